Context: an optimization exercise on an open-source flow, tuned for small area, a short achievable clock period and few clock cycles per item. The choices shown serve that exercise and are no tape-out recipe.
In this exercise RTL edits were held to simulation tests only and were not proved equivalent to the original.
Runs are listed by start time; runs that overlapped did not see each other's results, and the first one shown may already differ from the original design.
Not every run is shown, and edits may drop behaviour that the tests do not exercise.

<file path="design/flow/constraint.sdc">
create_clock -name core_clock -period 12.0 [get_ports {clock}]
set_input_delay 2.4000 -clock core_clock [delete_from_list [all_inputs] [get_ports {clock}]]
set_output_delay 2.4000 -clock core_clock [all_outputs]
set_load 0.01 [all_outputs]
</file>
<file path="design/flow/run.sh">
#!/bin/bash
# synth_recipe.tcl (not shown) runs the flow's synth.tcl, then flattens the netlist and writes it again
# the make line also repeats each setting of config.mk as NAME=value (left out here)
make -C /OpenROAD-flow-scripts/flow DESIGN_CONFIG=/design/flow/config.mk WORK_HOME=/design/flow/orfs CLKGATE_MAP_FILE= SYNTH_SCRIPT=/design/flow/synth_recipe.tcl finish
</file>
<file path="design/flow/config.mk">
export PLATFORM = sky130hd
export DESIGN_NAME = fraction_arithmetic_unit
export DESIGN_NICKNAME = fraction_arithmetic_unit
export VERILOG_FILES = /design/flow/design.v
export SDC_FILE = /design/flow/constraint.sdc
export NUM_CORES = 4
export LEC_CHECK = 0
export CAP_MARGIN = 20
export CORE_MARGIN = 2
export CORE_UTILIZATION = 40
export SLEW_MARGIN = 20
</file>
<file path="design/flow/design.v">
package fau_pkg;
   localparam int OPERAND_BITS_DEF = 16;
   localparam int NUM_W = 34;
   localparam int DEN_W = 31;
   localparam int TYPE_W = 2;
   localparam int RSP_FIELDS_W = NUM_W + DEN_W + 1;
   localparam int RSP_TDATA_W = ((RSP_FIELDS_W + 7) / 8) * 8;
   localparam logic [TYPE_W-1:0] OP_ADD = 2'd0;
   localparam logic [TYPE_W-1:0] OP_SUB = 2'd1;
   localparam logic [TYPE_W-1:0] OP_MUL = 2'd2;
   localparam logic [TYPE_W-1:0] OP_DIV = 2'd3;
   localparam logic [1:0] MUL_NUM0 = 2'd0;
   localparam logic [1:0] MUL_NUM1 = 2'd1;
   localparam logic [1:0] MUL_DEN  = 2'd2;
   localparam logic DIV_SEL_NUM = 1'b0;
   localparam logic DIV_SEL_DEN = 1'b1;
   typedef struct packed {
      logic       load;
      logic       mul_en;
      logic [1:0] mul_sel;
      logic       sum_en;
      logic       gcd_init;
      logic       gcd_step;
      logic       div_init;
      logic       div_sel;
      logic       div_step;
      logic       save_num;
      logic       out_load;
   } cmd_type;
   typedef struct packed {
      logic gcd_done;
      logic div_last;
   } status_type;
endpackage
module fau_ctrl (
   input  logic                clock,
   input  logic                reset,
   input  logic                req_tvalid,
   output logic                req_tready,
   output logic                rsp_tvalid,
   input  logic                rsp_tready,
   input  fau_pkg::status_type status,
   output fau_pkg::cmd_type    cmd
);
   localparam logic [3:0] S_IDLE = 4'd0;
   localparam logic [3:0] S_MUL0 = 4'd1;
   localparam logic [3:0] S_MUL1 = 4'd2;
   localparam logic [3:0] S_MUL2 = 4'd3;
   localparam logic [3:0] S_SUM  = 4'd4;
   localparam logic [3:0] S_GINI = 4'd5;
   localparam logic [3:0] S_GCD  = 4'd6;
   localparam logic [3:0] S_DIVN = 4'd7;
   localparam logic [3:0] S_SWAP = 4'd8;
   localparam logic [3:0] S_DIVD = 4'd9;
   localparam logic [3:0] S_DONE = 4'd10;
   logic [3:0] state_ff;
   logic [3:0] state_in;
   logic       rsp_valid_ff;
   logic       rsp_valid_in;
   assign req_tready = (state_ff == S_IDLE) && !reset;
   assign rsp_tvalid = rsp_valid_ff;
   always_comb begin
      cmd = '0;
      cmd.mul_sel = fau_pkg::MUL_NUM0;
      cmd.div_sel = fau_pkg::DIV_SEL_NUM;
      state_in = state_ff;
      unique case (state_ff)
         S_IDLE: begin
            if (req_tvalid) begin
               cmd.load = 1'b1;
               state_in = S_MUL0;
            end
         end
         S_MUL0: begin
            cmd.mul_en = 1'b1;
            cmd.mul_sel = fau_pkg::MUL_NUM0;
            state_in = S_MUL1;
         end
         S_MUL1: begin
            cmd.mul_en = 1'b1;
            cmd.mul_sel = fau_pkg::MUL_NUM1;
            state_in = S_MUL2;
         end
         S_MUL2: begin
            cmd.mul_en = 1'b1;
            cmd.mul_sel = fau_pkg::MUL_DEN;
            state_in = S_SUM;
         end
         S_SUM: begin
            cmd.sum_en = 1'b1;
            state_in = S_GINI;
         end
         S_GINI: begin
            cmd.gcd_init = 1'b1;
            state_in = S_GCD;
         end
         S_GCD: begin
            if (status.gcd_done) begin
               cmd.div_init = 1'b1;
               cmd.div_sel = fau_pkg::DIV_SEL_NUM;
               state_in = S_DIVN;
            end else begin
               cmd.gcd_step = 1'b1;
            end
         end
         S_DIVN: begin
            cmd.div_step = 1'b1;
            if (status.div_last) begin
               state_in = S_SWAP;
            end
         end
         S_SWAP: begin
            cmd.save_num = 1'b1;
            cmd.div_init = 1'b1;
            cmd.div_sel = fau_pkg::DIV_SEL_DEN;
            state_in = S_DIVD;
         end
         S_DIVD: begin
            cmd.div_step = 1'b1;
            if (status.div_last) begin
               state_in = S_DONE;
            end
         end
         S_DONE: begin
            if (!rsp_valid_ff || rsp_tready) begin
               cmd.out_load = 1'b1;
               state_in = S_IDLE;
            end
         end
         default: begin
            state_in = S_IDLE;
         end
      endcase
   end
   always_comb begin
      rsp_valid_in = rsp_valid_ff;
      if (cmd.out_load) begin
         rsp_valid_in = 1'b1;
      end else if (rsp_tready) begin
         rsp_valid_in = 1'b0;
      end
   end
   always_ff @(posedge clock) begin
      if (reset) begin
         state_ff <= S_IDLE;
         rsp_valid_ff <= 1'b0;
      end else begin
         state_ff <= state_in;
         rsp_valid_ff <= rsp_valid_in;
      end
   end
endmodule
module fau_dp #(
   parameter int OPERAND_BITS = fau_pkg::OPERAND_BITS_DEF
) (
   input  logic                            clock,
   input  logic                            reset,
   input  fau_pkg::cmd_type                cmd,
   output fau_pkg::status_type             status,
   input  logic [fau_pkg::TYPE_W-1:0]      req_type,
   input  logic signed [OPERAND_BITS-1:0]  a_num,
   input  logic signed [OPERAND_BITS-1:0]  a_den,
   input  logic signed [OPERAND_BITS-1:0]  b_num,
   input  logic signed [OPERAND_BITS-1:0]  b_den,
   output logic signed [fau_pkg::NUM_W-1:0] res_num,
   output logic [fau_pkg::DEN_W-1:0]       res_den,
   output logic                            zero_den
);
   localparam int B = OPERAND_BITS;
   localparam int MAG_W = 2 * B;
   localparam int KW = $clog2(MAG_W + 1);
   localparam int CW = $clog2(MAG_W);
   localparam int EXT_W = (MAG_W > fau_pkg::NUM_W) ? MAG_W : fau_pkg::NUM_W;
   logic [fau_pkg::TYPE_W-1:0] op_ff, op_in;
   logic [B-1:0] an_ff, an_in, ad_ff, ad_in, bn_ff, bn_in, bd_ff, bd_in;
   logic [MAG_W-1:0] p0_mag_ff, p0_mag_in, p1_mag_ff, p1_mag_in;
   logic p0_neg_ff, p0_neg_in, p1_neg_ff, p1_neg_in;
   logic [MAG_W-1:0] den_mag_ff, den_mag_in, num_mag_ff, num_mag_in;
   logic den_neg_ff, den_neg_in, num_neg_ff, num_neg_in;
   logic [MAG_W-1:0] u_ff, u_in, v_ff, v_in, g_ff, g_in;
   logic [KW-1:0] k_ff, k_in;
   logic gcd_done_ff, gcd_done_in;
   logic [MAG_W-1:0] rem_ff, rem_in, quo_ff, quo_in, nm_ff, nm_in;
   logic [CW-1:0] cnt_ff, cnt_in;
   logic signed [fau_pkg::NUM_W-1:0] res_num_ff, res_num_in;
   logic [fau_pkg::DEN_W-1:0] res_den_ff, res_den_in;
   logic zero_den_ff, zero_den_in;
   logic [B-1:0] mx, my;
   logic mx_s, my_s;
   logic [B-1:0] mx_mag, my_mag;
   logic [MAG_W-1:0] prod;
   logic prod_neg;
   logic t_neg;
   logic [MAG_W-1:0] s_mag;
   logic s_neg;
   logic [MAG_W:0] trial;
   logic [MAG_W:0] trial_diff;
   logic [MAG_W-1:0] u_minus_v, v_minus_u;
   logic out_neg;
   logic [EXT_W-1:0] nm_ext, dm_ext, nout;
   assign status.gcd_done = gcd_done_ff;
   assign status.div_last = (cnt_ff == CW'(MAG_W - 1));
   assign res_num = res_num_ff;
   assign res_den = res_den_ff;
   assign zero_den = zero_den_ff;
   always_comb begin
      unique case (cmd.mul_sel)
         fau_pkg::MUL_NUM0: begin
            mx = an_ff;
            my = (op_ff == fau_pkg::OP_MUL) ? bn_ff : bd_ff;
         end
         fau_pkg::MUL_NUM1: begin
            mx = bn_ff;
            my = ad_ff;
         end
         fau_pkg::MUL_DEN: begin
            mx = ad_ff;
            my = (op_ff == fau_pkg::OP_DIV) ? bn_ff : bd_ff;
         end
         default: begin
            mx = an_ff;
            my = bd_ff;
         end
      endcase
      mx_s = mx[B-1];
      my_s = my[B-1];
      mx_mag = mx_s ? (~mx + 1'b1) : mx;
      my_mag = my_s ? (~my + 1'b1) : my;
      prod = MAG_W'(mx_mag) * MAG_W'(my_mag);
      prod_neg = (mx_s != my_s) && (prod != '0);
   end
   always_comb begin
      t_neg = p1_neg_ff;
      if (op_ff == fau_pkg::OP_SUB) begin
         t_neg = !p1_neg_ff && (p1_mag_ff != '0);
      end
      if (p0_neg_ff == t_neg) begin
         s_mag = p0_mag_ff + p1_mag_ff;
         s_neg = p0_neg_ff;
      end else if (p0_mag_ff >= p1_mag_ff) begin
         s_mag = p0_mag_ff - p1_mag_ff;
         s_neg = p0_neg_ff;
      end else begin
         s_mag = p1_mag_ff - p0_mag_ff;
         s_neg = t_neg;
      end
      if (s_mag == '0) begin
         s_neg = 1'b0;
      end
   end
   assign u_minus_v = u_ff - v_ff;
   assign v_minus_u = v_ff - u_ff;
   assign trial = {rem_ff, quo_ff[MAG_W-1]};
   assign trial_diff = trial - {1'b0, g_ff};
   assign out_neg = (num_neg_ff != den_neg_ff) && (nm_ff != '0);
   assign nm_ext = EXT_W'(nm_ff);
   assign dm_ext = EXT_W'(quo_ff);
   assign nout = out_neg ? (~nm_ext + 1'b1) : nm_ext;
   always_comb begin
      op_in = op_ff;
      an_in = an_ff;
      ad_in = ad_ff;
      bn_in = bn_ff;
      bd_in = bd_ff;
      p0_mag_in = p0_mag_ff;
      p0_neg_in = p0_neg_ff;
      p1_mag_in = p1_mag_ff;
      p1_neg_in = p1_neg_ff;
      den_mag_in = den_mag_ff;
      den_neg_in = den_neg_ff;
      num_mag_in = num_mag_ff;
      num_neg_in = num_neg_ff;
      u_in = u_ff;
      v_in = v_ff;
      k_in = k_ff;
      g_in = g_ff;
      gcd_done_in = gcd_done_ff;
      rem_in = rem_ff;
      quo_in = quo_ff;
      cnt_in = cnt_ff;
      nm_in = nm_ff;
      res_num_in = res_num_ff;
      res_den_in = res_den_ff;
      zero_den_in = zero_den_ff;
      if (cmd.load) begin
         op_in = req_type;
         an_in = a_num;
         ad_in = a_den;
         bn_in = b_num;
         bd_in = b_den;
      end
      if (cmd.mul_en) begin
         unique case (cmd.mul_sel)
            fau_pkg::MUL_NUM0: begin
               p0_mag_in = prod;
               p0_neg_in = prod_neg;
            end
            fau_pkg::MUL_NUM1: begin
               p1_mag_in = prod;
               p1_neg_in = prod_neg;
            end
            fau_pkg::MUL_DEN: begin
               den_mag_in = prod;
               den_neg_in = prod_neg;
            end
            default: begin
               den_mag_in = den_mag_ff;
            end
         endcase
      end
      if (cmd.sum_en) begin
         if (op_ff == fau_pkg::OP_ADD || op_ff == fau_pkg::OP_SUB) begin
            num_mag_in = s_mag;
            num_neg_in = s_neg;
         end else begin
            num_mag_in = p0_mag_ff;
            num_neg_in = p0_neg_ff;
         end
      end
      if (cmd.gcd_init) begin
         u_in = num_mag_ff;
         v_in = den_mag_ff;
         k_in = '0;
         gcd_done_in = 1'b0;
         if (num_mag_ff == '0 && den_mag_ff == '0) begin
            g_in = MAG_W'(1);
            gcd_done_in = 1'b1;
         end else if (num_mag_ff == '0) begin
            g_in = den_mag_ff;
            gcd_done_in = 1'b1;
         end else if (den_mag_ff == '0) begin
            g_in = num_mag_ff;
            gcd_done_in = 1'b1;
         end
      end
      if (cmd.gcd_step) begin
         priority if (!u_ff[0] && !v_ff[0]) begin
            u_in = u_ff >> 1;
            v_in = v_ff >> 1;
            k_in = k_ff + 1'b1;
         end else if (!u_ff[0]) begin
            u_in = u_ff >> 1;
         end else if (!v_ff[0]) begin
            v_in = v_ff >> 1;
         end else if (u_ff == v_ff) begin
            g_in = u_ff << k_ff;
            gcd_done_in = 1'b1;
         end else if (u_ff > v_ff) begin
            u_in = u_minus_v >> 1;
         end else begin
            v_in = v_minus_u >> 1;
         end
      end
      if (cmd.save_num) begin
         nm_in = quo_ff;
      end
      if (cmd.div_init) begin
         quo_in = (cmd.div_sel == fau_pkg::DIV_SEL_DEN) ? den_mag_ff : num_mag_ff;
         rem_in = '0;
         cnt_in = '0;
      end
      if (cmd.div_step) begin
         if (!trial_diff[MAG_W]) begin
            rem_in = trial_diff[MAG_W-1:0];
            quo_in = {quo_ff[MAG_W-2:0], 1'b1};
         end else begin
            rem_in = trial[MAG_W-1:0];
            quo_in = {quo_ff[MAG_W-2:0], 1'b0};
         end
         cnt_in = cnt_ff + 1'b1;
      end
      if (cmd.out_load) begin
         res_num_in = nout[fau_pkg::NUM_W-1:0];
         res_den_in = dm_ext[fau_pkg::DEN_W-1:0];
         zero_den_in = (quo_ff == '0);
      end
   end
   always_ff @(posedge clock) begin
      if (reset) begin
         gcd_done_ff <= 1'b0;
         cnt_ff <= '0;
      end else begin
         gcd_done_ff <= gcd_done_in;
         cnt_ff <= cnt_in;
      end
   end
   always_ff @(posedge clock) begin
      op_ff <= op_in;
      an_ff <= an_in;
      ad_ff <= ad_in;
      bn_ff <= bn_in;
      bd_ff <= bd_in;
      p0_mag_ff <= p0_mag_in;
      p0_neg_ff <= p0_neg_in;
      p1_mag_ff <= p1_mag_in;
      p1_neg_ff <= p1_neg_in;
      den_mag_ff <= den_mag_in;
      den_neg_ff <= den_neg_in;
      num_mag_ff <= num_mag_in;
      num_neg_ff <= num_neg_in;
      u_ff <= u_in;
      v_ff <= v_in;
      k_ff <= k_in;
      g_ff <= g_in;
      rem_ff <= rem_in;
      quo_ff <= quo_in;
      nm_ff <= nm_in;
      res_num_ff <= res_num_in;
      res_den_ff <= res_den_in;
      zero_den_ff <= zero_den_in;
   end
endmodule
module fraction_arithmetic_unit #(
   parameter int OPERAND_BITS = fau_pkg::OPERAND_BITS_DEF
) (
   input  logic clock,
   input  logic reset,
   input  logic req_tvalid,
   output logic req_tready,
   input  logic [((fau_pkg::TYPE_W + 4 * OPERAND_BITS + 7) / 8) * 8 - 1:0] req_tdata,
   output logic rsp_tvalid,
   input  logic rsp_tready,
   output logic [fau_pkg::RSP_TDATA_W-1:0] rsp_tdata
);
   localparam int B = OPERAND_BITS;
   localparam int TW = fau_pkg::TYPE_W;
   localparam int RSP_PAD = fau_pkg::RSP_TDATA_W - fau_pkg::RSP_FIELDS_W;
   fau_pkg::cmd_type    cmd;
   fau_pkg::status_type status;
   logic signed [fau_pkg::NUM_W-1:0] res_num;
   logic [fau_pkg::DEN_W-1:0]        res_den;
   logic                             zero_den;
   fau_ctrl u_ctrl (
      .clock      (clock),
      .reset      (reset),
      .req_tvalid (req_tvalid),
      .req_tready (req_tready),
      .rsp_tvalid (rsp_tvalid),
      .rsp_tready (rsp_tready),
      .status     (status),
      .cmd        (cmd)
   );
   fau_dp #(
      .OPERAND_BITS (OPERAND_BITS)
   ) u_dp (
      .clock    (clock),
      .reset    (reset),
      .cmd      (cmd),
      .status   (status),
      .req_type (req_tdata[TW-1:0]),
      .a_num    (req_tdata[TW +: B]),
      .a_den    (req_tdata[TW + B +: B]),
      .b_num    (req_tdata[TW + 2 * B +: B]),
      .b_den    (req_tdata[TW + 3 * B +: B]),
      .res_num  (res_num),
      .res_den  (res_den),
      .zero_den (zero_den)
   );
   assign rsp_tdata = {{RSP_PAD{1'b0}}, zero_den, res_den, res_num};
endmodule
</file>
==> results.yml, run 1 <==
grt:
  grt_use_total_pct: 24.65
  grt_max_degree: 67
  grt_antenna_before_repair: 1
  grt_first_pass_wirelength_mm: 199.0
  overflow: 0
  grt_pass1_vias: 33440
die:
  core_area_um2: 101600
  die_w_um: 323.7
  dieHeight_um: 323.7
  dieArea_um2: 104700
  io_pins: 150
  initial_core_util_pct: 40.23
  rows: 117
critical_path:
  cp_max_fo: 11
  cp_slowest_cell: "or4_1"
  cp.required_ns: 12.32
  critPathMostFrequentCell: "inv_1"
  cp.arrival_ns: 11.74
  end_kind: "flip-flop"
  slowest_delay_ns: 0.54
  path_class: "reg2reg"
  crit_path_start_kind: "flip-flop"
  reg2reg_depth: 38
clocking:
  hold_buffers: 0
  cts_max_level: 2
  cts_tree: "done"
  cts_buffers: 52
  clock_latency_ns: 0.64
  clockRootBuffer: "clkbuf_16"
  clockBufferDepth: 3
  clock-sinks: 473
  clkTransAtPathRegs_ns: 0.06
worst_hold_path:
  hold_path_class: "reg2reg"
  hold_depth: 0
finish:
  fillers: 9991
  n_antenna_cell: 0
  largest_register_ffs: 34
  fin_util_pct: 44.89
  finalNetCount: 5173
  drive_above_1_share_pct: 5.805
  top_register: "u_dp.res_num_ff"
  syn2layout_area_growth_pct: 11.59
  fin_area_um2: 45610
drt:
  drtAntennaViolNets: 0
  via_count: 34350
  first_pass_iters: 6
  wl_mm: 130.1
  drc_errors: 0
  wl_per_cell_um: 21.68
  viasPerCell: 5.722
  drtIter0Drc: 2974
synth:
  seq_area_frac_synth_pct: 31.99
  syn_inst: 4546
  synthesis.area_um2: 40870
  async_reset_ff_share_pct: 0
  synth_warnings: 2
  synth-edff-count: 360
  avgSynthCellArea_um2: 8.990
  synth_seq_cells: 473
  synth_cell_types: 94
  ys.flop_type: "edfxtp_1"
timing:
  timing.fmax_ghz: 0.08757
  hold_viol: 0
  worst_pin_slew_ns: 1.051
  clock_skew_ns: 0.07498
  slew_headroom_pct: 29.74
  setup_viol: 0
  fin_crit_ns: 11.42
  min_period_over_period_pct: 95.17
  maxSlewViolCount: 0
  whs_ns: 0.5052
  fin_tns_setup_ns: 0
  rsz0062_at_grt: "no"
placed_design:
  postPlaceCellArea_um2: 43710
  gp_congestion: 0.9852
  place.detailed.hpwl_mm: 101.5
  port_buffers: 137
flow_run:
  drv_cap: 0
status:
  outcome: "complete, no violations"
==> routing by layer <==
metal | vias to the layer above | track usage, % | wire, um
li1 | 16180 | - | -
met1 | 16660 | 30.79 | 53390
met2 | 1188 | 42.09 | 61880
met3 | 313 | 2.810 | 7391
met4 | 2 | 12.60 | 7464
met5 | - | 0 | 17
==> worst max-delay path, delay by kind of cell (launching register included) <==
kind,cells,cell delay [ns]
AO/OA/AOI/OAI,5,1.59
XOR/XNOR,2,0.45
adder cells (fa/ha/maj),8,3.26
AND/OR/NAND/NOR,15,4.42
flip-flops,1,0.48
buffers and inverters,8,0.90
==> cell usage after synthesis, drive strengths merged, types with 62 or more instances <==
master | number | area, um2
nand2 | 499 | 1876
inv | 473 | 1775
edfxtp | 360 | 10810
nor2 | 335 | 1257
o21ai | 319 | 1600
a21oi | 311 | 1564
ha | 307 | 3841
clkbuf | 206 | 773.2
fa | 200 | 4004
xnor2 | 134 | 1174
mux2i | 130 | 1301
dfxtp | 113 | 2262
a21o | 86 | 645.6
xor2 | 65 | 569.3
nor3 | 62 | 310.3
==> what timing repair did <==
item,4_1_cts,5_1_grt
setup endpoints to repair,0,3
resized for setup,0,21
setup buffers,0,2
hold endpoints to repair,0,0
==> final timing paths <==
path,from,endpoint,slack (ns)
worst max-delay path,u_ctrl.state_ff[0],u_dp.p0_neg_ff,0.58
worst min-delay path,u_dp.quo_ff[26],u_dp.res_den_ff[26],0.51
worst max register to register,u_ctrl.state_ff[0],u_dp.p0_neg_ff,0.58
worst min register to register,u_dp.quo_ff[26],u_dp.res_den_ff[26],0.51
==> cell families after synthesis <==
family	synth area share (%)
AOI/OAI and AO/OA	18.32
xor gates and xnor gates	4.265
adders and majority gates	19.19
buffers and inverters	6.554
DFF	31.99
muxes	4.791
other	0.009175
and+or+nand+nor	14.88
==> stage by stage <==
stage	std cells	worst slack, ns
floorplan	4551	1.028
global placement	5902	0.3305
CTS	6000	0.1943
detailed placement	5902	0.3000
finish	6002	0.5801
global route	6002	0.005260
==> area by class of cell <==
type,instances,area (um2),share of cell area [%]
multi-input combinational,3372,25280,55.44
sequential,473,13080,28.67
timing repair buffer,214,1949,4.274
inverter,477,1792,3.929
tap,1368,1712,3.753
clock buffer,64,1376,3.018
clock inverter,34,417.9,0.9163
==> cells in the final DEF (no fill, tap or decap), drive strengths merged, types with 48 or more instances in the layout <==
master and n:
dfxtp 113, o21ai 319, edfxtp 360, clkbuf 64, nor4 60, buf 77
inv 475, clkdlybuf4s50 137, nand2 499, a21oi 311, ha 307, nand3 58
and2 48, xnor2 134, mux2i 130, xor2 65, a21o 86, nor3 62
fa 200, nor2 335
Testbench counts, summed over its fixed seeds: cycles 142,089, items 1,280.
Power of run 1 is not shown: default switching activity piles up to over one toggle a cycle in this logic, so the estimate is an artifact.
==> run 2, diff against run 1 <==
==> design/flow/design.v (replaced) <==
package fau_pkg;
   localparam int OPERAND_BITS_DEF = 16;
   localparam int NUM_W = 34;
   localparam int DEN_W = 31;
   localparam int TYPE_W = 2;
   localparam int RSP_FIELDS_W = NUM_W + DEN_W + 1;
   localparam int RSP_TDATA_W = ((RSP_FIELDS_W + 7) / 8) * 8;
   localparam logic [TYPE_W-1:0] OP_ADD = 2'd0;
   localparam logic [TYPE_W-1:0] OP_SUB = 2'd1;
   localparam logic [TYPE_W-1:0] OP_MUL = 2'd2;
   localparam logic [TYPE_W-1:0] OP_DIV = 2'd3;
endpackage
module fau_mul (
   input  logic        clock,
   input  logic        reset,
   input  logic        req_tvalid,
   output logic        req_tready,
   input  logic [65:0] req_tdata,
   output logic        done,       
   input  logic        take,       
   output logic [32:0] n_out,      
   output logic [30:0] d_out       
);
   localparam logic [1:0] M_IDLE = 2'd0;
   localparam logic [1:0] M_RUN  = 2'd1;
   localparam logic [1:0] M_DONE = 2'd2;
   logic [65:0] in_q;
   logic        vq;
   logic [1:0]  mstate;
   logic [3:0]  cnt;
   logic        rdy_ff;
   logic signed [18:0] hn;
   logic [15:0]        ln;
   logic signed [17:0] hd;
   logic [15:0]        ld;
   logic [1:0]  op;
   logic [15:0] an, ad, bn, bd;
   assign op = in_q[1:0];
   assign an = in_q[17:2];
   assign ad = in_q[33:18];
   assign bn = in_q[49:34];
   assign bd = in_q[65:50];
   logic [15:0] m1, m2, m3;
   logic        sub, sigma;
   always_comb begin
      m1 = (op == fau_pkg::OP_MUL) ? bn : bd;
      m2 = (op[1] == 1'b0) ? ad : 16'd0;
      m3 = (op == fau_pkg::OP_DIV) ? bn : bd;
      sub = (op == fau_pkg::OP_SUB);
      sigma = (ad[15] ^ m3[15]) && (ad != 16'd0) && (m3 != 16'd0);
   end
   logic        step, first, last;
   logic        b1, b2, b3, e1, e2, e3;
   logic signed [18:0] a1, a2, hn_base, hn_sum;
   logic signed [17:0] a3, hd_base, hd_sum;
   always_comb begin
      first = (mstate == M_IDLE);
      step = (mstate == M_IDLE && vq) || (mstate == M_RUN);
      last = (cnt == 4'd15);
      b1 = m1[cnt];
      b2 = m2[cnt];
      b3 = m3[cnt];
      e1 = b1 && (last ^ sigma);
      e2 = b2 && (last ^ sigma ^ sub);
      e3 = b3 && (last ^ sigma);
      a1 = b1 ? (19'(signed'(an)) ^ {19{e1}}) : 19'sd0;
      a2 = b2 ? (19'(signed'(bn)) ^ {19{e2}}) : 19'sd0;
      a3 = b3 ? (18'(signed'(ad)) ^ {18{e3}}) : 18'sd0;
      hn_base = first ? 19'sd0 : hn;
      hd_base = first ? 18'sd0 : hd;
      hn_sum = hn_base + a1 + a2 + 19'(e1) + 19'(e2);
      hd_sum = hd_base + a3 + 18'(e3);
   end
   assign req_tready = rdy_ff;
   assign done = (mstate == M_DONE);
   assign n_out = {hn[16:0], ln};
   assign d_out = {hd[14:0], ld};
   always_ff @(posedge clock) begin
      in_q <= req_tdata;
      if (reset) begin
         vq <= 1'b0;
         mstate <= M_IDLE;
         cnt <= 4'd0;
         rdy_ff <= 1'b0;
      end else begin
         vq <= req_tvalid && !rdy_ff;
         rdy_ff <= (mstate == M_RUN) && (cnt == 4'd13);
         unique case (mstate)
            M_IDLE: if (vq) begin
               mstate <= M_RUN;
               cnt <= 4'd1;
            end
            M_RUN: begin
               cnt <= cnt + 4'd1;
               if (last) mstate <= M_DONE;
            end
            M_DONE: if (take) mstate <= M_IDLE;
            default: mstate <= M_IDLE;
         endcase
      end
      if (step) begin
         hn <= hn_sum >>> 1;
         ln <= {hn_sum[0], ln[15:1]};
         hd <= hd_sum >>> 1;
         ld <= {hd_sum[0], ld[15:1]};
      end
   end
endmodule
module fau_dp (
   input  logic        clock,
   input  logic        reset,
   input  logic        avail,      
   output logic        take,       
   input  logic [32:0] n_in,       
   input  logic [30:0] d_in,       
   output logic        rsp_tvalid,
   input  logic        rsp_tready,
   output logic [33:0] res_num,
   output logic [30:0] res_den,
   output logic        zero_den
);
   localparam logic [2:0] B_IDLE = 3'd0;
   localparam logic [2:0] B_ABS  = 3'd1;
   localparam logic [2:0] B_NORM = 3'd2;
   localparam logic [2:0] B_GCD  = 3'd3;
   localparam logic [2:0] B_FIX  = 3'd4;
   localparam logic [2:0] B_DIV  = 3'd5;
   localparam logic [2:0] B_OUT  = 3'd6;
   logic [2:0]  bstate;
   logic [4:0]  dcnt;
   logic [32:0] u, v;
   logic [31:0] xn, xd;
   logic        neg, zd;
   assign take = avail && ((bstate == B_IDLE) || (bstate == B_OUT && rsp_tready));
   assign rsp_tvalid = (bstate == B_OUT);
   assign res_num = {neg, neg, xn};
   assign res_den = xd[30:0];
   assign zero_den = zd;
   function automatic logic [2:0] ctz4(input logic [3:0] y);
      if (y[1]) ctz4 = 3'd1;
      else if (y[2]) ctz4 = 3'd2;
      else if (y[3]) ctz4 = 3'd3;
      else ctz4 = 3'd4;
   endfunction
   logic [32:0] du, dv, x, usrc, vsrc, ush, vsh;
   logic [2:0]  uamt, vamt;
   logic        eq, uz, vz, g1, u_gt, v_gt;
   logic [31:0] subn, subd;
   logic        bn_bit, bd_bit;
   always_comb begin
      du = u - v;
      dv = v - u;
      x = u ^ v;
      eq = (x == 33'd0);
      uz = (u == 33'd0);
      vz = (v == 33'd0);
      g1 = (u == 33'd1);
      usrc = u[0] ? du : u;
      vsrc = v[0] ? dv : v;
      uamt = ctz4(u[0] ? x[3:0] : u[3:0]);
      vamt = ctz4(v[0] ? x[3:0] : v[3:0]);
      ush = usrc >> uamt;
      vsh = vsrc >> vamt;
      u_gt = !du[32] && !eq;
      v_gt = du[32];
      bn_bit = xn[0] || (bstate == B_FIX);
      bd_bit = xd[0];
      subn = xn - (bn_bit ? u[31:0] : 32'd0);
      subd = xd - (bd_bit ? u[31:0] : 32'd0);
   end
   always_ff @(posedge clock) begin
      if (reset) begin
         bstate <= B_IDLE;
         dcnt <= 5'd0;
      end else begin
         if (take) begin
            bstate <= B_ABS;
         end else begin
            unique case (bstate)
               B_IDLE: ;
               B_ABS: bstate <= B_NORM;
               B_NORM: begin
                  if (uz || vz) bstate <= B_OUT;
                  else if (u[0] || v[0]) bstate <= B_GCD;
               end
               B_GCD: begin
                  if (u[0] && v[0] && eq) begin
                     if (neg) bstate <= B_FIX;
                     else if (g1) bstate <= B_OUT;
                     else bstate <= B_DIV;
                  end
               end
               B_FIX: bstate <= g1 ? B_OUT : B_DIV;
               B_DIV: begin
                  dcnt <= dcnt + 5'd1;
                  if (dcnt == 5'd31) bstate <= B_OUT;
               end
               B_OUT: if (rsp_tready) bstate <= B_IDLE;
               default: bstate <= B_IDLE;
            endcase
         end
      end
      if (take) begin
         u <= n_in;
         v <= 33'd0;
         xd <= {1'b0, d_in};
         neg <= n_in[32];
      end else begin
         unique case (bstate)
            B_ABS: begin
               u <= neg ? dv : u;
               xn <= neg ? dv[31:0] : u[31:0];
               v <= {1'b0, xd};
            end
            B_NORM: begin
               zd <= vz;
               if (uz) begin
                  neg <= 1'b0;
                  xn <= 32'd0;
                  xd <= vz ? 32'd0 : 32'd1;
               end else if (vz) begin
                  xn <= neg ? 32'hffff_ffff : 32'd1;
                  xd <= 32'd0;
               end else if (!u[0] && !v[0]) begin
                  u <= u >> 1;
                  v <= v >> 1;
                  xn <= xn >> 1;
                  xd <= xd >> 1;
               end
            end
            B_GCD: begin
               if (!u[0]) begin
                  u <= ush;
               end else if (!v[0]) begin
                  v <= vsh;
               end else begin
                  if (u_gt) u <= ush;
                  if (v_gt) v <= vsh;
               end
            end
            B_FIX: begin
               xn <= g1 ? ~subn : subn;
            end
            B_DIV: begin
               xn <= {bn_bit ^ neg, subn[31:1]};
               xd <= {bd_bit, subd[31:1]};
            end
            default: ;
         endcase
      end
   end
endmodule
module fraction_arithmetic_unit #(
   parameter int OPERAND_BITS = fau_pkg::OPERAND_BITS_DEF
) (
   input  logic clock,
   input  logic reset,
   input  logic req_tvalid,
   output logic req_tready,
   input  logic [((fau_pkg::TYPE_W + 4 * OPERAND_BITS + 7) / 8) * 8 - 1:0] req_tdata,
   output logic rsp_tvalid,
   input  logic rsp_tready,
   output logic [fau_pkg::RSP_TDATA_W-1:0] rsp_tdata
);
   logic        avail, take;
   logic [32:0] n_s;
   logic [30:0] d_m;
   logic [33:0] res_num;
   logic [30:0] res_den;
   logic        zero_den;
   fau_mul u_mul (
      .clock      (clock),
      .reset      (reset),
      .req_tvalid (req_tvalid),
      .req_tready (req_tready),
      .req_tdata  (req_tdata[65:0]),
      .done       (avail),
      .take       (take),
      .n_out      (n_s),
      .d_out      (d_m)
   );
   fau_dp u_dp (
      .clock      (clock),
      .reset      (reset),
      .avail      (avail),
      .take       (take),
      .n_in       (n_s),
      .d_in       (d_m),
      .rsp_tvalid (rsp_tvalid),
      .rsp_tready (rsp_tready),
      .res_num    (res_num),
      .res_den    (res_den),
      .zero_den   (zero_den)
   );
   assign rsp_tdata = {6'd0, zero_den, res_den, res_num};
endmodule
==> run 2 against run 1 <==
  * Still clean on timing, DRC and antenna
  * Fmax grew 74%
  * Non-clock buffer count decreased by 19
  * Worst setup slack better by 4.9 ns
  * Routed wire length is 20% lower
  * Sequential cell count is 192 lower
  * Critical path depth fell by 27
  * Hold slack worse by 0.076 ns
  * Design area shrank 37%
  * Die area fell by 37%
  * Via count down 27%
  * Synthesized cell count shrank 33%
  * Clock-buffer cell count down 15
  * Largest cell class unchanged
==> results.yml, run 2 <==
placed_design:
  postPlaceCellArea_um2: 27490
  gp_congestion: 1.014
  place.detailed.hpwl_mm: 76.50
  port_buffers: 137
timing:
  fin_tns_setup_ns: 0
  hold_viol: 0
  min_period_over_period_pct: 54.65
  rsz0062_at_grt: "no"
  clock_skew_ns: 0.03279
  timing.fmax_ghz: 0.1525
  slew_headroom_pct: 17.98
  fin_crit_ns: 6.559
  whs_ns: 0.4289
  setup_viol: 0
  worst_pin_slew_ns: 1.221
  maxSlewViolCount: 0
clocking:
  hold_buffers: 0
  clkTransAtPathRegs_ns: 0.06
  cts_setup_buffers: 0
  clock_latency_ns: 0.59
  cts_resized: 0
  cts_tree: "done"
  clock-sinks: 281
  clockBufferDepth: 3
  cts_max_level: 2
  cts_buffers: 36
  clockRootBuffer: "clkbuf_16"
grt:
  grt_use_total_pct: 30.46
  grt_pass1_vias: 24260
  grt_max_degree: 68
  grt_antenna_before_repair: 3
  grt_first_pass_wirelength_mm: 153.6
  overflow: 0
synth:
  ys_top_cells_by_count: "nand2_1, nor2_1, a21oi_1"
  synth_seq_cells: 281
  synth_cell_types: 85
  ys.flop_type: "edfxtp_1"
  synth.area.top_cells: "edfxtp_1, dfxtp_1, ha_1"
  synth_warnings: 2
  synth-edff-count: 165
  synth.most_common_cell: "nand2_1"
  syn_inst: 3059
  seq_area_frac_synth_pct: 28.55
  avgSynthCellArea_um2: 8.333
  async_reset_ff_share_pct: 0
  synthesis.area_um2: 25490
  synth_top_area_share_pct: 19.44
  yosysTopAreaCell: "edfxtp_1"
drt:
  drc_errors: 0
  via_count: 25160
  first_pass_iters: 6
  drtIter0Drc: 3262
  viasPerCell: 6.375
  wl_mm: 103.6
  wl_per_cell_um: 26.26
  drtAntennaViolNets: 0
finish:
  drive_above_1_share_pct: 7.131
  seq_area_um2: 7279
  final_common_cell: "nand2_1"
  reg.largest.list: "u_mul.in_q: 66 flops, u_dp.u: 33 flops, u_dp.v: 33 flops"
  finalNetCount: 3339
  top_register: "u_mul.in_q"
  final_cell_mix: "nand2_1, nor2_1, a21oi_1"
  fin_area_um2: 28750
  multiInputGateArea_um2: 16770
  largest_register_ffs: 66
  syn2layout_area_growth_pct: 12.80
  fillers: 6286
  fin_util_pct: 45.58
die:
  dieHeight_um: 256.4
  io_pins: 150
  dieArea_um2: 65760
  initial_core_util_pct: 40.41
  rows: 92
  core_area_um2: 63080
  die_w_um: 256.4
critical_path:
  crit_buf_inv: 0
  critPathMostFrequentCell: "nand2_1"
  r2r_end: "u_dp.v[29]"
  cp_max_fo: 12
  cpLargestDelayFamily: "simple AND/OR/NAND/NOR gates"
  cp.arrival_ns: 7.02
  reg2reg_depth: 11
  path_class: "reg2reg"
  end_kind: "flip-flop"
  critPathLaunch: "u_dp.u[16]"
  slowest_delay_ns: 1.05
  path_cells: "ha_1 > nand2_1 > nor4_1 > nand3_1 > nor2b_1 > a211oi_1 > nor3_2 > nand2_1 > nor2_1 > a31oi_1 > a221oi_1"
  timing.rr.start: "u_dp.u[16]"
  cp_slowest_cell: "nor4_1"
  r2r_slack_ns: 5.44
  cp.required_ns: 12.46
  crit_path_start_kind: "flip-flop"
flow_run:
  drv_cap: 0
worst_hold_path:
  holdPathEnd: "u_mul.vq"
  hold_start: "u_mul.rdy_ff"
  hold_depth: 1
  hold_path_class: "reg2reg"
status:
  outcome: "complete, no violations"
run 2: cell count changes after synthesis, sizes merged, moves of 40 or more:
cell | previous run | this run
inv | 473 | 158
edfxtp | 360 | 165
fa | 200 | 26
nand2 | 499 | 341
ha | 307 | 165
o21ai | 319 | 200
nor2 | 335 | 246
a21oi | 311 | 235
mux2i | 130 | 63
clkbuf | 206 | 163
buf | 23 | 63
run 2: worst max-delay path by stage:
stage	end	slack (ns)	cells past startpoint
2_1_floorplan	u_mul.hn[17]	5.85	26
3_3_place_gp	u_mul.hn[16]	5.53	21
3_5_place_dp	u_mul.hn[16]	5.44	22
4_1_cts	u_mul.hn[16]	5.42	22
5_1_grt	u_mul.hn[17]	4.91	23
6_report	u_dp.v[29]	5.44	11
run 2: stage by stage:
step / setup WS, ns / std cells
5_1_grt: 4.911 / 3945
6_report: 5.441 / 3946
3_5_place_dp: 5.437 / 3878
4_1_cts: 5.422 / 3943
3_3_place_gp: 5.532 / 3878
2_1_floorplan: 5.847 / 3065
run 2: routing by layer:
metal | wire [um] | share of wire, % | vias up | global-route usage (%)
met3 | 9690 | 9.4 | 402 | 5.704
met1 | 40510 | 39 | 12040 | 38.30
met5 | 47 | 0.045 | - | 0
met4 | 7451 | 7.2 | 6 | 18.90
li1 | - | - | 11240 | -
met2 | 45920 | 44 | 1466 | 48.33
run 2: logic make-up after synthesis:
family / count (synthesis) / synth area share (%)
AO/OA/AOI/OAI: 931 / 24.29
other: 1 / 0.01471
adder cells (fa/ha/maj): 191 / 10.14
multiplexers: 112 / 6.317
XOR/XNOR: 222 / 7.628
AND/OR/NAND/NOR: 936 / 16.74
buffers and inverters: 385 / 6.322
flip-flops: 281 / 28.55
run 2: layout make-up:
class                   instances  share of cell area, %
inverters                     159                  2.076
clock inverters                16                 0.5004
well taps                     846                  3.681
diodes                          1               0.008703
flip-flops and latches        281                  25.32
clock buffers                  49                  3.703
multi-input cells            2399                  58.33
repair buffers                195                  6.379
run 2: worst reg2reg max path: stages (launching register included):
cell and delay [ns]:
edfxtp_1 0.75, ha_1 0.72, nand2_1 0.29, nor4_1 1.05, nand3_1 0.21, nor2b_1 0.28
a211oi_1 0.17, nor3_2 0.82, nand2_1 0.65, nor2_1 0.96, a31oi_1 0.22, a221oi_1 0.33
Testbench counts for the RTL of run 2, summed over its fixed seeds: cycles 51,236, items 1,280.
Power of run 2 is not shown: the default activity estimate is doubtful for this run.
==> run 3, diff against run 2 <==
==> design/flow/design.v (replaced) <==
package fau_pkg;
   localparam int OPERAND_BITS_DEF = 16;
   localparam int NUM_W = 34;
   localparam int DEN_W = 31;
   localparam int TYPE_W = 2;
   localparam int RSP_FIELDS_W = NUM_W + DEN_W + 1;
   localparam int RSP_TDATA_W = ((RSP_FIELDS_W + 7) / 8) * 8;
   localparam logic [TYPE_W-1:0] OP_ADD = 2'd0;
   localparam logic [TYPE_W-1:0] OP_SUB = 2'd1;
   localparam logic [TYPE_W-1:0] OP_MUL = 2'd2;
   localparam logic [TYPE_W-1:0] OP_DIV = 2'd3;
endpackage
module fau_mul (
   input  logic        clock,
   input  logic        reset,
   input  logic        req_tvalid,
   output logic        req_tready,
   input  logic [65:0] req_tdata,
   output logic        done,       
   input  logic        take,       
   output logic [32:0] n_out,      
   output logic [30:0] d_out       
);
   localparam logic [1:0] M_IDLE = 2'd0;
   localparam logic [1:0] M_RUN  = 2'd1;
   localparam logic [1:0] M_DONE = 2'd2;
   logic [65:0] in_q;
   logic        vq;
   logic [1:0]  mstate;
   logic [3:0]  cnt;
   logic        rdy_ff;
   logic        sig_q, last_q, b1_q, b2_q, b3_q;
   logic signed [18:0] hn;
   logic [15:0]        ln;
   logic signed [17:0] hd;
   logic [15:0]        ld;
   logic [1:0]  op;
   logic [15:0] an, ad, bn, bd;
   assign op = in_q[1:0];
   assign an = in_q[17:2];
   assign ad = in_q[33:18];
   assign bn = in_q[49:34];
   assign bd = in_q[65:50];
   logic [15:0] m1, m2, m3;
   logic        sub, sigma;
   logic [3:0]  nxt;
   always_comb begin
      m1 = (op == fau_pkg::OP_MUL) ? bn : bd;
      m2 = (op[1] == 1'b0) ? ad : 16'd0;
      m3 = (op == fau_pkg::OP_DIV) ? bn : bd;
      sub = (op == fau_pkg::OP_SUB);
      sigma = (ad[15] ^ m3[15]) && (ad != 16'd0) && (m3 != 16'd0);
      nxt = (mstate == M_RUN) ? cnt + 4'd1 : 4'd0;
   end
   logic        e1, e2, e3;
   logic signed [18:0] a1, a2, hn_sum;
   logic signed [17:0] a3, hd_sum;
   always_comb begin
      e1 = b1_q && (last_q ^ sig_q);
      e2 = b2_q && (last_q ^ sig_q ^ sub);
      e3 = b3_q && (last_q ^ sig_q);
      a1 = b1_q ? (19'(signed'(an)) ^ {19{e1}}) : 19'sd0;
      a2 = b2_q ? (19'(signed'(bn)) ^ {19{e2}}) : 19'sd0;
      a3 = b3_q ? (18'(signed'(ad)) ^ {18{e3}}) : 18'sd0;
      hn_sum = hn + a1 + a2 + 19'(e1) + 19'(e2);
      hd_sum = hd + a3 + 18'(e3);
   end
   assign req_tready = rdy_ff;
   assign done = (mstate == M_DONE);
   assign n_out = {hn[16:0], ln};
   assign d_out = {hd[14:0], ld};
   always_ff @(posedge clock) begin
      in_q <= req_tdata;
      sig_q <= sigma;
      b1_q <= m1[nxt];
      b2_q <= m2[nxt];
      b3_q <= m3[nxt];
      last_q <= (mstate == M_RUN) && (cnt == 4'd14);
      if (reset) begin
         vq <= 1'b0;
         mstate <= M_IDLE;
         cnt <= 4'd0;
         rdy_ff <= 1'b0;
      end else begin
         vq <= req_tvalid && !rdy_ff;
         rdy_ff <= (mstate == M_RUN) && (cnt == 4'd13);
         unique case (mstate)
            M_IDLE: if (vq) mstate <= M_RUN;
            M_RUN: begin
               cnt <= cnt + 4'd1;
               if (last_q) mstate <= M_DONE;
            end
            M_DONE: if (take) mstate <= M_IDLE;
            default: mstate <= M_IDLE;
         endcase
      end
      if (mstate == M_IDLE) begin
         hn <= 19'sd0;
         hd <= 18'sd0;
      end else if (mstate == M_RUN) begin
         hn <= hn_sum >>> 1;
         ln <= {hn_sum[0], ln[15:1]};
         hd <= hd_sum >>> 1;
         ld <= {hd_sum[0], ld[15:1]};
      end
   end
endmodule
module fau_gcd (
   input  logic        clock,
   input  logic        reset,
   input  logic        avail,      
   output logic        take,       
   input  logic [32:0] n_in,       
   input  logic [30:0] d_in,       
   output logic        out_valid,  
   input  logic        out_take,   
   output logic [31:0] g_out,
   output logic [31:0] xn_out,
   output logic [31:0] xd_out,
   output logic        neg_out,
   output logic        nz_out,     
   output logic        dz_out,     
   output logic        g1_out      
);
   localparam logic [1:0] B_IDLE = 2'd0;
   localparam logic [1:0] B_ABS  = 2'd1;
   localparam logic [1:0] B_GCD  = 2'd2;
   localparam logic [1:0] B_HOLD = 2'd3;
   logic [1:0]  bstate;
   logic [32:0] u, v;
   logic [31:0] xn, xd;
   logic        neg;
   function automatic logic [2:0] ctz4(input logic [3:0] y);
      if (y[1]) ctz4 = 3'd1;
      else if (y[2]) ctz4 = 3'd2;
      else if (y[3]) ctz4 = 3'd3;
      else ctz4 = 3'd4;
   endfunction
   logic [32:0] du, dv, x, usrc, vsrc, ush, vsh;
   logic [2:0]  uamt, vamt;
   logic        eq, uz, vz, u_gt, v_gt, fin;
   always_comb begin
      du = u - v;
      dv = v - u;
      x = u ^ v;
      eq = (x == 33'd0);
      uz = (u == 33'd0);
      vz = (v == 33'd0);
      usrc = u[0] ? du : u;
      vsrc = v[0] ? dv : v;
      uamt = ctz4(u[0] ? x[3:0] : u[3:0]);
      vamt = ctz4(v[0] ? x[3:0] : v[3:0]);
      ush = usrc >> uamt;
      vsh = vsrc >> vamt;
      u_gt = !du[32] && !eq;
      v_gt = du[32];
      fin = uz || vz || (u[0] && v[0] && eq);
   end
   assign out_valid = (bstate == B_HOLD) || (bstate == B_GCD && fin);
   assign take = avail && ((bstate == B_IDLE) || (out_valid && out_take));
   assign g_out = u[31:0];
   assign xn_out = xn;
   assign xd_out = xd;
   assign neg_out = neg;
   assign nz_out = uz;
   assign dz_out = vz;
   assign g1_out = (u == 33'd1);
   always_ff @(posedge clock) begin
      if (reset) begin
         bstate <= B_IDLE;
      end else begin
         if (take) begin
            bstate <= B_ABS;
         end else begin
            unique case (bstate)
               B_IDLE: ;
               B_ABS: bstate <= B_GCD;
               B_GCD: if (fin) bstate <= out_take ? B_IDLE : B_HOLD;
               B_HOLD: if (out_take) bstate <= B_IDLE;
               default: bstate <= B_IDLE;
            endcase
         end
      end
      if (take) begin
         u <= n_in;
         v <= 33'd0;
         xd <= {1'b0, d_in};
         neg <= n_in[32];
      end else begin
         unique case (bstate)
            B_ABS: begin
               u <= neg ? dv : u;
               xn <= neg ? dv[31:0] : u[31:0];
               v <= {1'b0, xd};
            end
            B_GCD: begin
               if (!fin) begin
                  if (!u[0] && !v[0]) begin
                     u <= u >> 1;
                     v <= v >> 1;
                     xn <= xn >> 1;
                     xd <= xd >> 1;
                  end else if (!u[0]) begin
                     u <= ush;
                  end else if (!v[0]) begin
                     v <= vsh;
                  end else begin
                     if (u_gt) u <= ush;
                     if (v_gt) v <= vsh;
                  end
               end
            end
            default: ;
         endcase
      end
   end
endmodule
module fau_div (
   input  logic        clock,
   input  logic        reset,
   input  logic        in_valid,
   output logic        in_take,
   input  logic [31:0] g_in,
   input  logic [31:0] xn_in,
   input  logic [31:0] xd_in,
   input  logic        neg_in,
   input  logic        nz_in,
   input  logic        dz_in,
   input  logic        g1_in,
   output logic        rsp_tvalid,
   input  logic        rsp_tready,
   output logic [33:0] res_num,
   output logic [30:0] res_den,
   output logic        zero_den
);
   localparam logic [1:0] C_IDLE = 2'd0;
   localparam logic [1:0] C_PREP = 2'd1;
   localparam logic [1:0] C_DIV  = 2'd2;
   localparam logic [1:0] C_OUT  = 2'd3;
   logic [1:0]  cstate;
   logic [3:0]  cnt;
   logic [31:0] g, g3, qn, qd;
   logic        neg, zd, g1;
   assign in_take = in_valid && (cstate == C_IDLE);
   assign rsp_tvalid = (cstate == C_OUT);
   assign res_num = {neg, neg, qn};
   assign res_den = qd[30:0];
   assign zero_den = zd;
   logic [1:0]  dn, dd;
   logic [31:0] mn, md, subn, subd, min_d;
   logic        prep;
   always_comb begin
      prep = (cstate == C_PREP);
      dn = g[1] ? {qn[1] ^ qn[0], qn[0]} : qn[1:0];
      dd = g[1] ? {qd[1] ^ qd[0], qd[0]} : qd[1:0];
      if (prep) begin
         dn = 2'd1;
         dd = 2'd1;
      end
      unique case (dn)
         2'd0: mn = 32'd0;
         2'd1: mn = g;
         2'd2: mn = {g[30:0], 1'b0};
         default: mn = g3;
      endcase
      unique case (dd)
         2'd0: md = 32'd0;
         2'd1: md = g;
         2'd2: md = {g[30:0], 1'b0};
         default: md = g3;
      endcase
      min_d = prep ? {g[29:0], 2'b00} : qd;
      subn = qn - mn;
      subd = min_d - md;
   end
   always_ff @(posedge clock) begin
      if (reset) begin
         cstate <= C_IDLE;
         cnt <= 4'd0;
      end else begin
         unique case (cstate)
            C_IDLE: if (in_valid) begin
               if (nz_in || dz_in || (g1_in && !neg_in)) cstate <= C_OUT;
               else cstate <= C_PREP;
            end
            C_PREP: cstate <= g1 ? C_OUT : C_DIV;
            C_DIV: begin
               cnt <= cnt + 4'd1;
               if (cnt == 4'd15) cstate <= C_OUT;
            end
            C_OUT: if (rsp_tready) cstate <= C_IDLE;
            default: cstate <= C_IDLE;
         endcase
      end
      unique case (cstate)
         C_IDLE: begin
            g <= g_in;
            g1 <= g1_in;
            zd <= dz_in;
            neg <= neg_in && !nz_in;
            if (nz_in) begin
               qn <= 32'd0;
               qd <= dz_in ? 32'd0 : 32'd1;
            end else if (dz_in) begin
               qn <= neg_in ? 32'hffff_ffff : 32'd1;
               qd <= 32'd0;
            end else begin
               qn <= xn_in;
               qd <= xd_in;
            end
         end
         C_PREP: begin
            g3 <= subd;
            if (neg) qn <= g1 ? ~subn : subn;
         end
         C_DIV: begin
            qn <= {subn[31:2], 2'b00} >> 2 | {dn ^ {2{neg}}, 30'd0};
            qd <= {subd[31:2], 2'b00} >> 2 | {dd, 30'd0};
         end
         default: ;
      endcase
   end
endmodule
module fraction_arithmetic_unit #(
   parameter int OPERAND_BITS = fau_pkg::OPERAND_BITS_DEF
) (
   input  logic clock,
   input  logic reset,
   input  logic req_tvalid,
   output logic req_tready,
   input  logic [((fau_pkg::TYPE_W + 4 * OPERAND_BITS + 7) / 8) * 8 - 1:0] req_tdata,
   output logic rsp_tvalid,
   input  logic rsp_tready,
   output logic [fau_pkg::RSP_TDATA_W-1:0] rsp_tdata
);
   logic        m_done, m_take;
   logic [32:0] n_s;
   logic [30:0] d_m;
   logic        g_valid, g_take;
   logic [31:0] g, xn, xd;
   logic        neg, nz, dz, g1;
   logic [33:0] res_num;
   logic [30:0] res_den;
   logic        zero_den;
   fau_mul u_mul (
      .clock      (clock),
      .reset      (reset),
      .req_tvalid (req_tvalid),
      .req_tready (req_tready),
      .req_tdata  (req_tdata[65:0]),
      .done       (m_done),
      .take       (m_take),
      .n_out      (n_s),
      .d_out      (d_m)
   );
   fau_gcd u_gcd (
      .clock     (clock),
      .reset     (reset),
      .avail     (m_done),
      .take      (m_take),
      .n_in      (n_s),
      .d_in      (d_m),
      .out_valid (g_valid),
      .out_take  (g_take),
      .g_out     (g),
      .xn_out    (xn),
      .xd_out    (xd),
      .neg_out   (neg),
      .nz_out    (nz),
      .dz_out    (dz),
      .g1_out    (g1)
   );
   fau_div u_div (
      .clock      (clock),
      .reset      (reset),
      .in_valid   (g_valid),
      .in_take    (g_take),
      .g_in       (g),
      .xn_in      (xn),
      .xd_in      (xd),
      .neg_in     (neg),
      .nz_in      (nz),
      .dz_in      (dz),
      .g1_in      (g1),
      .rsp_tvalid (rsp_tvalid),
      .rsp_tready (rsp_tready),
      .res_num    (res_num),
      .res_den    (res_den),
      .zero_den   (zero_den)
   );
   assign rsp_tdata = {6'd0, zero_den, res_den, res_num};
endmodule
==> run 3 against run 2 <==
  * Still clean
  * Clock-buffer cell count rose by 12
  * Worst setup slack improved by 0.36 ns
  * Synthesized cell count rose by 17%
  * Area after synthesis rose by 25%
  * Die area rose by 24%
  * Design area rose by 23%
  * Clock skew fell by 0.0037 ns
==> results.yml, run 3 <==
critical_path:
  crit_buf_inv: 3
  critPathMostFrequentCell: "o21ai_1"
  end_kind: "flip-flop"
  cp_slowest_cell: "a2111oi_0"
  critPathLaunch: "u_div.g[1]"
  cp.required_ns: 12.32
  reg2reg_depth: 21
  timing.rr.start: "u_div.g[1]"
  crit_path_start_kind: "flip-flop"
  cp.depth: 21
  path_class: "reg2reg"
  crit_end: "u_div.qn[28]"
  cp_max_fo: 28
  r2r_end: "u_div.qn[28]"
  cpLargestDelayFamily: "compound AO/OA/AOI/OAI gates"
  path_cells: "nand2_1 > xor2_2 > buf_4 > nor2_1 > buf_4 > mux2i_1 > o21ai_0 > ha_1 > inv_1 > fa_1 > a211oi_1 > o21ai_1 > a21oi_1 > o21ai_1 > a2111oi_0 > o21ai_1 > a31o_2 > a21o_1 > xor2_1 > nand2_1 > o221ai_1"
  r2r_slack_ns: 5.81
  slowest_delay_ns: 0.70
  cp.arrival_ns: 6.51
synth:
  synth_warnings: 3
  seq_area_frac_synth_pct: 34.32
  synth_cell_types: 101
  syn_inst: 3583
  avgSynthCellArea_um2: 8.872
  synth.area.top_cells: "edfxtp_1, dfxtp_1, ha_1"
  synthesis.area_um2: 31790
  ys.flop_type: "edfxtp_1"
  synth_seq_cells: 415
  synth_top_area_share_pct: 24.56
  ys_top_cells_by_count: "nand2_1, a21oi_1, edfxtp_1"
  yosysTopAreaCell: "edfxtp_1"
  async_reset_ff_share_pct: 0
  synth.most_common_cell: "nand2_1"
  synth-edff-count: 260
die:
  dieArea_um2: 81740
  io_pins: 150
  core_area_um2: 78870
  die_w_um: 285.9
  dieHeight_um: 285.9
  rows: 103
  initial_core_util_pct: 40.30
finish:
  reg.largest.list: "u_mul.in_q: 66 flops, u_gcd.u: 33 flops, u_gcd.v: 33 flops"
  finalNetCount: 3844
  final_cell_mix: "nand2_1, a21oi_1, edfxtp_1"
  syn2layout_area_growth_pct: 11.67
  fin_util_pct: 45.01
  largest_register_ffs: 66
  top_register: "u_mul.in_q"
  drive_above_1_share_pct: 7.654
  final_common_cell: "nand2_1"
timing:
  whs_ns: 0.4446
  worst_pin_slew_ns: 1.113
  slew_headroom_pct: 25.29
  min_period_over_period_pct: 51.62
  timing.fmax_ghz: 0.1614
  setup_viol: 0
  rsz0062_at_grt: "no"
  layout_setup_ws_ns: 5.806
  clock_skew_ns: 0.02909
  maxSlewViolCount: 0
  fin_crit_ns: 6.194
  hold_viol: 0
  fin_tns_setup_ns: 0
grt:
  grt_first_pass_wirelength_mm: 169.5
  grt_use_total_pct: 27.04
  grt_pass1_vias: 26320
  grt_max_degree: 82
  overflow: 0
  grt_antenna_before_repair: 3
placed_design:
  port_buffers: 137
  pre_cts_ws_ns: 5.933
  place.detailed.hpwl_mm: 85.72
  gp_congestion: 0.9661
drt:
  drtAntennaViolNets: 0
  viasPerCell: 6.078
  drtIter0Drc: 3142
  first_pass_iters: 7
  wl_per_cell_um: 24.41
  via_count: 28310
  drc_errors: 0
  wl_mm: 113.7
flow_run:
  drv_cap: 0
status:
  outcome: "complete, no violations"
clocking:
  cts_max_level: 2
  clockBufferDepth: 3
  cts_setup_buffers: 0
  clock-sinks: 415
  cts_tree: "done"
  clockRootBuffer: "clkbuf_16"
  cts_resized: 0
  hold_buffers: 0
  clkTransAtPathRegs_ns: 0.07
  cts_buffers: 48
  clock_latency_ns: 0.62
worst_hold_path:
  hold_path_class: "reg2reg"
-- run 3: layer usage --
metal | global-route usage [%] | wire length, um
met2 | 43.76 | 52210
met3 | 4.386 | 8869
met4 | 11.15 | 5065
met1 | 35.92 | 47540
met5 | 0 | 0
-- run 3: how the worst min path moves through the flow --
| stage | startpoint | endpoint | slack (ns) | cells after the start |
|---|---|---|---|---|
| 5_1_grt | u_mul.ln[7] | u_mul.ln[6] | 0.47 | 0 |
| 2_1_floorplan | u_mul.ln[11] | u_mul.ln[10] | 0.42 | 0 |
| 4_1_cts | u_mul.ld[15] | u_mul.ld[14] | 0.45 | 0 |
| 3_5_place_dp | u_mul.ld[15] | u_mul.ld[14] | 0.44 | 0 |
| 3_3_place_gp | u_mul.ld[2] | u_mul.ld[1] | 0.43 | 0 |
| 6_report | u_mul.ld[15] | u_mul.ld[14] | 0.44 | 0 |
-- run 3: cell families after synthesis --
| group | Yosys count | share of synthesized area (%) |
|---|---|---|
| fa+ha+maj | 201 | 8.526 |
| buf+inv | 443 | 6.002 |
| simple gates | 1010 | 14.51 |
| compound gates | 1117 | 23.56 |
| flops | 415 | 34.32 |
| other cells | 1 | 0.01180 |
| xor+xnor | 238 | 6.601 |
| mux | 158 | 6.467 |
-- run 3: cell type report --
cell class                      count  area (um2)
Antenna cell                        1       2.502
Clock buffer                       61        1330
Clock inverter                     28       331.6
Fill cell                        7739       43370
Inverter                          176       660.6
Multi-Input combinational cell   2730       19130
Sequential cell                   415       10910
Tap cell                         1050        1314
Timing Repair Buffer              196        1814
-- run 3: through the flow --
step,instance area (um2),std cells
2_1_floorplan,31810,3588
3_3_place_gp,33810,4567
3_5_place_dp,33820,4567
4_1_cts,35490,4656
5_1_grt,35490,4656
6_report,35500,4657
-- run 3: worst reg2reg max path, stage by stage (launching register included) --
cell	delay [ns]
edfxtp_1	0.65
nand2_1	0.21
xor2_2	0.18
buf_4	0.24
nor2_1	0.56
buf_4	0.35
mux2i_1	0.10
o21ai_0	0.16
ha_1	0.21
inv_1	0.07
fa_1	0.45
a211oi_1	0.32
o21ai_1	0.16
a21oi_1	0.30
o21ai_1	0.23
a2111oi_0	0.70
o21ai_1	0.23
a31o_2	0.28
a21o_1	0.20
xor2_1	0.14
nand2_1	0.06
o221ai_1	0.11
Testbench counts for the RTL of run 3, summed over its fixed seeds: cycles 29,014, items 1,280.
Power of run 3 is not shown: the default activity estimate is doubtful for this run.
==> run 4, diff against run 3 <==
--- a/design/flow/design.v
+++ b/design/flow/design.v
@@ -10,6 +10,57 @@
    localparam logic [TYPE_W-1:0] OP_MUL = 2'd2;
    localparam logic [TYPE_W-1:0] OP_DIV = 2'd3;
 endpackage
+module fau_add #(
+   parameter int W = 32,
+   parameter int ARCH = 0
+) (
+   input  logic [W-1:0] a,
+   input  logic [W-1:0] b,
+   input  logic         cin,
+   output logic [W-1:0] s,
+   output logic         cout
+);
+   logic [W-1:0] g0, p0, gg, pp;
+   always_comb begin
+      g0 = a & b;
+      p0 = a ^ b;
+      gg = g0;
+      pp = p0;
+      gg[0] = g0[0] | (p0[0] & cin);
+      if (ARCH == 0) begin
+         for (int d = 1; d < W; d = d * 2) begin
+            for (int i = 2 * d - 1; i < W; i = i + 2 * d) begin
+               gg[i] = gg[i] | (pp[i] & gg[i - d]);
+               pp[i] = pp[i] & pp[i - d];
+            end
+         end
+         for (int d = 2 ** ($clog2(W) - 1); d >= 1; d = d / 2) begin
+            for (int i = 3 * d - 1; i < W; i = i + 2 * d) begin
+               gg[i] = gg[i] | (pp[i] & gg[i - d]);
+               pp[i] = pp[i] & pp[i - d];
+            end
+         end
+      end else if (ARCH == 1) begin
+         for (int d = 1; d < W; d = d * 2) begin
+            for (int i = 0; i < W; i = i + 1) begin
+               if ((i / d) % 2 == 1) begin
+                  gg[i] = gg[i] | (pp[i] & gg[(i / d) * d - 1]);
+                  pp[i] = pp[i] & pp[(i / d) * d - 1];
+               end
+            end
+         end
+      end else begin
+         for (int d = 1; d < W; d = d * 2) begin
+            for (int i = W - 1; i >= d; i = i - 1) begin
+               gg[i] = gg[i] | (pp[i] & gg[i - d]);
+               pp[i] = pp[i] & pp[i - d];
+            end
+         end
+      end
+      s = p0 ^ {gg[W-2:0], cin};
+      cout = gg[W-1];
+   end
+endmodule
 module fau_mul (
    input  logic        clock,
    input  logic        reset,
@@ -29,7 +80,7 @@
    logic [1:0]  mstate;
    logic [3:0]  cnt;
    logic        rdy_ff;
-   logic        sig_q, last_q, b1_q, b2_q, b3_q;
+   logic        b1_q, b2_q, b3_q, e1_q, e2_q, e3_q, last_q;
    logic signed [18:0] hn;
    logic [15:0]        ln;
    logic signed [17:0] hd;
@@ -44,6 +95,7 @@
    logic [15:0] m1, m2, m3;
    logic        sub, sigma;
    logic [3:0]  nxt;
+   logic        last_n, b1_n, b2_n, b3_n;
    always_comb begin
       m1 = (op == fau_pkg::OP_MUL) ? bn : bd;
       m2 = (op[1] == 1'b0) ? ad : 16'd0;
@@ -51,19 +103,29 @@
       sub = (op == fau_pkg::OP_SUB);
       sigma = (ad[15] ^ m3[15]) && (ad != 16'd0) && (m3 != 16'd0);
       nxt = (mstate == M_RUN) ? cnt + 4'd1 : 4'd0;
+      last_n = (mstate == M_RUN) && (cnt == 4'd14);
+      b1_n = m1[nxt];
+      b2_n = m2[nxt];
+      b3_n = m3[nxt];
    end
-   logic        e1, e2, e3;
-   logic signed [18:0] a1, a2, hn_sum;
-   logic signed [17:0] a3, hd_sum;
+   logic signed [18:0] a1, a2, hn_sum, hn_nxt, cs_s, cs_c;
+   logic signed [17:0] a3, hd_sum, hd_nxt;
    always_comb begin
-      e1 = b1_q && (last_q ^ sig_q);
-      e2 = b2_q && (last_q ^ sig_q ^ sub);
-      e3 = b3_q && (last_q ^ sig_q);
-      a1 = b1_q ? (19'(signed'(an)) ^ {19{e1}}) : 19'sd0;
-      a2 = b2_q ? (19'(signed'(bn)) ^ {19{e2}}) : 19'sd0;
-      a3 = b3_q ? (18'(signed'(ad)) ^ {18{e3}}) : 18'sd0;
-      hn_sum = hn + a1 + a2 + 19'(e1) + 19'(e2);
-      hd_sum = hd + a3 + 18'(e3);
+      a1 = b1_q ? (19'(signed'(an)) ^ {19{e1_q}}) : 19'sd0;
+      a2 = b2_q ? (19'(signed'(bn)) ^ {19{e2_q}}) : 19'sd0;
+      a3 = b3_q ? (18'(signed'(ad)) ^ {18{e3_q}}) : 18'sd0;
+      cs_s = hn ^ a1 ^ a2;
+      cs_c = {(hn[17:0] & a1[17:0]) | (hn[17:0] & a2[17:0]) | (a1[17:0] & a2[17:0]), e2_q};
+   end
+   fau_add #(.W(19), .ARCH(1)) u_addn (
+      .a(cs_s), .b(cs_c), .cin(e1_q), .s(hn_sum), .cout()
+   );
+   fau_add #(.W(18), .ARCH(1)) u_addd (
+      .a(hd), .b(a3), .cin(e3_q), .s(hd_sum), .cout()
+   );
+   always_comb begin
+      hn_nxt = hn_sum >>> 1;
+      hd_nxt = hd_sum >>> 1;
    end
    assign req_tready = rdy_ff;
    assign done = (mstate == M_DONE);
@@ -71,11 +133,13 @@
    assign d_out = {hd[14:0], ld};
    always_ff @(posedge clock) begin
       in_q <= req_tdata;
-      sig_q <= sigma;
-      b1_q <= m1[nxt];
-      b2_q <= m2[nxt];
-      b3_q <= m3[nxt];
-      last_q <= (mstate == M_RUN) && (cnt == 4'd14);
+      b1_q <= b1_n;
+      b2_q <= b2_n;
+      b3_q <= b3_n;
+      e1_q <= b1_n && (last_n ^ sigma);
+      e2_q <= b2_n && (last_n ^ sigma ^ sub);
+      e3_q <= b3_n && (last_n ^ sigma);
+      last_q <= last_n;
       if (reset) begin
          vq <= 1'b0;
          mstate <= M_IDLE;
@@ -90,17 +154,17 @@
                cnt <= cnt + 4'd1;
                if (last_q) mstate <= M_DONE;
             end
-            M_DONE: if (take) mstate <= M_IDLE;
+            M_DONE: if (take) mstate <= vq ? M_RUN : M_IDLE;
             default: mstate <= M_IDLE;
          endcase
       end
-      if (mstate == M_IDLE) begin
+      if (mstate == M_IDLE || (mstate == M_DONE && take)) begin
          hn <= 19'sd0;
          hd <= 18'sd0;
       end else if (mstate == M_RUN) begin
-         hn <= hn_sum >>> 1;
+         hn <= hn_nxt;
          ln <= {hn_sum[0], ln[15:1]};
-         hd <= hd_sum >>> 1;
+         hd <= hd_nxt;
          ld <= {hd_sum[0], ld[15:1]};
       end
    end
@@ -130,26 +194,33 @@
    logic [32:0] u, v;
    logic [31:0] xn, xd;
    logic        neg;
-   function automatic logic [2:0] ctz4(input logic [3:0] y);
-      if (y[1]) ctz4 = 3'd1;
-      else if (y[2]) ctz4 = 3'd2;
-      else if (y[3]) ctz4 = 3'd3;
-      else ctz4 = 3'd4;
+   function automatic logic [3:0] ctz8(input logic [7:0] y);
+      if (y[1]) ctz8 = 4'd1;
+      else if (y[2]) ctz8 = 4'd2;
+      else if (y[3]) ctz8 = 4'd3;
+      else if (y[4]) ctz8 = 4'd4;
+      else if (y[5]) ctz8 = 4'd5;
+      else if (y[6]) ctz8 = 4'd6;
+      else if (y[7]) ctz8 = 4'd7;
+      else ctz8 = 4'd8;
    endfunction
-   logic [32:0] du, dv, x, usrc, vsrc, ush, vsh;
-   logic [2:0]  uamt, vamt;
+   logic [32:0] du, dv, sm, x, usrc, vsrc, ush, vsh;
+   logic [3:0]  uamt, vamt;
+   logic        use_sum;
    logic        eq, uz, vz, u_gt, v_gt, fin;
+   fau_add #(.W(33), .ARCH(1)) u_du (.a(u), .b(~v), .cin(1'b1), .s(du), .cout());
+   fau_add #(.W(33), .ARCH(1)) u_dv (.a(v), .b(~u), .cin(1'b1), .s(dv), .cout());
+   fau_add #(.W(33), .ARCH(1)) u_sm (.a(u), .b(v), .cin(1'b0), .s(sm), .cout());
    always_comb begin
-      du = u - v;
-      dv = v - u;
       x = u ^ v;
+      use_sum = x[1];
       eq = (x == 33'd0);
       uz = (u == 33'd0);
       vz = (v == 33'd0);
-      usrc = u[0] ? du : u;
-      vsrc = v[0] ? dv : v;
-      uamt = ctz4(u[0] ? x[3:0] : u[3:0]);
-      vamt = ctz4(v[0] ? x[3:0] : v[3:0]);
+      usrc = !u[0] ? u : (use_sum ? sm : du);
+      vsrc = !v[0] ? v : (use_sum ? sm : dv);
+      uamt = ctz8(usrc[7:0]);
+      vamt = ctz8(vsrc[7:0]);
       ush = usrc >> uamt;
       vsh = vsrc >> vamt;
       u_gt = !du[32] && !eq;
@@ -239,6 +310,8 @@
    localparam logic [1:0] C_OUT  = 2'd3;
    logic [1:0]  cstate;
    logic [3:0]  cnt;
+   logic        prep;
+   logic [1:0]  dn, dd;
    logic [31:0] g, g3, qn, qd;
    logic        neg, zd, g1;
    assign in_take = in_valid && (cstate == C_IDLE);
@@ -246,17 +319,13 @@
    assign res_num = {neg, neg, qn};
    assign res_den = qd[30:0];
    assign zero_den = zd;
-   logic [1:0]  dn, dd;
-   logic [31:0] mn, md, subn, subd, min_d;
-   logic        prep;
+   function automatic logic [1:0] digit(input logic [1:0] r, input logic g1b);
+      digit = g1b ? {r[1] ^ r[0], r[0]} : r;
+   endfunction
+   logic [31:0] mn, md, subn, subd, min_d, qn_fix;
+   fau_add #(.W(32), .ARCH(1)) u_subn (.a(qn), .b(~mn), .cin(1'b1), .s(subn), .cout());
+   fau_add #(.W(32), .ARCH(1)) u_subd (.a(min_d), .b(~md), .cin(1'b1), .s(subd), .cout());
    always_comb begin
-      prep = (cstate == C_PREP);
-      dn = g[1] ? {qn[1] ^ qn[0], qn[0]} : qn[1:0];
-      dd = g[1] ? {qd[1] ^ qd[0], qd[0]} : qd[1:0];
-      if (prep) begin
-         dn = 2'd1;
-         dd = 2'd1;
-      end
       unique case (dn)
          2'd0: mn = 32'd0;
          2'd1: mn = g;
@@ -270,10 +339,10 @@
          default: md = g3;
       endcase
       min_d = prep ? {g[29:0], 2'b00} : qd;
-      subn = qn - mn;
-      subd = min_d - md;
+      qn_fix = neg ? subn : qn;
    end
    always_ff @(posedge clock) begin
+      prep <= 1'b0;
       if (reset) begin
          cstate <= C_IDLE;
          cnt <= 4'd0;
@@ -281,7 +350,10 @@
          unique case (cstate)
             C_IDLE: if (in_valid) begin
                if (nz_in || dz_in || (g1_in && !neg_in)) cstate <= C_OUT;
-               else cstate <= C_PREP;
+               else begin
+                  cstate <= C_PREP;
+                  prep <= 1'b1;
+               end
             end
             C_PREP: cstate <= g1 ? C_OUT : C_DIV;
             C_DIV: begin
@@ -294,6 +366,8 @@
       end
       unique case (cstate)
          C_IDLE: begin
+            dn <= 2'd1;
+            dd <= 2'd1;
             g <= g_in;
             g1 <= g1_in;
             zd <= dz_in;
@@ -312,8 +386,12 @@
          C_PREP: begin
             g3 <= subd;
             if (neg) qn <= g1 ? ~subn : subn;
+            dn <= digit(qn_fix[1:0], g[1]);
+            dd <= digit(qd[1:0], g[1]);
          end
          C_DIV: begin
+            dn <= digit(subn[3:2], g[1]);
+            dd <= digit(subd[3:2], g[1]);
             qn <= {subn[31:2], 2'b00} >> 2 | {dn ^ {2{neg}}, 30'd0};
             qd <= {subd[31:2], 2'b00} >> 2 | {dd, 30'd0};
          end
==> run 4 against run 3 <==
  * Still clean
  * Non-clock buffer count up 1
  * Global-route usage down 0.51 points
  * Register-to-register slack worse by 0.63 ns
  * Critical path depth down 2
  * Design area up 6.0%
  * Die area up 6.3%
  * Final cell count up 4.5%
  * Sequential cell count up 7
==> results.yml, run 4 <==
status:
  outcome: "complete, no violations"
timing:
  rsz0062_at_grt: "no"
  maxSlewViolCount: 0
  clock_skew_ns: 0.02884
  hold_viol: 0
  fin_crit_ns: 6.821
  min_period_over_period_pct: 56.85
  worst_pin_slew_ns: 1.109
  timing.fmax_ghz: 0.1466
  layout_setup_ws_ns: 5.179
  setup_viol: 0
  slew_headroom_pct: 25.78
  fin_tns_setup_ns: 0
critical_path:
  path_class: "reg2reg"
  cp.required_ns: 12.48
  r2r_slack_ns: 5.18
  cp_slowest_cell: "a21o_1"
  cp.arrival_ns: 7.30
  crit_path_start_kind: "flip-flop"
  slowest_delay_ns: 0.69
  path_cells: "inv_1 > ha_4 > buf_4 > nand2b_4 > a221o_1 > nand2b_1 > fa_1 > nor2_1 > nor3_1 > o31ai_1 > nand2b_1 > a21oi_1 > a21o_1 > nand2_1 > o22ai_1 > o32ai_1 > mux2_2 > a221oi_1 > a2111oi_2"
  cp_max_fo: 36
  end_kind: "flip-flop"
  critPathMostFrequentCell: "nand2b_1"
finish:
  n_antenna_cell: 0
  drive_above_1_share_pct: 10.07
  fillers: 8191
  largest_register_ffs: 66
  final_cell_mix: "nand2_1, edfxtp_1, a21oi_1"
  multiInputGateArea_um2: 20840
  finalNetCount: 4024
  syn2layout_area_growth_pct: 11.26
  fin_area_um2: 37620
  top_register: "u_mul.in_q"
  final_common_cell: "nand2_1"
  reg.largest.list: "u_mul.in_q: 66 flops, u_gcd.u: 33 flops, u_gcd.v: 33 flops"
  seq_area_um2: 11090
drt:
  wl_per_cell_um: 24.11
  drc_errors: 0
  drtAntennaViolNets: 0
  first_pass_iters: 6
  viasPerCell: 6.026
  via_count: 29330
  drtIter0Drc: 3009
  wl_mm: 117.3
synth:
  synth_cell_types: 110
  synthesis.area_um2: 33820
  syn_inst: 3716
  avgSynthCellArea_um2: 9.100
  synth-edff-count: 264
  ys.flop_type: "edfxtp_1"
  async_reset_ff_share_pct: 0
  synth.most_common_cell: "nand2_1"
  synth_top_area_share_pct: 23.44
  synth_warnings: 7
  synth_seq_cells: 422
  ys_top_cells_by_count: "nand2_1, edfxtp_1, a21oi_1"
  yosysTopAreaCell: "edfxtp_1"
  seq_area_frac_synth_pct: 32.80
  synth.area.top_cells: "edfxtp_1, dfxtp_1, ha_1"
grt:
  grt_antenna_before_repair: 1
  grt_first_pass_wirelength_mm: 176.8
  grt_pass1_vias: 27940
  grt_use_total_pct: 26.53
  grt_max_degree: 65
  overflow: 0
clocking:
  cts_buffers: 50
  clock_latency_ns: 0.63
  cts_tree: "done"
  cts_max_level: 2
  clockBufferDepth: 3
  clock-sinks: 422
  clkTransAtPathRegs_ns: 0.06
  cts_setup_buffers: 0
  hold_buffers: 0
  cts_resized: 0
  clockRootBuffer: "clkbuf_16"
die:
  rows: 106
  initial_core_util_pct: 40.41
  die_w_um: 294.8
  io_pins: 150
  dieHeight_um: 294.8
  dieArea_um2: 86890
  core_area_um2: 83690
worst_hold_path:
  hold_path_class: "reg2reg"
placed_design:
  pre_cts_ws_ns: 5.340
  postPlaceCellArea_um2: 35920
  port_buffers: 137
  place.detailed.hpwl_mm: 90.17
  gp_congestion: 0.9802
flow_run:
  drv_cap: 0
==> run 4: stage by stage <==
stage	instances	utilization [%]	hold WS, ns
after floorplan	3721	-	0.4092
after global placement	4773	42.89	0.4276
after detailed placement	4774	42.93	0.4315
after CTS	4867	44.96	0.4454
after global routing	4867	44.96	0.4506
final	4867	44.96	0.4409
==> run 4: cell families (layout without fill, tap and decap cells) <==
family	after synthesis	count (layout)	share of synthesized area [%]
other	1	6	0.01109
AND/OR/NAND/NOR	1012	1012	13.99
multiplexers	244	244	8.443
flip-flops	422	422	32.80
AO/OA/AOI/OAI	1085	1085	22.35
XOR/XNOR	223	223	5.775
buffers and inverters	473	485	5.938
adder cells (fa/ha/maj)	256	256	10.69
==> run 4: routing by layer <==
layer | track usage, % | vias up | wire length, um
met2 | 42.84 | 1184 | 53920
met3 | 3.484 | 244 | 7819
li1 | - | 13630 | -
met1 | 35.63 | 14270 | 50170
met4 | 11.17 | 2 | 5405
met5 | 0 | - | 13
==> run 4: layout make-up <==
cell class / instances / area share, %
clock buffers: 60 / 3.625
clock inverters: 33 / 0.8879
inverters: 195 / 1.945
multi-input cells: 2826 / 55.40
flip-flops and latches: 422 / 29.48
well taps: 1134 / 3.771
repair buffers: 197 / 4.895
==> run 4: worst paths after layout <==
| kind | endpoint | start | depth (start not counted) |
|---|---|---|---|
| worst max-delay path | u_gcd.v[28] | u_gcd.u[1] | 19 |
| worst min-delay path | u_mul.ld[1] | u_mul.ld[2] | 0 |
| worst max register to register | u_gcd.v[28] | u_gcd.u[1] | 19 |
| worst min register to register | u_mul.ld[1] | u_mul.ld[2] | 0 |
==> run 4: worst max-delay path: cells and delay by family (launching register included) <==
family	cells	cell delay [ns]
simple gates	6	1.02
flops	1	0.68
mux	1	0.31
compound gates	8	3.04
fa+ha+maj	2	0.94
buf+inv	2	0.66
Testbench counts for the RTL of run 4, summed over its fixed seeds: cycles 25,383, items 1,280.
Power of run 4 is not shown: the default activity estimate is doubtful for this run.
==> run 5, diff against run 4 <==
--- a/design/flow/design.v
+++ b/design/flow/design.v
@@ -187,7 +187,6 @@
    output logic        g1_out      
 );
    localparam logic [1:0] B_IDLE = 2'd0;
-   localparam logic [1:0] B_ABS  = 2'd1;
    localparam logic [1:0] B_GCD  = 2'd2;
    localparam logic [1:0] B_HOLD = 2'd3;
    logic [1:0]  bstate;
@@ -208,6 +207,9 @@
    logic [3:0]  uamt, vamt;
    logic        use_sum;
    logic        eq, uz, vz, u_gt, v_gt, fin;
+   logic [32:0] n_neg, n_abs;
+   fau_add #(.W(33), .ARCH(1)) u_neg (.a(~n_in), .b(33'd0), .cin(1'b1), .s(n_neg), .cout());
+   assign n_abs = n_in[32] ? n_neg : n_in;
    fau_add #(.W(33), .ARCH(1)) u_du (.a(u), .b(~v), .cin(1'b1), .s(du), .cout());
    fau_add #(.W(33), .ARCH(1)) u_dv (.a(v), .b(~u), .cin(1'b1), .s(dv), .cout());
    fau_add #(.W(33), .ARCH(1)) u_sm (.a(u), .b(v), .cin(1'b0), .s(sm), .cout());
@@ -219,8 +221,8 @@
       vz = (v == 33'd0);
       usrc = !u[0] ? u : (use_sum ? sm : du);
       vsrc = !v[0] ? v : (use_sum ? sm : dv);
-      uamt = ctz8(usrc[7:0]);
-      vamt = ctz8(vsrc[7:0]);
+      uamt = !u[0] ? ctz8(u[7:0]) : (use_sum ? ctz8(~x[7:0]) : ctz8(x[7:0]));
+      vamt = !v[0] ? ctz8(v[7:0]) : (use_sum ? ctz8(~x[7:0]) : ctz8(x[7:0]));
       ush = usrc >> uamt;
       vsh = vsrc >> vamt;
       u_gt = !du[32] && !eq;
@@ -241,11 +243,10 @@
          bstate <= B_IDLE;
       end else begin
          if (take) begin
-            bstate <= B_ABS;
+            bstate <= B_GCD;
          end else begin
             unique case (bstate)
                B_IDLE: ;
-               B_ABS: bstate <= B_GCD;
                B_GCD: if (fin) bstate <= out_take ? B_IDLE : B_HOLD;
                B_HOLD: if (out_take) bstate <= B_IDLE;
                default: bstate <= B_IDLE;
@@ -253,32 +254,26 @@
          end
       end
       if (take) begin
-         u <= n_in;
-         v <= 33'd0;
+         u <= n_abs;
+         v <= {2'b00, d_in};
+         xn <= n_abs[31:0];
          xd <= {1'b0, d_in};
          neg <= n_in[32];
       end else begin
          unique case (bstate)
-            B_ABS: begin
-               u <= neg ? dv : u;
-               xn <= neg ? dv[31:0] : u[31:0];
-               v <= {1'b0, xd};
-            end
             B_GCD: begin
-               if (!fin) begin
-                  if (!u[0] && !v[0]) begin
-                     u <= u >> 1;
-                     v <= v >> 1;
-                     xn <= xn >> 1;
-                     xd <= xd >> 1;
-                  end else if (!u[0]) begin
-                     u <= ush;
-                  end else if (!v[0]) begin
-                     v <= vsh;
-                  end else begin
-                     if (u_gt) u <= ush;
-                     if (v_gt) v <= vsh;
-                  end
+               if (!u[0] && !v[0]) begin
+                  u <= u >> 1;
+                  v <= v >> 1;
+                  xn <= xn >> 1;
+                  xd <= xd >> 1;
+               end else if (!u[0]) begin
+                  u <= ush;
+               end else if (!v[0]) begin
+                  v <= vsh;
+               end else begin
+                  if (u_gt) u <= ush;
+                  if (v_gt) v <= vsh;
                end
             end
             default: ;
@@ -357,8 +352,8 @@
             end
             C_PREP: cstate <= g1 ? C_OUT : C_DIV;
             C_DIV: begin
-               cnt <= cnt + 4'd1;
-               if (cnt == 4'd15) cstate <= C_OUT;
+               cnt <= (cnt == 4'd14) ? 4'd0 : cnt + 4'd1;
+               if (cnt == 4'd14) cstate <= C_OUT;
             end
             C_OUT: if (rsp_tready) cstate <= C_IDLE;
             default: cstate <= C_IDLE;
@@ -392,8 +387,13 @@
          C_DIV: begin
             dn <= digit(subn[3:2], g[1]);
             dd <= digit(subd[3:2], g[1]);
-            qn <= {subn[31:2], 2'b00} >> 2 | {dn ^ {2{neg}}, 30'd0};
-            qd <= {subd[31:2], 2'b00} >> 2 | {dd, 30'd0};
+            if (cnt == 4'd14) begin
+               qn <= {{2{neg}}, dn ^ {2{neg}}, subn[31:4]};
+               qd <= {2'b00, dd, subd[31:4]};
+            end else begin
+               qn <= {dn ^ {2{neg}}, subn[31:2]};
+               qd <= {dd, subd[31:2]};
+            end
          end
          default: ;
       endcase
==> run 5 against run 4 <==
  * Utilization shrank 0.15 points
  * First-iteration DRC count grew 2.2%
  * Sequential cell count is the same
==> results.yml, run 5 <==
status:
  outcome: "complete, no violations"
die:
  dieArea_um2: 87170
  initial_core_util_pct: 40.48
  rows: 106
  die_w_um: 295.2
  io_pins: 150
  core_area_um2: 83820
  dieHeight_um: 295.2
synth:
  syn_inst: 3827
  avgSynthCellArea_um2: 8.866
  yosysTopAreaCell: "edfxtp_1"
  synthesis.area_um2: 33930
  synth-edff-count: 295
  synth.most_common_cell: "nand2_1"
  synth.area.top_cells: "edfxtp_1, dfxtp_1, ha_1"
  synth_warnings: 7
  seq_area_frac_synth_pct: 33.60
  synth_cell_types: 98
  synth_seq_cells: 422
  ys.flop_type: "edfxtp_1"
  async_reset_ff_share_pct: 0
  ys_top_cells_by_count: "nand2_1, a21oi_1, nor2_1"
  synth_top_area_share_pct: 26.11
flow_run:
  drv_cap: 0
drt:
  wl_mm: 114.9
  drtIter0Drc: 3076
  drtAntennaViolNets: 0
  drc_errors: 0
  via_count: 29430
  wl_per_cell_um: 23.14
  first_pass_iters: 6
  viasPerCell: 5.925
timing:
  min_period_over_period_pct: 54.40
  timing.fmax_ghz: 0.1532
  setup_viol: 0
  worst_pin_slew_ns: 1.115
  whs_ns: 0.4686
  fin_tns_setup_ns: 0
  rsz0062_at_grt: "no"
  clock_skew_ns: 0.02994
  slew_headroom_pct: 25.38
  hold_viol: 0
  maxSlewViolCount: 0
  fin_crit_ns: 6.528
grt:
  grt_use_total_pct: 25.77
  grt_antenna_before_repair: 1
  grt_pass1_vias: 27520
  met1_usage_pct: 35.85
  grt_max_degree: 83
  overflow: 0
  use_met2_pct: 42.14
  grt_first_pass_wirelength_mm: 172.5
  grtUsageMet3_pct: 3.142
  grt.busiest_layer: "met2"
finish:
  seq_area_um2: 11400
  top_register: "u_mul.in_q"
  reg.largest.list: "u_mul.in_q: 66 flops, u_gcd.u: 33 flops, u_gcd.v: 33 flops"
  syn2layout_area_growth_pct: 10.70
  fillers: 8197
  n_antenna_cell: 0
  finalNetCount: 4130
  final_common_cell: "nand2_1"
  drive_above_1_share_pct: 8.583
  largest_register_ffs: 66
  multiInputGateArea_um2: 20640
  final_cell_mix: "nand2_1, a21oi_1, nor2_1"
clocking:
  clockRootBuffer: "clkbuf_16"
  cts_max_level: 2
  clock-sinks: 422
  clockBufferDepth: 3
  clock_latency_ns: 0.60
  cts_setup_buffers: 0
  hold_buffers: 0
  clkTransAtPathRegs_ns: 0.07
  cts_resized: 0
  cts_tree: "done"
  cts_buffers: 45
critical_path:
  cp_slowest_cell: "inv_4"
  path_cells: "nor4_1 > nor3b_1 > and4_1 > nand4_1 > buf_4 > inv_1 > nor2_2 > buf_4 > nand2_1 > a31oi_1 > nand2b_4 > inv_4 > buf_4 > nand2_1 > nand3_1 > o22ai_1 > a21o_1"
  end_kind: "flip-flop"
  cp.required_ns: 12.37
  critPathMostFrequentCell: "buf_4"
  crit_path_start_kind: "flip-flop"
  cp.arrival_ns: 6.89
  path_class: "reg2reg"
  cp_max_fo: 82
  r2r_end: "u_gcd.u[7]"
  reg2reg_depth: 17
  r2r_slack_ns: 5.47
  timing.rr.start: "u_gcd.v[4]"
  slowest_delay_ns: 0.82
placed_design:
  place.detailed.hpwl_mm: 87.41
  gp_congestion: 0.9718
  port_buffers: 137
worst_hold_path:
  hold_path_class: "reg2reg"
  holdPathEnd: "u_mul.hd[15]"
  hold_depth: 2
  hold_start: "u_mul.hd[15]"
==> run 5: cell count changes after synthesis, sizes merged, moves of 14 or more <==
cell    previous run  this run
o221ai            24        38
nand2            407       479
nor2             213       300
nor3              82        55
edfxtp           264       295
a22oi             98        55
a21oi            232       315
a22o              43        13
o21a              28        48
dfxtp            158       127
a221oi            47        33
o21ai            191       175
==> run 5: worst max-delay path, delay by kind of cell (launching register included) <==
family                 cells  cell delay, ns
AOI/OAI and AO/OA          3            0.47
buffers and inverters      5            2.30
DFF                        1            0.57
and+or+nand+nor            9            2.81
==> run 5: worst max path at each step <==
stage                           from          end  slack, ns  cells after the start
after detailed placement  u_gcd.v[4]   u_gcd.u[7]       5.64                     17
after global placement    u_gcd.v[4]   u_gcd.u[7]       5.66                     17
after CTS                 u_gcd.v[4]   u_gcd.u[7]       5.62                     17
final                     u_gcd.v[4]   u_gcd.u[7]       5.47                     17
after global routing      u_gcd.v[4]   u_gcd.u[7]       5.10                     17
after floorplan           u_gcd.v[0]  u_gcd.xd[0]       4.75                      9
==> run 5: cell type report <==
cell class	count	area share (%)
clock buffers	68	3.548
clock inverters	13	0.3631
inverters	206	2.065
well taps	1134	3.777
repair buffers	199	4.943
multi-input cells	2925	54.95
flip-flops and latches	422	30.35
==> run 5: metal layers <==
layer / up-vias / part of all wire, %
met5: - / 0
met1: 14230 / 44
met2: 1236 / 46
li1: 13800 / -
met3: 173 / 6.8
met4: 0 / 2.9
==> run 5: logic make-up after synthesis <==
kind of cell | Yosys count | share of synthesized area [%]
AO/OA/AOI/OAI | 1075 | 21.23
XOR/XNOR | 226 | 5.834
adder cells (fa/ha/maj) | 255 | 10.62
buffers and inverters | 485 | 6.011
flip-flops | 422 | 33.60
multiplexers | 224 | 7.530
other | 1 | 0.01105
AND/OR/NAND/NOR | 1139 | 15.16
==> run 5: metrics by stage <==
| step | util (%) | instance area (um2) | worst slack, ns | cells |
|---|---|---|---|---|
| after detailed placement | 43.02 | 36060 | 5.643 | 4885 |
| after CTS | 44.77 | 37530 | 5.624 | 4966 |
| after global placement | 43.02 | 36060 | 5.659 | 4885 |
| after global routing | 44.81 | 37560 | 5.104 | 4967 |
| after floorplan | - | 33950 | 4.749 | 3832 |
| final | 44.81 | 37560 | 5.472 | 4967 |
Testbench counts for the RTL of run 5, summed over its fixed seeds: cycles 24,272, items 1,280.
Power of run 5 is not shown: the default activity estimate is doubtful for this run.
==> run 6, diff against run 5 <==
--- a/design/flow/design.v
+++ b/design/flow/design.v
@@ -203,26 +203,23 @@
       else if (y[7]) ctz8 = 4'd7;
       else ctz8 = 4'd8;
    endfunction
-   logic [32:0] du, dv, sm, x, usrc, vsrc, ush, vsh;
+   logic [32:0] du, dv, x, usrc, vsrc, ush, vsh;
    logic [3:0]  uamt, vamt;
-   logic        use_sum;
    logic        eq, uz, vz, u_gt, v_gt, fin;
    logic [32:0] n_neg, n_abs;
    fau_add #(.W(33), .ARCH(1)) u_neg (.a(~n_in), .b(33'd0), .cin(1'b1), .s(n_neg), .cout());
    assign n_abs = n_in[32] ? n_neg : n_in;
    fau_add #(.W(33), .ARCH(1)) u_du (.a(u), .b(~v), .cin(1'b1), .s(du), .cout());
    fau_add #(.W(33), .ARCH(1)) u_dv (.a(v), .b(~u), .cin(1'b1), .s(dv), .cout());
-   fau_add #(.W(33), .ARCH(1)) u_sm (.a(u), .b(v), .cin(1'b0), .s(sm), .cout());
    always_comb begin
       x = u ^ v;
-      use_sum = x[1];
       eq = (x == 33'd0);
       uz = (u == 33'd0);
       vz = (v == 33'd0);
-      usrc = !u[0] ? u : (use_sum ? sm : du);
-      vsrc = !v[0] ? v : (use_sum ? sm : dv);
-      uamt = !u[0] ? ctz8(u[7:0]) : (use_sum ? ctz8(~x[7:0]) : ctz8(x[7:0]));
-      vamt = !v[0] ? ctz8(v[7:0]) : (use_sum ? ctz8(~x[7:0]) : ctz8(x[7:0]));
+      usrc = !u[0] ? u : du;
+      vsrc = !v[0] ? v : dv;
+      uamt = !u[0] ? ctz8(u[7:0]) : ctz8(x[7:0]);
+      vamt = !v[0] ? ctz8(v[7:0]) : ctz8(x[7:0]);
       ush = usrc >> uamt;
       vsh = vsrc >> vamt;
       u_gt = !du[32] && !eq;
==> run 6 against run 5 <==
  * Synthesized cell count is 1.1% lower
  * Routed wire length up 2.5%
  * Register-to-register slack improved by 0.04 ns
  * First-iteration DRC count up 14%
  * Fmax increased by 0.63%
  * Clock skew is 0.027 ns higher
  * Area after synthesis is 0.79% lower
  * Hold slack lost 0.023 ns
  * Still clean
  * Largest cell class unchanged
  * Non-clock buffer count grew 4
==> results.yml, run 6 <==
synth:
  synth.most_common_cell: "nand2_1"
  async_reset_ff_share_pct: 0
  synth.area.top_cells: "edfxtp_1, dfxtp_1, ha_1"
  syn_inst: 3784
  seq_area_frac_synth_pct: 33.87
  synthesis.area_um2: 33660
  synth-edff-count: 295
  synth_warnings: 7
  synth_top_area_share_pct: 26.32
  synth_cell_types: 101
  avgSynthCellArea_um2: 8.896
  yosysTopAreaCell: "edfxtp_1"
  synth_seq_cells: 422
  ys_top_cells_by_count: "nand2_1, edfxtp_1, nor2_1"
  ys.flop_type: "edfxtp_1"
grt:
  grt_max_degree: 88
  grt_use_total_pct: 26.52
  grt_pass1_vias: 27930
  grt_first_pass_wirelength_mm: 175.9
  overflow: 0
  grt_antenna_before_repair: 2
die:
  rows: 106
  core_area_um2: 83420
  initial_core_util_pct: 40.35
  dieHeight_um: 294.1
  io_pins: 150
  die_w_um: 294.1
  dieArea_um2: 86490
timing:
  timing.fmax_ghz: 0.1542
  fin_crit_ns: 6.487
  fin_tns_setup_ns: 0
  setup_viol: 0
  slew_headroom_pct: 25.90
  min_period_over_period_pct: 54.06
  hold_viol: 0
  maxSlewViolCount: 0
  rsz0062_at_grt: "no"
  clock_skew_ns: 0.05714
  worst_pin_slew_ns: 1.111
clocking:
  cts_buffers: 49
  clockRootBuffer: "clkbuf_16"
  clock-sinks: 422
  cts_resized: 0
  clkTransAtPathRegs_ns: 0.06
  clockBufferDepth: 3
  hold_buffers: 0
  clock_latency_ns: 0.62
  cts_setup_buffers: 0
  cts_tree: "done"
  cts_max_level: 2
drt:
  drtIter0Drc: 3508
  via_count: 29920
  wl_per_cell_um: 24.13
  wl_mm: 117.7
  viasPerCell: 6.131
  drtAntennaViolNets: 0
  first_pass_iters: 8
  drc_errors: 0
finish:
  syn2layout_area_growth_pct: 11.10
  drive_above_1_share_pct: 9.213
  top_register: "u_mul.in_q"
  reg.largest.list: "u_mul.in_q: 66 flops, u_gcd.u: 33 flops, u_gcd.v: 33 flops"
  final_cell_mix: "nand2_1, edfxtp_1, nor2_1"
  largest_register_ffs: 66
  finalNetCount: 4056
  final_common_cell: "nand2_1"
  n_antenna_cell: 0
critical_path:
  cp.required_ns: 12.32
  reg2reg_depth: 16
  cp.arrival_ns: 6.80
  cp_slowest_cell: "buf_4"
  crit_buf_inv: 4
  path_cells: "inv_1 > ha_1 > and3_1 > nand4_1 > nor4b_1 > buf_4 > a21oi_1 > a21o_1 > and2_1 > nand2b_4 > inv_4 > buf_4 > nand2_1 > a21boi_1 > a31oi_1 > o21ai_1"
  timing.rr.start: "u_gcd.u[25]"
  crit_path_start_kind: "flip-flop"
  end_kind: "flip-flop"
  critPathMostFrequentCell: "buf_4"
  slowest_delay_ns: 0.78
  r2r_end: "u_gcd.u[21]"
  cp_max_fo: 87
  path_class: "reg2reg"
  r2r_slack_ns: 5.51
  cpLargestDelayFamily: "simple AND/OR/NAND/NOR gates"
worst_hold_path:
  hold_depth: 1
  hold_start: "u_mul.in_q[1]"
  holdPathEnd: "u_mul.b2_q"
  hold_path_class: "reg2reg"
placed_design:
  gp_congestion: 0.9397
  port_buffers: 137
  place.detailed.hpwl_mm: 89.80
flow_run:
  drv_cap: 0
status:
  outcome: "complete, no violations"
==> run 6: cell count changes after synthesis, moves of 20 or more <==
cell      delta
o21ai_0     -48
mux2i_1     -20
o21ai_1     +48
ha_1        -31
nor2_1      -23
inv_1       -25
xnor2_1     -35
nand3_1     +30
a211oi_1    +24
a21oi_1     -67
==> run 6: worst max-delay path by stage <==
stage           startpoint          end  slack, ns  cells after the start
2_1_floorplan   u_gcd.u[0]  u_gcd.v[10]       5.50                     15
3_3_place_gp   u_gcd.u[25]  u_gcd.u[21]       5.74                     16
3_5_place_dp   u_gcd.u[25]  u_gcd.u[21]       5.74                     16
4_1_cts        u_gcd.u[25]  u_gcd.u[21]       5.74                     16
5_1_grt        u_gcd.u[25]  u_gcd.u[21]       5.18                     16
6_report       u_gcd.u[25]  u_gcd.u[21]       5.51                     16
==> run 6: area by class of cell <==
type	count	area [um2]
Tap cell	1080	1351
Fill cell	8147	46020
Clock inverter	30	297.8
Multi-Input combinational cell	2899	20440
Sequential cell	422	11400
Timing Repair Buffer	203	1867
Clock buffer	60	1341
Inverter	185	696.9
==> run 6: logic make-up (layout without fill, tap and decap cells) <==
group                    count (synthesis)  after routing  share of synthesized area [%]
AND/OR/NAND/NOR                       1193           1193                          16.35
buffers and inverters                  468            478                          5.802
other                                    1              6                        0.01114
multiplexers                           220            220                          7.798
flip-flops                             422            422                          33.87
XOR/XNOR                               210            210                          5.609
AO/OA/AOI/OAI                         1050           1050                          21.25
adder cells (fa/ha/maj)                220            220                          9.315
==> run 6: per-layer routing <==
| layer | up-vias | GRT usage, % | wire length, um |
|---|---|---|---|
| met5 | - | 0 | 0 |
| li1 | 13870 | - | - |
| met2 | 1448 | 42.29 | 52950 |
| met4 | 0 | 10.86 | 5329 |
| met3 | 252 | 3.097 | 9906 |
| met1 | 14340 | 36.49 | 49560 |
==> run 6: per-stage QoR <==
| stage | util, % | cell area, um2 | instances | hold slack (ns) | worst slack (ns) |
|---|---|---|---|---|---|
| global route | 44.83 | 37400 | 4879 | 0.4514 | 5.178 |
| finish | 44.83 | 37400 | 4879 | 0.4451 | 5.513 |
| floorplan | - | 33680 | 3789 | 0.4163 | 5.505 |
| global placement | 42.85 | 35750 | 4788 | 0.4287 | 5.741 |
| detailed placement | 42.85 | 35750 | 4788 | 0.4331 | 5.739 |
| CTS | 44.82 | 37390 | 4878 | 0.4416 | 5.743 |
==> run 6: worst register-to-register path: stages (launching register included) <==
cell and delay, ns:
edfxtp_1 0.56, inv_1 0.30, ha_1 0.73, and3_1 0.54, nand4_1 0.43, nor4b_1 0.41, buf_4 0.20, a21oi_1 0.09
a21o_1 0.19, and2_1 0.27, nand2b_4 0.39, inv_4 0.51, buf_4 0.79, nand2_1 0.36, a21boi_1 0.20, a31oi_1 0.17
o21ai_1 0.08
Testbench counts for the RTL of run 6, summed over its fixed seeds: cycles 26,495, items 1,280.
Power of run 6 is not shown: the default activity estimate is doubtful for this run.
==> run 7, diff against run 6 <==
--- a/design/flow/design.v
+++ b/design/flow/design.v
@@ -192,7 +192,7 @@
    logic [1:0]  bstate;
    logic [32:0] u, v;
    logic [31:0] xn, xd;
-   logic        neg;
+   logic        neg, nzf, dzf;
    function automatic logic [3:0] ctz8(input logic [7:0] y);
       if (y[1]) ctz8 = 4'd1;
       else if (y[2]) ctz8 = 4'd2;
@@ -203,23 +203,26 @@
       else if (y[7]) ctz8 = 4'd7;
       else ctz8 = 4'd8;
    endfunction
-   logic [32:0] du, dv, x, usrc, vsrc, ush, vsh;
+   logic [32:0] du, dv, sm, x, usrc, vsrc, ush, vsh;
    logic [3:0]  uamt, vamt;
+   logic        use_sum;
    logic        eq, uz, vz, u_gt, v_gt, fin;
    logic [32:0] n_neg, n_abs;
    fau_add #(.W(33), .ARCH(1)) u_neg (.a(~n_in), .b(33'd0), .cin(1'b1), .s(n_neg), .cout());
    assign n_abs = n_in[32] ? n_neg : n_in;
    fau_add #(.W(33), .ARCH(1)) u_du (.a(u), .b(~v), .cin(1'b1), .s(du), .cout());
    fau_add #(.W(33), .ARCH(1)) u_dv (.a(v), .b(~u), .cin(1'b1), .s(dv), .cout());
+   fau_add #(.W(33), .ARCH(1)) u_sm (.a(u), .b(v), .cin(1'b0), .s(sm), .cout());
    always_comb begin
       x = u ^ v;
+      use_sum = x[1];
       eq = (x == 33'd0);
-      uz = (u == 33'd0);
-      vz = (v == 33'd0);
-      usrc = !u[0] ? u : du;
-      vsrc = !v[0] ? v : dv;
-      uamt = !u[0] ? ctz8(u[7:0]) : ctz8(x[7:0]);
-      vamt = !v[0] ? ctz8(v[7:0]) : ctz8(x[7:0]);
+      uz = nzf;
+      vz = dzf;
+      usrc = !u[0] ? u : (use_sum ? sm : du);
+      vsrc = !v[0] ? v : (use_sum ? sm : dv);
+      uamt = !u[0] ? ctz8(u[7:0]) : (use_sum ? ctz8(~x[7:0]) : ctz8(x[7:0]));
+      vamt = !v[0] ? ctz8(v[7:0]) : (use_sum ? ctz8(~x[7:0]) : ctz8(x[7:0]));
       ush = usrc >> uamt;
       vsh = vsrc >> vamt;
       u_gt = !du[32] && !eq;
@@ -256,6 +259,8 @@
          xn <= n_abs[31:0];
          xd <= {1'b0, d_in};
          neg <= n_in[32];
+         nzf <= (n_in == 33'd0);
+         dzf <= (d_in == 31'd0);
       end else begin
          unique case (bstate)
             B_GCD: begin
==> run 7 against run 6 <==
  * Non-clock buffer count down 4
  * Utilization down 0.20 points
  * Synthesized cell count up 7.2%
  * Clock-buffer cell count up 5
  * Sequential cell count up 2
  * Global-route usage down 0.54 points
  * Sequential share of layout area down 0.98 points
  * Final cell count up 6.6%
  * Routed wire length up 2.3%
==> results.yml, run 7 <==
status:
  outcome: "complete, no violations"
synth:
  synth_mux_area_share_pct: 6.654
  synth_compound_gate_area_share_pct: 22.44
  synth_warnings: 7
  async_reset_ff_share_pct: 0
  yosysTopAreaCell: "edfxtp_1"
  synth.area.top_cells: "edfxtp_1, dfxtp_1, ha_1"
  synth_seq_cells: 424
  synth_cell_types: 118
  synth_comb_area_leader: "compound AO/OA/AOI/OAI gates"
  synth.most_common_cell: "nand2_1"
  avgSynthCellArea_um2: 8.695
  synth_fa_ha_area_share_pct: 10.22
  syn_inst: 4055
  synthesis.area_um2: 35260
  ys.flop_type: "edfxtp_1"
  seq_area_frac_synth_pct: 32.51
  synth_top_area_share_pct: 25.29
  ys_top_cells_by_count: "nand2_1, nor2_1, a21oi_1, edfxtp_1, o21ai_0"
  synth_xor_area_share_pct: 5.589
  synth-simple-area-share_pct: 16.05
  synth-edff-count: 297
placed_design:
  place.detailed.hpwl_mm: 91.70
  pre_cts_ws_ns: 5.683
  gp_congestion: 0.9537
  dp.cells: 5115
  postPlaceCellArea_um2: 37280
  port_buffers: 137
die:
  initial_core_util_pct: 40.52
  core_area_um2: 87020
  dieHeight_um: 300.9
  die_w_um: 300.9
  rows: 108
  dieArea_um2: 90540
  io_pins: 150
finish:
  drive_above_1_share_pct: 9.313
  largest_register_ffs: 66
  reg.largest.list: "u_mul.in_q: 66 flops, u_gcd.u: 33 flops, u_gcd.v: 33 flops"
  syn2layout_area_growth_pct: 10.16
  n_antenna_cell: 0
  final_common_cell: "nand2_1"
  seq_area_um2: 11460
  fin_cells: 5203
  fillers: 8601
  multiInputGateArea_um2: 21640
  fin_area_um2: 38840
  finalNetCount: 4341
  final_cell_mix: "nand2_1, nor2_1, edfxtp_1"
  top_register: "u_mul.in_q"
grt:
  grt_antenna_before_repair: 0
  overflow: 0
  grt_first_pass_wirelength_mm: 182.0
  grt_max_degree: 90
  grt_pass1_vias: 29070
  grt_use_total_pct: 25.98
critical_path:
  cp.arrival_ns: 6.78
  end_kind: "flip-flop"
  reg2reg_depth: 16
  crit_path_start_kind: "flip-flop"
  cp_max_fo: 82
  cp.required_ns: 12.33
  path_class: "reg2reg"
timing:
  maxSlewViolCount: 0
  fin_crit_ns: 6.449
  hold_viol: 0
  fin_tns_setup_ns: 0
  setup_viol: 0
  clock_skew_ns: 0.02178
  layout_setup_ws_ns: 5.551
  slew_headroom_pct: 22.35
  min_period_over_period_pct: 53.74
  rsz0062_at_grt: "no"
  timing.fmax_ghz: 0.1551
  worst_pin_slew_ns: 1.153
clocking:
  clkTransAtPathRegs_ns: 0.07
  clock-sinks: 424
  cts_max_level: 2
  clock_latency_ns: 0.59
  cts_resized: 0
  cts_setup_buffers: 0
  clockBufferDepth: 3
  cts_tree: "done"
  hold_buffers: 0
  clockRootBuffer: "clkbuf_16"
  cts_buffers: 46
worst_hold_path:
  hold_depth: 1
  hold_path_class: "reg2reg"
drt:
  first_pass_iters: 6
  drc_errors: 0
  wl_mm: 120.5
  viasPerCell: 5.942
  wl_per_cell_um: 23.16
  drtAntennaViolNets: 0
  via_count: 30920
  drtIter0Drc: 3307
flow_run:
  drv_cap: 0
run 7: cell types whose count changed after synthesis, moves of 26 or more:
| cell | before | now |
|---|---|---|
| o21ai_0 | 125 | 247 |
| o21ai_1 | 50 | 16 |
| xnor2_1 | 84 | 115 |
| inv_1 | 177 | 230 |
| ha_1 | 169 | 200 |
| nand2_1 | 471 | 521 |
| nor2_1 | 276 | 302 |
| a21oi_1 | 248 | 297 |
run 7: cell families after synthesis:
logic type                 Yosys count
adders and majority gates          255
and+or+nand+nor                   1238
xor gates and xnor gates           221
AOI/OAI and AO/OA                 1174
muxes                              203
DFF                                424
other                                1
buffers and inverters              539
run 7: worst paths after layout:
check / from / endpoint / slack, ns
worst max-delay path: u_gcd.u[25] / u_gcd.u[19] / 5.55
worst min-delay path: u_mul.rdy_ff / u_mul.vq / 0.45
worst max register to register: u_gcd.u[25] / u_gcd.u[19] / 5.55
worst min register to register: u_mul.rdy_ff / u_mul.vq / 0.45
run 7: worst max-delay path: stages (launching register included):
cell	delay, ns
edfxtp_1	0.55
inv_1	0.21
ha_1	0.65
and4_1	0.42
and3_1	0.31
nand4_1	0.23
nor4_1	0.78
a21boi_0	0.40
inv_1	0.15
o211ai_1	0.11
nand2_1	0.19
nand3_4	0.19
inv_4	0.49
buf_4	0.81
nand2_1	0.34
o2111ai_1	0.21
nand3_1	0.10
run 7: area by class of cell:
cell class | instances | area share [%]
Multi-Input combinational cell | 3097 | 55.72
Timing Repair Buffer | 199 | 4.800
Clock inverter | 21 | 0.4349
Sequential cell | 424 | 29.51
Tap cell | 1155 | 3.721
Inverter | 242 | 2.351
Clock buffer | 65 | 3.469
run 7: through the flow:
step	util (%)	hold WS, ns
detailed placement	42.84	0.4470
global route	44.63	0.4669
CTS	44.58	0.4517
finish	44.63	0.4455
floorplan	-	0.4163
global placement	42.83	0.4416
run 7: routing by layer:
layer  global-route usage [%]  part of all wire [%]
met2                    42.51                    46
met4                    6.870                   2.7
met1                    35.86                    44
met5                        0                     0
met3                    3.723                   7.5
Testbench counts for the RTL of run 7, summed over its fixed seeds: cycles 24,272, items 1,280.
Power of run 7 is not shown: the default activity estimate is doubtful for this run.
==> run 8, diff against run 7 <==
--- a/design/flow/design.v
+++ b/design/flow/design.v
@@ -229,7 +229,7 @@
       v_gt = du[32];
       fin = uz || vz || (u[0] && v[0] && eq);
    end
-   assign out_valid = (bstate == B_HOLD) || (bstate == B_GCD && fin);
+   assign out_valid = (bstate == B_HOLD);
    assign take = avail && ((bstate == B_IDLE) || (out_valid && out_take));
    assign g_out = u[31:0];
    assign xn_out = xn;
@@ -247,7 +247,7 @@
          end else begin
             unique case (bstate)
                B_IDLE: ;
-               B_GCD: if (fin) bstate <= out_take ? B_IDLE : B_HOLD;
+               B_GCD: if (fin) bstate <= B_HOLD;
                B_HOLD: if (out_take) bstate <= B_IDLE;
                default: bstate <= B_IDLE;
             endcase
==> run 8 against run 7 <==
  * Design area shrank 1.7%
  * First-iteration DRC count grew 0.54%
  * Global-route usage shrank 0.057 points
  * Worst setup slack gained 0.55 ns
==> results.yml, run 8 <==
grt:
  grt_first_pass_wirelength_mm: 180.0
  grt_pass1_vias: 28720
  overflow: 0
  grt_max_degree: 67
  grt_use_total_pct: 25.92
  grt_antenna_before_repair: 1
finish:
  finalNetCount: 4262
  multiInputGateArea_um2: 21240
  drive_above_1_share_pct: 8.657
  final_cell_mix: "nand2_1, a21oi_1, nor2_1"
  syn2layout_area_growth_pct: 10.26
  reg.largest.list: "u_mul.in_q: 66 flops, u_gcd.u: 33 flops, u_gcd.v: 33 flops"
  fillers: 8425
  seq_area_um2: 11460
  largest_register_ffs: 66
  fin_cells: 5107
  final_common_cell: "nand2_1"
  top_register: "u_mul.in_q"
synth:
  synth_top_area_share_pct: 25.76
  async_reset_ff_share_pct: 0
  ys.flop_type: "edfxtp_1"
  syn_inst: 3965
  ys_top_cells_by_count: "nand2_1, a21oi_1, nor2_1"
  synth.most_common_cell: "nand2_1"
  synth_warnings: 7
  synth-edff-count: 297
  synthesis.area_um2: 34630
  avgSynthCellArea_um2: 8.733
  synth.area.top_cells: "edfxtp_1, dfxtp_1, ha_1"
  synth_cell_types: 112
  synth_seq_cells: 424
  seq_area_frac_synth_pct: 33.10
  yosysTopAreaCell: "edfxtp_1"
drt:
  drtIter0Drc: 3325
  first_pass_iters: 6
  via_count: 30740
  wl_per_cell_um: 23.30
  drtAntennaViolNets: 0
  drc_errors: 0
  viasPerCell: 6.018
  wl_mm: 119.0
clocking:
  cts_resized: 0
  cts_buffers: 45
  clock-sinks: 424
  cts_setup_buffers: 0
  clockRootBuffer: "clkbuf_16"
  clock_latency_ns: 0.56
  clockBufferDepth: 3
  cts_max_level: 2
  cts_tree: "done"
  hold_buffers: 0
  clkTransAtPathRegs_ns: 0.06
die:
  rows: 107
  io_pins: 150
  initial_core_util_pct: 40.54
  dieArea_um2: 88940
  dieHeight_um: 298.2
  core_area_um2: 85410
  die_w_um: 298.2
placed_design:
  place.detailed.hpwl_mm: 90.50
  port_buffers: 137
  gp_congestion: 0.9654
  dp.cells: 5027
timing:
  worst_pin_slew_ns: 1.021
  setup_viol: 0
  whs_ns: 0.4594
  clock_skew_ns: 0.02167
  fin_crit_ns: 5.897
  min_period_over_period_pct: 49.14
  timing.fmax_ghz: 0.1696
  fin_tns_setup_ns: 0
  hold_viol: 0
  rsz0062_at_grt: "no"
  slew_headroom_pct: 31.96
  maxSlewViolCount: 0
critical_path:
  crit_buf_inv: 1
  cp_max_fo: 60
  cpLargestDelayFamily: "compound AO/OA/AOI/OAI gates"
  end_kind: "flip-flop"
  slowest_delay_ns: 0.64
  cp.required_ns: 12.29
  crit_path_start_kind: "flip-flop"
  cp.arrival_ns: 6.18
  path_class: "reg2reg"
  cp_slowest_cell: "a221oi_2"
  critPathMostFrequentCell: "o21ai_0"
  path_cells: "buf_4 > ha_1 > nand2b_2 > a221oi_2 > o2111a_2 > or2_1 > nor2_1 > fa_1 > nand2_1 > and3_1 > a21oi_1 > o221ai_1 > o21ai_0 > mux2i_1 > a221oi_1 > o21ai_0"
status:
  outcome: "complete, no violations"
flow_run:
  drv_cap: 0
worst_hold_path:
  hold_path_class: "reg2reg"
[run 8: changes by cell type after synthesis, moves of 14 or more]
cell / change
o21ai_0: -45
nand2_1: -42
a21o_1: +31
a21oi_1: +30
inv_1: -29
buf_2: -20
nor2_1: +17
or3_1: +15
a21boi_0: -14
o211ai_1: -14
[run 8: per-layer routing]
layer	GRT usage, %	vias to the layer above	share of wire, %
met2	41.85	1330	46
met1	35.82	14850	43
li1	-	14330	-
met3	3.238	225	7.1
met4	8.710	0	3.7
met5	0	-	0
[run 8: metrics by stage]
stage	setup slack, ns	util [%]	instance area (um2)
after floorplan	4.800	-	34650
after global placement	6.261	43.01	36740
after detailed placement	6.228	43.01	36740
after CTS	6.191	44.67	38150
after global routing	5.679	44.70	38180
final	6.103	44.70	38180
[run 8: cell families after synthesis]
kind of cell | Yosys count | share of synthesized area, %
AOI/OAI and AO/OA | 1154 | 22.32
xor gates and xnor gates | 225 | 5.691
DFF | 424 | 33.10
and+or+nand+nor | 1225 | 16.22
other | 1 | 0.01083
adders and majority gates | 255 | 10.41
muxes | 188 | 6.316
buffers and inverters | 493 | 5.940
[run 8: worst paths after layout]
path / startpoint / endpoint / slack (ns) / depth (start not counted)
worst min-delay path: u_mul.hd[15] / u_mul.hd[15] / 0.46 / 2
worst min register to register: u_mul.hd[15] / u_mul.hd[15] / 0.46 / 2
worst max-delay path: u_gcd.v[0] / u_gcd.u[11] / 6.10 / 16
worst max register to register: u_gcd.v[0] / u_gcd.u[11] / 6.10 / 16
[run 8: cell type report]
class                      instances  area share [%]
timing repair buffer             198           4.843
inverter                         209           2.055
multi-input combinational       3053           55.63
antenna                            1        0.006554
clock inverter                    16          0.3703
sequential                       424           30.02
clock buffer                      62           3.329
tap                             1144           3.749
[run 8: worst register-to-register path: cells and delay by family, from the launching register on]
family | cells | cell delay, ns
flops | 1 | 0.32
simple gates | 5 | 0.95
mux | 1 | 0.20
fa+ha+maj | 2 | 1.18
compound gates | 7 | 2.39
buf+inv | 1 | 0.60
Testbench counts for the RTL of run 8, summed over its fixed seeds: cycles 25,160, items 1,280.
Power of run 8 is not shown: the default activity estimate is doubtful for this run.
==> run 9, diff against run 8 <==
--- a/design/flow/design.v
+++ b/design/flow/design.v
@@ -190,9 +190,10 @@
    localparam logic [1:0] B_GCD  = 2'd2;
    localparam logic [1:0] B_HOLD = 2'd3;
    logic [1:0]  bstate;
-   logic [32:0] u, v;
+   logic [31:0] u, v;
    logic [31:0] xn, xd;
    logic        neg, nzf, dzf;
+   logic        ue, ve;
    function automatic logic [3:0] ctz8(input logic [7:0] y);
       if (y[1]) ctz8 = 4'd1;
       else if (y[2]) ctz8 = 4'd2;
@@ -203,41 +204,60 @@
       else if (y[7]) ctz8 = 4'd7;
       else ctz8 = 4'd8;
    endfunction
-   logic [32:0] du, dv, sm, x, usrc, vsrc, ush, vsh;
+   logic [31:0] du, dv, x, ush, vsh, un, vn, xnn, xdn;
+   logic [32:0] sm, usrc, vsrc;
+   logic        du_c;
    logic [3:0]  uamt, vamt;
    logic        use_sum;
    logic        eq, uz, vz, u_gt, v_gt, fin;
    logic [32:0] n_neg, n_abs;
    fau_add #(.W(33), .ARCH(1)) u_neg (.a(~n_in), .b(33'd0), .cin(1'b1), .s(n_neg), .cout());
    assign n_abs = n_in[32] ? n_neg : n_in;
-   fau_add #(.W(33), .ARCH(1)) u_du (.a(u), .b(~v), .cin(1'b1), .s(du), .cout());
-   fau_add #(.W(33), .ARCH(1)) u_dv (.a(v), .b(~u), .cin(1'b1), .s(dv), .cout());
-   fau_add #(.W(33), .ARCH(1)) u_sm (.a(u), .b(v), .cin(1'b0), .s(sm), .cout());
+   fau_add #(.W(32), .ARCH(1)) u_du (.a(u), .b(~v), .cin(1'b1), .s(du), .cout(du_c));
+   fau_add #(.W(32), .ARCH(1)) u_dv (.a(v), .b(~u), .cin(1'b1), .s(dv), .cout());
+   fau_add #(.W(32), .ARCH(1)) u_sm (.a(u), .b(v), .cin(1'b0), .s(sm[31:0]), .cout(sm[32]));
    always_comb begin
       x = u ^ v;
       use_sum = x[1];
-      eq = (x == 33'd0);
+      eq = (x == 32'd0);
       uz = nzf;
       vz = dzf;
-      usrc = !u[0] ? u : (use_sum ? sm : du);
-      vsrc = !v[0] ? v : (use_sum ? sm : dv);
-      uamt = !u[0] ? ctz8(u[7:0]) : (use_sum ? ctz8(~x[7:0]) : ctz8(x[7:0]));
-      vamt = !v[0] ? ctz8(v[7:0]) : (use_sum ? ctz8(~x[7:0]) : ctz8(x[7:0]));
-      ush = usrc >> uamt;
-      vsh = vsrc >> vamt;
-      u_gt = !du[32] && !eq;
-      v_gt = du[32];
-      fin = uz || vz || (u[0] && v[0] && eq);
+      usrc = ue ? {1'b0, u} : (use_sum ? sm : {1'b0, du});
+      vsrc = ve ? {1'b0, v} : (use_sum ? sm : {1'b0, dv});
+      uamt = ue ? ctz8(u[7:0]) : (use_sum ? ctz8(~x[7:0]) : ctz8(x[7:0]));
+      vamt = ve ? ctz8(v[7:0]) : (use_sum ? ctz8(~x[7:0]) : ctz8(x[7:0]));
+      ush = 32'(usrc >> uamt);
+      vsh = 32'(vsrc >> vamt);
+      u_gt = du_c && !eq;
+      v_gt = !du_c;
+      fin = uz || vz || (!ue && !ve && eq);
+      un = u;
+      vn = v;
+      xnn = xn;
+      xdn = xd;
+      if (ue && ve) begin
+         un = u >> 1;
+         vn = v >> 1;
+         xnn = xn >> 1;
+         xdn = xd >> 1;
+      end else if (ue) begin
+         un = ush;
+      end else if (ve) begin
+         vn = vsh;
+      end else begin
+         if (u_gt) un = ush;
+         if (v_gt) vn = vsh;
+      end
    end
    assign out_valid = (bstate == B_HOLD);
    assign take = avail && ((bstate == B_IDLE) || (out_valid && out_take));
-   assign g_out = u[31:0];
+   assign g_out = u;
    assign xn_out = xn;
    assign xd_out = xd;
    assign neg_out = neg;
    assign nz_out = uz;
    assign dz_out = vz;
-   assign g1_out = (u == 33'd1);
+   assign g1_out = (u == 32'd1);
    always_ff @(posedge clock) begin
       if (reset) begin
          bstate <= B_IDLE;
@@ -254,32 +274,22 @@
          end
       end
       if (take) begin
-         u <= n_abs;
-         v <= {2'b00, d_in};
+         u <= n_abs[31:0];
+         ue <= !n_abs[0];
+         v <= {1'b0, d_in};
+         ve <= !d_in[0];
          xn <= n_abs[31:0];
          xd <= {1'b0, d_in};
          neg <= n_in[32];
          nzf <= (n_in == 33'd0);
          dzf <= (d_in == 31'd0);
-      end else begin
-         unique case (bstate)
-            B_GCD: begin
-               if (!u[0] && !v[0]) begin
-                  u <= u >> 1;
-                  v <= v >> 1;
-                  xn <= xn >> 1;
-                  xd <= xd >> 1;
-               end else if (!u[0]) begin
-                  u <= ush;
-               end else if (!v[0]) begin
-                  v <= vsh;
-               end else begin
-                  if (u_gt) u <= ush;
-                  if (v_gt) v <= vsh;
-               end
-            end
-            default: ;
-         endcase
+      end else if (bstate == B_GCD) begin
+         u <= un;
+         ue <= !un[0];
+         v <= vn;
+         ve <= !vn[0];
+         xn <= xnn;
+         xd <= xdn;
       end
    end
 endmodule
@@ -309,6 +319,7 @@
    logic [3:0]  cnt;
    logic        prep;
    logic [1:0]  dn, dd;
+   logic [2:0]  hn1, hd1;
    logic [31:0] g, g3, qn, qd;
    logic        neg, zd, g1;
    assign in_take = in_valid && (cstate == C_IDLE);
@@ -319,6 +330,9 @@
    function automatic logic [1:0] digit(input logic [1:0] r, input logic g1b);
       digit = g1b ? {r[1] ^ r[0], r[0]} : r;
    endfunction
+   function automatic logic [2:0] onehot(input logic [1:0] d);
+      onehot = {d == 2'd3, d == 2'd2, d == 2'd1};
+   endfunction
    logic [31:0] mn, md, subn, subd, min_d, qn_fix;
    fau_add #(.W(32), .ARCH(1)) u_subn (.a(qn), .b(~mn), .cin(1'b1), .s(subn), .cout());
    fau_add #(.W(32), .ARCH(1)) u_subd (.a(min_d), .b(~md), .cin(1'b1), .s(subd), .cout());
@@ -329,12 +343,14 @@
          2'd2: mn = {g[30:0], 1'b0};
          default: mn = g3;
       endcase
+      mn[31:16] = ({16{hn1[0]}} & g[31:16]) | ({16{hn1[1]}} & g[30:15]) | ({16{hn1[2]}} & g3[31:16]);
       unique case (dd)
          2'd0: md = 32'd0;
          2'd1: md = g;
          2'd2: md = {g[30:0], 1'b0};
          default: md = g3;
       endcase
+      md[31:16] = ({16{hd1[0]}} & g[31:16]) | ({16{hd1[1]}} & g[30:15]) | ({16{hd1[2]}} & g3[31:16]);
       min_d = prep ? {g[29:0], 2'b00} : qd;
       qn_fix = neg ? subn : qn;
    end
@@ -365,6 +381,8 @@
          C_IDLE: begin
             dn <= 2'd1;
             dd <= 2'd1;
+            hn1 <= 3'b001;
+            hd1 <= 3'b001;
             g <= g_in;
             g1 <= g1_in;
             zd <= dz_in;
@@ -385,10 +403,14 @@
             if (neg) qn <= g1 ? ~subn : subn;
             dn <= digit(qn_fix[1:0], g[1]);
             dd <= digit(qd[1:0], g[1]);
+            hn1 <= onehot(digit(qn_fix[1:0], g[1]));
+            hd1 <= onehot(digit(qd[1:0], g[1]));
          end
          C_DIV: begin
             dn <= digit(subn[3:2], g[1]);
             dd <= digit(subd[3:2], g[1]);
+            hn1 <= onehot(digit(subn[3:2], g[1]));
+            hd1 <= onehot(digit(subd[3:2], g[1]));
             if (cnt == 4'd14) begin
                qn <= {{2{neg}}, dn ^ {2{neg}}, subn[31:4]};
                qd <= {2'b00, dd, subd[31:4]};
==> run 9 against run 8 <==
  * Clock skew shrank 0.0038 ns
  * First-iteration DRC count fell by 7.2%
  * Global-route usage rose by 0.077 points
  * Sequential share of layout area increased by 0.59 points
  * Critical path type unchanged
  * Die area fell by 0.68%
  * Design area is 0.29% lower
  * Critical path depth decreased by 2
  * Clock-buffer cell count rose by 8
==> results.yml, run 9 <==
critical_path:
  path_class: "reg2reg"
  r2r_slack_ns: 5.91
  cp.arrival_ns: 6.52
  end_kind: "flip-flop"
  cp_max_fo: 12
  crit_path_start_kind: "flip-flop"
  cp.required_ns: 12.43
grt:
  grt_first_pass_wirelength_mm: 178.9
  grt_max_degree: 65
  grt_use_total_pct: 26.00
  grt_pass1_vias: 28470
  grt_antenna_before_repair: 1
  overflow: 0
drt:
  viasPerCell: 6.017
  drtIter0Drc: 3085
  via_count: 30280
  drc_errors: 0
  drtAntennaViolNets: 0
  wl_per_cell_um: 23.56
  first_pass_iters: 12
  wl_mm: 118.6
synth:
  ys.flop_type: "edfxtp_1"
  synth-edff-count: 304
  ys_top_cells_by_count: "nand2_1, edfxtp_1, nor2_1"
  synth_warnings: 7
  synth.area.top_cells: "edfxtp_1, dfxtp_1, ha_1"
  syn_inst: 3874
  async_reset_ff_share_pct: 0
  synth_cell_types: 103
  synth_seq_cells: 430
  synth.most_common_cell: "nand2_1"
  synthesis.area_um2: 34390
  synth_top_area_share_pct: 26.54
  yosysTopAreaCell: "edfxtp_1"
  seq_area_frac_synth_pct: 33.88
  avgSynthCellArea_um2: 8.877
clocking:
  cts_tree: "done"
  cts_resized: 0
  clock-sinks: 430
  clkTransAtPathRegs_ns: 0.06
  clock_latency_ns: 0.60
  hold_buffers: 0
  cts_max_level: 2
  clockRootBuffer: "clkbuf_16"
  clockBufferDepth: 3
  cts_buffers: 47
  cts_setup_buffers: 0
timing:
  min_period_over_period_pct: 50.74
  clock_skew_ns: 0.01789
  maxSlewViolCount: 0
  timing.fmax_ghz: 0.1642
  setup_viol: 0
  fin_tns_setup_ns: 0
  fin_crit_ns: 6.089
  rsz0062_at_grt: "no"
  slew_headroom_pct: 13.90
  worst_pin_slew_ns: 1.287
  hold_viol: 0
die:
  io_pins: 150
  initial_core_util_pct: 40.39
  dieHeight_um: 297.2
  core_area_um2: 85150
  rows: 107
  die_w_um: 297.2
  dieArea_um2: 88340
finish:
  multiInputGateArea_um2: 20830
  n_antenna_cell: 0
  final_common_cell: "nand2_1"
  finalNetCount: 4179
  fillers: 8395
  final_cell_mix: "nand2_1, edfxtp_1, nor2_1"
  drive_above_1_share_pct: 7.534
  seq_area_um2: 11650
  syn2layout_area_growth_pct: 10.70
  largest_register_ffs: 66
  top_register: "u_mul.in_q"
placed_design:
  place.detailed.hpwl_mm: 91.49
  gp_congestion: 0.9583
  port_buffers: 137
worst_hold_path:
  hold_path_class: "reg2reg"
status:
  outcome: "complete, no violations"
flow_run:
  drv_cap: 0
[run 9: cell families after synthesis]
family / share of synthesized area, %
AOI/OAI and AO/OA: 22.89
xor gates and xnor gates: 5.756
adders and majority gates: 10.37
buffers and inverters: 5.927
DFF: 33.88
muxes: 5.916
other: 0.01090
and+or+nand+nor: 15.25
[run 9: layout make-up]
class	instances	area share [%]
clock inverter	17	0.2334
sequential	430	30.61
clock buffer	70	3.694
multi-input combinational	2955	54.70
inverter	221	2.186
timing repair buffer	196	4.818
tap	1144	3.760
[run 9: worst max-delay path, stage by stage, from the launching register on]
cell      delay, ns
edfxtp_1       0.71
inv_1          0.24
ha_1           0.53
nand3_1        0.32
nor2_1         0.43
nand4_1        0.33
a211oi_1       0.57
nor3_1         0.23
o41ai_2        0.35
buf_4          0.27
nand2_1        0.33
nor2_1         1.08
a221o_1        0.29
a21oi_1        0.05
a22oi_1        0.18
[run 9: routing by layer]
layer	vias up	share of wire, %	track usage [%]
met4	2	3.9	9.464
met5	-	0.0076	0
met3	225	8.1	4.273
li1	14150	-	-
met2	1357	46	41.82
met1	14550	42	35.18
[run 9: stage by stage]
stage	std cells	hold slack, ns	util (%)	instance area, um2	worst slack [ns]
after floorplan	3879	0.4306	-	34410	4.451
after global placement	4945	0.4500	42.91	36540	6.127
after detailed placement	4945	0.4547	42.91	36540	6.196
after CTS	5032	0.4634	44.67	38030	6.157
after global routing	5033	0.4798	44.71	38070	5.642
final	5033	0.4605	44.71	38070	5.911
[run 9: final timing paths]
kind,cells past startpoint,start,to
setup / recovery,14,u_gcd.u[26],u_gcd.u[1]
hold / removal,2,u_mul.hd[15],u_mul.hd[15]
setup reg to reg,14,u_gcd.u[26],u_gcd.u[1]
hold reg to reg,2,u_mul.hd[15],u_mul.hd[15]
Testbench counts for the RTL of run 9, summed over its fixed seeds: cycles 25,160, items 1,280.
Power of run 9 is not shown: the default activity estimate is doubtful for this run.
==> run 10, diff against run 9 <==
--- a/design/flow/design.v
+++ b/design/flow/design.v
@@ -213,9 +213,9 @@
    logic [32:0] n_neg, n_abs;
    fau_add #(.W(33), .ARCH(1)) u_neg (.a(~n_in), .b(33'd0), .cin(1'b1), .s(n_neg), .cout());
    assign n_abs = n_in[32] ? n_neg : n_in;
-   fau_add #(.W(32), .ARCH(1)) u_du (.a(u), .b(~v), .cin(1'b1), .s(du), .cout(du_c));
-   fau_add #(.W(32), .ARCH(1)) u_dv (.a(v), .b(~u), .cin(1'b1), .s(dv), .cout());
-   fau_add #(.W(32), .ARCH(1)) u_sm (.a(u), .b(v), .cin(1'b0), .s(sm[31:0]), .cout(sm[32]));
+   fau_add #(.W(32), .ARCH(2)) u_du (.a(u), .b(~v), .cin(1'b1), .s(du), .cout(du_c));
+   fau_add #(.W(32), .ARCH(2)) u_dv (.a(v), .b(~u), .cin(1'b1), .s(dv), .cout());
+   fau_add #(.W(32), .ARCH(2)) u_sm (.a(u), .b(v), .cin(1'b0), .s(sm[31:0]), .cout(sm[32]));
    always_comb begin
       x = u ^ v;
       use_sum = x[1];
==> run 10 against run 9 <==
  * Sequential share of layout area shrank 0.57 points
  * Hold slack worse by 0.026 ns
  * Highest routed layer is now met4
  * Routed wire length rose by 6.7%
  * Clock-buffer cell count shrank 13
  * Sequential cell count unchanged
  * Global-route usage up 1.1 points
  * Register-to-register slack improved by 0.08 ns
  * Non-clock buffer count grew 7
  * Critical endpoint is now u_div.qd[25]
  * Critical path depth grew 2
  * Synthesized cell count up 4.4%
==> results.yml, run 10 <==
clocking:
  clock-sinks: 430
  cts_tree: "done"
  clock_latency_ns: 0.56
  clkTransAtPathRegs_ns: 0.06
  clockRootBuffer: "clkbuf_16"
  clockBufferDepth: 3
  cts_buffers: 44
  hold_buffers: 0
  cts_resized: 0
  cts_max_level: 2
  cts_setup_buffers: 0
synth:
  synth.area.top_cells: "edfxtp_1, dfxtp_1, ha_1"
  synth_cell_types: 97
  async_reset_ff_share_pct: 0
  synth-edff-count: 304
  syn_inst: 4043
  synth_warnings: 8
  synth_seq_cells: 430
  synth.most_common_cell: "nand2_1"
  ys_top_cells_by_count: "nand2_1, nor2_1, a21oi_1"
  avgSynthCellArea_um2: 8.701
  synthesis.area_um2: 35180
  seq_area_frac_synth_pct: 33.12
  synth_top_area_share_pct: 25.95
  yosysTopAreaCell: "edfxtp_1"
  ys.flop_type: "edfxtp_1"
grt:
  grt_use_total_pct: 27.06
  grt_antenna_before_repair: 1
  grt_first_pass_wirelength_mm: 189.1
  overflow: 0
  grt_pass1_vias: 29660
  grt_max_degree: 77
drt:
  via_count: 32150
  wl_mm: 126.6
  viasPerCell: 6.173
  drtAntennaViolNets: 0
  wl_per_cell_um: 24.30
  drtIter0Drc: 4157
  drc_errors: 0
  first_pass_iters: 9
timing:
  maxSlewViolCount: 0
  fin_crit_ns: 6.011
  slew_headroom_pct: 22.37
  setup_viol: 0
  timing.fmax_ghz: 0.1664
  clock_skew_ns: 0.01568
  min_period_over_period_pct: 50.09
  fin_tns_setup_ns: 0
  hold_viol: 0
  rsz0062_at_grt: "no"
  worst_pin_slew_ns: 1.150
die:
  io_pins: 150
  die_w_um: 300.6
  dieHeight_um: 300.6
  dieArea_um2: 90340
  rows: 108
  core_area_um2: 87020
  initial_core_util_pct: 40.43
finish:
  final_cell_mix: "nand2_1, nor2_1, a21oi_1"
  final_common_cell: "nand2_1"
  largest_register_ffs: 66
  finalNetCount: 4337
  n_antenna_cell: 0
  syn2layout_area_growth_pct: 10.27
  top_register: "u_mul.in_q"
  fin_area_um2: 38790
  drive_above_1_share_pct: 7.599
placed_design:
  place.detailed.hpwl_mm: 96.95
  gp_congestion: 1.020
  postPlaceCellArea_um2: 37360
  port_buffers: 137
critical_path:
  path_class: "reg2reg"
  crit_path_start_kind: "flip-flop"
  cp_max_fo: 17
  cp.required_ns: 12.29
  cp.arrival_ns: 6.30
  end_kind: "flip-flop"
flow_run:
  drv_cap: 0
worst_hold_path:
  hold_path_class: "reg2reg"
status:
  outcome: "complete, no violations"
-- run 10: cell count changes after synthesis, sizes merged, moves of 16 or more --
cell / change
o21a: +16
a221oi: -19
a21oi: +38
nor3: +17
clkbuf: +20
o221ai: +33
nand3: -16
buf: -16
nor2: +44
-- run 10: through the flow --
stage / hold WS (ns) / utilization (%) / worst slack [ns] / cells
4_1_cts: 0.4404 / 44.56 / 6.053 / 5207
3_5_place_dp: 0.4311 / 42.93 / 6.058 / 5128
5_1_grt: 0.4529 / 44.58 / 5.559 / 5208
3_3_place_gp: 0.4107 / 42.93 / 6.073 / 5128
2_1_floorplan: 0.4163 / - / 4.494 / 4048
6_report: 0.4340 / 44.58 / 5.989 / 5208
-- run 10: kinds of logic (layout without fill, tap and decap cells) --
logic type	after synthesis	after routing	synth area share, %
simple gates	1230	1230	16.39
compound gates	1217	1217	23.12
buf+inv	501	506	5.826
flops	430	430	33.12
fa+ha+maj	241	241	9.489
xor+xnor	220	220	5.477
mux	203	203	6.565
other cells	1	6	0.01066
-- run 10: path summary, 6_finish.rpt --
check	startpoint	end	slack, ns	depth (start not counted)
worst min register to register	u_mul.rdy_ff	u_mul.vq	0.43	1
worst min-delay path	u_mul.rdy_ff	u_mul.vq	0.43	1
worst max-delay path	u_div.prep	u_div.qd[25]	5.99	16
worst max register to register	u_div.prep	u_div.qd[25]	5.99	16
-- run 10: worst max-delay path, cell delays in order, from the launching register on --
cell and delay (ns):
dfxtp_1 0.93, buf_4 0.43, nand2b_1 0.16, ha_1 0.14
inv_1 0.05, fa_1 0.47, a211oi_1 0.34, o211ai_1 0.21
a2111oi_0 0.76, o41ai_1 0.33, a41o_1 0.43, a2111oi_0 0.45
nor3_1 0.19, a21oi_1 0.25, xnor2_1 0.15, a222oi_1 0.38
inv_1 0.06
-- run 10: final cells by class --
| cell class | instances | area [um2] |
|---|---|---|
| Inverter | 224 | 843.3 |
| Multi-Input combinational cell | 3117 | 21570 |
| Tap cell | 1155 | 1445 |
| Clock inverter | 22 | 167.7 |
| Fill cell | 8595 | 48230 |
| Clock buffer | 57 | 1246 |
| Sequential cell | 430 | 11650 |
| Timing Repair Buffer | 203 | 1874 |
-- run 10: per-layer routing --
metal	up-vias	routed length (um)	part of all wire, %	GRT usage [%]
li1	14790	-	-	-
met1	15340	53490	42	37.75
met2	1752	55710	44	42.29
met3	270	11820	9.3	4.199
met4	0	5528	4.4	10.02
met5	-	0	0	0
Testbench counts for the RTL of run 10, summed over its fixed seeds: cycles 25,160, items 1,280.
Power of run 10 is not shown: the default activity estimate is doubtful for this run.
==> run 11, diff against run 10 <==
==> design/flow/design.v: back to that of run 8 <==
--- a/design/flow/config.mk
+++ b/design/flow/config.mk
@@ -7,5 +7,6 @@
 export LEC_CHECK = 0
 export CAP_MARGIN = 20
 export CORE_MARGIN = 2
-export CORE_UTILIZATION = 40
+export CORE_UTILIZATION = 65
+export PLACE_DENSITY = 0.75
 export SLEW_MARGIN = 20
==> run 11 against run 10 <==
  * Worst setup slack lost 0.20 ns
  * Highest routed layer is now met5
  * Design area shrank 2.8%
  * First-iteration DRC count is 24% higher
  * Routed wire length down 5.5%
  * Critical endpoint is now u_gcd.u[11]
==> results.yml, run 11 <==
drt:
  wl_mm: 119.5
  drc_errors: 0
  via_count: 32850
  drtIter0Drc: 5141
  wl_per_cell_um: 25.69
  viasPerCell: 7.060
  drtAntennaViolNets: 0
  first_pass_iters: 9
timing:
  timing.fmax_ghz: 0.1609
  maxSlewViolCount: 0
  rsz0062_at_grt: "no"
  worst_pin_slew_ns: 1.116
  whs_ns: 0.4313
  clock_skew_ns: 0.03889
  fin_tns_setup_ns: 0
  hold_viol: 0
  setup_viol: 0
  slew_headroom_pct: 24.89
  min_period_over_period_pct: 51.78
  fin_crit_ns: 6.214
synth:
  synth_top_area_share_pct: 25.76
  synth_cell_types: 112
  synth_seq_cells: 424
  synth_warnings: 7
  ys.flop_type: "edfxtp_1"
  async_reset_ff_share_pct: 0
  synth-edff-count: 297
  synth.area.top_cells: "edfxtp_1, dfxtp_1, ha_1"
  syn_inst: 3965
  synthesis.area_um2: 34630
  seq_area_frac_synth_pct: 33.10
  avgSynthCellArea_um2: 8.733
  ys_top_cells_by_count: "nand2_1, a21oi_1, nor2_1"
  synth.most_common_cell: "nand2_1"
  yosysTopAreaCell: "edfxtp_1"
clocking:
  clockBufferDepth: 3
  clkTransAtPathRegs_ns: 0.07
  clockRootBuffer: "clkbuf_16"
  clock_latency_ns: 0.59
  hold_buffers: 0
  clock-sinks: 424
  cts_setup_buffers: 0
  cts_resized: 0
  cts_tree: "done"
  cts_max_level: 2
  cts_buffers: 43
critical_path:
  path_class: "reg2reg"
  end_kind: "flip-flop"
  crit_path_start_kind: "flip-flop"
  cp_max_fo: 33
  cp_slowest_cell: "o21ai_0"
  slowest_delay_ns: 0.75
  cp.required_ns: 12.30
  path_cells: "buf_4 > buf_4 > ha_1 > nand2b_2 > a221oi_2 > o2111a_2 > or2_1 > nor2_1 > fa_1 > nand2_1 > and3_1 > a21oi_1 > o221ai_1 > o21ai_0 > mux2i_1 > a221oi_1 > o21ai_0"
  cp.arrival_ns: 6.52
finish:
  drive_above_1_share_pct: 8.758
  reg.largest.list: "u_mul.in_q: 66 flops, u_gcd.u: 33 flops, u_gcd.v: 33 flops"
  final_cell_mix: "nand2_1, a21oi_1, nor2_1"
  final_common_cell: "nand2_1"
  finalNetCount: 4258
  fin_area_um2: 37710
  fillers: 3795
  multiInputGateArea_um2: 21230
  seq_area_um2: 11460
  top_register: "u_mul.in_q"
  syn2layout_area_growth_pct: 8.910
  largest_register_ffs: 66
grt:
  grt_use_total_pct: 41.91
  overflow: 0
  grt_pass1_vias: 31420
  grt_antenna_before_repair: 2
  grt_max_degree: 80
  grt_first_pass_wirelength_mm: 182.1
die:
  die_w_um: 234.8
  rows: 84
  core_area_um2: 52660
  dieHeight_um: 234.8
  initial_core_util_pct: 65.76
  io_pins: 150
  dieArea_um2: 55140
flow_run:
  drv_cap: 0
status:
  outcome: "complete, no violations"
worst_hold_path:
  hold_path_class: "reg2reg"
placed_design:
  postPlaceCellArea_um2: 36150
  port_buffers: 137
  place.detailed.hpwl_mm: 88.92
  gp_congestion: 1.011
==> run 11: changes by cell type after synthesis, moves of 17 or more <==
cell      before  now
o21ai_0      252  202
nand2_1      433  479
a222oi_1      34    4
nor2b_1       64   35
mux2i_1       98   70
o21a_1        50   25
nor3_1        86   62
a21o_1        47   68
a21boi_0      28   10
a21oi_1      309  327
inv_1        219  201
nand3_1       63   80
o221ai_1      45   28
==> run 11: final cells by class <==
class,instances,share of cell area (%)
Antenna cell,3,0.01991
Clock buffer,55,3.135
Clock inverter,25,0.9289
Inverter,209,2.080
Multi-Input combinational cell,3053,56.28
Sequential cell,424,30.39
Tap cell,688,2.283
Timing Repair Buffer,196,4.884
==> run 11: cells by family (layout without fill, tap and decap cells) <==
group / Yosys count / count (layout) / share of synthesized area, %
AOI/OAI and AO/OA: 1154 / 1154 / 22.32
xor gates and xnor gates: 225 / 225 / 5.691
adders and majority gates: 255 / 255 / 10.41
buffers and inverters: 493 / 485 / 5.940
DFF: 424 / 424 / 33.10
muxes: 188 / 188 / 6.316
other: 1 / 9 / 0.01083
and+or+nand+nor: 1225 / 1225 / 16.22
==> run 11: layer usage <==
| layer | track usage (%) | vias up | part of all wire (%) |
|---|---|---|---|
| met1 | 54.43 | 15520 | 37 |
| met4 | 23.86 | 2 | 6.7 |
| met5 | 0 | - | 0.012 |
| met2 | 65.56 | 2478 | 45 |
| met3 | 8.306 | 525 | 11 |
| li1 | - | 14320 | - |
==> run 11: worst paths after layout <==
| path | depth (start not counted) | startpoint | end | slack [ns] |
|---|---|---|---|---|
| max | 17 | u_gcd.v[0] | u_gcd.u[11] | 5.79 |
| min | 1 | u_mul.rdy_ff | u_mul.vq | 0.43 |
| max reg2reg | 17 | u_gcd.v[0] | u_gcd.u[11] | 5.79 |
| min reg2reg | 1 | u_mul.rdy_ff | u_mul.vq | 0.43 |
==> run 11: critical path: cells and delay by family, from the launching register on <==
family / cells / cell delay [ns]
buffers and inverters: 2 / 0.80
adder cells (fa/ha/maj): 2 / 1.08
AO/OA/AOI/OAI: 7 / 2.54
AND/OR/NAND/NOR: 5 / 0.91
flip-flops: 1 / 0.32
multiplexers: 1 / 0.26
==> run 11: through the flow <==
step / util [%] / cells / setup slack [ns]
after floorplan: - / 3970 / 4.800
after global placement: 68.61 / 4568 / 6.200
after detailed placement: 68.65 / 4569 / 6.150
after CTS: 71.56 / 4649 / 6.061
after global routing: 71.61 / 4650 / 5.579
final: 71.62 / 4653 / 5.786
Testbench counts for the RTL of run 11, summed over its fixed seeds: cycles 25,160, items 1,280.
Power of run 11 is not shown: the default activity estimate is doubtful for this run.
==> run 12, diff against run 11 <==
--- a/design/flow/design.v
+++ b/design/flow/design.v
@@ -206,7 +206,7 @@
    logic [32:0] du, dv, sm, x, usrc, vsrc, ush, vsh;
    logic [3:0]  uamt, vamt;
    logic        use_sum;
-   logic        eq, uz, vz, u_gt, v_gt, fin;
+   logic        eq, uz, vz, u1, v1, u_gt, v_gt, fin;
    logic [32:0] n_neg, n_abs;
    fau_add #(.W(33), .ARCH(1)) u_neg (.a(~n_in), .b(33'd0), .cin(1'b1), .s(n_neg), .cout());
    assign n_abs = n_in[32] ? n_neg : n_in;
@@ -227,7 +227,9 @@
       vsh = vsrc >> vamt;
       u_gt = !du[32] && !eq;
       v_gt = du[32];
-      fin = uz || vz || (u[0] && v[0] && eq);
+      u1 = (u == 33'd1);
+      v1 = (v == 33'd1);
+      fin = uz || vz || u1 || v1 || (u[0] && v[0] && eq);
    end
    assign out_valid = (bstate == B_HOLD);
    assign take = avail && ((bstate == B_IDLE) || (out_valid && out_take));
@@ -237,7 +239,7 @@
    assign neg_out = neg;
    assign nz_out = uz;
    assign dz_out = vz;
-   assign g1_out = (u == 33'd1);
+   assign g1_out = u1 || v1;
    always_ff @(posedge clock) begin
       if (reset) begin
          bstate <= B_IDLE;
@@ -365,7 +367,7 @@
          C_IDLE: begin
             dn <= 2'd1;
             dd <= 2'd1;
-            g <= g_in;
+            g <= g1_in ? 32'd1 : g_in;
             g1 <= g1_in;
             zd <= dz_in;
             neg <= neg_in && !nz_in;
--- a/design/flow/config.mk
+++ b/design/flow/config.mk
@@ -7,6 +7,5 @@
 export LEC_CHECK = 0
 export CAP_MARGIN = 20
 export CORE_MARGIN = 2
-export CORE_UTILIZATION = 65
-export PLACE_DENSITY = 0.75
+export CORE_UTILIZATION = 40
 export SLEW_MARGIN = 20
==> run 12 against run 11 <==
  * First-iteration DRC count decreased by 43%
  * Sequential share of layout area decreased by 0.31 points
  * Critical endpoint is now u_gcd.v[19]
  * Worst setup slack improved by 0.080 ns
  * Utilization decreased by 27 points
  * Sequential cell count unchanged
  * Hold slack improved by 0.021 ns
  * Clock skew decreased by 0.015 ns
  * Highest routed layer is now met4
  * Non-clock buffer count unchanged
  * Still clean
  * Global-route usage decreased by 17 points
  * Final cell count increased by 9.3%
  * Die area increased by 61%
==> results.yml, run 12 <==
drt:
  drtAntennaViolNets: 0
  drtIter0Drc: 2924
  viasPerCell: 5.944
  wl_per_cell_um: 22.93
  first_pass_iters: 6
  wl_mm: 116.7
  via_count: 30240
  drc_errors: 0
timing:
  fin_crit_ns: 6.134
  rsz0062_at_grt: "no"
  hold_viol: 0
  setup_viol: 0
  whs_ns: 0.4528
  maxSlewViolCount: 0
  fin_tns_setup_ns: 0
  timing.fmax_ghz: 0.1630
  slew_headroom_pct: 29.07
  worst_pin_slew_ns: 1.064
  min_period_over_period_pct: 51.12
  clock_skew_ns: 0.02354
critical_path:
  cp.arrival_ns: 6.55
  path_cells: "inv_1 > ha_1 > nand4_1 > a21oi_1 > o22ai_1 > a2111oi_0 > buf_1 > nor2_1 > o2111ai_1 > nand3_1 > nor2_1 > a22oi_1 > a31oi_1"
  crit_path_start_kind: "flip-flop"
  cp.required_ns: 12.41
  cp_max_fo: 10
  path_class: "reg2reg"
  end_kind: "flip-flop"
  cpLargestDelayFamily: "compound AO/OA/AOI/OAI gates"
  cp_slowest_cell: "nor2_1"
  critPathMostFrequentCell: "nor2_1"
  crit_buf_inv: 2
  slowest_delay_ns: 0.74
finish:
  drive_above_1_share_pct: 8.469
  fin_util_pct: 44.54
  final_common_cell: "nand2_1"
  reg.largest.list: "u_mul.in_q: 66 flops, u_gcd.u: 33 flops, u_gcd.v: 33 flops"
  syn2layout_area_growth_pct: 9.986
  largest_register_ffs: 66
  final_cell_mix: "nand2_1, nor2_1, a21oi_1"
  top_register: "u_mul.in_q"
  fillers: 8412
  n_antenna_cell: 0
  finalNetCount: 4244
synth:
  synth-edff-count: 297
  synth_warnings: 7
  ys.flop_type: "edfxtp_1"
  yosysTopAreaCell: "edfxtp_1"
  synth.most_common_cell: "nand2_1"
  synth_cell_types: 94
  synth_top_area_share_pct: 25.74
  synth_seq_cells: 424
  synth.area.top_cells: "edfxtp_1, dfxtp_1, ha_1"
  async_reset_ff_share_pct: 0
  avgSynthCellArea_um2: 8.769
  synthesis.area_um2: 34640
  syn_inst: 3951
  ys_top_cells_by_count: "nand2_1, nor2_1, a21oi_1"
  seq_area_frac_synth_pct: 33.08
die:
  rows: 107
  core_area_um2: 85550
  dieArea_um2: 88980
  io_pins: 150
  initial_core_util_pct: 40.50
  die_w_um: 298.3
  dieHeight_um: 298.3
grt:
  grt_pass1_vias: 28400
  grt_max_degree: 81
  grt_first_pass_wirelength_mm: 176.0
  grt_use_total_pct: 25.39
  grt_antenna_before_repair: 1
  overflow: 0
clocking:
  cts_setup_buffers: 0
  clockBufferDepth: 3
  clock_latency_ns: 0.58
  clock-sinks: 424
  clockRootBuffer: "clkbuf_16"
  hold_buffers: 0
  cts_resized: 0
  clkTransAtPathRegs_ns: 0.06
  cts_buffers: 46
  cts_tree: "done"
  cts_max_level: 2
worst_hold_path:
  hold_path_class: "reg2reg"
placed_design:
  port_buffers: 137
  gp_congestion: 0.9852
  place.detailed.hpwl_mm: 89.41
status:
  outcome: "complete, no violations"
flow_run:
  drv_cap: 0
## run 12: cells by family after synthesis
| logic type | count (synthesis) | share of synthesized area, % |
|---|---|---|
| buffers and inverters | 510 | 6.049 |
| multiplexers | 226 | 7.566 |
| other | 1 | 0.01082 |
| AND/OR/NAND/NOR | 1193 | 15.53 |
| flip-flops | 424 | 33.08 |
| AO/OA/AOI/OAI | 1124 | 21.85 |
| XOR/XNOR | 218 | 5.511 |
| adder cells (fa/ha/maj) | 255 | 10.40 |
## run 12: area by class of cell
class / instances / area [um2] / share of cell area, %
Multi-Input combinational cell: 3022 / 21180 / 55.59
Clock buffer: 57 / 1226 / 3.218
Clock inverter: 22 / 155.1 / 0.4072
Sequential cell: 424 / 11460 / 30.08
Tap cell: 1144 / 1431 / 3.756
Inverter: 223 / 839.6 / 2.203
Timing Repair Buffer: 196 / 1810 / 4.751
## run 12: layer usage
metal	global-route usage (%)	vias up	wire, um
met3	3.602	219	8571
met4	10.22	0	5099
met1	33.62	14480	49130
li1	-	14250	-
met5	0	-	0
met2	41.66	1290	53890
## run 12: through the flow
step	setup slack [ns]	cells	cell area [um2]
2_1_floorplan	5.653	3956	34660
3_3_place_gp	5.764	5008	36710
3_5_place_dp	6.072	5009	36710
4_1_cts	6.051	5088	38090
5_1_grt	5.665	5088	38100
6_report	5.866	5088	38100
## run 12: worst reg2reg max path, stage by stage, from the launching register on
cell and delay, ns:
edfxtp_1 0.61, inv_1 0.27, ha_1 0.53, nand4_1 0.26
a21oi_1 0.57, o22ai_1 0.41, a2111oi_0 0.47, buf_1 0.25
nor2_1 0.10, o2111ai_1 0.58, nand3_1 0.56, nor2_1 0.74
a22oi_1 0.36, a31oi_1 0.26
## run 12: final timing paths
kind / startpoint / to / slack, ns / cells after the start
max: u_gcd.u[7] / u_gcd.v[19] / 5.87 / 13
min: u_mul.rdy_ff / u_mul.vq / 0.45 / 1
max reg2reg: u_gcd.u[7] / u_gcd.v[19] / 5.87 / 13
min reg2reg: u_mul.rdy_ff / u_mul.vq / 0.45 / 1
Testbench counts for the RTL of run 12, summed over its fixed seeds: cycles 24,412, items 1,280.
Power of run 12 is not shown: the default activity estimate is doubtful for this run.
==> run 13, diff against run 12 <==
--- a/design/flow/config.mk
+++ b/design/flow/config.mk
@@ -5,6 +5,7 @@
 export SDC_FILE = /design/flow/constraint.sdc
 export NUM_CORES = 4
 export LEC_CHECK = 0
+export ABC_AREA = 1
 export CAP_MARGIN = 20
 export CORE_MARGIN = 2
 export CORE_UTILIZATION = 40
==> run 13 against run 12 <==
  * Clock-buffer cell count increased by 1
  * Non-clock buffer count decreased by 20
  * First-iteration DRC count increased by 24%
  * Synthesized cell count increased by 22%
  * Via count increased by 11%
  * Sequential share of layout area increased by 0.062 points
  * Design area decreased by 0.20%
  * Final cell count increased by 18%
  * Register-to-register slack improved by 0.38 ns
  * Sequential cell count unchanged
  * Area after synthesis decreased by 0.83%
  * Die area decreased by 0.81%
  * Largest cell class unchanged
==> results.yml, run 13 <==
status:
  outcome: "complete, no violations"
finish:
  final_cell_mix: "nand2_1, nand3_1, inv_1"
  finalNetCount: 5144
  multiInputGateArea_um2: 19600
  final_common_cell: "nand2_1"
  seq_area_um2: 11460
  n_antenna_cell: 0
  drive_above_1_share_pct: 4.101
  top_register: "u_mul.in_q"
  fillers: 8818
  reg.largest.list: "u_mul.in_q: 66 flops, u_gcd.u: 33 flops, u_gcd.v: 33 flops"
  syn2layout_area_growth_pct: 10.68
  largest_register_ffs: 66
synth:
  synth_cell_types: 63
  synthesis.area_um2: 34360
  synth.area.top_cells: "edfxtp_1, nand2_1, nand3_1"
  yosysTopAreaCell: "edfxtp_1"
  synth.most_common_cell: "nand2_1"
  ys_top_cells_by_count: "nand2_1, nand3_1, inv_1"
  synth_top_area_share_pct: 25.96
  synth_seq_cells: 424
  avgSynthCellArea_um2: 7.109
  synth_warnings: 7
  ys.flop_type: "edfxtp_1"
  seq_area_frac_synth_pct: 33.36
  async_reset_ff_share_pct: 0
  syn_inst: 4833
  synth-edff-count: 297
clocking:
  clock-sinks: 424
  cts_tree: "done"
  cts_max_level: 2
  cts_buffers: 48
  cts_resized: 0
  clockRootBuffer: "clkbuf_16"
  clock_latency_ns: 0.61
  clkTransAtPathRegs_ns: 0.06
  clockBufferDepth: 3
  cts_setup_buffers: 0
  hold_buffers: 0
timing:
  rsz0062_at_grt: "no"
  timing.fmax_ghz: 0.1737
  slew_headroom_pct: 19.00
  hold_viol: 0
  min_period_over_period_pct: 47.98
  maxSlewViolCount: 0
  setup_viol: 0
  worst_pin_slew_ns: 1.214
  fin_crit_ns: 5.758
  clock_skew_ns: 0.01873
  fin_tns_setup_ns: 0
die:
  io_pins: 150
  core_area_um2: 85150
  rows: 107
  dieHeight_um: 297.1
  initial_core_util_pct: 40.35
  die_w_um: 297.1
  dieArea_um2: 88260
grt:
  overflow: 0
  grt_first_pass_wirelength_mm: 187.1
  grt_pass1_vias: 30640
  grt_antenna_before_repair: 1
  grt_use_total_pct: 27.03
  grt_max_degree: 64
worst_hold_path:
  hold_start: "u_mul.rdy_ff"
  hold_path_class: "reg2reg"
critical_path:
  cp_max_fo: 19
  path_cells: "nand2_1 > clkinv_1 > a21oi_1 > ha_1 > a21oi_1 > o21ai_0 > inv_1 > o21ai_0 > inv_1 > o21a_1 > nand3_1 > nand2_1 > nand2_1 > nand2_1 > o21ai_0 > o21ai_0"
  timing.rr.start: "u_div.dn[0]"
  slowest_delay_ns: 0.86
  end_kind: "flip-flop"
  cp.required_ns: 12.32
  crit_path_start_kind: "flip-flop"
  path_class: "reg2reg"
  cp.arrival_ns: 6.08
  critPathLaunch: "u_div.dn[0]"
  cp_slowest_cell: "a21oi_1"
flow_run:
  drv_cap: 0
drt:
  drc_errors: 0
  drtAntennaViolNets: 0
  wl_per_cell_um: 20.46
  drtIter0Drc: 3630
  viasPerCell: 5.622
  first_pass_iters: 7
  wl_mm: 122.7
  via_count: 33710
placed_design:
  port_buffers: 137
  place.detailed.hpwl_mm: 95.04
  gp_congestion: 0.9843
[run 13: cell types whose count changed in the layout (fill, tap and decap cells not counted), sizes merged, moves of 49 or more]
cell	change
nand3	+620
xnor2	-92
mux2	-124
xor2	-52
inv	+346
o21ai	+178
nor2	-60
mux2i	-85
nand2	+714
a21o	-49
a211oi	-49
a21oi	+67
[run 13: area by class of cell]
type | instances | share of cell area (%)
flip-flops and latches | 424 | 30.14
clock inverters | 31 | 0.9772
clock buffers | 58 | 3.471
inverters | 579 | 5.715
multi-input cells | 3584 | 51.54
repair buffers | 176 | 4.396
well taps | 1144 | 3.764
[run 13: worst paths after layout]
path                  endpoint  slack (ns)  cells after the start
setup reg to reg  u_div.qn[30]        6.24                     16
setup / recovery  u_div.qn[30]        6.24                     16
hold / removal        u_mul.vq        0.44                      1
hold reg to reg       u_mul.vq        0.44                      1
[run 13: kinds of logic (layout without fill, tap and decap cells)]
kind of cell | Yosys count | count (layout) | synth area share [%]
multiplexers | 1 | 1 | 0.02913
flip-flops | 424 | 424 | 33.36
XOR/XNOR | 74 | 74 | 1.886
other | 1 | 6 | 0.01091
AND/OR/NAND/NOR | 2297 | 2297 | 28.95
adder cells (fa/ha/maj) | 255 | 255 | 10.49
AO/OA/AOI/OAI | 951 | 951 | 15.46
buffers and inverters | 830 | 844 | 9.818
[run 13: worst max-delay path, delay by kind of cell, from the launching register on]
kind / cells / cell delay [ns]
adders and majority gates: 1 / 0.27
AOI/OAI and AO/OA: 7 / 2.62
buffers and inverters: 3 / 1.09
DFF: 1 / 0.61
and+or+nand+nor: 5 / 0.87
[run 13: per-layer routing]
layer / share of wire, % / track usage, % / wire [um] / vias to the layer above
met5: 0.011 / 0 / 13 / -
met2: 45 / 43.45 / 55410 / 1423
met3: 7.5 / 3.367 / 9216 / 222
met1: 43 / 37.36 / 53210 / 15790
met4: 3.9 / 9.596 / 4839 / 2
li1: - / - / - / 16270
[run 13: through the flow]
step / cells / hold WS, ns / area [um2] / util (%) / setup slack, ns
final: 5996 / 0.4443 / 38030 / 44.66 / 6.242
after detailed placement: 5906 / 0.4309 / 36320 / 42.66 / 6.415
after floorplan: 4838 / 0.4264 / 34380 / - / 6.570
after global routing: 5996 / 0.4694 / 38030 / 44.66 / 5.779
after global placement: 5906 / 0.3971 / 36320 / 42.66 / 6.444
after CTS: 5995 / 0.4569 / 38010 / 44.64 / 6.376
Power of run 13 is not shown: the default activity estimate is doubtful for this run.
==> run 14, diff against run 13 <==
--- a/design/flow/design.v
+++ b/design/flow/design.v
@@ -206,7 +206,7 @@
    logic [32:0] du, dv, sm, x, usrc, vsrc, ush, vsh;
    logic [3:0]  uamt, vamt;
    logic        use_sum;
-   logic        eq, uz, vz, u1, v1, u_gt, v_gt, fin;
+   logic        eq, uz, vz, u_gt, v_gt, fin;
    logic [32:0] n_neg, n_abs;
    fau_add #(.W(33), .ARCH(1)) u_neg (.a(~n_in), .b(33'd0), .cin(1'b1), .s(n_neg), .cout());
    assign n_abs = n_in[32] ? n_neg : n_in;
@@ -227,9 +227,7 @@
       vsh = vsrc >> vamt;
       u_gt = !du[32] && !eq;
       v_gt = du[32];
-      u1 = (u == 33'd1);
-      v1 = (v == 33'd1);
-      fin = uz || vz || u1 || v1 || (u[0] && v[0] && eq);
+      fin = uz || vz || (u[0] && v[0] && eq);
    end
    assign out_valid = (bstate == B_HOLD);
    assign take = avail && ((bstate == B_IDLE) || (out_valid && out_take));
@@ -239,7 +237,7 @@
    assign neg_out = neg;
    assign nz_out = uz;
    assign dz_out = vz;
-   assign g1_out = u1 || v1;
+   assign g1_out = (u == 33'd1);
    always_ff @(posedge clock) begin
       if (reset) begin
          bstate <= B_IDLE;
@@ -367,7 +365,7 @@
          C_IDLE: begin
             dn <= 2'd1;
             dd <= 2'd1;
-            g <= g1_in ? 32'd1 : g_in;
+            g <= g_in;
             g1 <= g1_in;
             zd <= dz_in;
             neg <= neg_in && !nz_in;
==> run 14 against run 13 <==
  * Still clean on timing, DRC and antenna
  * Utilization decreased by 0.21 points
  * Design area decreased by 0.78%
  * Global-route usage decreased by 0.12 points
  * Register-to-register slack got worse by 0.06 ns
  * Sequential cell count unchanged
  * Sequential share of layout area increased by 0.23 points
  * Area after synthesis decreased by 0.68%
  * Worst setup slack got worse by 0.058 ns
  * Synthesized cell count decreased by 2.2%
  * Critical path type unchanged
  * Largest cell class unchanged
  * Highest routed layer unchanged
==> results.yml, run 14 <==
synth:
  synth-edff-count: 297
  synth.most_common_cell: "nand2_1"
  synth_top_area_share_pct: 26.14
  synth_compound_gate_area_share_pct: 16.38
  synth_seq_cells: 424
  synth_comb_area_leader: "simple AND/OR/NAND/NOR gates"
  synth_warnings: 7
  synth-simple-area-share_pct: 27.75
  synth_xor_area_share_pct: 1.951
  syn_inst: 4726
  async_reset_ff_share_pct: 0
  avgSynthCellArea_um2: 7.220
  ys_top_cells_by_count: "nand2_1, nand3_1, inv_1"
  ys.flop_type: "edfxtp_1"
  synth.area.top_cells: "edfxtp_1, nand2_1, nand3_1"
  yosysTopAreaCell: "edfxtp_1"
  synthesis.area_um2: 34120
  synth_mux_area_share_pct: 0
  synth_fa_ha_area_share_pct: 10.56
  seq_area_frac_synth_pct: 33.59
  synth_cell_types: 69
timing:
  timing.fmax_ghz: 0.1719
  maxSlewViolCount: 0
  hold_viol: 0
  clock_skew_ns: 0.02489
  min_period_over_period_pct: 48.47
  fin_crit_ns: 5.816
  setup_viol: 0
  worst_pin_slew_ns: 1.059
  slew_headroom_pct: 29.30
  fin_tns_setup_ns: 0
  rsz0062_at_grt: "no"
finish:
  fin_util_pct: 44.45
  syn2layout_area_growth_pct: 10.57
  drive_above_1_share_pct: 4.616
  fin_cells: 5888
  final_cell_mix: "nand2_1, nand3_1, inv_1"
  reg.largest.list: "u_mul.in_q: 66 flops, u_gcd.u: 33 flops, u_gcd.v: 33 flops"
  n_antenna_cell: 0
  largest_register_ffs: 66
  top_register: "u_mul.in_q"
  finalNetCount: 5035
  final_common_cell: "nand2_1"
critical_path:
  crit_end: "u_div.qn[17]"
  r2r_slack_ns: 6.18
  cp.required_ns: 12.35
  path_class: "reg2reg"
  r2r_end: "u_div.qn[17]"
  crit_path_start_kind: "flip-flop"
  critPathLaunch: "u_div.dn[1]"
  cp_max_fo: 18
  end_kind: "flip-flop"
  reg2reg_depth: 25
  timing.rr.start: "u_div.dn[1]"
  cp.arrival_ns: 6.16
die:
  dieArea_um2: 87660
  rows: 107
  initial_core_util_pct: 40.20
  core_area_um2: 84880
  die_w_um: 296.1
  dieHeight_um: 296.1
  io_pins: 150
drt:
  wl_per_cell_um: 20.25
  via_count: 32900
  wl_mm: 119.3
  first_pass_iters: 7
  drc_errors: 0
  drtIter0Drc: 3469
  drtAntennaViolNets: 0
  viasPerCell: 5.588
clocking:
  hold_buffers: 0
  cts_max_level: 2
  clock_latency_ns: 0.62
  cts_setup_buffers: 0
  clock-sinks: 424
  cts_tree: "done"
  cts_resized: 0
  cts_buffers: 48
  clockBufferDepth: 3
  clockRootBuffer: "clkbuf_16"
  clkTransAtPathRegs_ns: 0.06
grt:
  overflow: 0
  grt_first_pass_wirelength_mm: 181.3
  grt_pass1_vias: 30350
  grt_antenna_before_repair: 1
  grt_use_total_pct: 26.91
  grt_max_degree: 69
worst_hold_path:
  hold_path_class: "reg2reg"
placed_design:
  dp.cells: 5796
  gp_congestion: 1.013
  place.detailed.hpwl_mm: 92.56
  port_buffers: 137
flow_run:
  drv_cap: 0
status:
  outcome: "complete, no violations"
## run 14: cell count changes after synthesis, moves of 6 or more
cell / change
a21oi_2: +6
nor3_1: -16
nand4_1: -7
o21ai_0: +17
nand3_1: -42
nor2_1: -27
inv_1: -25
buf_1: -12
nand2_1: -46
## run 14: cell type report
class / instances / area [um2]
Sequential cell: 424 / 11460
Multi-Input combinational cell: 3496 / 19410
Fill cell: 8767 / 47150
Clock inverter: 24 / 245.2
Clock buffer: 66 / 1391
Tap cell: 1144 / 1431
Inverter: 562 / 2115
Timing Repair Buffer: 172 / 1674
## run 14: through the flow
step / worst slack (ns) / hold WS [ns] / cell area (um2)
4_1_cts: 6.266 / 0.4478 / 37680
5_1_grt: 5.522 / 0.4573 / 37730
6_report: 6.184 / 0.4418 / 37730
3_3_place_gp: 6.313 / 0.4330 / 36040
2_1_floorplan: 6.143 / 0.4244 / 34140
3_5_place_dp: 6.284 / 0.4340 / 36040
## run 14: worst min-delay path by stage
| stage | startpoint | to | slack [ns] | depth (start not counted) |
|---|---|---|---|---|
| after floorplan | u_gcd.dzf | u_div.zd | 0.42 | 0 |
| after global placement | u_mul.ln[11] | u_mul.ln[10] | 0.43 | 0 |
| after detailed placement | u_mul.ln[14] | u_mul.ln[13] | 0.43 | 0 |
| after CTS | u_mul.ln[7] | u_mul.ln[6] | 0.45 | 0 |
| after global routing | u_mul.ln[14] | u_mul.ln[13] | 0.46 | 0 |
| final | u_mul.ln[7] | u_mul.ln[6] | 0.44 | 0 |
## run 14: critical path: stages (launching register included)
cell and delay (ns):
edfxtp_1 0.58, inv_1 0.25, nor2_1 0.36, clkinv_1 0.63, o22ai_1 0.32, a21oi_1 0.10, ha_1 0.36, a21oi_1 0.13
o21ai_1 0.11, nand2_1 0.08, nand2_1 0.10, nand2_1 0.08, nand2_1 0.04, o21ai_1 0.14, inv_1 0.11, nand2_1 0.10
nand2_1 0.09, a21boi_2 0.35, inv_1 0.33, fa_1 0.46, xnor2_1 0.34, nor2_1 0.07, a21oi_1 0.12, nand2_1 0.07
o21ai_0 0.17, nand2_1 0.06
## run 14: metal layers
| layer | wire length [um] | track usage (%) |
|---|---|---|
| met5 | 17 | 0 |
| met4 | 6301 | 12.55 |
| met3 | 8953 | 4.017 |
| met2 | 53370 | 42.89 |
| met1 | 50610 | 35.89 |
## run 14: logic make-up (layout without fill, tap and decap cells)
| family | after synthesis | in the layout |
|---|---|---|
| flip-flops | 424 | 424 |
| AND/OR/NAND/NOR | 2170 | 2170 |
| AO/OA/AOI/OAI | 989 | 989 |
| buffers and inverters | 811 | 824 |
| other | 1 | 6 |
| XOR/XNOR | 76 | 76 |
| adder cells (fa/ha/maj) | 255 | 255 |
Testbench counts for the RTL of run 14, summed over its fixed seeds: cycles 25,160, items 1,280.
Power of run 14 is not shown: the default activity estimate is doubtful for this run.
==> run 15, diff against run 14 <==
--- a/design/flow/design.v
+++ b/design/flow/design.v
@@ -206,7 +206,7 @@
    logic [32:0] du, dv, sm, x, usrc, vsrc, ush, vsh;
    logic [3:0]  uamt, vamt;
    logic        use_sum;
-   logic        eq, uz, vz, u_gt, v_gt, fin;
+   logic        eq, uz, vz, u1, v1, u_gt, v_gt, fin;
    logic [32:0] n_neg, n_abs;
    fau_add #(.W(33), .ARCH(1)) u_neg (.a(~n_in), .b(33'd0), .cin(1'b1), .s(n_neg), .cout());
    assign n_abs = n_in[32] ? n_neg : n_in;
@@ -227,7 +227,9 @@
       vsh = vsrc >> vamt;
       u_gt = !du[32] && !eq;
       v_gt = du[32];
-      fin = uz || vz || (u[0] && v[0] && eq);
+      u1 = (u == 33'd1);
+      v1 = (v == 33'd1);
+      fin = uz || vz || u1 || v1 || (u[0] && v[0] && eq);
    end
    assign out_valid = (bstate == B_HOLD);
    assign take = avail && ((bstate == B_IDLE) || (out_valid && out_take));
@@ -237,7 +239,7 @@
    assign neg_out = neg;
    assign nz_out = uz;
    assign dz_out = vz;
-   assign g1_out = (u == 33'd1);
+   assign g1_out = u1 || v1;
    always_ff @(posedge clock) begin
       if (reset) begin
          bstate <= B_IDLE;
@@ -311,7 +313,9 @@
    logic [1:0]  dn, dd;
    logic [31:0] g, g3, qn, qd;
    logic        neg, zd, g1;
-   assign in_take = in_valid && (cstate == C_IDLE);
+   logic        free;
+   assign free = (cstate == C_IDLE) || (cstate == C_OUT && rsp_tready);
+   assign in_take = in_valid && free;
    assign rsp_tvalid = (cstate == C_OUT);
    assign res_num = {neg, neg, qn};
    assign res_den = qd[30:0];
@@ -345,13 +349,7 @@
          cnt <= 4'd0;
       end else begin
          unique case (cstate)
-            C_IDLE: if (in_valid) begin
-               if (nz_in || dz_in || (g1_in && !neg_in)) cstate <= C_OUT;
-               else begin
-                  cstate <= C_PREP;
-                  prep <= 1'b1;
-               end
-            end
+            C_IDLE: ;
             C_PREP: cstate <= g1 ? C_OUT : C_DIV;
             C_DIV: begin
                cnt <= (cnt == 4'd14) ? 4'd0 : cnt + 4'd1;
@@ -360,12 +358,18 @@
             C_OUT: if (rsp_tready) cstate <= C_IDLE;
             default: cstate <= C_IDLE;
          endcase
+         if (in_take) begin
+            if (nz_in || dz_in || (g1_in && !neg_in)) cstate <= C_OUT;
+            else begin
+               cstate <= C_PREP;
+               prep <= 1'b1;
+            end
+         end
       end
-      unique case (cstate)
-         C_IDLE: begin
+      if (in_take) begin
             dn <= 2'd1;
             dd <= 2'd1;
-            g <= g_in;
+            g <= g1_in ? 32'd1 : g_in;
             g1 <= g1_in;
             zd <= dz_in;
             neg <= neg_in && !nz_in;
@@ -379,7 +383,8 @@
                qn <= xn_in;
                qd <= xd_in;
             end
-         end
+      end else begin
+      unique case (cstate)
          C_PREP: begin
             g3 <= subd;
             if (neg) qn <= g1 ? ~subn : subn;
@@ -399,6 +404,7 @@
          end
          default: ;
       endcase
+      end
    end
 endmodule
 module fraction_arithmetic_unit #(
==> run 15 against run 14 <==
  * Non-clock buffer count increased by 5
  * Synthesized cell count increased by 1.6%
  * Utilization increased by 0.18 points
  * Highest routed layer is now met4
  * Clock-buffer cell count increased by 10
  * Final cell count increased by 1.4%
  * Via count increased by 1.4%
  * Register-to-register slack improved by 0.41 ns
  * Worst setup slack improved by 0.41 ns
  * Area after synthesis increased by 0.60%
  * Hold slack improved by 0.0080 ns
  * Critical path type unchanged
  * Fmax increased by 7.7%
==> results.yml, run 15 <==
critical_path:
  cp.arrival_ns: 5.74
  cp_max_fo: 18
  r2r_end: "u_div.qn[16]"
  timing.rr.start: "u_div.dn[0]"
  crit_path_start_kind: "flip-flop"
  reg2reg_depth: 20
  cp.required_ns: 12.34
  end_kind: "flip-flop"
  path_class: "reg2reg"
  r2r_slack_ns: 6.60
synth:
  synth-edff-count: 293
  syn_inst: 4803
  seq_area_frac_synth_pct: 33.27
  synth.area.top_cells: "edfxtp_1, nand2_1, nand3_1"
  async_reset_ff_share_pct: 0
  synth_cell_types: 65
  avgSynthCellArea_um2: 7.147
  synth_top_area_share_pct: 25.63
  synth_seq_cells: 424
  ys_top_cells_by_count: "nand2_1, nand3_1, inv_1"
  synthesis.area_um2: 34330
  synth_warnings: 7
  synth.most_common_cell: "nand2_1"
  ys.flop_type: "edfxtp_1"
  yosysTopAreaCell: "edfxtp_1"
drt:
  drtIter0Drc: 3421
  viasPerCell: 5.589
  wl_per_cell_um: 20.61
  via_count: 33370
  wl_mm: 123.1
  drtAntennaViolNets: 0
  first_pass_iters: 6
  drc_errors: 0
clocking:
  cts_resized: 0
  clockBufferDepth: 3
  cts_max_level: 2
  clockRootBuffer: "clkbuf_16"
  clkTransAtPathRegs_ns: 0.06
  hold_buffers: 0
  clock_latency_ns: 0.61
  cts_tree: "done"
  cts_buffers: 49
  clock-sinks: 424
  cts_setup_buffers: 0
die:
  rows: 107
  dieArea_um2: 88180
  initial_core_util_pct: 40.32
  io_pins: 150
  core_area_um2: 85150
  dieHeight_um: 297.0
  die_w_um: 297.0
placed_design:
  pre_cts_ws_ns: 6.234
  port_buffers: 137
  place.detailed.hpwl_mm: 95.16
  gp_congestion: 0.9878
status:
  outcome: "complete, no violations"
timing:
  whs_ns: 0.4498
  setup_viol: 0
  slew_headroom_pct: 25.82
  clock_skew_ns: 0.02348
  fin_tns_setup_ns: 0
  min_period_over_period_pct: 45.01
  fin_crit_ns: 5.401
  layout_setup_ws_ns: 6.599
  worst_pin_slew_ns: 1.111
  hold_viol: 0
  rsz0062_at_grt: "no"
  maxSlewViolCount: 0
  timing.fmax_ghz: 0.1852
worst_hold_path:
  hold_path_class: "reg2reg"
  hold_depth: 0
  holdPathEnd: "u_mul.ln[13]"
  hold_start: "u_mul.ln[14]"
finish:
  n_antenna_cell: 0
  final_common_cell: "nand2_1"
  top_register: "u_mul.in_q"
  reg.largest.list: "u_mul.in_q: 66 flops, u_gcd.u: 33 flops, u_gcd.v: 33 flops"
  largest_register_ffs: 66
  syn2layout_area_growth_pct: 10.70
  final_cell_mix: "nand2_1, nand3_1, inv_1"
  drive_above_1_share_pct: 4.496
  fin_util_pct: 44.63
  finalNetCount: 5117
flow_run:
  drv_cap: 0
grt:
  grt_use_total_pct: 27.22
  grt_first_pass_wirelength_mm: 188.0
  grt_max_degree: 96
  grt_pass1_vias: 30940
  overflow: 0
  grt_antenna_before_repair: 0
==> run 15: changes by cell type after synthesis, sizes merged, moves of 7 or more <==
cell    before   now
a21oi      382   364
buf        107    98
clkbuf     142   153
inv        546   575
nand2     1120  1113
nand3      655   714
nand4       32    40
nor3        33    46
o21ai      379   360
xnor2       22    14
xor2        54    62
==> run 15: area by class of cell <==
cell class                      count  area, um2
Tap cell                         1144       1431
Sequential cell                   424      11420
Multi-Input combinational cell   3548      19630
Timing Repair Buffer              177       1699
Fill cell                        8855      47150
Clock inverter                     16      145.1
Inverter                          585       2197
Clock buffer                       76       1476
==> run 15: kinds of logic (layout without fill, tap and decap cells) <==
family / Yosys count / after routing / synth area share, %
xor gates and xnor gates: 76 / 76 / 1.939
AOI/OAI and AO/OA: 957 / 957 / 15.79
other: 1 / 6 / 0.01092
and+or+nand+nor: 2250 / 2250 / 28.59
buffers and inverters: 836 / 854 / 9.779
adders and majority gates: 256 / 256 / 10.53
DFF: 424 / 424 / 33.27
muxes: 3 / 3 / 0.08748
==> run 15: worst max-delay path: stages (launching register included) <==
cell and delay [ns]:
dfxtp_1 0.45, nand2_1 0.59, clkinv_1 0.69, nand2_1 0.17
and3_1 0.21, inv_1 0.06, ha_1 0.27, nand2_1 0.05
o21a_1 0.21, o21ai_1 0.25, inv_2 0.07, o21ai_2 0.24
a21oi_1 0.16, o21ai_2 0.58, fa_1 0.53, inv_1 0.13
a21oi_1 0.07, o21ai_0 0.10, nand2_1 0.09, o21ai_0 0.17
inv_1 0.05
==> run 15: metal layers <==
metal  track usage (%)  part of all wire, %
met2             43.67                   45
met1             37.07                   44
met5                 0                    0
met4             11.00                  4.5
met3             3.540                  7.1
==> run 15: worst max path at each step <==
stage | slack [ns] | endpoint | depth (start not counted) | from
3_3_place_gp | 6.26 | u_div.qd[18] | 11 | rsp_tready
3_5_place_dp | 6.23 | u_div.qd[14] | 11 | rsp_tready
2_1_floorplan | 5.47 | u_gcd.xd[0] | 9 | rsp_tready
5_1_grt | 6.25 | u_div.qn[16] | 21 | u_div.dn[1]
6_report | 6.60 | u_div.qn[16] | 20 | u_div.dn[0]
4_1_cts | 6.73 | u_div.qn[16] | 21 | u_div.dn[1]
==> run 15: stage by stage <==
step	std cells	instance area, um2
after floorplan	4808	34350
after global placement	5876	36340
after detailed placement	5876	36340
after CTS	5968	37960
after global routing	5970	38000
final	5970	38000
Testbench counts for the RTL of run 15, summed over its fixed seeds: cycles 24,237, items 1,280.
Power of run 15 is not shown: the default activity estimate is doubtful for this run.
==> run 16, diff against run 15 <==
--- a/design/flow/design.v
+++ b/design/flow/design.v
@@ -190,9 +190,10 @@
    localparam logic [1:0] B_GCD  = 2'd2;
    localparam logic [1:0] B_HOLD = 2'd3;
    logic [1:0]  bstate;
-   logic [32:0] u, v;
+   logic [31:0] u, v;
    logic [31:0] xn, xd;
    logic        neg, nzf, dzf;
+   logic        ue, ve;
    function automatic logic [3:0] ctz8(input logic [7:0] y);
       if (y[1]) ctz8 = 4'd1;
       else if (y[2]) ctz8 = 4'd2;
@@ -203,37 +204,56 @@
       else if (y[7]) ctz8 = 4'd7;
       else ctz8 = 4'd8;
    endfunction
-   logic [32:0] du, dv, sm, x, usrc, vsrc, ush, vsh;
+   logic [31:0] du, dv, x, ush, vsh, un, vn, xnn, xdn;
+   logic [32:0] sm, usrc, vsrc;
+   logic        du_c;
    logic [3:0]  uamt, vamt;
    logic        use_sum;
    logic        eq, uz, vz, u1, v1, u_gt, v_gt, fin;
    logic [32:0] n_neg, n_abs;
    fau_add #(.W(33), .ARCH(1)) u_neg (.a(~n_in), .b(33'd0), .cin(1'b1), .s(n_neg), .cout());
    assign n_abs = n_in[32] ? n_neg : n_in;
-   fau_add #(.W(33), .ARCH(1)) u_du (.a(u), .b(~v), .cin(1'b1), .s(du), .cout());
-   fau_add #(.W(33), .ARCH(1)) u_dv (.a(v), .b(~u), .cin(1'b1), .s(dv), .cout());
-   fau_add #(.W(33), .ARCH(1)) u_sm (.a(u), .b(v), .cin(1'b0), .s(sm), .cout());
+   fau_add #(.W(32), .ARCH(1)) u_du (.a(u), .b(~v), .cin(1'b1), .s(du), .cout(du_c));
+   fau_add #(.W(32), .ARCH(1)) u_dv (.a(v), .b(~u), .cin(1'b1), .s(dv), .cout());
+   fau_add #(.W(32), .ARCH(1)) u_sm (.a(u), .b(v), .cin(1'b0), .s(sm[31:0]), .cout(sm[32]));
    always_comb begin
       x = u ^ v;
       use_sum = x[1];
-      eq = (x == 33'd0);
+      eq = (x == 32'd0);
       uz = nzf;
       vz = dzf;
-      usrc = !u[0] ? u : (use_sum ? sm : du);
-      vsrc = !v[0] ? v : (use_sum ? sm : dv);
-      uamt = !u[0] ? ctz8(u[7:0]) : (use_sum ? ctz8(~x[7:0]) : ctz8(x[7:0]));
-      vamt = !v[0] ? ctz8(v[7:0]) : (use_sum ? ctz8(~x[7:0]) : ctz8(x[7:0]));
-      ush = usrc >> uamt;
-      vsh = vsrc >> vamt;
-      u_gt = !du[32] && !eq;
-      v_gt = du[32];
-      u1 = (u == 33'd1);
-      v1 = (v == 33'd1);
-      fin = uz || vz || u1 || v1 || (u[0] && v[0] && eq);
+      usrc = ue ? {1'b0, u} : (use_sum ? sm : {1'b0, du});
+      vsrc = ve ? {1'b0, v} : (use_sum ? sm : {1'b0, dv});
+      uamt = ue ? ctz8(u[7:0]) : (use_sum ? ctz8(~x[7:0]) : ctz8(x[7:0]));
+      vamt = ve ? ctz8(v[7:0]) : (use_sum ? ctz8(~x[7:0]) : ctz8(x[7:0]));
+      ush = 32'(usrc >> uamt);
+      vsh = 32'(vsrc >> vamt);
+      u_gt = du_c && !eq;
+      v_gt = !du_c;
+      u1 = (u == 32'd1);
+      v1 = (v == 32'd1);
+      fin = uz || vz || u1 || v1 || (!ue && !ve && eq);
+      un = u;
+      vn = v;
+      xnn = xn;
+      xdn = xd;
+      if (ue && ve) begin
+         un = u >> 1;
+         vn = v >> 1;
+         xnn = xn >> 1;
+         xdn = xd >> 1;
+      end else if (ue) begin
+         un = ush;
+      end else if (ve) begin
+         vn = vsh;
+      end else begin
+         if (u_gt) un = ush;
+         if (v_gt) vn = vsh;
+      end
    end
    assign out_valid = (bstate == B_HOLD);
    assign take = avail && ((bstate == B_IDLE) || (out_valid && out_take));
-   assign g_out = u[31:0];
+   assign g_out = u;
    assign xn_out = xn;
    assign xd_out = xd;
    assign neg_out = neg;
@@ -256,32 +276,22 @@
          end
       end
       if (take) begin
-         u <= n_abs;
-         v <= {2'b00, d_in};
+         u <= n_abs[31:0];
+         ue <= !n_abs[0];
+         v <= {1'b0, d_in};
+         ve <= !d_in[0];
          xn <= n_abs[31:0];
          xd <= {1'b0, d_in};
          neg <= n_in[32];
          nzf <= (n_in == 33'd0);
          dzf <= (d_in == 31'd0);
-      end else begin
-         unique case (bstate)
-            B_GCD: begin
-               if (!u[0] && !v[0]) begin
-                  u <= u >> 1;
-                  v <= v >> 1;
-                  xn <= xn >> 1;
-                  xd <= xd >> 1;
-               end else if (!u[0]) begin
-                  u <= ush;
-               end else if (!v[0]) begin
-                  v <= vsh;
-               end else begin
-                  if (u_gt) u <= ush;
-                  if (v_gt) v <= vsh;
-               end
-            end
-            default: ;
-         endcase
+      end else if (bstate == B_GCD) begin
+         u <= un;
+         ue <= !un[0];
+         v <= vn;
+         ve <= !vn[0];
+         xn <= xnn;
+         xd <= xdn;
       end
    end
 endmodule
@@ -311,11 +321,10 @@
    logic [3:0]  cnt;
    logic        prep;
    logic [1:0]  dn, dd;
+   logic [2:0]  hn1, hd1;
    logic [31:0] g, g3, qn, qd;
    logic        neg, zd, g1;
-   logic        free;
-   assign free = (cstate == C_IDLE) || (cstate == C_OUT && rsp_tready);
-   assign in_take = in_valid && free;
+   assign in_take = in_valid && (cstate == C_IDLE);
    assign rsp_tvalid = (cstate == C_OUT);
    assign res_num = {neg, neg, qn};
    assign res_den = qd[30:0];
@@ -323,6 +332,9 @@
    function automatic logic [1:0] digit(input logic [1:0] r, input logic g1b);
       digit = g1b ? {r[1] ^ r[0], r[0]} : r;
    endfunction
+   function automatic logic [2:0] onehot(input logic [1:0] d);
+      onehot = {d == 2'd3, d == 2'd2, d == 2'd1};
+   endfunction
    logic [31:0] mn, md, subn, subd, min_d, qn_fix;
    fau_add #(.W(32), .ARCH(1)) u_subn (.a(qn), .b(~mn), .cin(1'b1), .s(subn), .cout());
    fau_add #(.W(32), .ARCH(1)) u_subd (.a(min_d), .b(~md), .cin(1'b1), .s(subd), .cout());
@@ -333,12 +345,14 @@
          2'd2: mn = {g[30:0], 1'b0};
          default: mn = g3;
       endcase
+      mn[31:16] = ({16{hn1[0]}} & g[31:16]) | ({16{hn1[1]}} & g[30:15]) | ({16{hn1[2]}} & g3[31:16]);
       unique case (dd)
          2'd0: md = 32'd0;
          2'd1: md = g;
          2'd2: md = {g[30:0], 1'b0};
          default: md = g3;
       endcase
+      md[31:16] = ({16{hd1[0]}} & g[31:16]) | ({16{hd1[1]}} & g[30:15]) | ({16{hd1[2]}} & g3[31:16]);
       min_d = prep ? {g[29:0], 2'b00} : qd;
       qn_fix = neg ? subn : qn;
    end
@@ -349,7 +363,13 @@
          cnt <= 4'd0;
       end else begin
          unique case (cstate)
-            C_IDLE: ;
+            C_IDLE: if (in_valid) begin
+               if (nz_in || dz_in || (g1_in && !neg_in)) cstate <= C_OUT;
+               else begin
+                  cstate <= C_PREP;
+                  prep <= 1'b1;
+               end
+            end
             C_PREP: cstate <= g1 ? C_OUT : C_DIV;
             C_DIV: begin
                cnt <= (cnt == 4'd14) ? 4'd0 : cnt + 4'd1;
@@ -358,17 +378,13 @@
             C_OUT: if (rsp_tready) cstate <= C_IDLE;
             default: cstate <= C_IDLE;
          endcase
-         if (in_take) begin
-            if (nz_in || dz_in || (g1_in && !neg_in)) cstate <= C_OUT;
-            else begin
-               cstate <= C_PREP;
-               prep <= 1'b1;
-            end
-         end
       end
-      if (in_take) begin
+      unique case (cstate)
+         C_IDLE: begin
             dn <= 2'd1;
             dd <= 2'd1;
+            hn1 <= 3'b001;
+            hd1 <= 3'b001;
             g <= g1_in ? 32'd1 : g_in;
             g1 <= g1_in;
             zd <= dz_in;
@@ -383,17 +399,20 @@
                qn <= xn_in;
                qd <= xd_in;
             end
-      end else begin
-      unique case (cstate)
+         end
          C_PREP: begin
             g3 <= subd;
             if (neg) qn <= g1 ? ~subn : subn;
             dn <= digit(qn_fix[1:0], g[1]);
             dd <= digit(qd[1:0], g[1]);
+            hn1 <= onehot(digit(qn_fix[1:0], g[1]));
+            hd1 <= onehot(digit(qd[1:0], g[1]));
          end
          C_DIV: begin
             dn <= digit(subn[3:2], g[1]);
             dd <= digit(subd[3:2], g[1]);
+            hn1 <= onehot(digit(subn[3:2], g[1]));
+            hd1 <= onehot(digit(subd[3:2], g[1]));
             if (cnt == 4'd14) begin
                qn <= {{2{neg}}, dn ^ {2{neg}}, subn[31:4]};
                qd <= {2'b00, dd, subd[31:4]};
@@ -404,7 +423,6 @@
          end
          default: ;
       endcase
-      end
    end
 endmodule
 module fraction_arithmetic_unit #(
==> run 16 against run 15 <==
  * Die area grew 0.43%
  * Clock skew shrank 0.0046 ns
  * Worst setup slack lost 0.015 ns
  * Design area shrank 0.14%
  * Area after synthesis grew 0.44%
  * Clock-buffer cell count shrank 21
  * Fmax shrank 0.27%
  * Sequential cell count grew 6
  * Routed wire length shrank 3.0%
  * First-iteration DRC count shrank 3.5%
  * Critical endpoint is now u_gcd.v[2]
  * Largest cell class unchanged
  * Highest routed layer unchanged
==> results.yml, run 16 <==
status:
  outcome: "complete, no violations"
placed_design:
  place.detailed.hpwl_mm: 91.60
  port_buffers: 137
  gp_congestion: 0.9855
  postPlaceCellArea_um2: 36400
die:
  core_area_um2: 85280
  rows: 107
  io_pins: 150
  initial_core_util_pct: 40.43
  dieArea_um2: 88560
  die_w_um: 297.6
  dieHeight_um: 297.6
clocking:
  clock-sinks: 430
  clockBufferDepth: 3
  hold_buffers: 0
  cts_resized: 0
  clockRootBuffer: "clkbuf_16"
  cts_buffers: 45
  cts_setup_buffers: 0
  cts_tree: "done"
  cts_max_level: 2
  clkTransAtPathRegs_ns: 0.06
  clock_latency_ns: 0.59
drt:
  first_pass_iters: 8
  drtAntennaViolNets: 0
  wl_mm: 119.4
  viasPerCell: 5.532
  via_count: 32900
  drtIter0Drc: 3300
  wl_per_cell_um: 20.08
  drc_errors: 0
timing:
  fin_crit_ns: 5.416
  min_period_over_period_pct: 45.13
  maxSlewViolCount: 0
  hold_viol: 0
  whs_ns: 0.4514
  timing.fmax_ghz: 0.1847
  worst_pin_slew_ns: 1.141
  slew_headroom_pct: 23.36
  fin_tns_setup_ns: 0
  clock_skew_ns: 0.01890
  setup_viol: 0
  rsz0062_at_grt: "no"
grt:
  grt_max_degree: 64
  grt_use_total_pct: 26.37
  grt_antenna_before_repair: 1
  grt_pass1_vias: 30500
  overflow: 0
  grt_first_pass_wirelength_mm: 182.8
finish:
  syn2layout_area_growth_pct: 10.06
  n_antenna_cell: 0
  seq_area_um2: 11650
  largest_register_ffs: 66
  fillers: 8853
  top_register: "u_mul.in_q"
  drive_above_1_share_pct: 4.643
  final_cell_mix: "nand2_1, nand3_1, inv_1"
  final_common_cell: "nand2_1"
  finalNetCount: 5095
  fin_util_pct: 44.49
  multiInputGateArea_um2: 19630
  fin_area_um2: 37950
flow_run:
  drv_cap: 0
synth:
  synth-edff-count: 304
  synth_cell_types: 68
  synth_seq_cells: 430
  syn_inst: 4782
  async_reset_ff_share_pct: 0
  ys.flop_type: "edfxtp_1"
  synth_top_area_share_pct: 26.48
  synth.most_common_cell: "nand2_1"
  avgSynthCellArea_um2: 7.210
  synth_warnings: 7
  ys_top_cells_by_count: "nand2_1, nand3_1, inv_1"
  synthesis.area_um2: 34480
  synth.area.top_cells: "edfxtp_1, nand2_1, nand3_1"
  yosysTopAreaCell: "edfxtp_1"
  seq_area_frac_synth_pct: 33.79
critical_path:
  crit_path_start_kind: "flip-flop"
  cp.required_ns: 12.34
  cp_max_fo: 51
  slowest_delay_ns: 0.55
  cp.arrival_ns: 5.75
  path_class: "reg2reg"
  crit_buf_inv: 5
  cp_slowest_cell: "edfxtp_1"
  end_kind: "flip-flop"
  critPathMostFrequentCell: "nand2_1"
  cpLargestDelayFamily: "simple AND/OR/NAND/NOR gates"
worst_hold_path:
  hold_path_class: "reg2reg"
-- run 16: changes by cell type after synthesis, sizes merged, moves of 19 or more --
cell,delta
nand2,+198
nand3,-88
inv,-53
a22o,+30
clkbuf,-21
xnor2,+19
-- run 16: area by class of cell --
class,count,share of cell area [%]
Clock inverter,28,0.8013
Sequential cell,430,30.71
Clock buffer,55,3.258
Inverter,530,5.269
Timing Repair Buffer,180,4.465
Tap cell,1144,3.772
Multi-Input combinational cell,3580,51.73
-- run 16: path summary, 6_finish.rpt --
check / from / endpoint / slack, ns / cells past startpoint
worst max-delay path: u_gcd.u[1] / u_gcd.v[2] / 6.58 / 29
worst min-delay path: u_mul.ln[2] / u_mul.ln[1] / 0.45 / 0
worst max register to register: u_gcd.u[1] / u_gcd.v[2] / 6.58 / 29
worst min register to register: u_mul.ln[2] / u_mul.ln[1] / 0.45 / 0
-- run 16: logic make-up after synthesis --
logic type	count (synthesis)	share of synthesized area [%]
AOI/OAI and AO/OA	912	15.08
xor gates and xnor gates	86	2.185
adders and majority gates	252	10.34
buffers and inverters	777	9.486
DFF	430	33.79
muxes	3	0.08710
other	1	0.01088
and+or+nand+nor	2321	29.02
-- run 16: routing by layer --
metal  share of wire, %  global-route usage [%]
met3                6.8                   2.863
met2                 46                   43.52
met4                3.5                   8.754
met1                 43                   35.96
met5                  0                       0
-- run 16: worst reg2reg max path, delay by kind of cell, from the launching register on --
family	cells	cell delay (ns)
AO/OA/AOI/OAI	3	0.36
XOR/XNOR	1	0.16
adder cells (fa/ha/maj)	2	0.73
buffers and inverters	5	1.20
flip-flops	1	0.55
multiplexers	1	0.15
AND/OR/NAND/NOR	17	2.01
-- run 16: stage by stage --
stage	instances	setup slack [ns]
final	5947	6.584
after global placement	5864	6.478
after CTS	5947	6.537
after detailed placement	5864	6.546
after floorplan	4787	6.535
after global routing	5947	6.093
Testbench counts for the RTL of run 16, summed over its fixed seeds: cycles 24,412, items 1,280.
Power of run 16 is not shown: the default activity estimate is doubtful for this run.
==> run 17, diff against run 16 <==
--- a/design/flow/design.v
+++ b/design/flow/design.v
@@ -321,10 +321,11 @@
    logic [3:0]  cnt;
    logic        prep;
    logic [1:0]  dn, dd;
-   logic [2:0]  hn1, hd1;
    logic [31:0] g, g3, qn, qd;
    logic        neg, zd, g1;
-   assign in_take = in_valid && (cstate == C_IDLE);
+   logic        free;
+   assign free = (cstate == C_IDLE) || (cstate == C_OUT && rsp_tready);
+   assign in_take = in_valid && free;
    assign rsp_tvalid = (cstate == C_OUT);
    assign res_num = {neg, neg, qn};
    assign res_den = qd[30:0];
@@ -332,9 +333,6 @@
    function automatic logic [1:0] digit(input logic [1:0] r, input logic g1b);
       digit = g1b ? {r[1] ^ r[0], r[0]} : r;
    endfunction
-   function automatic logic [2:0] onehot(input logic [1:0] d);
-      onehot = {d == 2'd3, d == 2'd2, d == 2'd1};
-   endfunction
    logic [31:0] mn, md, subn, subd, min_d, qn_fix;
    fau_add #(.W(32), .ARCH(1)) u_subn (.a(qn), .b(~mn), .cin(1'b1), .s(subn), .cout());
    fau_add #(.W(32), .ARCH(1)) u_subd (.a(min_d), .b(~md), .cin(1'b1), .s(subd), .cout());
@@ -345,14 +343,12 @@
          2'd2: mn = {g[30:0], 1'b0};
          default: mn = g3;
       endcase
-      mn[31:16] = ({16{hn1[0]}} & g[31:16]) | ({16{hn1[1]}} & g[30:15]) | ({16{hn1[2]}} & g3[31:16]);
       unique case (dd)
          2'd0: md = 32'd0;
          2'd1: md = g;
          2'd2: md = {g[30:0], 1'b0};
          default: md = g3;
       endcase
-      md[31:16] = ({16{hd1[0]}} & g[31:16]) | ({16{hd1[1]}} & g[30:15]) | ({16{hd1[2]}} & g3[31:16]);
       min_d = prep ? {g[29:0], 2'b00} : qd;
       qn_fix = neg ? subn : qn;
    end
@@ -363,13 +359,7 @@
          cnt <= 4'd0;
       end else begin
          unique case (cstate)
-            C_IDLE: if (in_valid) begin
-               if (nz_in || dz_in || (g1_in && !neg_in)) cstate <= C_OUT;
-               else begin
-                  cstate <= C_PREP;
-                  prep <= 1'b1;
-               end
-            end
+            C_IDLE: ;
             C_PREP: cstate <= g1 ? C_OUT : C_DIV;
             C_DIV: begin
                cnt <= (cnt == 4'd14) ? 4'd0 : cnt + 4'd1;
@@ -378,13 +368,17 @@
             C_OUT: if (rsp_tready) cstate <= C_IDLE;
             default: cstate <= C_IDLE;
          endcase
+         if (in_take) begin
+            if (nz_in || dz_in || (g1_in && !neg_in)) cstate <= C_OUT;
+            else begin
+               cstate <= C_PREP;
+               prep <= 1'b1;
+            end
+         end
       end
-      unique case (cstate)
-         C_IDLE: begin
+      if (in_take) begin
             dn <= 2'd1;
             dd <= 2'd1;
-            hn1 <= 3'b001;
-            hd1 <= 3'b001;
             g <= g1_in ? 32'd1 : g_in;
             g1 <= g1_in;
             zd <= dz_in;
@@ -399,20 +393,17 @@
                qn <= xn_in;
                qd <= xd_in;
             end
-         end
+      end else begin
+      unique case (cstate)
          C_PREP: begin
             g3 <= subd;
             if (neg) qn <= g1 ? ~subn : subn;
             dn <= digit(qn_fix[1:0], g[1]);
             dd <= digit(qd[1:0], g[1]);
-            hn1 <= onehot(digit(qn_fix[1:0], g[1]));
-            hd1 <= onehot(digit(qd[1:0], g[1]));
          end
          C_DIV: begin
             dn <= digit(subn[3:2], g[1]);
             dd <= digit(subd[3:2], g[1]);
-            hn1 <= onehot(digit(subn[3:2], g[1]));
-            hd1 <= onehot(digit(subd[3:2], g[1]));
             if (cnt == 4'd14) begin
                qn <= {{2{neg}}, dn ^ {2{neg}}, subn[31:4]};
                qd <= {2'b00, dd, subd[31:4]};
@@ -423,6 +414,7 @@
          end
          default: ;
       endcase
+      end
    end
 endmodule
 module fraction_arithmetic_unit #(
==> run 17 against run 16 <==
  * Still clean
  * Register-to-register slack worse by 0.25 ns
  * Worst setup slack got worse by 0.25 ns
  * Final cell count up 0.37%
  * Routed wire length barely moved
  * Critical endpoint is now u_div.qn[16]
==> results.yml, run 17 <==
status:
  outcome: "complete, no violations"
drt:
  drtIter0Drc: 3582
  wl_per_cell_um: 19.99
  viasPerCell: 5.524
  via_count: 32970
  wl_mm: 119.3
  drc_errors: 0
  drtAntennaViolNets: 0
  first_pass_iters: 6
grt:
  grt_max_degree: 85
  grt_antenna_before_repair: 0
  grt_pass1_vias: 30120
  overflow: 0
  grt_use_total_pct: 26.24
  grt_first_pass_wirelength_mm: 181.4
finish:
  syn2layout_area_growth_pct: 10.29
  final_common_cell: "nand2_1"
  finalNetCount: 5117
  drive_above_1_share_pct: 5.162
  top_register: "u_mul.in_q"
  largest_register_ffs: 66
  final_cell_mix: "nand2_1, nand3_1, inv_1"
critical_path:
  r2r_slack_ns: 6.33
  reg2reg_depth: 18
  r2r_end: "u_div.qn[16]"
  path_class: "reg2reg"
  cp.arrival_ns: 6.02
  timing.rr.start: "u_div.dn[1]"
  critPathMostFrequentCell: "nand2_1"
  crit_path_start_kind: "flip-flop"
  path_cells: "nand2_1 > clkinv_1 > nand2_1 > o221ai_1 > fa_1 > o21a_1 > o21ai_1 > nand3_1 > nand2_1 > a21oi_1 > o21ai_2 > fa_1 > inv_1 > a21oi_1 > o21ai_0 > nand2_1 > o21ai_0 > inv_1"
  end_kind: "flip-flop"
  slowest_delay_ns: 0.77
  cp.required_ns: 12.35
  cp_slowest_cell: "clkinv_1"
  cp_max_fo: 18
die:
  initial_core_util_pct: 40.36
  core_area_um2: 85280
  rows: 107
  dieArea_um2: 88410
  io_pins: 150
  die_w_um: 297.3
  dieHeight_um: 297.3
clocking:
  cts_setup_buffers: 0
  clock_latency_ns: 0.60
  clock-sinks: 424
  hold_buffers: 0
  clockBufferDepth: 3
  cts_max_level: 2
  clkTransAtPathRegs_ns: 0.07
  clockRootBuffer: "clkbuf_16"
  cts_buffers: 46
  cts_resized: 0
  cts_tree: "done"
synth:
  synth.area.top_cells: "edfxtp_1, nand2_1, nand3_1"
  avgSynthCellArea_um2: 7.178
  synth_xor_area_share_pct: 2.138
  synth_cell_types: 73
  synth_top_area_share_pct: 25.65
  seq_area_frac_synth_pct: 33.21
  synth_comb_area_leader: "simple AND/OR/NAND/NOR gates"
  async_reset_ff_share_pct: 0
  synth_mux_area_share_pct: 0
  yosysTopAreaCell: "edfxtp_1"
  synth-edff-count: 294
  synth_compound_gate_area_share_pct: 15.46
  synth_fa_ha_area_share_pct: 10.40
  synthesis.area_um2: 34420
  synth.most_common_cell: "nand2_1"
  synth_seq_cells: 424
  synth-simple-area-share_pct: 29.15
  synth_warnings: 7
  ys_top_cells_by_count: "nand2_1, nand3_1, inv_1"
  syn_inst: 4795
  ys.flop_type: "edfxtp_1"
placed_design:
  port_buffers: 137
  gp_congestion: 0.9799
  place.detailed.hpwl_mm: 92.16
  pre_cts_ws_ns: 6.301
timing:
  rsz0062_at_grt: "no"
  layout_setup_ws_ns: 6.332
  clock_skew_ns: 0.02187
  min_period_over_period_pct: 47.24
  fin_crit_ns: 5.668
  timing.fmax_ghz: 0.1764
  hold_viol: 0
  slew_headroom_pct: 30.76
  setup_viol: 0
  worst_pin_slew_ns: 1.037
  fin_tns_setup_ns: 0
  maxSlewViolCount: 0
worst_hold_path:
  hold_start: "u_mul.rdy_ff"
  holdPathEnd: "u_mul.vq"
  hold_path_class: "reg2reg"
  hold_depth: 1
flow_run:
  drv_cap: 0
run 17: cell types whose count changed after synthesis, moves of 13 or more:
cell / change
a22o_1: -29
nor2_1: +13
o22ai_1: +22
a21oi_1: -23
inv_1: +27
o21ai_0: +30
clkbuf_1: -13
nand2_1: -62
nand2_2: +15
o221ai_1: +15
run 17: layout make-up:
cell class,instances,area (um2)
Timing Repair Buffer,178,1699
Clock buffer,64,1321
Tap cell,1144,1431
Inverter,565,2128
Antenna cell,1,2.502
Clock inverter,20,203.9
Fill cell,8762,47320
Multi-Input combinational cell,3573,19740
Sequential cell,424,11430
run 17: critical path, delay by kind of cell, from the launching register on:
kind | cells | cell delay (ns)
AND/OR/NAND/NOR | 5 | 1.24
AO/OA/AOI/OAI | 8 | 1.68
buffers and inverters | 3 | 0.94
flip-flops | 1 | 0.51
adder cells (fa/ha/maj) | 2 | 1.03
run 17: worst max-delay path by stage:
stage                start            to  depth (start not counted)
2_1_floorplan   rsp_tready   u_gcd.xd[0]                          9
3_3_place_gp    rsp_tready  u_gcd.xn[15]                         11
3_5_place_dp    rsp_tready  u_gcd.xn[12]                         11
4_1_cts         u_gcd.u[1]    u_gcd.v[2]                         27
5_1_grt        u_div.dn[1]  u_div.qn[16]                         18
6_report       u_div.dn[1]  u_div.qn[16]                         18
run 17: metrics by stage:
| stage | util [%] | hold WS, ns | std cells | area [um2] |
|---|---|---|---|---|
| 5_1_grt | 44.51 | 0.4538 | 5968 | 37960 |
| 2_1_floorplan | - | 0.4264 | 4800 | 34440 |
| 6_report | 44.51 | 0.4279 | 5969 | 37960 |
| 3_5_place_dp | 42.72 | 0.4262 | 5884 | 36430 |
| 4_1_cts | 44.50 | 0.4342 | 5968 | 37950 |
| 3_3_place_gp | 42.68 | 0.4165 | 5883 | 36400 |
run 17: metal layers:
metal  global-route usage [%]  wire [um]
met1                    35.55      51210
met2                    42.29      54170
met3                    3.725       9023
met4                    10.03       4820
met5                   0.8117         96
run 17: kinds of logic (layout without fill, tap and decap cells):
family	after synthesis	in the layout
AND/OR/NAND/NOR	2295	2295
AO/OA/AOI/OAI	935	935
flip-flops	424	424
buffers and inverters	803	827
adder cells (fa/ha/maj)	253	253
XOR/XNOR	84	84
other	1	7
Testbench counts for the RTL of run 17, summed over its fixed seeds: cycles 24,237, items 1,280.
Power of run 17 is not shown: the default activity estimate is doubtful for this run.

re-timing with driven ports:
In the flow no input, the clock included, has a driving cell. The finished layouts below were timed again as built, in two steps.
Step 1 (the two cells are an assumption about what drives the block):
set clk [get_ports {clock}]
set_driving_cell -lib_cell sky130_fd_sc_hd__clkbuf_16 $clk
set_driving_cell -lib_cell sky130_fd_sc_hd__buf_2 [delete_from_list [all_inputs] $clk]
Step 2, shift: input delay + t, output delay - t, t = (earliest + latest rising clock arrival at the registers) / 2. This alone moves slack from input paths to output paths.
Three values: no drivers, after step 1, after step 2; two values: the first two.
run | t, ns | setup slack, ns | worst setup path at the end | latest minus earliest clock arrival (ns)
run 1 | 0.672 | 0.580 / 0.580 / 0.580 | register to register | 0.076 / 0.077
run 2 | 0.635 | 5.441 / 5.442 / 5.442 | register to register | 0.035 / 0.035
run 3 | 0.674 | 5.806 / 5.806 / 5.806 | register to register | 0.029 / 0.029
run 4 | 0.686 | 5.179 / 5.179 / 5.179 | register to register | 0.029 / 0.029
run 5 | 0.647 | 5.472 / 5.472 / 5.472 | register to register | 0.033 / 0.033
run 6 | 0.653 | 5.513 / 5.513 / 5.513 | register to register | 0.057 / 0.057
run 7 | 0.642 | 5.551 / 5.551 / 5.551 | register to register | 0.022 / 0.022
run 8 | 0.618 | 6.103 / 6.103 / 6.103 | register to register | 0.022 / 0.022
run 9 | 0.645 | 5.911 / 5.911 / 5.911 | register to register | 0.021 / 0.021
run 10 | 0.607 | 5.989 / 5.989 / 5.989 | register to register | 0.017 / 0.017
run 11 | 0.629 | 5.786 / 5.786 / 5.786 | register to register | 0.040 / 0.039
run 12 | 0.624 | 5.866 / 5.866 / 5.866 | register to register | 0.024 / 0.024
run 13 | 0.664 | 6.242 / 6.242 / 6.242 | register to register | 0.022 / 0.022
run 14 | 0.663 | 6.184 / 6.184 / 6.184 | register to register | 0.026 / 0.026
run 15 | 0.659 | 6.599 / 6.599 / 6.080 | input to register | 0.024 / 0.023
run 16 | 0.645 | 6.584 / 6.584 / 6.584 | register to register | 0.019 / 0.019
run 17 | 0.654 | 6.332 / 6.332 / 6.231 | input to register | 0.022 / 0.022
After both steps setup and hold are still met in every run listed. The setup slack of run 15, which loses most, moves by 0.000 ns with the drivers and by -0.519 ns with both steps.
